Context: an optimization exercise on an open-source flow, tuned for small area, a short achievable clock period and few clock cycles per item. The choices shown serve that exercise and are no tape-out recipe. Where RTL was checked, it was by simulation tests only, not by an equivalence proof against the original. The runs stand in the order in which they began. Some may have run side by side, so a run need not build on the results above it, and the first need not be the original design. The series may have gaps, and a smaller design here may also do less where the tests do not look. Function not checked in runs 4, 5, 7 to 9 and 11 to 14: the RTL went through the layout flow alone.

## flow/design.v

```verilog
package aes_pkg;
    localparam int BLOCK_W   = 128;
    localparam int HALF_W    = 64;
    localparam int RK_DEPTH  = 11;
    localparam int RK_AW     = $clog2(RK_DEPTH);
    localparam int CFG_IDX_W = 2;
    localparam logic [RK_AW-1:0] LAST_ROUND = RK_AW'(RK_DEPTH - 1);
    typedef enum logic [CFG_IDX_W-1:0] {
        CFG_KEY_UPPER = 2'd0,
        CFG_KEY_LOWER = 2'd1,
        CFG_DIRECTION = 2'd2
    } cfg_index_t;
    typedef enum logic {
        DIR_ENCRYPT = 1'b0,
        DIR_DECRYPT = 1'b1
    } dir_t;
    typedef struct packed {
        logic             load;
        logic             exp_wr;
        logic             keys_set;
        logic             rnd_en;
        logic [RK_AW-1:0] step;
        logic [RK_AW-1:0] rd_addr;
    } aes_cmd_t;
    typedef struct packed {
        logic keys_ready;
        logic direction;
        logic out_busy;
    } aes_sts_t;
endpackage
module aes_ram #(
    parameter int WIDTH = 128,
    parameter int DEPTH = 11
) (
    input  logic                     aclk,
    input  logic                     wr_en,
    input  logic [$clog2(DEPTH)-1:0] wr_addr,
    input  logic [WIDTH-1:0]         wr_data,
    input  logic [$clog2(DEPTH)-1:0] rd_addr,
    output logic [WIDTH-1:0]         rd_data
);
    logic [WIDTH-1:0] mem_reg [DEPTH];
    logic [WIDTH-1:0] rd_data_reg;
    always_ff @(posedge aclk) begin
        if (wr_en) begin
            mem_reg[wr_addr] <= wr_data;
        end
        rd_data_reg <= mem_reg[rd_addr];
    end
    assign rd_data = rd_data_reg;
endmodule
import aes_pkg::*;
module aes_ctrl (
    input  logic              aclk,
    input  logic              aresetn,
    input  logic              s_valid,
    output logic              s_ready,
    input  aes_pkg::aes_sts_t sts,
    output aes_pkg::aes_cmd_t cmd
);
    typedef enum logic [1:0] {
        ST_IDLE,
        ST_EXPAND,
        ST_ISSUE,
        ST_ROUND
    } state_t;
    state_t           state_reg, state_next;
    logic [RK_AW-1:0] cnt_reg, cnt_next;
    logic             last;
    function automatic logic [RK_AW-1:0] key_idx(input logic [RK_AW-1:0] n, input logic d);
        key_idx = (d == DIR_DECRYPT) ? LAST_ROUND - n : n;
    endfunction
    assign last = (cnt_reg == LAST_ROUND);
    always_comb begin
        state_next   = state_reg;
        cnt_next     = cnt_reg;
        cmd          = '0;
        cmd.step     = cnt_reg;
        cmd.rd_addr  = key_idx('0, sts.direction);
        s_ready      = 1'b0;
        case (state_reg)
            ST_IDLE: begin
                s_ready = 1'b1;
                if (s_valid) begin
                    cmd.load   = 1'b1;
                    cnt_next   = '0;
                    state_next = sts.keys_ready ? ST_ROUND : ST_EXPAND;
                end
            end
            ST_EXPAND: begin
                cmd.exp_wr = 1'b1;
                if (last) begin
                    cmd.keys_set = 1'b1;
                    state_next   = ST_ISSUE;
                end else begin
                    cnt_next = cnt_reg + 1'b1;
                end
            end
            ST_ISSUE: begin
                cnt_next   = '0;
                state_next = ST_ROUND;
            end
            ST_ROUND: begin
                cmd.rnd_en = !(last && sts.out_busy);
                if (last) begin
                    cmd.rd_addr = key_idx(cnt_reg, sts.direction);
                    if (cmd.rnd_en) begin
                        state_next = ST_IDLE;
                    end
                end else begin
                    cmd.rd_addr = key_idx(cnt_reg + 1'b1, sts.direction);
                    cnt_next    = cnt_reg + 1'b1;
                end
            end
            default: begin
                state_next = ST_IDLE;
            end
        endcase
    end
    always_ff @(posedge aclk) begin
        if (!aresetn) begin
            state_reg <= ST_IDLE;
            cnt_reg   <= '0;
        end else begin
            state_reg <= state_next;
            cnt_reg   <= cnt_next;
        end
    end
endmodule
import aes_pkg::*;
module aes_dp (
    input  logic                                aclk,
    input  logic                                aresetn,
    input  logic                                cfg_wr_en,
    input  logic [aes_pkg::CFG_IDX_W-1:0]       cfg_index,
    input  logic [aes_pkg::HALF_W-1:0]          cfg_data,
    input  logic [aes_pkg::HALF_W-1:0]          s_block_upper,
    input  logic [aes_pkg::HALF_W-1:0]          s_block_lower,
    output logic                                m_valid,
    input  logic                                m_ready,
    output logic [aes_pkg::HALF_W-1:0]          m_result_upper,
    output logic [aes_pkg::HALF_W-1:0]          m_result_lower,
    input  aes_pkg::aes_cmd_t                   cmd,
    output aes_pkg::aes_sts_t                   sts
);
    function automatic logic [7:0] sbox(input logic [7:0] a);
        logic [7:0] r;
        case (a)
            8'h00: r = 8'h63;
            8'h01: r = 8'h7c;
            8'h02: r = 8'h77;
            8'h03: r = 8'h7b;
            8'h04: r = 8'hf2;
            8'h05: r = 8'h6b;
            8'h06: r = 8'h6f;
            8'h07: r = 8'hc5;
            8'h08: r = 8'h30;
            8'h09: r = 8'h01;
            8'h0a: r = 8'h67;
            8'h0b: r = 8'h2b;
            8'h0c: r = 8'hfe;
            8'h0d: r = 8'hd7;
            8'h0e: r = 8'hab;
            8'h0f: r = 8'h76;
            8'h10: r = 8'hca;
            8'h11: r = 8'h82;
            8'h12: r = 8'hc9;
            8'h13: r = 8'h7d;
            8'h14: r = 8'hfa;
            8'h15: r = 8'h59;
            8'h16: r = 8'h47;
            8'h17: r = 8'hf0;
            8'h18: r = 8'had;
            8'h19: r = 8'hd4;
            8'h1a: r = 8'ha2;
            8'h1b: r = 8'haf;
            8'h1c: r = 8'h9c;
            8'h1d: r = 8'ha4;
            8'h1e: r = 8'h72;
            8'h1f: r = 8'hc0;
            8'h20: r = 8'hb7;
            8'h21: r = 8'hfd;
            8'h22: r = 8'h93;
            8'h23: r = 8'h26;
            8'h24: r = 8'h36;
            8'h25: r = 8'h3f;
            8'h26: r = 8'hf7;
            8'h27: r = 8'hcc;
            8'h28: r = 8'h34;
            8'h29: r = 8'ha5;
            8'h2a: r = 8'he5;
            8'h2b: r = 8'hf1;
            8'h2c: r = 8'h71;
            8'h2d: r = 8'hd8;
            8'h2e: r = 8'h31;
            8'h2f: r = 8'h15;
            8'h30: r = 8'h04;
            8'h31: r = 8'hc7;
            8'h32: r = 8'h23;
            8'h33: r = 8'hc3;
            8'h34: r = 8'h18;
            8'h35: r = 8'h96;
            8'h36: r = 8'h05;
            8'h37: r = 8'h9a;
            8'h38: r = 8'h07;
            8'h39: r = 8'h12;
            8'h3a: r = 8'h80;
            8'h3b: r = 8'he2;
            8'h3c: r = 8'heb;
            8'h3d: r = 8'h27;
            8'h3e: r = 8'hb2;
            8'h3f: r = 8'h75;
            8'h40: r = 8'h09;
            8'h41: r = 8'h83;
            8'h42: r = 8'h2c;
            8'h43: r = 8'h1a;
            8'h44: r = 8'h1b;
            8'h45: r = 8'h6e;
            8'h46: r = 8'h5a;
            8'h47: r = 8'ha0;
            8'h48: r = 8'h52;
            8'h49: r = 8'h3b;
            8'h4a: r = 8'hd6;
            8'h4b: r = 8'hb3;
            8'h4c: r = 8'h29;
            8'h4d: r = 8'he3;
            8'h4e: r = 8'h2f;
            8'h4f: r = 8'h84;
            8'h50: r = 8'h53;
            8'h51: r = 8'hd1;
            8'h52: r = 8'h00;
            8'h53: r = 8'hed;
            8'h54: r = 8'h20;
            8'h55: r = 8'hfc;
            8'h56: r = 8'hb1;
            8'h57: r = 8'h5b;
            8'h58: r = 8'h6a;
            8'h59: r = 8'hcb;
            8'h5a: r = 8'hbe;
            8'h5b: r = 8'h39;
            8'h5c: r = 8'h4a;
            8'h5d: r = 8'h4c;
            8'h5e: r = 8'h58;
            8'h5f: r = 8'hcf;
            8'h60: r = 8'hd0;
            8'h61: r = 8'hef;
            8'h62: r = 8'haa;
            8'h63: r = 8'hfb;
            8'h64: r = 8'h43;
            8'h65: r = 8'h4d;
            8'h66: r = 8'h33;
            8'h67: r = 8'h85;
            8'h68: r = 8'h45;
            8'h69: r = 8'hf9;
            8'h6a: r = 8'h02;
            8'h6b: r = 8'h7f;
            8'h6c: r = 8'h50;
            8'h6d: r = 8'h3c;
            8'h6e: r = 8'h9f;
            8'h6f: r = 8'ha8;
            8'h70: r = 8'h51;
            8'h71: r = 8'ha3;
            8'h72: r = 8'h40;
            8'h73: r = 8'h8f;
            8'h74: r = 8'h92;
            8'h75: r = 8'h9d;
            8'h76: r = 8'h38;
            8'h77: r = 8'hf5;
            8'h78: r = 8'hbc;
            8'h79: r = 8'hb6;
            8'h7a: r = 8'hda;
            8'h7b: r = 8'h21;
            8'h7c: r = 8'h10;
            8'h7d: r = 8'hff;
            8'h7e: r = 8'hf3;
            8'h7f: r = 8'hd2;
            8'h80: r = 8'hcd;
            8'h81: r = 8'h0c;
            8'h82: r = 8'h13;
            8'h83: r = 8'hec;
            8'h84: r = 8'h5f;
            8'h85: r = 8'h97;
            8'h86: r = 8'h44;
            8'h87: r = 8'h17;
            8'h88: r = 8'hc4;
            8'h89: r = 8'ha7;
            8'h8a: r = 8'h7e;
            8'h8b: r = 8'h3d;
            8'h8c: r = 8'h64;
            8'h8d: r = 8'h5d;
            8'h8e: r = 8'h19;
            8'h8f: r = 8'h73;
            8'h90: r = 8'h60;
            8'h91: r = 8'h81;
            8'h92: r = 8'h4f;
            8'h93: r = 8'hdc;
            8'h94: r = 8'h22;
            8'h95: r = 8'h2a;
            8'h96: r = 8'h90;
            8'h97: r = 8'h88;
            8'h98: r = 8'h46;
            8'h99: r = 8'hee;
            8'h9a: r = 8'hb8;
            8'h9b: r = 8'h14;
            8'h9c: r = 8'hde;
            8'h9d: r = 8'h5e;
            8'h9e: r = 8'h0b;
            8'h9f: r = 8'hdb;
            8'ha0: r = 8'he0;
            8'ha1: r = 8'h32;
            8'ha2: r = 8'h3a;
            8'ha3: r = 8'h0a;
            8'ha4: r = 8'h49;
            8'ha5: r = 8'h06;
            8'ha6: r = 8'h24;
            8'ha7: r = 8'h5c;
            8'ha8: r = 8'hc2;
            8'ha9: r = 8'hd3;
            8'haa: r = 8'hac;
            8'hab: r = 8'h62;
            8'hac: r = 8'h91;
            8'had: r = 8'h95;
            8'hae: r = 8'he4;
            8'haf: r = 8'h79;
            8'hb0: r = 8'he7;
            8'hb1: r = 8'hc8;
            8'hb2: r = 8'h37;
            8'hb3: r = 8'h6d;
            8'hb4: r = 8'h8d;
            8'hb5: r = 8'hd5;
            8'hb6: r = 8'h4e;
            8'hb7: r = 8'ha9;
            8'hb8: r = 8'h6c;
            8'hb9: r = 8'h56;
            8'hba: r = 8'hf4;
            8'hbb: r = 8'hea;
            8'hbc: r = 8'h65;
            8'hbd: r = 8'h7a;
            8'hbe: r = 8'hae;
            8'hbf: r = 8'h08;
            8'hc0: r = 8'hba;
            8'hc1: r = 8'h78;
            8'hc2: r = 8'h25;
            8'hc3: r = 8'h2e;
            8'hc4: r = 8'h1c;
            8'hc5: r = 8'ha6;
            8'hc6: r = 8'hb4;
            8'hc7: r = 8'hc6;
            8'hc8: r = 8'he8;
            8'hc9: r = 8'hdd;
            8'hca: r = 8'h74;
            8'hcb: r = 8'h1f;
            8'hcc: r = 8'h4b;
            8'hcd: r = 8'hbd;
            8'hce: r = 8'h8b;
            8'hcf: r = 8'h8a;
            8'hd0: r = 8'h70;
            8'hd1: r = 8'h3e;
            8'hd2: r = 8'hb5;
            8'hd3: r = 8'h66;
            8'hd4: r = 8'h48;
            8'hd5: r = 8'h03;
            8'hd6: r = 8'hf6;
            8'hd7: r = 8'h0e;
            8'hd8: r = 8'h61;
            8'hd9: r = 8'h35;
            8'hda: r = 8'h57;
            8'hdb: r = 8'hb9;
            8'hdc: r = 8'h86;
            8'hdd: r = 8'hc1;
            8'hde: r = 8'h1d;
            8'hdf: r = 8'h9e;
            8'he0: r = 8'he1;
            8'he1: r = 8'hf8;
            8'he2: r = 8'h98;
            8'he3: r = 8'h11;
            8'he4: r = 8'h69;
            8'he5: r = 8'hd9;
            8'he6: r = 8'h8e;
            8'he7: r = 8'h94;
            8'he8: r = 8'h9b;
            8'he9: r = 8'h1e;
            8'hea: r = 8'h87;
            8'heb: r = 8'he9;
            8'hec: r = 8'hce;
            8'hed: r = 8'h55;
            8'hee: r = 8'h28;
            8'hef: r = 8'hdf;
            8'hf0: r = 8'h8c;
            8'hf1: r = 8'ha1;
            8'hf2: r = 8'h89;
            8'hf3: r = 8'h0d;
            8'hf4: r = 8'hbf;
            8'hf5: r = 8'he6;
            8'hf6: r = 8'h42;
            8'hf7: r = 8'h68;
            8'hf8: r = 8'h41;
            8'hf9: r = 8'h99;
            8'hfa: r = 8'h2d;
            8'hfb: r = 8'h0f;
            8'hfc: r = 8'hb0;
            8'hfd: r = 8'h54;
            8'hfe: r = 8'hbb;
            8'hff: r = 8'h16;
            default: r = 8'h00;
        endcase
        sbox = r;
    endfunction
    function automatic logic [7:0] inv_sbox(input logic [7:0] a);
        logic [7:0] r;
        case (a)
            8'h00: r = 8'h52;
            8'h01: r = 8'h09;
            8'h02: r = 8'h6a;
            8'h03: r = 8'hd5;
            8'h04: r = 8'h30;
            8'h05: r = 8'h36;
            8'h06: r = 8'ha5;
            8'h07: r = 8'h38;
            8'h08: r = 8'hbf;
            8'h09: r = 8'h40;
            8'h0a: r = 8'ha3;
            8'h0b: r = 8'h9e;
            8'h0c: r = 8'h81;
            8'h0d: r = 8'hf3;
            8'h0e: r = 8'hd7;
            8'h0f: r = 8'hfb;
            8'h10: r = 8'h7c;
            8'h11: r = 8'he3;
            8'h12: r = 8'h39;
            8'h13: r = 8'h82;
            8'h14: r = 8'h9b;
            8'h15: r = 8'h2f;
            8'h16: r = 8'hff;
            8'h17: r = 8'h87;
            8'h18: r = 8'h34;
            8'h19: r = 8'h8e;
            8'h1a: r = 8'h43;
            8'h1b: r = 8'h44;
            8'h1c: r = 8'hc4;
            8'h1d: r = 8'hde;
            8'h1e: r = 8'he9;
            8'h1f: r = 8'hcb;
            8'h20: r = 8'h54;
            8'h21: r = 8'h7b;
            8'h22: r = 8'h94;
            8'h23: r = 8'h32;
            8'h24: r = 8'ha6;
            8'h25: r = 8'hc2;
            8'h26: r = 8'h23;
            8'h27: r = 8'h3d;
            8'h28: r = 8'hee;
            8'h29: r = 8'h4c;
            8'h2a: r = 8'h95;
            8'h2b: r = 8'h0b;
            8'h2c: r = 8'h42;
            8'h2d: r = 8'hfa;
            8'h2e: r = 8'hc3;
            8'h2f: r = 8'h4e;
            8'h30: r = 8'h08;
            8'h31: r = 8'h2e;
            8'h32: r = 8'ha1;
            8'h33: r = 8'h66;
            8'h34: r = 8'h28;
            8'h35: r = 8'hd9;
            8'h36: r = 8'h24;
            8'h37: r = 8'hb2;
            8'h38: r = 8'h76;
            8'h39: r = 8'h5b;
            8'h3a: r = 8'ha2;
            8'h3b: r = 8'h49;
            8'h3c: r = 8'h6d;
            8'h3d: r = 8'h8b;
            8'h3e: r = 8'hd1;
            8'h3f: r = 8'h25;
            8'h40: r = 8'h72;
            8'h41: r = 8'hf8;
            8'h42: r = 8'hf6;
            8'h43: r = 8'h64;
            8'h44: r = 8'h86;
            8'h45: r = 8'h68;
            8'h46: r = 8'h98;
            8'h47: r = 8'h16;
            8'h48: r = 8'hd4;
            8'h49: r = 8'ha4;
            8'h4a: r = 8'h5c;
            8'h4b: r = 8'hcc;
            8'h4c: r = 8'h5d;
            8'h4d: r = 8'h65;
            8'h4e: r = 8'hb6;
            8'h4f: r = 8'h92;
            8'h50: r = 8'h6c;
            8'h51: r = 8'h70;
            8'h52: r = 8'h48;
            8'h53: r = 8'h50;
            8'h54: r = 8'hfd;
            8'h55: r = 8'hed;
            8'h56: r = 8'hb9;
            8'h57: r = 8'hda;
            8'h58: r = 8'h5e;
            8'h59: r = 8'h15;
            8'h5a: r = 8'h46;
            8'h5b: r = 8'h57;
            8'h5c: r = 8'ha7;
            8'h5d: r = 8'h8d;
            8'h5e: r = 8'h9d;
            8'h5f: r = 8'h84;
            8'h60: r = 8'h90;
            8'h61: r = 8'hd8;
            8'h62: r = 8'hab;
            8'h63: r = 8'h00;
            8'h64: r = 8'h8c;
            8'h65: r = 8'hbc;
            8'h66: r = 8'hd3;
            8'h67: r = 8'h0a;
            8'h68: r = 8'hf7;
            8'h69: r = 8'he4;
            8'h6a: r = 8'h58;
            8'h6b: r = 8'h05;
            8'h6c: r = 8'hb8;
            8'h6d: r = 8'hb3;
            8'h6e: r = 8'h45;
            8'h6f: r = 8'h06;
            8'h70: r = 8'hd0;
            8'h71: r = 8'h2c;
            8'h72: r = 8'h1e;
            8'h73: r = 8'h8f;
            8'h74: r = 8'hca;
            8'h75: r = 8'h3f;
            8'h76: r = 8'h0f;
            8'h77: r = 8'h02;
            8'h78: r = 8'hc1;
            8'h79: r = 8'haf;
            8'h7a: r = 8'hbd;
            8'h7b: r = 8'h03;
            8'h7c: r = 8'h01;
            8'h7d: r = 8'h13;
            8'h7e: r = 8'h8a;
            8'h7f: r = 8'h6b;
            8'h80: r = 8'h3a;
            8'h81: r = 8'h91;
            8'h82: r = 8'h11;
            8'h83: r = 8'h41;
            8'h84: r = 8'h4f;
            8'h85: r = 8'h67;
            8'h86: r = 8'hdc;
            8'h87: r = 8'hea;
            8'h88: r = 8'h97;
            8'h89: r = 8'hf2;
            8'h8a: r = 8'hcf;
            8'h8b: r = 8'hce;
            8'h8c: r = 8'hf0;
            8'h8d: r = 8'hb4;
            8'h8e: r = 8'he6;
            8'h8f: r = 8'h73;
            8'h90: r = 8'h96;
            8'h91: r = 8'hac;
            8'h92: r = 8'h74;
            8'h93: r = 8'h22;
            8'h94: r = 8'he7;
            8'h95: r = 8'had;
            8'h96: r = 8'h35;
            8'h97: r = 8'h85;
            8'h98: r = 8'he2;
            8'h99: r = 8'hf9;
            8'h9a: r = 8'h37;
            8'h9b: r = 8'he8;
            8'h9c: r = 8'h1c;
            8'h9d: r = 8'h75;
            8'h9e: r = 8'hdf;
            8'h9f: r = 8'h6e;
            8'ha0: r = 8'h47;
            8'ha1: r = 8'hf1;
            8'ha2: r = 8'h1a;
            8'ha3: r = 8'h71;
            8'ha4: r = 8'h1d;
            8'ha5: r = 8'h29;
            8'ha6: r = 8'hc5;
            8'ha7: r = 8'h89;
            8'ha8: r = 8'h6f;
            8'ha9: r = 8'hb7;
            8'haa: r = 8'h62;
            8'hab: r = 8'h0e;
            8'hac: r = 8'haa;
            8'had: r = 8'h18;
            8'hae: r = 8'hbe;
            8'haf: r = 8'h1b;
            8'hb0: r = 8'hfc;
            8'hb1: r = 8'h56;
            8'hb2: r = 8'h3e;
            8'hb3: r = 8'h4b;
            8'hb4: r = 8'hc6;
            8'hb5: r = 8'hd2;
            8'hb6: r = 8'h79;
            8'hb7: r = 8'h20;
            8'hb8: r = 8'h9a;
            8'hb9: r = 8'hdb;
            8'hba: r = 8'hc0;
            8'hbb: r = 8'hfe;
            8'hbc: r = 8'h78;
            8'hbd: r = 8'hcd;
            8'hbe: r = 8'h5a;
            8'hbf: r = 8'hf4;
            8'hc0: r = 8'h1f;
            8'hc1: r = 8'hdd;
            8'hc2: r = 8'ha8;
            8'hc3: r = 8'h33;
            8'hc4: r = 8'h88;
            8'hc5: r = 8'h07;
            8'hc6: r = 8'hc7;
            8'hc7: r = 8'h31;
            8'hc8: r = 8'hb1;
            8'hc9: r = 8'h12;
            8'hca: r = 8'h10;
            8'hcb: r = 8'h59;
            8'hcc: r = 8'h27;
            8'hcd: r = 8'h80;
            8'hce: r = 8'hec;
            8'hcf: r = 8'h5f;
            8'hd0: r = 8'h60;
            8'hd1: r = 8'h51;
            8'hd2: r = 8'h7f;
            8'hd3: r = 8'ha9;
            8'hd4: r = 8'h19;
            8'hd5: r = 8'hb5;
            8'hd6: r = 8'h4a;
            8'hd7: r = 8'h0d;
            8'hd8: r = 8'h2d;
            8'hd9: r = 8'he5;
            8'hda: r = 8'h7a;
            8'hdb: r = 8'h9f;
            8'hdc: r = 8'h93;
            8'hdd: r = 8'hc9;
            8'hde: r = 8'h9c;
            8'hdf: r = 8'hef;
            8'he0: r = 8'ha0;
            8'he1: r = 8'he0;
            8'he2: r = 8'h3b;
            8'he3: r = 8'h4d;
            8'he4: r = 8'hae;
            8'he5: r = 8'h2a;
            8'he6: r = 8'hf5;
            8'he7: r = 8'hb0;
            8'he8: r = 8'hc8;
            8'he9: r = 8'heb;
            8'hea: r = 8'hbb;
            8'heb: r = 8'h3c;
            8'hec: r = 8'h83;
            8'hed: r = 8'h53;
            8'hee: r = 8'h99;
            8'hef: r = 8'h61;
            8'hf0: r = 8'h17;
            8'hf1: r = 8'h2b;
            8'hf2: r = 8'h04;
            8'hf3: r = 8'h7e;
            8'hf4: r = 8'hba;
            8'hf5: r = 8'h77;
            8'hf6: r = 8'hd6;
            8'hf7: r = 8'h26;
            8'hf8: r = 8'he1;
            8'hf9: r = 8'h69;
            8'hfa: r = 8'h14;
            8'hfb: r = 8'h63;
            8'hfc: r = 8'h55;
            8'hfd: r = 8'h21;
            8'hfe: r = 8'h0c;
            8'hff: r = 8'h7d;
            default: r = 8'h00;
        endcase
        inv_sbox = r;
    endfunction
    function automatic logic [7:0] rcon_byte(input logic [RK_AW-1:0] n);
        logic [7:0] r;
        case (n)
            4'd0:    r = 8'h01;
            4'd1:    r = 8'h02;
            4'd2:    r = 8'h04;
            4'd3:    r = 8'h08;
            4'd4:    r = 8'h10;
            4'd5:    r = 8'h20;
            4'd6:    r = 8'h40;
            4'd7:    r = 8'h80;
            4'd8:    r = 8'h1b;
            4'd9:    r = 8'h36;
            default: r = 8'h00;
        endcase
        rcon_byte = r;
    endfunction
    function automatic logic [7:0] xtime(input logic [7:0] v);
        xtime = {v[6:0], 1'b0} ^ (v[7] ? 8'h1b : 8'h00);
    endfunction
    function automatic logic [BLOCK_W-1:0] sub_bytes(input logic [BLOCK_W-1:0] s,
                                                     input logic inv);
        logic [BLOCK_W-1:0] o;
        o = '0;
        for (int n = 0; n < 16; n++) begin
            o[127-8*n -: 8] = inv ? inv_sbox(s[127-8*n -: 8]) : sbox(s[127-8*n -: 8]);
        end
        sub_bytes = o;
    endfunction
    function automatic logic [BLOCK_W-1:0] shift_rows(input logic [BLOCK_W-1:0] s,
                                                      input logic inv);
        logic [BLOCK_W-1:0] o;
        o = '0;
        for (int c = 0; c < 4; c++) begin
            for (int r = 0; r < 4; r++) begin
                if (inv) begin
                    o[127-8*(4*((c+r)%4)+r) -: 8] = s[127-8*(4*c+r) -: 8];
                end else begin
                    o[127-8*(4*c+r) -: 8] = s[127-8*(4*((c+r)%4)+r) -: 8];
                end
            end
        end
        shift_rows = o;
    endfunction
    function automatic logic [BLOCK_W-1:0] mix_columns(input logic [BLOCK_W-1:0] s,
                                                       input logic inv);
        logic [BLOCK_W-1:0] o;
        logic [7:0] a [4];
        logic [7:0] x2 [4];
        logic [7:0] x4 [4];
        logic [7:0] x8 [4];
        logic [7:0] m9 [4];
        logic [7:0] mb [4];
        logic [7:0] md [4];
        logic [7:0] me [4];
        o = '0;
        for (int c = 0; c < 4; c++) begin
            for (int k = 0; k < 4; k++) begin
                a[k]  = s[127-8*(4*c+k) -: 8];
                x2[k] = xtime(a[k]);
                x4[k] = xtime(x2[k]);
                x8[k] = xtime(x4[k]);
                m9[k] = x8[k] ^ a[k];
                mb[k] = x8[k] ^ x2[k] ^ a[k];
                md[k] = x8[k] ^ x4[k] ^ a[k];
                me[k] = x8[k] ^ x4[k] ^ x2[k];
            end
            for (int r = 0; r < 4; r++) begin
                if (inv) begin
                    o[127-8*(4*c+r) -: 8] = me[r] ^ mb[(r+1)%4] ^ md[(r+2)%4] ^ m9[(r+3)%4];
                end else begin
                    o[127-8*(4*c+r) -: 8] = x2[r] ^ x2[(r+1)%4] ^ a[(r+1)%4]
                                          ^ a[(r+2)%4] ^ a[(r+3)%4];
                end
            end
        end
        mix_columns = o;
    endfunction
    function automatic logic [BLOCK_W-1:0] key_next(input logic [BLOCK_W-1:0] k,
                                                    input logic [7:0] rc);
        logic [31:0] w [4];
        logic [31:0] t;
        t = {sbox(k[23:16]) ^ rc, sbox(k[15:8]), sbox(k[7:0]), sbox(k[31:24])};
        w[0] = k[127:96] ^ t;
        w[1] = k[95:64] ^ w[0];
        w[2] = k[63:32] ^ w[1];
        w[3] = k[31:0] ^ w[2];
        key_next = {w[0], w[1], w[2], w[3]};
    endfunction
    logic [HALF_W-1:0]  key_upper_reg, key_lower_reg;
    logic               dir_reg;
    logic               keys_ready_reg;
    logic [BLOCK_W-1:0] kexp_reg;
    logic [BLOCK_W-1:0] state_reg, state_next;
    logic [BLOCK_W-1:0] result_reg;
    logic               m_valid_reg;
    logic [BLOCK_W-1:0] rk;
    logic [BLOCK_W-1:0] enc_t, dec_t;
    logic               is_last;
    logic [7:0]         kexp_rc;
    logic [BLOCK_W-1:0] kexp_next;
    logic [BLOCK_W-1:0] enc_sb, enc_sr, enc_mc;
    logic [BLOCK_W-1:0] dec_sr, dec_sb, dec_ak, dec_mc;
    always_ff @(posedge aclk) begin
        if (!aresetn) begin
            key_upper_reg  <= '0;
            key_lower_reg  <= '0;
            dir_reg        <= DIR_ENCRYPT;
            keys_ready_reg <= 1'b0;
        end else begin
            if (cmd.keys_set) begin
                keys_ready_reg <= 1'b1;
            end
            if (cfg_wr_en) begin
                case (cfg_index)
                    CFG_KEY_UPPER: begin
                        key_upper_reg  <= cfg_data;
                        keys_ready_reg <= 1'b0;
                    end
                    CFG_KEY_LOWER: begin
                        key_lower_reg  <= cfg_data;
                        keys_ready_reg <= 1'b0;
                    end
                    CFG_DIRECTION: begin
                        dir_reg <= cfg_data[0];
                    end
                    default: begin
                    end
                endcase
            end
        end
    end
    assign kexp_rc   = rcon_byte(cmd.step);
    assign kexp_next = key_next(kexp_reg, kexp_rc);
    always_ff @(posedge aclk) begin
        if (cmd.load) begin
            kexp_reg <= {key_upper_reg, key_lower_reg};
        end else if (cmd.exp_wr) begin
            kexp_reg <= kexp_next;
        end
    end
    aes_ram #(
        .WIDTH (BLOCK_W),
        .DEPTH (RK_DEPTH)
    ) u_rk_ram (
        .aclk    (aclk),
        .wr_en   (cmd.exp_wr),
        .wr_addr (cmd.step),
        .wr_data (kexp_reg),
        .rd_addr (cmd.rd_addr),
        .rd_data (rk)
    );
    assign is_last = (cmd.step == LAST_ROUND);
    assign enc_sb = sub_bytes(state_reg, 1'b0);
    assign enc_sr = shift_rows(enc_sb, 1'b0);
    assign enc_mc = mix_columns(enc_sr, 1'b0);
    assign dec_sr = shift_rows(state_reg, 1'b1);
    assign dec_sb = sub_bytes(dec_sr, 1'b1);
    assign dec_ak = dec_sb ^ rk;
    assign dec_mc = mix_columns(dec_ak, 1'b1);
    always_comb begin
        enc_t = is_last ? enc_sr : enc_mc;
        dec_t = is_last ? dec_ak : dec_mc;
        if (cmd.step == '0) begin
            state_next = state_reg ^ rk;
        end else if (dir_reg == DIR_DECRYPT) begin
            state_next = dec_t;
        end else begin
            state_next = enc_t ^ rk;
        end
    end
    always_ff @(posedge aclk) begin
        if (cmd.load) begin
            state_reg <= {s_block_upper, s_block_lower};
        end else if (cmd.rnd_en) begin
            state_reg <= state_next;
        end
    end
    always_ff @(posedge aclk) begin
        if (cmd.rnd_en && is_last) begin
            result_reg <= state_next;
        end
    end
    always_ff @(posedge aclk) begin
        if (!aresetn) begin
            m_valid_reg <= 1'b0;
        end else if (cmd.rnd_en && is_last) begin
            m_valid_reg <= 1'b1;
        end else if (m_ready) begin
            m_valid_reg <= 1'b0;
        end
    end
    assign m_valid        = m_valid_reg;
    assign m_result_upper = result_reg[BLOCK_W-1:HALF_W];
    assign m_result_lower = result_reg[HALF_W-1:0];
    assign sts.keys_ready = keys_ready_reg;
    assign sts.direction  = dir_reg;
    assign sts.out_busy   = m_valid_reg && !m_ready;
endmodule
import aes_pkg::*;
module aes128_block_cipher (
    input  logic                          aclk,
    input  logic                          aresetn,
    input  logic                          cfg_wr_en,
    input  logic [aes_pkg::CFG_IDX_W-1:0] cfg_index,
    input  logic [aes_pkg::HALF_W-1:0]    cfg_data,
    input  logic                          s_valid,
    output logic                          s_ready,
    input  logic [aes_pkg::HALF_W-1:0]    s_block_upper,
    input  logic [aes_pkg::HALF_W-1:0]    s_block_lower,
    output logic                          m_valid,
    input  logic                          m_ready,
    output logic [aes_pkg::HALF_W-1:0]    m_result_upper,
    output logic [aes_pkg::HALF_W-1:0]    m_result_lower
);
    aes_pkg::aes_cmd_t cmd;
    aes_pkg::aes_sts_t sts;
    aes_ctrl u_ctrl (
        .aclk    (aclk),
        .aresetn (aresetn),
        .s_valid (s_valid),
        .s_ready (s_ready),
        .sts     (sts),
        .cmd     (cmd)
    );
    aes_dp u_dp (
        .aclk           (aclk),
        .aresetn        (aresetn),
        .cfg_wr_en      (cfg_wr_en),
        .cfg_index      (cfg_index),
        .cfg_data       (cfg_data),
        .s_block_upper  (s_block_upper),
        .s_block_lower  (s_block_lower),
        .m_valid        (m_valid),
        .m_ready        (m_ready),
        .m_result_upper (m_result_upper),
        .m_result_lower (m_result_lower),
        .cmd            (cmd),
        .sts            (sts)
    );
endmodule
```

## flow/run.sh

```bash
#!/bin/bash
# synth_recipe.tcl (not shown) runs the flow's synth.tcl, then flattens the netlist and writes it again
# the make line also repeats each setting of config.mk as NAME=value (left out here)
make -C /OpenROAD-flow-scripts/flow DESIGN_CONFIG=/design/flow/config.mk WORK_HOME=/design/flow/orfs CLKGATE_MAP_FILE= SYNTH_SCRIPT=/design/flow/synth_recipe.tcl finish
```

## flow/config.mk

```make
export PLATFORM = sky130hd
export DESIGN_NAME = aes128_block_cipher
export DESIGN_NICKNAME = aes128_block_cipher
export VERILOG_FILES = /design/flow/design.v
export SDC_FILE = /design/flow/constraint.sdc
export NUM_CORES = 8
export LEC_CHECK = 0
export CAP_MARGIN = 20
export CORE_MARGIN = 2
export CORE_UTILIZATION = 30
export PLACE_DENSITY = 0.4
export SLEW_MARGIN = 20
```

## flow/constraint.sdc

```tcl
create_clock -name core_clock -period 8.0 [get_ports {aclk}]
set_input_delay 1.6000 -clock core_clock [delete_from_list [all_inputs] [get_ports {aclk}]]
set_output_delay 1.6000 -clock core_clock [all_outputs]
set_load 0.01 [all_outputs]
```

==> results.yml, run 1 <==
clocking:
  htreeDepth: 5
  cts_tree: "done"
  cts_sinks: 2353
  clockBufferDepth: 4
  clk_latency_ns: 1.11
  cts_resized: 0
  post_cts_buffers: 0
  root_buffer: "clkbuf_16"
  ctsHoldBuffers: 0
  cts.clk_slew.worst_paths_ns: 0.07
  cts_buffers: 307
floorplan:
  io-pin-count: 329
  dieArea_um2: 716000
  start_util: 0.301
  die_w_um: 846
  core-area_um2: 707000
  rows: 309
  chipHeight_um: 846
logic_synthesis:
  synth_common_cells: "nand2_1 (4,196), a21oi_1 (2,528), nor2_1 (2,242)"
  ys_seq_area_frac: 0.306
  synthFlopType: "edfxtp_1"
  yosysTopAreaCell: "edfxtp_1"
  ys_types: 119
  syn_area_um2: 213000
  async_reset_ff_frac: 0
  synth_edf_count: 1792
  synthTopCellsByArea: "edfxtp_1 (25%), nand2_1 (7.4%), a21oi_1 (5.9%)"
  synth_warnings: 20
  avgSynthCellArea_um2: 7.81
  syn_inst: 27217
  synth_nets: 27855
  synth_seq_cells: 2353
  synth_top_area_frac: 0.253
  synth.most_common_cell: "nand2_1"
timing:
  setup_viol: 0
  hold_viol: 0
  period_share: 0.968
  rsz0062_at_grt: "false"
  fin_skew_ns: 0.142
  worst_pin_slew_ns: 1.36
  min_period_ns: 7.74
  finalMaxSlewViolations: 0
  slew_headroom: 0.0961
  fmax_mhz: 129
worst_setup_path:
  crit_chain: "xnor2_2 -> xnor2_1 -> xnor2_1 -> xnor3_1 -> o211ai_1 -> o221ai_1 -> a21oi_2 -> buf_4 -> inv_1 -> ha_1 -> inv_1 -> nor2_1 -> buf_4 -> o21a_1 -> nor3_1 -> o21ai_0 -> buf_4 -> and3_1 -> a311oi_1 -> buf_4"
  cp_num_buf_inv: 6
  startpoint_type: "register"
  path_max_fanout: 17
  cp.arrival_ns: 8.70
  cp-end-kind: "register"
  slowest_delay_ns: 1.08
  worst-path-stages: 20
  path_common_cell: "buf_4"
  required_ns: 8.96
  crit_type: "register to register"
  critPathTopFamily: "compound AO/OA/AOI/OAI gates"
  r2r_setup_slack_ns: 0.26
  slowest_stage: "dfxtp_1"
  worstRegToRegCells: 20
global_routing:
  busiest_layer: "met2"
  grt_pass1_vias: 239057
  grt_pass1_wl_um: 2160000
  use_met3: 0.140
  grt_max_degree: 121
  antenna_found_initial: 190
  gr-usage-met1: 0.556
  grt.total_usage: 0.428
  use_met2: 0.601
  grt_overflow: 0
worst_hold_path:
  min_path_type: "register to register"
  worstHoldPathCells: 2
finish:
  area_growth_pct: 19.8
  largest_reg_flops: 1408
  drive_gt1_frac: 0.141
  fin_util: 0.360
  final_net_count: 28682
  fillers: 74795
route:
  via_count: 259494
  dr.pass1.iters: 14
  wire_per_inst_um: 42.4
  dr.first_iter.drc_count: 45866
  ant_nets: 0
  routed_wl_um: 1620000
  vias_per_cell: 6.80
  drc: 0
placed_design:
  gp_routability_congestion: 1.08
  io_buffers: 328
  dpl.hpwl_um: 1200000
flow_run:
  drv_cap: 0
run_status:
  status: "no timing/DRC/antenna violations"
worst paths after layout:
path / from / endpoint
setup / recovery: u_dp.dec_sb[109] / u_dp.dec_sb[42]
hold / removal: u_dp.key_lower_reg[37] / u_dp.key_lower_reg[37]
setup reg to reg: u_dp.dec_sb[109] / u_dp.dec_sb[42]
hold reg to reg: u_dp.key_lower_reg[37] / u_dp.key_lower_reg[37]
layout by cell type (no fill, tap or decap), types with 378 or more instances in the layout:
cell      instances
a21oi_1        2482
o21ai_0        2099
a311oi_1        506
nor3_1          741
dfxtp_1         558
a211oi_1        635
nor2_1         2214
nand2_1        4178
a31oi_1         744
buf_4          2770
o211ai_1        620
o311ai_0        378
edfxtp_1       1792
ha_1            438
xnor2_1         736
diode_2         531
nand3_1        1108
area by class of cell:
class                           count  area [um^2]  area share
Sequential cell                  2353        65000       0.255
Multi-Input combinational cell  21861       138000       0.540
Clock inverter                    142         1720     0.00674
Tap cell                         9330        11700      0.0458
Inverter                          220          843     0.00331
Antenna cell                      531         1330     0.00521
Timing Repair Buffer             3301        28100       0.110
Clock buffer                      422         8500      0.0334
stage by stage:
stage / area (um^2) / setup WS, ns / setup TNS (ns) / hold WS [ns] / cells
2_1_floorplan: 213000 / 0.685 / 0 / 0.444 / 27217
5_1_grt: 255000 / 0.560 / 0 / 0.479 / 38075
4_1_cts: 253000 / 0.874 / 0 / 0.467 / 37622
3_3_place_gp: 243000 / -0.0670 / -0.0670 / 0.452 / 37057
6_report: 255000 / 0.260 / 0 / 0.466 / 38160
3_5_place_dp: 243000 / 0.442 / 0 / 0.458 / 37058
worst min-delay path, stage by stage (launching register included):
cell and delay, ns:
dfxtp_1 0.31, nand2_1 0.05, a21boi_0 0.06
per-layer routing:
layer  up-vias  part of all wire
li1     105339                 -
met1    128425              0.39
met2     20623              0.40
met3      5025              0.13
met4        82             0.083
met5         -           0.00038
kinds of logic after synthesis:
group	count (synthesis)	synth area share
compound gates	10297	0.320
xor+xnor	1513	0.0901
fa+ha+maj	440	0.0259
buf+inv	3003	0.0567
flops	2353	0.306
mux	194	0.00991
simple gates	9417	0.192
Testbench counts, summed over its fixed seeds: cycles 19,008, blocks 1,536.
Power of run 1 is not shown: default switching activity piles up to over one toggle a cycle in this logic, so the estimate is an artifact.
==> run 2: too many edits to list; what changed since run 1 <==
flow/design.v: 912 -> 6313 lines; modules unchanged: 0
  aes_ks_front: new, 53 lines
  aes_ks_back: new, 49 lines
  aes_sbox_benc: new, 13 lines
  aes128_block_cipher: edited, 41 -> 6195 lines, shown in part
  removed: aes_ram, aes_ctrl, aes_dp
  code outside the modules changed too, not shown
==> module aes_ks_front as of run 2 <==
module aes_ks_front (
    input  logic [7:0]  x,
    output logic [21:0] q
);
    wire T1, T2, T3, T4, T6, T8, T9, T10, T13, T14, T15, T16, T17, T19, T20, T22, T23, T24, T25, T26, T27;
    assign T1 = x[7] ^ x[4];
    assign T2 = x[7] ^ x[2];
    assign T3 = x[7] ^ x[1];
    assign T4 = x[4] ^ x[2];
    assign T6 = x[7] ^ x[4] ^ x[3] ^ x[1];
    assign T8 = x[7] ^ x[4] ^ x[3] ^ x[1] ^ x[0];
    assign T9 = x[6] ^ x[5] ^ x[0];
    assign T10 = x[7] ^ x[6] ^ x[5] ^ x[4] ^ x[3] ^ x[1];
    assign T13 = x[7] ^ x[4] ^ x[2] ^ x[1];
    assign T14 = x[7] ^ x[6] ^ x[4] ^ x[3] ^ x[2] ^ x[1];
    assign T15 = x[6] ^ x[3] ^ x[2] ^ x[1];
    assign T16 = x[5] ^ x[3] ^ x[2] ^ x[1];
    assign T17 = x[6] ^ x[3] ^ x[2] ^ x[1] ^ x[0];
    assign T19 = x[6] ^ x[5] ^ x[4] ^ x[0];
    assign T20 = x[7] ^ x[6] ^ x[5] ^ x[0];
    assign T22 = x[6] ^ x[5] ^ x[1] ^ x[0];
    assign T23 = x[7] ^ x[6] ^ x[5] ^ x[2] ^ x[1] ^ x[0];
    assign T24 = x[6] ^ x[5] ^ x[4] ^ x[3] ^ x[2] ^ x[1];
    assign T25 = x[7] ^ x[5] ^ x[3] ^ x[2] ^ x[1];
    assign T26 = x[7] ^ x[5] ^ x[3] ^ x[2];
    assign T27 = x[7] ^ x[5] ^ x[4] ^ x[2];
    wire U7 = x[0];
    wire M1, M2, M3, M4, M5, M6, M7, M8, M9, M10, M11, M12, M13, M14, M15, M16, M17, M18, M19, M20, M21, M22, M23;
    assign M1 = T13 & T6;
    assign M2 = T23 & T8;
    assign M3 = T14 ^ M1;
    assign M4 = T19 & U7;
    assign M5 = M4 ^ M1;
    assign M6 = T3 & T16;
    assign M7 = T22 & T9;
    assign M8 = T26 ^ M6;
    assign M9 = T20 & T17;
    assign M10 = M9 ^ M6;
    assign M11 = T1 & T15;
    assign M12 = T4 & T27;
    assign M13 = M12 ^ M11;
    assign M14 = T2 & T10;
    assign M15 = M14 ^ M11;
    assign M16 = M3 ^ M2;
    assign M17 = M5 ^ T24;
    assign M18 = M8 ^ M7;
    assign M19 = M10 ^ M15;
    assign M20 = M16 ^ M13;
    assign M21 = M17 ^ M15;
    assign M22 = M18 ^ M13;
    assign M23 = M19 ^ T25;
    assign q = {M20, M21, M22, M23, T6, T8, U7, T16, T9, T17, T15, T27, T10, T13, T23, T19, T3, T22, T20, T1, T4, T2};
endmodule
==> module aes_ks_back as of run 2 <==
module aes_ks_back (
    input  logic [21:0] q,
    output logic [17:0] m
);
    wire M20, M21, M22, M23, T6, T8, U7, T16, T9, T17, T15, T27, T10, T13, T23, T19, T3, T22, T20, T1, T4, T2;
    assign {M20, M21, M22, M23, T6, T8, U7, T16, T9, T17, T15, T27, T10, T13, T23, T19, T3, T22, T20, T1, T4, T2} = q;
    wire M24, M25, M26, M27, M28, M29, M30, M31, M32, M33, M34, M35, M36, M37, M38, M39, M40, M41, M42, M43, M44, M45, M46, M47, M48, M49, M50, M51, M52, M53, M54, M55, M56, M57, M58, M59, M60, M61, M62, M63;
    assign M24 = M22 ^ M23;
    assign M25 = M22 & M20;
    assign M26 = M21 ^ M25;
    assign M27 = M20 ^ M21;
    assign M28 = M23 ^ M25;
    assign M29 = M28 & M27;
    assign M30 = M26 & M24;
    assign M31 = M20 & M23;
    assign M32 = M27 & M31;
    assign M33 = M27 ^ M25;
    assign M34 = M21 & M22;
    assign M35 = M24 & M34;
    assign M36 = M24 ^ M25;
    assign M37 = M21 ^ M29;
    assign M38 = M32 ^ M33;
    assign M39 = M23 ^ M30;
    assign M40 = M35 ^ M36;
    assign M41 = M38 ^ M40;
    assign M42 = M37 ^ M39;
    assign M43 = M37 ^ M38;
    assign M44 = M39 ^ M40;
    assign M45 = M42 ^ M41;
    assign M46 = M44 & T6;
    assign M47 = M40 & T8;
    assign M48 = M39 & U7;
    assign M49 = M43 & T16;
    assign M50 = M38 & T9;
    assign M51 = M37 & T17;
    assign M52 = M42 & T15;
    assign M53 = M45 & T27;
    assign M54 = M41 & T10;
    assign M55 = M44 & T13;
    assign M56 = M40 & T23;
    assign M57 = M39 & T19;
    assign M58 = M43 & T3;
    assign M59 = M38 & T22;
    assign M60 = M37 & T20;
    assign M61 = M42 & T1;
    assign M62 = M45 & T4;
    assign M63 = M41 & T2;
    assign m = {M63, M62, M61, M60, M59, M58, M57, M56, M55, M54, M53, M52, M51, M50, M49, M48, M47, M46};
endmodule
==> module aes_sbox_benc as of run 2 <==
module aes_sbox_benc (
    input  logic [17:0] m,
    output logic [7:0]  y
);
    assign y[7] = (m[3] ^ m[4] ^ m[6] ^ m[7] ^ m[9] ^ m[10] ^ m[15] ^ m[16]);
    assign y[6] = ~(m[0] ^ m[1] ^ m[6] ^ m[7] ^ m[9] ^ m[10] ^ m[15] ^ m[16]);
    assign y[5] = ~(m[0] ^ m[2] ^ m[6] ^ m[8] ^ m[12] ^ m[14] ^ m[15] ^ m[17]);
    assign y[4] = (m[0] ^ m[1] ^ m[3] ^ m[4] ^ m[9] ^ m[10] ^ m[15] ^ m[16]);
    assign y[3] = (m[1] ^ m[2] ^ m[4] ^ m[5] ^ m[9] ^ m[10] ^ m[15] ^ m[16]);
    assign y[2] = (m[0] ^ m[2] ^ m[3] ^ m[4] ^ m[7] ^ m[8] ^ m[10] ^ m[11] ^ m[12] ^ m[14] ^ m[15] ^ m[16]);
    assign y[1] = ~(m[4] ^ m[5] ^ m[7] ^ m[8] ^ m[12] ^ m[13] ^ m[15] ^ m[16]);
    assign y[0] = ~(m[0] ^ m[2] ^ m[3] ^ m[5] ^ m[12] ^ m[13] ^ m[15] ^ m[16]);
endmodule
==> module aes128_block_cipher, changes in run 2, first 47 of 6234 lines <==
@@ -1,41 +1,6195 @@
 module aes128_block_cipher (
-    input  logic                          aclk,
-    input  logic                          aresetn,
-    input  logic                          cfg_wr_en,
-    input  logic [aes_pkg::CFG_IDX_W-1:0] cfg_index,
-    input  logic [aes_pkg::HALF_W-1:0]    cfg_data,
-    input  logic                          s_valid,
-    output logic                          s_ready,
-    input  logic [aes_pkg::HALF_W-1:0]    s_block_upper,
-    input  logic [aes_pkg::HALF_W-1:0]    s_block_lower,
-    output logic                          m_valid,
-    input  logic                          m_ready,
-    output logic [aes_pkg::HALF_W-1:0]    m_result_upper,
-    output logic [aes_pkg::HALF_W-1:0]    m_result_lower
+    input  logic          aclk,
+    input  logic          aresetn,
+    input  logic          cfg_wr_en,
+    input  logic [1:0]    cfg_index,
+    input  logic [63:0]   cfg_data,
+    input  logic          s_valid,
+    output logic          s_ready,
+    input  logic [63:0]   s_block_upper,
+    input  logic [63:0]   s_block_lower,
+    output logic          m_valid,
+    input  logic          m_ready,
+    output logic [63:0]   m_result_upper,
+    output logic [63:0]   m_result_lower
 );
-    aes_pkg::aes_cmd_t cmd;
-    aes_pkg::aes_sts_t sts;
-    aes_ctrl u_ctrl (
-        .aclk    (aclk),
-        .aresetn (aresetn),
-        .s_valid (s_valid),
-        .s_ready (s_ready),
-        .sts     (sts),
-        .cmd     (cmd)
-    );
-    aes_dp u_dp (
-        .aclk           (aclk),
-        .aresetn        (aresetn),
-        .cfg_wr_en      (cfg_wr_en),
-        .cfg_index      (cfg_index),
-        .cfg_data       (cfg_data),
-        .s_block_upper  (s_block_upper),
-        .s_block_lower  (s_block_lower),
--- a/flow/config.mk
+++ b/flow/config.mk
@@ -5,8 +5,10 @@
 export SDC_FILE = /design/flow/constraint.sdc
 export NUM_CORES = 8
 export LEC_CHECK = 0
+export ABC_AREA = 1
 export CAP_MARGIN = 20
 export CORE_MARGIN = 2
 export CORE_UTILIZATION = 30
 export PLACE_DENSITY = 0.4
+export SETUP_SLACK_MARGIN = 4.5
 export SLEW_MARGIN = 20
==> run 2 against run 1 <==
Effect of this change:
- still clean on timing, DRC and antenna
- cell area decreased by 19%
- first-iteration DRC count is 68% lower
- cell count fell by 20%
- non-clock buffer count shrank 2770
- flip-flop and latch count rose by 162
- utilization is 1.8 points lower
- synthesized cell count decreased by 20%
- via count fell by 43%
- critical path depth shrank 19
- largest cell class unchanged
==> results.yml, run 2 <==
logic_synthesis:
  synth_top_area_frac: 0.355
  synth_common_cells: "nand2_1 (5,827), xor2_1 (3,237), edfxtp_1 (2,151)"
  syn_area_um2: 182000
  synth_edf_count: 2151
  synth_warnings: 1
  synth_simple_gate_area_frac: 0.187
  syn_inst: 21882
  synthTopCellsByArea: "edfxtp_1 (36%), xor2_1 (16%), nand2_1 (12%)"
  synth_comb_area_leader: "XOR/XNOR gates"
  synthFlopType: "edfxtp_1"
  synth_xor_area_frac: 0.262
  synth_nets: 22091
  ys_types: 64
  synth_mux_area_frac: 0.0116
  synth_compound_area_frac: 0.0855
  async_reset_ff_frac: 0
  synth_seq_cells: 2515
  synth.most_common_cell: "nand2_1"
  avgSynthCellArea_um2: 8.31
  ys_seq_area_frac: 0.395
  synthAdderAreaFrac: 0.000688
  yosysTopAreaCell: "edfxtp_1"
clocking:
  clk_latency_ns: 1.04
  clockBufferDepth: 4
  root_buffer: "clkbuf_16"
  cts_tree: "done"
  cts.clk_slew.worst_paths_ns: 0.06
  htreeDepth: 5
  ctsHoldBuffers: 0
  cts_sinks: 2515
  cts_buffers: 328
global_routing:
  grt_max_degree: 168
  antenna_found_initial: 118
  grt_overflow: 0
  grt.total_usage: 0.252
  grt_pass1_wl_um: 1090000
  grt_pass1_vias: 136947
flow_run:
  drv_cap: 0
finish:
  fin_util: 0.342
  biggestRegsByFlops: "u0s1 x352, u1s1 x352"
  final_cell_count_no_fill: 30363
  final_common_cell: "nand2_1"
  regArea_um2: 71900
  multiInputGateArea_um2: 101000
  fillers: 62973
  area_growth_pct: 13.4
  drive_gt1_frac: 0.0684
  layout_common_cells: "nand2_1 (5,816), xor2_1 (3,186), edfxtp_1 (2,151), xnor2_1 (2,014), inv_1 (1,850)"
  final_net_count: 22218
timing:
  fmax_mhz: 266
  period_share: 0.470
  rsz0062_at_grt: "true"
  setup_tns_ns: 0
  setup_viol: 0
  min_period_ns: 3.76
  worst_pin_slew_ns: 1.30
  hold_viol: 0
  slew_headroom: 0.126
  fin_skew_ns: 0.101
  finalMaxSlewViolations: 0
  worst_slack_ns: 4.24
placed_design:
  io_buffers: 328
  dpl.hpwl_um: 650000
  gp_routability_congestion: 0.981
  post-place-cells: 29696
  dp_slack_ns: 2.84
worst_setup_path:
  path_max_fanout: 1
  cp-end-kind: "output port"
  required_ns: 6.40
  slowest_stage: "edfxtp_1"
  cp_num_buf_inv: 1
  cp.arrival_ns: 2.16
  startpoint_type: "register"
  critPathTopFamily: "flip-flops"
  crit_type: "register to output port"
  crit_chain: "buf_2"
  slowest_delay_ns: 0.90
floorplan:
  rows: 285
  core-area_um2: 603000
  start_util: 0.302
  io-pin-count: 329
  chipHeight_um: 783
  die_w_um: 783
  dieArea_um2: 612000
route:
  ant_nets: 0
  via_count: 147273
  dr.first_iter.drc_count: 14798
  routed_wl_um: 806000
  vias_per_cell: 4.85
  drc: 0
  wire_per_inst_um: 26.5
  dr.pass1.iters: 6
worst_hold_path:
  min_path_type: "register to register"
run_status:
  status: "no timing/DRC/antenna violations"
## run 2: cell types whose count changed after synthesis, moves of 429 or more
| cell | before | now |
|---|---|---|
| a211oi_1 | 642 | 1 |
| clkbuf_1 | 1932 | 454 |
| a31oi_1 | 747 | 49 |
| nor3_1 | 748 | 12 |
| inv_1 | 192 | 1863 |
| a21oi_1 | 2528 | 683 |
| xnor2_1 | 749 | 2040 |
| nor2_1 | 2242 | 748 |
| o211ai_1 | 620 | 77 |
| xor2_1 | 323 | 3237 |
| a311oi_1 | 508 | 0 |
| ha_1 | 439 | 10 |
| o21ai_0 | 2118 | 1680 |
| nand2_1 | 4196 | 5827 |
## run 2: metrics by stage
stage | cell area, um^2 | hold slack (ns)
final | 206000 | 0.351
after global routing | 206000 | 0.394
after CTS | 206000 | 0.370
after detailed placement | 194000 | 0.388
after global placement | 194000 | 0.397
after floorplan | 182000 | 0.326
## run 2: worst paths after layout
check             startpoint                 end  slack, ns  cells past startpoint
setup reg to reg      lst[7]              r1[30]       4.42                      6
setup / recovery      oa[92]  m_result_upper[28]       4.24                      1
hold reg to reg       lst[1]              lst[2]       0.35                      0
hold / removal        lst[1]              lst[2]       0.35                      0
## run 2: final cells by class
class,instances,area share
inverters,1920,0.0353
diodes,44,0.000534
multi-input cells,16713,0.488
clock inverters,195,0.00988
repair buffers,531,0.0259
well taps,8036,0.0488
flip-flops and latches,2515,0.349
clock buffers,409,0.0431
## run 2: layer usage
layer / track usage / vias up / share of wire
met5: 0 / - / 0.00011
met4: 0.121 / 12 / 0.057
met3: 0.0352 / 990 / 0.064
met2: 0.388 / 4700 / 0.44
met1: 0.348 / 70831 / 0.44
li1: - / 70740 / -
## run 2: logic make-up after synthesis
family                   Yosys count
adder cells (fa/ha/maj)           10
buffers and inverters           2655
flip-flops                      2515
multiplexers                     195
AND/OR/NAND/NOR                 8246
AO/OA/AOI/OAI                   2900
XOR/XNOR                        5361
## run 2: repair_timing
action	CTS	global route
pin swaps	1	2
gates resized for setup	218	73
endpoints found under the setup margin	1114	416
hold endpoints to repair	0	0
cloned	3	3
setup buffers	3	10
Testbench counts for the RTL of run 2, summed over its fixed seeds: cycles 9,024, blocks 1,536.
Power of run 2 is left out for the same reason.
==> run 3, diff against run 2 <==
--- a/flow/config.mk
+++ b/flow/config.mk
@@ -10,5 +10,5 @@
 export CORE_MARGIN = 2
 export CORE_UTILIZATION = 30
 export PLACE_DENSITY = 0.4
-export SETUP_SLACK_MARGIN = 4.5
+export SETUP_SLACK_MARGIN = 5.0
 export SLEW_MARGIN = 20
==> run 3 against run 2 <==
Effect of this change:
- first-iteration DRC count grew 2.9%
- non-clock buffer count grew 261
- maximum frequency grew 0.45%
- via count grew 1.4%
- flip-flop and latch count is the same
- critical path depth is the same
- largest cell class unchanged
- register-to-register slack gained 0.47 ns
- still clean on timing, DRC and antenna
==> results.yml, run 3 <==
logic_synthesis:
  ys_seq_area_frac: 0.395
  syn_inst: 21882
  yosysTopAreaCell: "edfxtp_1"
  async_reset_ff_frac: 0
  synth_top_area_frac: 0.355
  ys_types: 64
  avgSynthCellArea_um2: 8.31
  synthTopCellsByArea: "edfxtp_1 (36%), xor2_1 (16%), nand2_1 (12%)"
  synth.most_common_cell: "nand2_1"
  syn_area_um2: 182000
  synthFlopType: "edfxtp_1"
  synth_nets: 22091
  synth_common_cells: "nand2_1 (5,827), xor2_1 (3,237), edfxtp_1 (2,151)"
  synth_warnings: 1
  synth_seq_cells: 2515
  synth_edf_count: 2151
floorplan:
  start_util: 0.302
  chipHeight_um: 783
  io-pin-count: 329
  core-area_um2: 603000
  die_w_um: 783
  rows: 285
  dieArea_um2: 612000
clocking:
  cts_sinks: 2515
  cts_tree: "done"
  htreeDepth: 5
  ctsHoldBuffers: 0
  cts_buffers: 328
  clockBufferDepth: 4
  clk_latency_ns: 1.04
  cts.clk_slew.worst_paths_ns: 0.06
  root_buffer: "clkbuf_16"
global_routing:
  grt_max_degree: 168
  grt_pass1_wl_um: 1110000
  grt.total_usage: 0.257
  grt_overflow: 0
  antenna_found_initial: 113
  grt_pass1_vias: 138037
placed_design:
  dpl.hpwl_um: 650000
  gp_routability_congestion: 0.981
  io_buffers: 328
run_status:
  status: "no timing/DRC/antenna violations"
worst_setup_path:
  crit_type: "register to output port"
  path_max_fanout: 1
  cp-end-kind: "output port"
  worst-path-stages: 1
  startpoint_type: "register"
  critPathTopFamily: "flip-flops"
  cp.arrival_ns: 2.14
  startpoint: "oa[92]"
  slowest_stage: "edfxtp_1"
  crit_chain: "buf_2"
  cp_num_buf_inv: 1
  required_ns: 6.40
  slowest_delay_ns: 0.89
  worstRegToRegCells: 6
  r2r_start: "lst[7]"
route:
  dr.pass1.iters: 6
  routed_wl_um: 829000
  vias_per_cell: 4.87
  drc: 0
  wire_per_inst_um: 27.1
  ant_nets: 0
  dr.first_iter.drc_count: 15234
  via_count: 149306
timing:
  rsz0062_at_grt: "true"
  fmax_mhz: 267
  hold_viol: 0
  fin_skew_ns: 0.0952
  worst_pin_slew_ns: 1.27
  setup_viol: 0
  slew_headroom: 0.145
  finalMaxSlewViolations: 0
  setup_tns_ns: 0
  period_share: 0.468
  min_period_ns: 3.74
finish:
  area_growth_pct: 17.0
  fillers: 62553
  final_common_cell: "nand2_1"
  layout_common_cells: "nand2_1 (5,748), xor2_1 (3,088), edfxtp_1 (2,151), xnor2_1 (1,907), inv_1 (1,844)"
  drive_gt1_frac: 0.101
  multiInputGateArea_um2: 104000
  biggestRegsByFlops: "u0s1 x352, u1s1 x352"
  final_net_count: 22483
  regArea_um2: 71900
worst_hold_path:
  worstHoldPathCells: 0
  min_path_type: "register to register"
  min-delay-start: "lst[1]"
flow_run:
  drv_cap: 0
run 3: worst paths after layout:
| check | end | slack [ns] |
|---|---|---|
| setup reg to reg | r1[23] | 4.89 |
| hold reg to reg | lst[2] | 0.37 |
| hold / removal | lst[2] | 0.37 |
| setup / recovery | m_result_upper[28] | 4.26 |
run 3: what timing repair did:
item / CTS / global route
cloned: 25 / 17
setup endpoints to repair: 2669 / 1084
pin swaps: 26 / 78
setup buffers: 68 / 174
gates resized for setup: 969 / 462
run 3: logic make-up (layout without fill, tap and decap cells):
group | after synthesis | after routing | synth area share
buffers and inverters | 2655 | 3319 | 0.0572
other | 0 | 45 | 0
muxes | 195 | 195 | 0.0116
AOI/OAI and AO/OA | 2900 | 2900 | 0.0855
DFF | 2515 | 2515 | 0.395
and+or+nand+nor | 8246 | 8248 | 0.187
xor gates and xnor gates | 5361 | 5361 | 0.262
adders and majority gates | 10 | 10 | 0.000688
run 3: routing by layer:
layer  GRT usage  vias to the layer above  routed length (um)
met5           0                        -                 108
met4       0.124                       16               48200
met3      0.0426                     1083               57900
met2       0.395                     4836              361000
met1       0.351                    72154              362000
li1            -                    71217                   -
run 3: layout make-up:
class | instances | area share
Antenna cell | 45 | 0.000529
Clock buffer | 409 | 0.0418
Clock inverter | 195 | 0.00958
Inverter | 1920 | 0.0347
Multi-Input combinational cell | 16714 | 0.488
Sequential cell | 2515 | 0.338
Tap cell | 8036 | 0.0473
Timing Repair Buffer | 792 | 0.0403
Timing Repair inverter | 3 | 0.000147
run 3: per-stage QoR:
stage,hold slack (ns),cells,setup slack [ns],util,area [um^2]
after global routing,0.394,30599,4.23,0.353,213000
after detailed placement,0.388,29696,2.84,0.322,194000
after global placement,0.397,29684,2.79,0.322,194000
final,0.367,30629,4.26,0.353,213000
after floorplan,0.326,21882,2.40,-,182000
after CTS,0.370,30393,4.24,0.345,208000
Power of run 3 is left out for the same reason.
==> run 4, diff against run 3 <==
--- a/flow/design.v
+++ b/flow/design.v
@@ -168,7 +168,7 @@
     logic         s_ready_r;
     wire [127:0] kfirst = kdec ? k10_r : key_r;
     wire key_wr   = cfg_wr_en & ~cfg_index[1];
-    wire kready   = (kcnt == 7'd0) | (kcnt == (kexp ? 7'd40 : 7'd40));
+    wire kready   = (kcnt == 7'd0) | (kcnt == (kexp ? 7'd30 : 7'd40));
     wire done     = sv[7] & lst[7];
     wire stall    = done & oa_v & ob_v;
     wire ld_a     = kready & (~dir_r | k10_ok);
@@ -194,7 +194,7 @@
     aes_ks_front u_kf3 (.x(ks_rot[7:0]), .q(kq_n[21:0]));
     aes_ks_back  u_kb3 (.q(kq[21:0]), .m(kp_n[17:0]));
     aes_sbox_benc u_ko3 (.m(kp[17:0]), .y(kt_n[7:0]));
-    wire [31:0] kx  = kt ^ {c_rcon, 24'h0};
+    wire [31:0] kx  = kt_n ^ {c_rcon, 24'h0};
     wire [31:0] kb0 = kprev[127:96], kb1 = kprev[95:64], kb2 = kprev[63:32], kb3 = kprev[31:0];
     wire [31:0] kw0 = kb0 ^ kx;
     wire [31:0] kw1 = kdec ? (kb1 ^ kb0) : (kb1 ^ kb0 ^ kx);
@@ -6163,22 +6163,22 @@
     always_comb begin
         first_n = 1'b0; src_n = 2'b1; step_n = '0; klast_n = 1'b0; rcon_n = 8'h00;
         if (kexp_n) begin
-            first_n = (kcnt_n <= 7'd3) | (kcnt_n >= 7'd40);
-            if (kcnt_n >= 7'd8 && kcnt_n <= 7'd11) src_n = 2'b10;
-            if (kcnt_n >= 7'd16 && kcnt_n <= 7'd19) src_n = 2'b10;
-            if (kcnt_n >= 7'd24 && kcnt_n <= 7'd27) src_n = 2'b10;
-            if (kcnt_n >= 7'd32 && kcnt_n <= 7'd35) src_n = 2'b10;
+            first_n = (kcnt_n <= 7'd2) | (kcnt_n >= 7'd30);
+            if (kcnt_n >= 7'd6 && kcnt_n <= 7'd8) src_n = 2'b10;
+            if (kcnt_n >= 7'd12 && kcnt_n <= 7'd14) src_n = 2'b10;
+            if (kcnt_n >= 7'd18 && kcnt_n <= 7'd20) src_n = 2'b10;
+            if (kcnt_n >= 7'd24 && kcnt_n <= 7'd26) src_n = 2'b10;
             case (kcnt_n)
-                7'd3: begin step_n[0] = 1'b1; rcon_n = 8'h01; end
-                7'd7: begin step_n[1] = 1'b1; rcon_n = 8'h02; end
-                7'd11: begin step_n[0] = 1'b1; rcon_n = 8'h04; end
-                7'd15: begin step_n[1] = 1'b1; rcon_n = 8'h08; end
-                7'd19: begin step_n[0] = 1'b1; rcon_n = 8'h10; end
-                7'd23: begin step_n[1] = 1'b1; rcon_n = 8'h20; end
-                7'd27: begin step_n[0] = 1'b1; rcon_n = 8'h40; end
-                7'd31: begin step_n[1] = 1'b1; rcon_n = 8'h80; end
-                7'd35: begin step_n[0] = 1'b1; rcon_n = 8'h1b; end
-                7'd39: begin step_n[1] = 1'b1; rcon_n = 8'h36; klast_n = ~k10_ok_n; end
+                7'd2: begin step_n[0] = 1'b1; rcon_n = 8'h01; end
+                7'd5: begin step_n[1] = 1'b1; rcon_n = 8'h02; end
+                7'd8: begin step_n[0] = 1'b1; rcon_n = 8'h04; end
+                7'd11: begin step_n[1] = 1'b1; rcon_n = 8'h08; end
+                7'd14: begin step_n[0] = 1'b1; rcon_n = 8'h10; end
+                7'd17: begin step_n[1] = 1'b1; rcon_n = 8'h20; end
+                7'd20: begin step_n[0] = 1'b1; rcon_n = 8'h40; end
+                7'd23: begin step_n[1] = 1'b1; rcon_n = 8'h80; end
+                7'd26: begin step_n[0] = 1'b1; rcon_n = 8'h1b; end
+                7'd29: begin step_n[1] = 1'b1; rcon_n = 8'h36; klast_n = ~k10_ok_n; end
                 default: ;
             endcase
         end else if (kdec_n) begin
@@ -6226,12 +6226,12 @@
             klast_n = 1'b0;
         end
     end
-    wire       kready_n = (kcnt_n == 7'd0) | (kcnt_n == (kexp_n ? 7'd40 : 7'd40));
+    wire       kready_n = (kcnt_n == 7'd0) | (kcnt_n == (kexp_n ? 7'd30 : 7'd40));
     wire       done_n   = sv_n[7] & lst_n[7];
     wire       stall_n  = done_n & oa_v_n & ob_v_n;
     wire       lda_n    = kready_n & (~dir_n | k10_ok_n);
     wire       ldb_n    = (kcnt_n != 7'd0) & (kcnt_n < 7'd8) & ~kexp_n;
-    wire       s_ready_n = ~stall_n & (lda_n | ldb_n) & ~((cfg_wr_en & dir_n));
+    wire       s_ready_n = ~stall_n & (lda_n | ldb_n);
     always_ff @(posedge aclk) begin
         if (!aresetn) begin
             key_r     <= '0;
@@ -6276,7 +6276,6 @@
         dirs   <= {dirs[6:0], dir_r};
         kq     <= kq_n;
         kp     <= kp_n;
-        kt     <= kt_n;
         lst    <= lst_n;
         if (!stall) begin
             rnd0 <= rnd0_n;
==> run 4 against run 3 <==
Effect of this change:
- count of clock-buffer cells in the layout is 10 higher
- utilization increased by 0.34 points
- maximum frequency grew 4.8%
- sequential share of layout area shrank 0.28 points
- still clean
- non-clock buffer count rose by 85
==> results.yml, run 4 <==
worst_hold_path:
  min-delay-start: "dir_r"
  holdPathEnd: "dirs[0]"
  worstHoldPathCells: 0
  min_path_type: "register to register"
global_routing:
  grt_overflow: 0
  grt_max_degree: 165
  grt.total_usage: 0.261
  gr-usage-met1: 0.358
  busiest_layer: "met2"
  use_met2: 0.408
  use_met3: 0.0339
  antenna_found_initial: 96
  grt_pass1_vias: 136266
  grt_pass1_wl_um: 1110000
worst_setup_path:
  cp-end-kind: "output port"
  cp.arrival_ns: 1.97
  cp_num_buf_inv: 1
  rr_endpoint: "x1[112]"
  slowest_delay_ns: 0.75
  crit_chain: "buf_6"
  r2r_setup_slack_ns: 4.81
  critPathTopFamily: "flip-flops"
  startpoint_type: "register"
  startpoint: "oa[69]"
  crit_type: "register to output port"
  r2r_start: "lst[3]"
  path_max_fanout: 1
  required_ns: 6.40
  slowest_stage: "edfxtp_1"
  worstRegToRegCells: 4
finish:
  drive_gt1_frac: 0.112
  final_common_cell: "nand2_1"
  layout_common_cells: "nand2_1 (5,187), xor2_1 (3,022), edfxtp_1 (2,151), xnor2_1 (2,059), inv_1 (1,859)"
  fin_area_um2: 213000
  final_net_count: 22100
  biggestRegsByFlops: "u0s1 x352, u1s1 x352"
  area_growth_pct: 18.5
floorplan:
  start_util: 0.300
  die_w_um: 777
  dieArea_um2: 604000
  io-pin-count: 329
  chipHeight_um: 777
  rows: 284
  core-area_um2: 597000
logic_synthesis:
  syn_area_um2: 179000
  synthFlopType: "edfxtp_1"
  avgSynthCellArea_um2: 8.37
  synth_comb_area_leader: "XOR/XNOR gates"
  ys_types: 66
  ys_seq_area_frac: 0.397
  synth_edf_count: 2151
  synth_simple_gate_area_frac: 0.172
  synth_common_cells: "nand2_1 (5,343), xor2_1 (3,226), xnor2_1 (2,192)"
  async_reset_ff_frac: 0
  synthAdderAreaFrac: 0.000697
  yosysTopAreaCell: "edfxtp_1"
  synth_mux_area_frac: 0.0120
  synth_nets: 21637
  synth_top_area_frac: 0.360
  syn_inst: 21428
  synth_warnings: 1
  synth_compound_area_frac: 0.0899
  synth.most_common_cell: "nand2_1"
  synth_xor_area_frac: 0.271
  synthTopCellsByArea: "edfxtp_1 (36%), xor2_1 (16%), nand2_1 (11%)"
  synth_seq_cells: 2483
clocking:
  clockBufferDepth: 4
  cts_sinks: 2483
  cts.clk_slew.worst_paths_ns: 0.06
  clk_latency_ns: 1.00
  cts_tree: "done"
  ctsHoldBuffers: 0
  htreeDepth: 5
  cts_buffers: 321
  root_buffer: "clkbuf_16"
run_status:
  status: "no timing/DRC/antenna violations"
route:
  drc: 0
  vias_per_cell: 4.91
  ant_nets: 0
  routed_wl_um: 837000
  dr.pass1.iters: 6
  via_count: 147578
  wire_per_inst_um: 27.8
  dr.first_iter.drc_count: 15681
timing:
  fmax_mhz: 280
  fin_skew_ns: 0.0786
  period_share: 0.446
  hold_ws_ns: 0.385
  slew_headroom: 0.127
  min_period_ns: 3.57
  finalMaxSlewViolations: 0
  rsz0062_at_grt: "true"
  setup_tns_ns: 0
  worst_slack_ns: 4.43
  setup_viol: 0
  worst_pin_slew_ns: 1.31
  hold_viol: 0
placed_design:
  dpl.hpwl_um: 648000
  dpl-instance-area_um2: 191000
  gp_routability_congestion: 0.969
  dp_slack_ns: 3.04
  io_buffers: 328
flow_run:
  drv_cap: 0
run 4: area by class of cell:
cell class / instances / area, um^2
multi-input combinational: 16278 / 104000
timing repair buffer: 877 / 9520
timing repair inverter: 4 / 43.8
fill: 61818 / 384000
clock inverter: 171 / 1910
inverter: 1926 / 7390
sequential: 2483 / 71300
antenna: 30 / 75.1
tap: 7865 / 9840
clock buffer: 419 / 8820
run 4: layer usage:
metal,vias to the layer above,share of wire,wire length [um]
li1,69788,-,-
met1,71460,0.44,364000
met3,1167,0.067,56000
met4,12,0.059,49400
met2,5151,0.44,367000
met5,-,0.00012,99
run 4: per-stage QoR:
step | util | instances
after global routing | 0.356 | 30036
after detailed placement | 0.321 | 29068
after global placement | 0.321 | 29065
after CTS | 0.346 | 29791
after floorplan | - | 21428
final | 0.356 | 30053
run 4: what timing repair did:
item / CTS / global route
gates resized for setup: 1134 / 713
pin swaps: 40 / 158
gates cloned: 29 / 30
setup buffers: 104 / 202
setup endpoints to repair: 2399 / 929
run 4: logic make-up (layout without fill, tap and decap cells):
| logic type | Yosys count | in the layout |
|---|---|---|
| other | 0 | 30 |
| adder cells (fa/ha/maj) | 10 | 10 |
| flip-flops | 2483 | 2483 |
| XOR/XNOR | 5479 | 5479 |
| AO/OA/AOI/OAI | 3037 | 3037 |
| multiplexers | 199 | 199 |
| buffers and inverters | 2669 | 3397 |
| AND/OR/NAND/NOR | 7551 | 7553 |
run 4: worst max path at each step:
stage                              endpoint  cells after the start
final                     m_result_upper[5]                      1
after global placement            c_rcon[2]                     19
after global routing      m_result_upper[5]                      1
after floorplan                   c_rcon[6]                     13
after detailed placement          c_rcon[2]                     19
after CTS                 m_result_upper[5]                      1
Power of run 4 is left out for the same reason.
==> run 5, diff against run 4 <==
--- a/flow/config.mk
+++ b/flow/config.mk
@@ -8,7 +8,7 @@
 export ABC_AREA = 1
 export CAP_MARGIN = 20
 export CORE_MARGIN = 2
-export CORE_UTILIZATION = 30
-export PLACE_DENSITY = 0.4
+export CORE_UTILIZATION = 45
+export PLACE_DENSITY = 0.6
 export SETUP_SLACK_MARGIN = 5.0
 export SLEW_MARGIN = 20
==> run 5 against run 4 <==
Effect of this change:
- maximum frequency up 7.9%
- sequential share of layout area rose by 1.2 points
- non-clock buffer count fell by 188
- cell count shrank 9.5%
==> results.yml, run 5 <==
timing:
  worst_pin_slew_ns: 1.31
  fmax_mhz: 302
  rsz0062_at_grt: "true"
  setup_viol: 0
  fin_skew_ns: 0.0726
  setup_tns_ns: 0
  hold_viol: 0
  min_period_ns: 3.31
  finalMaxSlewViolations: 0
  slew_headroom: 0.119
  period_share: 0.414
route:
  drc: 0
  routed_wl_um: 715000
  dr.pass1.iters: 6
  ant_nets: 0
  wire_per_inst_um: 26.3
  dr.first_iter.drc_count: 17642
  vias_per_cell: 5.43
  via_count: 147709
worst_hold_path:
  min_path_type: "register to register"
  worstHoldPathCells: 0
finish:
  fin_area_um2: 205000
  final_cell_count_no_fill: 27188
  fin_util: 0.517
  final_net_count: 21892
  area_growth_pct: 14.3
  layout_common_cells: "nand2_1 (5,236), xor2_1 (3,064), edfxtp_1 (2,151), xnor2_1 (2,086), inv_1 (1,856)"
  biggestRegsByFlops: "u0s1 x352, u1s1 x352"
  final_common_cell: "nand2_1"
  drive_gt1_frac: 0.0956
worst_setup_path:
  crit_chain: "buf_2"
  slowest_stage: "edfxtp_1"
  worst-path-stages: 1
  crit_type: "register to output port"
  critPathTopFamily: "flip-flops"
  cp.arrival_ns: 1.71
  required_ns: 6.40
  cp-end-kind: "output port"
  worstRegToRegCells: 6
  slowest_delay_ns: 0.52
  cp_num_buf_inv: 1
  startpoint_type: "register"
  path_max_fanout: 1
floorplan:
  io-pin-count: 329
  rows: 231
  dieArea_um2: 404000
  start_util: 0.453
  core-area_um2: 396000
  die_w_um: 635
  chipHeight_um: 635
logic_synthesis:
  syn_inst: 21428
  ys_types: 66
  synth_common_cells: "nand2_1 (5,343), xor2_1 (3,226), xnor2_1 (2,192)"
  avgSynthCellArea_um2: 8.37
  synth.most_common_cell: "nand2_1"
  synth_seq_cells: 2483
  synthTopCellsByArea: "edfxtp_1 (36%), xor2_1 (16%), nand2_1 (11%)"
  synth_edf_count: 2151
  synth_warnings: 1
  async_reset_ff_frac: 0
  synthFlopType: "edfxtp_1"
  synth_nets: 21637
  yosysTopAreaCell: "edfxtp_1"
  synth_top_area_frac: 0.360
  ys_seq_area_frac: 0.397
  syn_area_um2: 179000
clocking:
  cts_buffers: 297
  clk_latency_ns: 0.99
  cts_sinks: 2483
  cts.clk_slew.worst_paths_ns: 0.06
  root_buffer: "clkbuf_16"
  clockBufferDepth: 4
  cts_tree: "done"
  htreeDepth: 5
global_routing:
  antenna_found_initial: 50
  grt_pass1_vias: 132734
  grt_pass1_wl_um: 973000
  grt_overflow: 0
  grt_max_degree: 166
  grt.total_usage: 0.336
placed_design:
  dpl-instance-area_um2: 188000
  gp_routability_congestion: 1.06
  post-place-cells: 26381
  io_buffers: 328
  dpl.hpwl_um: 552000
flow_run:
  drv_cap: 0
run_status:
  status: "no timing/DRC/antenna violations"
## run 5: per-stage QoR
step           setup slack, ns  hold WS, ns
2_1_floorplan            0.551        0.326
3_3_place_gp              2.93        0.361
3_5_place_dp              3.10        0.357
4_1_cts                   4.66        0.368
5_1_grt                   4.67        0.372
6_report                  4.69        0.370
## run 5: cell type report
type,count,area [um^2]
fill,36847,191000
timing repair buffer,689,7510
timing repair inverter,3,25.0
tap,5242,6560
antenna,18,45.0
multi-input combinational,16283,102000
sequential,2483,71300
clock inverter,179,1960
clock buffer,365,8120
inverter,1926,7360
## run 5: cell families after synthesis
logic type,count (synthesis),share of synthesized area
AOI/OAI and AO/OA,3037,0.0899
xor gates and xnor gates,5479,0.271
adders and majority gates,10,0.000697
buffers and inverters,2669,0.0578
DFF,2483,0.397
muxes,199,0.0120
and+or+nand+nor,7551,0.172
## run 5: timing repair
item                                    in CTS  in global routing
setup buffers                               55                146
endpoints found under the setup margin    2210               1149
endpoints found under the hold margin        0                  0
resized for setup                          958                586
pin swaps                                   17                 95
hold buffers                                 0                  0
cloned                                      20                 24
## run 5: worst paths after layout
check,startpoint,endpoint,slack [ns]
worst min register to register,dir_r,dirs[0],0.37
worst max register to register,u1s3[87],oa[81],4.83
worst min-delay path,dir_r,dirs[0],0.37
worst max-delay path,oa[31],m_result_lower[31],4.69
## run 5: routing by layer
layer / share of wire / vias up / global-route usage / wire, um
met2: 0.43 / 6824 / 0.506 / 305000
met5: 0.00014 / - / 0 / 98
met1: 0.39 / 69947 / 0.432 / 277000
met4: 0.088 / 16 / 0.242 / 63300
li1: - / 69390 / - / -
met3: 0.098 / 1532 / 0.0646 / 70400
Power of run 5 is left out for the same reason.
==> run 6: too many edits to list; what changed since run 5 <==
flow/design.v: 6312 -> 7468 lines; modules unchanged: 3
  aes128_block_cipher: edited, 6194 -> 7350 lines, shown in part
==> module aes128_block_cipher, changes in run 6, first 37 of 7123 lines <==
@@ -45,19 +45,153 @@
     logic [3:0]   rnd5;
     logic [3:0]   rnd6;
     logic [3:0]   rnd7;
-    logic [127:0] oa, ob;
-    logic         oa_v, ob_v;
+    logic [127:0] oa, ob, oc;
+    logic         oa_v, ob_v, oc_v;
     logic         s_ready_r;
     wire [127:0] kfirst = kdec ? k10_r : key_r;
     wire key_wr   = cfg_wr_en & ~cfg_index[1];
     wire kready   = (kcnt == 7'd0) | (kcnt == (kexp ? 7'd30 : 7'd40));
     wire done     = sv[7] & lst[7];
-    wire stall    = done & oa_v & ob_v;
+    wire stall    = done & oc_v;
+    wire push     = done & ~stall;
+    wire adv      = ~oa_v | m_ready;
+    wire ob_ld    = (adv & ob_v) | ~ob_v;
     wire ld_a     = kready & (~dir_r | k10_ok);
     assign s_ready = s_ready_r;
     wire load     = s_valid & s_ready_r;
     wire expand   = (kcnt == 7'd0) & ~|sv & dir_r & ~k10_ok & ~key_wr;
     wire kstart   = (load & ld_a) | expand;
+    wire [127:0] ld_in = {s_block_upper, s_block_lower} ^ kfirst;
+    wire [127:0] ld_xa;
+    assign ld_xa[120] = ~(ld_in[122] ^ ld_in[125] ^ ld_in[127]);
+    assign ld_xa[121] = (ld_in[123] ^ ld_in[126] ^ ld_in[120]);
+    assign ld_xa[122] = ~(ld_in[124] ^ ld_in[127] ^ ld_in[121]);
+    assign ld_xa[123] = (ld_in[125] ^ ld_in[120] ^ ld_in[122]);
+    assign ld_xa[124] = (ld_in[126] ^ ld_in[121] ^ ld_in[123]);
+    assign ld_xa[125] = (ld_in[127] ^ ld_in[122] ^ ld_in[124]);
+    assign ld_xa[126] = (ld_in[120] ^ ld_in[123] ^ ld_in[125]);
+    assign ld_xa[127] = (ld_in[121] ^ ld_in[124] ^ ld_in[126]);
+    assign ld_xa[112] = ~(ld_in[114] ^ ld_in[117] ^ ld_in[119]);
+    assign ld_xa[113] = (ld_in[115] ^ ld_in[118] ^ ld_in[112]);
+    assign ld_xa[114] = ~(ld_in[116] ^ ld_in[119] ^ ld_in[113]);
+    assign ld_xa[115] = (ld_in[117] ^ ld_in[112] ^ ld_in[114]);
--- a/flow/config.mk
+++ b/flow/config.mk
@@ -8,7 +8,7 @@
 export ABC_AREA = 1
 export CAP_MARGIN = 20
 export CORE_MARGIN = 2
-export CORE_UTILIZATION = 45
-export PLACE_DENSITY = 0.6
+export CORE_UTILIZATION = 55
+export PLACE_DENSITY = 0.7
 export SETUP_SLACK_MARGIN = 5.0
 export SLEW_MARGIN = 20
==> run 6 against run 5 <==
Effect of this change:
- still clean on timing, DRC and antenna
- clock skew grew 0.014 ns
- utilization grew 13 points
- via count shrank 9.4%
- die area shrank 22%
- critical path depth grew 6
- critical endpoint is now w1[57]
==> results.yml, run 6 <==
timing:
  rsz0062_at_grt: "true"
  finalMaxSlewViolations: 0
  slew_headroom: 0.0796
  setup_viol: 0
  min_period_ns: 3.28
  worst_pin_slew_ns: 1.37
  fin_skew_ns: 0.0864
  hold_viol: 0
  setup_tns_ns: 0
  period_share: 0.410
  fmax_mhz: 305
logic_synthesis:
  synthTopCellsByArea: "edfxtp_1 (40%), xor2_1 (15%), xnor2_1 (14%)"
  synth_top_area_frac: 0.401
  syn_area_um2: 171000
  synth_warnings: 1
  synth_mux_area_frac: 0.000769
  ys_types: 60
  synth_seq_cells: 2612
  synth_simple_gate_area_frac: 0.144
  syn_inst: 18409
  synth_edf_count: 2279
  synthFlopType: "edfxtp_1"
  yosysTopAreaCell: "edfxtp_1"
  async_reset_ff_frac: 0
  synth_nets: 18682
  synth_compound_area_frac: 0.0643
  ys_seq_area_frac: 0.440
  synthAdderAreaFrac: 0.00542
  synth_xor_area_frac: 0.303
  synth_common_cells: "nand2_1 (4,225), xor2_1 (2,836), xnor2_1 (2,756)"
  synth.most_common_cell: "nand2_1"
  avgSynthCellArea_um2: 9.28
  synth_comb_area_leader: "XOR/XNOR gates"
worst_setup_path:
  crit_type: "register to register"
  startpoint_type: "register"
  cp-end-kind: "register"
  required_ns: 8.69
  path_max_fanout: 47
  cp.arrival_ns: 3.97
global_routing:
  grt_overflow: 0
  grt.total_usage: 0.391
  antenna_found_initial: 38
  grt_pass1_wl_um: 875000
  grt_pass1_vias: 120032
  grt_max_degree: 152
clocking:
  cts_sinks: 2612
  htreeDepth: 5
  root_buffer: "clkbuf_16"
  cts_tree: "done"
  clockBufferDepth: 4
  clk_latency_ns: 0.97
  cts.clk_slew.worst_paths_ns: 0.06
  cts_buffers: 297
placed_design:
  post-place-cells: 22520
  gp_routability_congestion: 1.09
  dpl.hpwl_um: 487000
  io_buffers: 328
floorplan:
  start_util: 0.553
  rows: 204
  die_w_um: 561
  io-pin-count: 329
  chipHeight_um: 561
  core-area_um2: 309000
  dieArea_um2: 315000
finish:
  drive_gt1_frac: 0.127
  fillers: 24937
  area_growth_pct: 16.6
  biggestRegsByFlops: "u0s1 x352, u1s1 x352"
  layout_common_cells: "nand2_1 (4,126), xor2_1 (2,667), xnor2_1 (2,491), edfxtp_1 (2,279), inv_1 (1,268)"
  final_cell_count_no_fill: 23517
  regArea_um2: 75100
  multiInputGateArea_um2: 94700
  final_net_count: 19406
  final_common_cell: "nand2_1"
run_status:
  status: "no timing/DRC/antenna violations"
route:
  ant_nets: 0
  dr.first_iter.drc_count: 18066
  wire_per_inst_um: 27.4
  vias_per_cell: 5.69
  dr.pass1.iters: 6
  drc: 0
  via_count: 133844
  routed_wl_um: 646000
worst_hold_path:
  min_path_type: "register to register"
flow_run:
  drv_cap: 0
[run 6: cell types whose count changed after synthesis, moves of 78 or more]
cell / previous run / this run
o21ai_0: 1834 / 1140
mux2_2: 128 / 1
nand3_1: 863 / 570
nand2_1: 5343 / 4225
inv_1: 1878 / 1299
xnor2_1: 2192 / 2756
xor2_2: 30 / 108
a21oi_1: 712 / 410
edfxtp_1: 2151 / 2279
clkbuf_1: 544 / 332
xor2_1: 3226 / 2836
[run 6: worst paths after layout]
check        startpoint  endpoint  slack, ns  cells past startpoint
min             dirs[4]   dirs[5]       0.33                      0
min reg2reg     dirs[4]   dirs[5]       0.33                      0
max reg2reg    c_src[1]    w1[57]       4.72                      7
max            c_src[1]    w1[57]       4.72                      7
[run 6: worst max-delay path, stage by stage, from the launching register on]
cell	delay (ns)
dfxtp_4	0.40
buf_4	0.16
buf_12	0.18
o21ai_0	0.65
o21ai_0	0.34
xor2_1	0.88
nand2_1	0.16
xor2_1	0.22
[run 6: cells by family (layout without fill, tap and decap cells)]
kind of cell	count (synthesis)	count (layout)
and+or+nand+nor	6069	6072
DFF	2612	2612
other	0	23
muxes	13	13
adders and majority gates	74	74
AOI/OAI and AO/OA	2038	2038
buffers and inverters	1846	2808
xor gates and xnor gates	5757	5757
[run 6: final cells by class]
class | instances | area share
antenna | 23 | 0.000289
clock buffer | 375 | 0.0410
clock inverter | 165 | 0.00979
inverter | 1339 | 0.0261
multi-input combinational | 13954 | 0.475
sequential | 2612 | 0.377
tap | 4120 | 0.0259
timing repair buffer | 923 | 0.0439
timing repair inverter | 6 | 0.000314
[run 6: timing repair]
item	in CTS	in global routing
endpoints found under the hold margin	0	0
cloned	19	19
setup endpoints to repair	3197	1285
setup buffers	100	296
gates resized for setup	1036	746
pin swaps	41	219
hold buffers	0	0
[run 6: layer usage]
metal | share of wire | global-route usage
met4 | 0.086 | 0.263
met3 | 0.13 | 0.108
met5 | 0.00041 | 0
met1 | 0.38 | 0.520
met2 | 0.41 | 0.555
[run 6: metrics by stage]
stage	worst slack [ns]	area, um^2	hold slack, ns	utilization
finish	4.72	199000	0.332	0.645
global route	4.77	199000	0.340	0.645
detailed placement	2.80	179000	0.320	0.578
global placement	2.76	178000	0.312	0.578
floorplan	-7.11	171000	0.310	-
CTS	4.75	192000	0.332	0.622
Testbench counts for the RTL of run 6, summed over its fixed seeds: cycles 8,912, blocks 1,536.
Power of run 6 is left out for the same reason.
==> run 7, diff against run 6 <==
--- a/flow/design.v
+++ b/flow/design.v
@@ -28,7 +28,7 @@
     assign T26 = x[7] ^ x[5] ^ x[3] ^ x[2];
     assign T27 = x[7] ^ x[5] ^ x[4] ^ x[2];
     wire U7 = x[0];
-    wire M1, M2, M3, M4, M5, M6, M7, M8, M9, M10, M11, M12, M13, M14, M15, M16, M17, M18, M19, M20, M21, M22, M23;
+    wire M1, M2, M3, M4, M5, M6, M7, M8, M9, M10, M11, M12, M13, M14, M15, M16, M17, M18, M19, M20, M21, M22, M23, M24, M25, M26, M27, M28, M29, M30, M31, M32, M33, M34, M35, M36, M37, M38, M39, M40;
     assign M1 = T13 & T6;
     assign M2 = T23 & T8;
     assign M3 = T14 ^ M1;
@@ -52,15 +52,6 @@
     assign M21 = M17 ^ M15;
     assign M22 = M18 ^ M13;
     assign M23 = M19 ^ T25;
-    assign q = {M20, M21, M22, M23, T6, T8, U7, T16, T9, T17, T15, T27, T10, T13, T23, T19, T3, T22, T20, T1, T4, T2};
-endmodule
-module aes_ks_back (
-    input  logic [21:0] q,
-    output logic [17:0] m
-);
-    wire M20, M21, M22, M23, T6, T8, U7, T16, T9, T17, T15, T27, T10, T13, T23, T19, T3, T22, T20, T1, T4, T2;
-    assign {M20, M21, M22, M23, T6, T8, U7, T16, T9, T17, T15, T27, T10, T13, T23, T19, T3, T22, T20, T1, T4, T2} = q;
-    wire M24, M25, M26, M27, M28, M29, M30, M31, M32, M33, M34, M35, M36, M37, M38, M39, M40, M41, M42, M43, M44, M45, M46, M47, M48, M49, M50, M51, M52, M53, M54, M55, M56, M57, M58, M59, M60, M61, M62, M63;
     assign M24 = M22 ^ M23;
     assign M25 = M22 & M20;
     assign M26 = M21 ^ M25;
@@ -78,6 +69,15 @@
     assign M38 = M32 ^ M33;
     assign M39 = M23 ^ M30;
     assign M40 = M35 ^ M36;
+    assign q = {M37, M38, M39, M40, T6, T8, U7, T16, T9, T17, T15, T27, T10, T13, T23, T19, T3, T22, T20, T1, T4, T2};
+endmodule
+module aes_ks_back (
+    input  logic [21:0] q,
+    output logic [17:0] m
+);
+    wire M37, M38, M39, M40, T6, T8, U7, T16, T9, T17, T15, T27, T10, T13, T23, T19, T3, T22, T20, T1, T4, T2;
+    assign {M37, M38, M39, M40, T6, T8, U7, T16, T9, T17, T15, T27, T10, T13, T23, T19, T3, T22, T20, T1, T4, T2} = q;
+    wire M41, M42, M43, M44, M45, M46, M47, M48, M49, M50, M51, M52, M53, M54, M55, M56, M57, M58, M59, M60, M61, M62, M63;
     assign M41 = M38 ^ M40;
     assign M42 = M37 ^ M39;
     assign M43 = M37 ^ M38;
@@ -168,7 +168,7 @@
     logic         s_ready_r;
     wire [127:0] kfirst = kdec ? k10_r : key_r;
     wire key_wr   = cfg_wr_en & ~cfg_index[1];
-    wire kready   = (kcnt == 7'd0) | (kcnt == (kexp ? 7'd30 : 7'd40));
+    wire kready   = (kcnt == 7'd0) | (kcnt == (kexp ? 7'd20 : 7'd40));
     wire done     = sv[7] & lst[7];
     wire stall    = done & oc_v;
     wire push     = done & ~stall;
@@ -318,16 +318,16 @@
     wire [31:0]  kt_n;
     aes_ks_front u_kf0 (.x(ks_rot[31:24]), .q(kq_n[87:66]));
     aes_ks_back  u_kb0 (.q(kq[87:66]), .m(kp_n[71:54]));
-    aes_sbox_benc u_ko0 (.m(kp[71:54]), .y(kt_n[31:24]));
+    aes_sbox_benc u_ko0 (.m(kp_n[71:54]), .y(kt_n[31:24]));
     aes_ks_front u_kf1 (.x(ks_rot[23:16]), .q(kq_n[65:44]));
     aes_ks_back  u_kb1 (.q(kq[65:44]), .m(kp_n[53:36]));
-    aes_sbox_benc u_ko1 (.m(kp[53:36]), .y(kt_n[23:16]));
+    aes_sbox_benc u_ko1 (.m(kp_n[53:36]), .y(kt_n[23:16]));
     aes_ks_front u_kf2 (.x(ks_rot[15:8]), .q(kq_n[43:22]));
     aes_ks_back  u_kb2 (.q(kq[43:22]), .m(kp_n[35:18]));
-    aes_sbox_benc u_ko2 (.m(kp[35:18]), .y(kt_n[15:8]));
+    aes_sbox_benc u_ko2 (.m(kp_n[35:18]), .y(kt_n[15:8]));
     aes_ks_front u_kf3 (.x(ks_rot[7:0]), .q(kq_n[21:0]));
     aes_ks_back  u_kb3 (.q(kq[21:0]), .m(kp_n[17:0]));
-    aes_sbox_benc u_ko3 (.m(kp[17:0]), .y(kt_n[7:0]));
+    aes_sbox_benc u_ko3 (.m(kp_n[17:0]), .y(kt_n[7:0]));
     wire [31:0] kx  = kt_n ^ {c_rcon, 24'h0};
     wire [31:0] kb0 = kprev[127:96], kb1 = kprev[95:64], kb2 = kprev[63:32], kb3 = kprev[31:0];
     wire [31:0] kw0 = kb0 ^ kx;
@@ -7320,22 +7320,22 @@
     always_comb begin
         first_n = 1'b0; src_n = 2'b1; step_n = '0; klast_n = 1'b0; rcon_n = 8'h00;
         if (kexp_n) begin
-            first_n = (kcnt_n <= 7'd2) | (kcnt_n >= 7'd30);
-            if (kcnt_n >= 7'd6 && kcnt_n <= 7'd8) src_n = 2'b10;
-            if (kcnt_n >= 7'd12 && kcnt_n <= 7'd14) src_n = 2'b10;
-            if (kcnt_n >= 7'd18 && kcnt_n <= 7'd20) src_n = 2'b10;
-            if (kcnt_n >= 7'd24 && kcnt_n <= 7'd26) src_n = 2'b10;
+            first_n = (kcnt_n <= 7'd1) | (kcnt_n >= 7'd20);
+            if (kcnt_n >= 7'd4 && kcnt_n <= 7'd5) src_n = 2'b10;
+            if (kcnt_n >= 7'd8 && kcnt_n <= 7'd9) src_n = 2'b10;
+            if (kcnt_n >= 7'd12 && kcnt_n <= 7'd13) src_n = 2'b10;
+            if (kcnt_n >= 7'd16 && kcnt_n <= 7'd17) src_n = 2'b10;
             case (kcnt_n)
-                7'd2: begin step_n[0] = 1'b1; rcon_n = 8'h01; end
-                7'd5: begin step_n[1] = 1'b1; rcon_n = 8'h02; end
-                7'd8: begin step_n[0] = 1'b1; rcon_n = 8'h04; end
-                7'd11: begin step_n[1] = 1'b1; rcon_n = 8'h08; end
-                7'd14: begin step_n[0] = 1'b1; rcon_n = 8'h10; end
-                7'd17: begin step_n[1] = 1'b1; rcon_n = 8'h20; end
-                7'd20: begin step_n[0] = 1'b1; rcon_n = 8'h40; end
-                7'd23: begin step_n[1] = 1'b1; rcon_n = 8'h80; end
-                7'd26: begin step_n[0] = 1'b1; rcon_n = 8'h1b; end
-                7'd29: begin step_n[1] = 1'b1; rcon_n = 8'h36; klast_n = ~k10_ok_n; end
+                7'd1: begin step_n[0] = 1'b1; rcon_n = 8'h01; end
+                7'd3: begin step_n[1] = 1'b1; rcon_n = 8'h02; end
+                7'd5: begin step_n[0] = 1'b1; rcon_n = 8'h04; end
+                7'd7: begin step_n[1] = 1'b1; rcon_n = 8'h08; end
+                7'd9: begin step_n[0] = 1'b1; rcon_n = 8'h10; end
+                7'd11: begin step_n[1] = 1'b1; rcon_n = 8'h20; end
+                7'd13: begin step_n[0] = 1'b1; rcon_n = 8'h40; end
+                7'd15: begin step_n[1] = 1'b1; rcon_n = 8'h80; end
+                7'd17: begin step_n[0] = 1'b1; rcon_n = 8'h1b; end
+                7'd19: begin step_n[1] = 1'b1; rcon_n = 8'h36; klast_n = ~k10_ok_n; end
                 default: ;
             endcase
         end else if (kdec_n) begin
@@ -7383,7 +7383,7 @@
             klast_n = 1'b0;
         end
     end
-    wire       kready_n = (kcnt_n == 7'd0) | (kcnt_n == (kexp_n ? 7'd30 : 7'd40));
+    wire       kready_n = (kcnt_n == 7'd0) | (kcnt_n == (kexp_n ? 7'd20 : 7'd40));
     wire       done_n   = sv_n[7] & lst_n[7];
     wire       stall_n  = done_n & oc_v_n;
     wire       lda_n    = kready_n & (~dir_n | k10_ok_n);
@@ -7434,7 +7434,6 @@
         c_rcon <= rcon_n;
         dirs   <= {dirs[6:0], dir_r};
         kq     <= kq_n;
-        kp     <= kp_n;
         lst    <= lst_n;
         if (!stall) begin
             rnd0 <= rnd0_n;
--- a/flow/config.mk
+++ b/flow/config.mk
@@ -6,9 +6,9 @@
 export NUM_CORES = 8
 export LEC_CHECK = 0
 export ABC_AREA = 1
-export CAP_MARGIN = 20
+export CAP_MARGIN = 30
 export CORE_MARGIN = 2
 export CORE_UTILIZATION = 55
 export PLACE_DENSITY = 0.7
 export SETUP_SLACK_MARGIN = 5.0
-export SLEW_MARGIN = 20
+export SLEW_MARGIN = 30
==> run 7 against run 6 <==
Effect of this change:
- register-to-register slack hardly changed
- critical path depth decreased by 6
- wire length up 0.60%
- worst setup slack got worse by 0.090 ns
- die area shrank 2.6%
- non-clock buffer count is 162 higher
- via count down 2.0%
- flip-flop and latch count fell by 72
- utilization increased by 2.2 points
- maximum frequency decreased by 2.7%
==> results.yml, run 7 <==
clocking:
  cts.clk_slew.worst_paths_ns: 0.06
  clk_latency_ns: 0.98
  htreeDepth: 5
  cts_buffers: 289
  cts_sinks: 2540
  clockBufferDepth: 4
  root_buffer: "clkbuf_16"
  cts_tree: "done"
timing:
  fin_skew_ns: 0.0707
  finalMaxSlewViolations: 0
  setup_viol: 0
  hold_viol: 0
  period_share: 0.421
  fmax_mhz: 297
  rsz0062_at_grt: "true"
  slew_headroom: 0.216
  min_period_ns: 3.37
  setup_tns_ns: 0
  worst_pin_slew_ns: 1.16
floorplan:
  die_w_um: 554
  start_util: 0.554
  dieArea_um2: 307000
  io-pin-count: 329
  chipHeight_um: 554
  rows: 201
  core-area_um2: 300000
finish:
  final_common_cell: "nand2_1"
  drive_gt1_frac: 0.163
  final_net_count: 18732
  fin_area_um2: 200000
  layout_common_cells: "nand2_1 (3,437), xor2_1 (2,672), xnor2_1 (2,535), edfxtp_1 (2,279), o21ai_0 (1,064)"
  biggestRegsByFlops: "u0s1 x352, u1s1 x352"
  area_growth_pct: 20.5
  fin_util: 0.667
  fillers: 23282
logic_synthesis:
  avgSynthCellArea_um2: 9.46
  synth.most_common_cell: "nand2_1"
  synthTopCellsByArea: "edfxtp_1 (41%), xor2_1 (16%), xnor2_1 (15%)"
  yosysTopAreaCell: "edfxtp_1"
  syn_inst: 17576
  synth_edf_count: 2279
  synth_seq_cells: 2540
  ys_seq_area_frac: 0.443
  async_reset_ff_frac: 0
  synth_nets: 17849
  syn_area_um2: 166000
  ys_types: 65
  synth_top_area_frac: 0.412
  synthFlopType: "edfxtp_1"
  synth_common_cells: "nand2_1 (3,742), xor2_1 (2,983), xnor2_1 (2,826)"
  synth_warnings: 1
route:
  dr.pass1.iters: 9
  vias_per_cell: 5.78
  ant_nets: 0
  routed_wl_um: 649000
  wire_per_inst_um: 28.6
  dr.first_iter.drc_count: 18137
  drc: 0
  via_count: 131120
run_status:
  status: "no timing/DRC/antenna violations"
worst_setup_path:
  slowest_stage: "edfxtp_1"
  r2r_setup_slack_ns: 4.71
  worstRegToRegCells: 6
  crit_chain: "buf_2"
  cp.arrival_ns: 1.77
  rr_endpoint: "u0s3[39]"
  startpoint_type: "register"
  crit_type: "register to output port"
  critPathTopFamily: "flip-flops"
  required_ns: 6.40
  path_max_fanout: 1
  slowest_delay_ns: 0.61
  cp_num_buf_inv: 1
  r2r_start: "dirs[2]"
  cp-end-kind: "output port"
flow_run:
  drv_cap: 0
worst_hold_path:
  holdPathEnd: "dirs[1]"
  min_path_type: "register to register"
  min-delay-start: "dirs[0]"
  worstHoldPathCells: 0
placed_design:
  io_buffers: 328
  dpl-instance-area_um2: 174000
  gp_routability_congestion: 1.08
  dpl.hpwl_um: 484000
global_routing:
  grt.total_usage: 0.403
  grt_max_degree: 164
  grt_pass1_wl_um: 872000
  antenna_found_initial: 51
  grt_pass1_vias: 117468
  grt_overflow: 0
[run 7: what timing repair did]
action / CTS / global route
endpoints found under the setup margin: 3324 / 1373
cloned: 34 / 20
setup buffers: 198 / 375
hold buffers: 0 / 0
gates resized for setup: 1464 / 1148
pin swaps: 111 / 376
[run 7: cell type report]
cell class	count	area, um^2	area share
Clock buffer	360	7790	0.0389
Inverter	1056	4210	0.0210
Timing Repair Buffer	1085	10900	0.0545
Multi-Input combinational cell	13475	96600	0.482
Antenna cell	22	55.1	0.000275
Sequential cell	2540	73700	0.368
Timing Repair inverter	12	133	0.000662
Clock inverter	167	1940	0.00967
Tap cell	3958	4950	0.0247
[run 7: worst max path at each step]
stage | from | end | slack (ns) | cells after the start
after floorplan | m_ready | oc[0] | -7.11 | 5
after global placement | cfg_wr_en | s_ready_r | 2.99 | 13
after detailed placement | oc_v | u0s1[65] | 3.01 | 6
after CTS | oa[126] | m_result_upper[62] | 4.67 | 1
after global routing | kdec | kq[86] | 4.65 | 23
final | oa[77] | m_result_upper[13] | 4.63 | 1
[run 7: kinds of logic after synthesis]
group                    Yosys count  synth area share
flip-flops                      2540             0.443
buffers and inverters           1563            0.0372
AO/OA/AOI/OAI                   2195            0.0707
AND/OR/NAND/NOR                 5313             0.130
multiplexers                      21           0.00127
XOR/XNOR                        5870             0.312
adder cells (fa/ha/maj)           74           0.00557
[run 7: worst register-to-register path: cells and delay by family (launching register included)]
kind,cells,cell delay [ns]
xor gates and xnor gates,2,0.91
AOI/OAI and AO/OA,1,0.67
and+or+nand+nor,1,0.11
DFF,1,0.66
buffers and inverters,2,0.63
[run 7: per-stage QoR]
stage               hold slack [ns]  std cells  worst slack [ns]
floorplan                     0.310      17576             -7.11
global placement              0.311      21495              2.99
detailed placement            0.312      21497              3.01
finish                        0.327      22675              4.63
global route                  0.328      22654              4.65
CTS                           0.326      22256              4.67
[run 7: metal layers]
metal	up-vias	global-route usage	wire, um
met1	62761	0.519	237000
met2	7816	0.564	262000
met4	26	0.277	57300
met3	1729	0.144	92900
met5	-	0.00656	459
li1	58788	-	-
Power of run 7 is left out for the same reason.
==> run 8, diff against run 7 <==
--- a/flow/config.mk
+++ b/flow/config.mk
@@ -8,7 +8,7 @@
 export ABC_AREA = 1
 export CAP_MARGIN = 30
 export CORE_MARGIN = 2
-export CORE_UTILIZATION = 55
-export PLACE_DENSITY = 0.7
+export CORE_UTILIZATION = 45
+export PLACE_DENSITY = 0.6
 export SETUP_SLACK_MARGIN = 5.0
 export SLEW_MARGIN = 30
==> run 8 against run 7 <==
Effect of this change:
- still clean
- via count down 0.41%
- global-route usage down 6.4 points
- first-iteration DRC count down 9.8%
- synthesized cell count unchanged
- flip-flop and latch count unchanged
- die area up 22%
- critical path type unchanged
- largest cell class unchanged
- highest routed layer unchanged
==> results.yml, run 8 <==
timing:
  rsz0062_at_grt: "true"
  fmax_mhz: 303
  worst_pin_slew_ns: 1.17
  setup_viol: 0
  fin_skew_ns: 0.0595
  hold_viol: 0
  min_period_ns: 3.30
  slew_headroom: 0.213
  period_share: 0.412
  setup_tns_ns: 0
  finalMaxSlewViolations: 0
finish:
  layout_common_cells: "nand2_1 (3,383), xor2_1 (2,668), xnor2_1 (2,535), edfxtp_1 (2,279), o21ai_0 (987)"
  regArea_um2: 73700
  fillers: 32129
  drive_gt1_frac: 0.174
  biggestRegsByFlops: "u0s1 x352, u1s1 x352"
  multiInputGateArea_um2: 97500
  final_common_cell: "nand2_1"
  area_growth_pct: 22.3
  final_net_count: 18806
logic_synthesis:
  synth_edf_count: 2279
  synth_common_cells: "nand2_1 (3,742), xor2_1 (2,983), xnor2_1 (2,826)"
  synthTopCellsByArea: "edfxtp_1 (41%), xor2_1 (16%), xnor2_1 (15%)"
  synth.most_common_cell: "nand2_1"
  yosysTopAreaCell: "edfxtp_1"
  synth_warnings: 1
  synthFlopType: "edfxtp_1"
  synth_seq_cells: 2540
  async_reset_ff_frac: 0
  syn_inst: 17576
  ys_seq_area_frac: 0.443
  avgSynthCellArea_um2: 9.46
  ys_types: 65
  syn_area_um2: 166000
  synth_nets: 17849
  synth_top_area_frac: 0.412
route:
  wire_per_inst_um: 28.3
  via_count: 130584
  dr.pass1.iters: 8
  drc: 0
  dr.first_iter.drc_count: 16365
  ant_nets: 0
  routed_wl_um: 669000
  vias_per_cell: 5.53
clocking:
  ctsHoldBuffers: 0
  cts_sinks: 2540
  clockBufferDepth: 4
  cts_tree: "done"
  htreeDepth: 5
  clk_latency_ns: 0.98
  cts.clk_slew.worst_paths_ns: 0.06
  root_buffer: "clkbuf_16"
  cts_buffers: 298
worst_setup_path:
  r2r_setup_slack_ns: 4.77
  crit_type: "register to output port"
  startpoint_type: "register"
  cp-end-kind: "output port"
  slowest_delay_ns: 0.55
  cp_num_buf_inv: 1
  required_ns: 6.40
  crit_chain: "buf_2"
  critPathTopFamily: "flip-flops"
  slowest_stage: "edfxtp_1"
  path_max_fanout: 1
  cp.arrival_ns: 1.70
floorplan:
  die_w_um: 612
  core-area_um2: 368000
  dieArea_um2: 374000
  io-pin-count: 329
  chipHeight_um: 612
  rows: 223
  start_util: 0.451
global_routing:
  grt_overflow: 0
  grt_pass1_wl_um: 894000
  antenna_found_initial: 47
  grt_max_degree: 180
  grt_pass1_vias: 117393
  grt.total_usage: 0.340
run_status:
  status: "no timing/DRC/antenna violations"
flow_run:
  drv_cap: 0
placed_design:
  io_buffers: 328
  dpl.hpwl_um: 505000
  gp_routability_congestion: 1.05
worst_hold_path:
  min_path_type: "register to register"
-- run 8: cell counts after synthesis --
Identical to the previous run, type by type.
-- run 8: final timing paths --
check                           startpoint                  to  depth (start not counted)
worst max-delay path                oa[77]  m_result_upper[13]                          1
worst min-delay path               dirs[4]             dirs[5]                          0
worst max register to register    c_src[1]              kq[85]                         24
worst min register to register     dirs[4]             dirs[5]                          0
-- run 8: area by class of cell --
type                    count  share of cell area
diodes                     12            0.000148
clock buffers             352              0.0386
clock inverters           198              0.0117
inverters                1056              0.0208
multi-input cells       13474               0.480
flip-flops and latches   2540               0.362
well taps                4837              0.0298
repair buffers           1152              0.0564
repair inverters           11            0.000535
-- run 8: stage by stage --
stage	setup WS, ns	std cells	utilization	hold WS, ns	instance area, um^2
final	4.70	23632	0.552	0.329	203000
after global placement	3.00	22397	0.475	0.316	175000
after detailed placement	2.95	22397	0.475	0.319	175000
after floorplan	-7.11	17576	-	0.310	166000
after CTS	4.66	23155	0.523	0.330	193000
after global routing	4.64	23621	0.552	0.337	203000
-- run 8: timing repair --
| action | CTS | global route |
|---|---|---|
| gates cloned | 34 | 25 |
| pin swaps | 153 | 499 |
| setup buffers | 174 | 438 |
| resized for setup | 1592 | 1298 |
| endpoints found under the setup margin | 3367 | 1755 |
-- run 8: cell families after synthesis --
family / count (synthesis) / synth area share
compound gates: 2195 / 0.0707
xor+xnor: 5870 / 0.312
fa+ha+maj: 74 / 0.00557
buf+inv: 1563 / 0.0372
flops: 2540 / 0.443
mux: 21 / 0.00127
simple gates: 5313 / 0.130
-- run 8: routing by layer --
metal / vias to the layer above / part of all wire / track usage
li1: 59007 / - / -
met1: 63386 / 0.39 / 0.457
met2: 6838 / 0.41 / 0.488
met3: 1333 / 0.11 / 0.0834
met4: 20 / 0.078 / 0.216
met5: - / 0.00016 / 0
Power of run 8 is left out for the same reason.
==> run 9, diff against run 8 <==
==> flow/flow/run.sh (new file) <==
#!/bin/bash
# Layout flow: the standard flow, with one change in synthesis: the
# combinational mapping (ABC) uses an area-oriented script (flow/abc.script)
# instead of ORFS's abc_area.script. Everything else, including the register
# mapping and the names, is the standard synthesis (synth_recipe.tcl).
set -euo pipefail
W=$PWD
{
cat <<'EOF'
# Use flow/abc.script for the combinational mapping; all other steps unchanged.
proc abc {args} {
  set i [lsearch -exact $args -script]
  if {$i >= 0} { set args [lreplace $args $i [expr {$i + 1}] -script $::env(FLOW_ABC_SCRIPT)] }
  yosys abc {*}$args
}
EOF
cat synth_recipe.tcl
} > custom_synth.tcl
export FLOW_ABC_SCRIPT=$W/flow/abc.script
bash standard.sh SYNTH_SCRIPT=$W/custom_synth.tcl synth > synth.log 2>&1
bash standard.sh > layout.log 2>&1
==> flow/flow/abc.script (new file) <==
strash
dch
map -a
topo
stime -c
buffer -c
upsize -c
dnsize -c
==> flow/standard.sh (new file) <==
#!/bin/bash
# synth_recipe.tcl (not shown) runs the flow's synth.tcl, then flattens the netlist and writes it again
# the make line also repeats each setting of config.mk as NAME=value (left out here)
make -C /OpenROAD-flow-scripts/flow DESIGN_CONFIG=/design/flow/config.mk WORK_HOME=/design/flow/orfs CLKGATE_MAP_FILE= SYNTH_SCRIPT=/design/flow/synth_recipe.tcl "${@:-finish}"
--- a/flow/config.mk
+++ b/flow/config.mk
@@ -5,7 +5,6 @@
 export SDC_FILE = /design/flow/constraint.sdc
 export NUM_CORES = 8
 export LEC_CHECK = 0
-export ABC_AREA = 1
 export CAP_MARGIN = 30
 export CORE_MARGIN = 2
 export CORE_UTILIZATION = 45
removed: flow/run.sh
==> run 9 against run 8 <==
Effect of this change:
- critical endpoint is now kq[87]
- die area down 1.6%
- critical path depth grew 17
- count of clock-buffer cells in the layout increased by 11
==> results.yml, run 9 <==
clocking:
  cts_tree: "done"
  root_buffer: "clkbuf_16"
  clockBufferDepth: 4
  cts_sinks: 2540
  cts_buffers: 298
  ctsHoldBuffers: 0
  cts.clk_slew.worst_paths_ns: 0.06
  clk_latency_ns: 0.99
  htreeDepth: 5
worst_setup_path:
  cp.arrival_ns: 4.69
  worstRegToRegCells: 18
  crit_chain: "buf_12 -> buf_6 -> buf_12 -> buf_16 -> mux2i_4 -> a22o_1 -> xnor2_2 -> nor2_1 -> nor2_4 -> xor2_4 -> xor2_2 -> inv_1 -> ha_1 -> xor2_2 -> xnor2_2 -> xor2_2 -> a21oi_1 -> or2_1"
  path_max_fanout: 8
  path_common_cell: "xor2_2"
  slowest_delay_ns: 0.35
  crit_type: "register to register"
  cp-end-kind: "register"
  startpoint_type: "register"
  required_ns: 8.85
  slowest_stage: "dfxtp_4"
logic_synthesis:
  ys_seq_area_frac: 0.451
  synth_top_area_frac: 0.419
  synth_seq_cells: 2540
  avgSynthCellArea_um2: 9.64
  synthTopCellsByArea: "edfxtp_1 (42%), xor2_1 (18%), xnor2_1 (13%)"
  synth_nets: 17230
  synth.most_common_cell: "xor2_1"
  synth_warnings: 1
  syn_area_um2: 163000
  synthFlopType: "edfxtp_1"
  syn_inst: 16957
  async_reset_ff_frac: 0
  synth_edf_count: 2279
  yosysTopAreaCell: "edfxtp_1"
  synth_common_cells: "xor2_1 (3,296), nand2_1 (2,870), xnor2_1 (2,414)"
  ys_types: 66
timing:
  fin_skew_ns: 0.0736
  hold_ws_ns: 0.339
  finalMaxSlewViolations: 0
  slew_headroom: 0.185
  worst_pin_slew_ns: 1.21
  period_share: 0.481
  hold_viol: 0
  rsz0062_at_grt: "true"
  fmax_mhz: 260
  setup_viol: 0
  min_period_ns: 3.85
flow_run:
  drv_cap: 0
global_routing:
  use_met3: 0.0971
  grt_pass1_wl_um: 886000
  grt_pass1_vias: 114063
  busiest_layer: "met2"
  grt_max_degree: 161
  grt.total_usage: 0.344
  grt_overflow: 0
  use_met2: 0.498
  gr-usage-met1: 0.461
  antenna_found_initial: 71
finish:
  layout_common_cells: "xor2_1 (2,963), nand2_1 (2,750), edfxtp_1 (2,279), xnor2_1 (2,181), o21ai_0 (1,083)"
  final_net_count: 18176
  multiInputGateArea_um2: 93100
  fin_area_um2: 198000
  area_growth_pct: 21.1
  biggestRegsByFlops: "u0s1 x352, u1s1 x352"
  regArea_um2: 73800
  final_cell_count_no_fill: 22954
  fillers: 31736
  drive_gt1_frac: 0.162
  final_common_cell: "xor2_1"
  fin_util: 0.547
floorplan:
  chipHeight_um: 607
  io-pin-count: 329
  rows: 221
  die_w_um: 607
  core-area_um2: 362000
  dieArea_um2: 368000
  start_util: 0.452
route:
  dr.pass1.iters: 6
  vias_per_cell: 5.51
  wire_per_inst_um: 28.7
  routed_wl_um: 659000
  drc: 0
  ant_nets: 0
  via_count: 126495
  dr.first_iter.drc_count: 16916
placed_design:
  io_buffers: 328
  dpl.hpwl_um: 500000
  post-place-cells: 21846
  dpl-instance-area_um2: 173000
  gp_routability_congestion: 1.07
run_status:
  status: "no timing/DRC/antenna violations"
worst_hold_path:
  min_path_type: "register to register"
  worstHoldPathCells: 0
## run 9: critical path: cells and delay by family (launching register included)
kind,cells,cell delay (ns)
buffers and inverters,5,0.71
muxes,1,0.26
AOI/OAI and AO/OA,2,0.34
DFF,1,0.35
adders and majority gates,1,0.23
xor gates and xnor gates,6,1.33
and+or+nand+nor,3,0.50
## run 9: per-stage QoR
| step | setup slack (ns) | TNS (ns) |
|---|---|---|
| after global routing | 3.95 | 0 |
| final | 4.15 | 0 |
| after global placement | 1.99 | 0 |
| after floorplan | -7.10 | -908.65 |
| after detailed placement | 2.08 | 0 |
| after CTS | 4.26 | 0 |
## run 9: final cells by class
| class | instances | share of cell area |
|---|---|---|
| Timing Repair Buffer | 1120 | 0.0547 |
| Clock buffer | 363 | 0.0401 |
| Clock inverter | 182 | 0.0102 |
| Multi-Input combinational cell | 12885 | 0.471 |
| Inverter | 1052 | 0.0211 |
| Tap cell | 4794 | 0.0303 |
| Timing Repair inverter | 6 | 0.000278 |
| Sequential cell | 2540 | 0.373 |
| Antenna cell | 12 | 0.000152 |
## run 9: final timing paths
path | start | to | slack, ns
max | kdec | kq[87] | 4.15
min | dirs[4] | dirs[5] | 0.34
max reg2reg | kdec | kq[87] | 4.15
min reg2reg | dirs[4] | dirs[5] | 0.34
## run 9: layer usage
layer / wire length (um) / part of all wire / up-vias
li1: - / - / 57335
met1: 257000 / 0.39 / 61131
met2: 272000 / 0.41 / 6656
met3: 81200 / 0.12 / 1319
met4: 47400 / 0.072 / 54
met5: 440 / 0.00067 / -
## run 9: kinds of logic after synthesis
kind of cell               count (synthesis)  synth area share
and+or+nand+nor                         4326             0.105
adders and majority gates                 74           0.00566
AOI/OAI and AO/OA                       2649            0.0872
buffers and inverters                   1532            0.0360
muxes                                     90           0.00556
DFF                                     2540             0.451
xor gates and xnor gates                5746             0.310
## run 9: timing repair
| action | in CTS | in global routing |
|---|---|---|
| setup endpoints to repair | 2789 | 1336 |
| resized for setup | 1415 | 968 |
| cloned | 31 | 11 |
| setup buffers | 200 | 308 |
| pin swaps | 115 | 268 |
Power of run 9 is left out for the same reason.
==> run 10, diff against run 9 <==
==> flow/design.v: back to that of run 6 <==
==> flow/run.sh (new file) <==
#!/bin/bash
# synth_recipe.tcl (not shown) runs the flow's synth.tcl, then flattens the netlist and writes it again
# the make line also repeats each setting of config.mk as NAME=value (left out here)
make -C /OpenROAD-flow-scripts/flow DESIGN_CONFIG=/design/flow/config.mk WORK_HOME=/design/flow/orfs CLKGATE_MAP_FILE= SYNTH_SCRIPT=/design/flow/synth_recipe.tcl finish
--- a/flow/config.mk
+++ b/flow/config.mk
@@ -5,9 +5,10 @@
 export SDC_FILE = /design/flow/constraint.sdc
 export NUM_CORES = 8
 export LEC_CHECK = 0
-export CAP_MARGIN = 30
+export ABC_AREA = 1
+export CAP_MARGIN = 20
 export CORE_MARGIN = 2
 export CORE_UTILIZATION = 45
 export PLACE_DENSITY = 0.6
 export SETUP_SLACK_MARGIN = 5.0
-export SLEW_MARGIN = 30
+export SLEW_MARGIN = 20
removed: flow/flow/run.sh
removed: flow/flow/abc.script
removed: flow/standard.sh
==> run 10 against run 9 <==
Effect of this change:
- still clean
- via count increased by 4.4%
- hold slack got worse by 0.011 ns
- maximum frequency increased by 19%
- utilization decreased by 1.4 points
- first-iteration DRC count decreased by 1.5%
- flip-flop and latch count increased by 72
- cell area increased by 1.9%
- global-route usage decreased by 1.4 points
- critical path depth decreased by 17
- critical path type is now register to output port
- largest cell class unchanged
==> results.yml, run 10 <==
run_status:
  status: "no timing/DRC/antenna violations"
finish:
  layout_common_cells: "nand2_1 (4,133), xor2_1 (2,647), xnor2_1 (2,479), edfxtp_1 (2,279), inv_1 (1,274)"
  final_net_count: 19443
  final_cell_count_no_fill: 24465
  drive_gt1_frac: 0.130
  area_growth_pct: 18.1
  biggestRegsByFlops: "u0s1 x352, u1s1 x352"
  fin_util: 0.533
  fillers: 34293
  final_common_cell: "nand2_1"
logic_synthesis:
  synth_seq_cells: 2612
  synth_common_cells: "nand2_1 (4,225), xor2_1 (2,836), xnor2_1 (2,756)"
  syn_area_um2: 171000
  synthFlopType: "edfxtp_1"
  ys_types: 60
  synth_comb_area_leader: "XOR/XNOR gates"
  synthAdderAreaFrac: 0.00542
  ys_seq_area_frac: 0.440
  synth_nets: 18682
  synth_edf_count: 2279
  synth_simple_gate_area_frac: 0.144
  async_reset_ff_frac: 0
  synth.most_common_cell: "nand2_1"
  synth_compound_area_frac: 0.0643
  synth_mux_area_frac: 0.000769
  yosysTopAreaCell: "edfxtp_1"
  synth_top_area_frac: 0.401
  avgSynthCellArea_um2: 9.28
  synth_warnings: 1
  synthTopCellsByArea: "edfxtp_1 (40%), xor2_1 (15%), xnor2_1 (14%)"
  syn_inst: 18409
  synth_xor_area_frac: 0.303
timing:
  slew_headroom: 0.167
  fmax_mhz: 310
  setup_viol: 0
  hold_ws_ns: 0.327
  min_period_ns: 3.22
  period_share: 0.403
  hold_viol: 0
  rsz0062_at_grt: "true"
  fin_skew_ns: 0.0615
  worst_pin_slew_ns: 1.24
  finalMaxSlewViolations: 0
route:
  top_layer_used: "met5"
  drt-met1-wl_um: 270000
  wire_per_inst_um: 27.2
  routed_wl_um: 665000
  dr.pass1.iters: 8
  vias_per_cell: 5.40
  ant_nets: 0
  drc: 0
  via_count: 132087
  met2WireLength_um: 276000
  dr.first_iter.drc_count: 16661
  dr_wl_met3_um: 74600
worst_setup_path:
  crit_chain: "buf_2"
  r2r_setup_slack_ns: 4.85
  crit_type: "register to output port"
  startpoint: "oa[85]"
  slowest_delay_ns: 0.48
  cp-end-kind: "output port"
  required_ns: 6.40
  startpoint_type: "register"
  slowest_stage: "edfxtp_1"
  critPathTopFamily: "flip-flops"
  cp_num_buf_inv: 1
  path_max_fanout: 1
  cp.arrival_ns: 1.62
  rr_endpoint: "w1[95]"
  r2r_start: "c_src[1]"
  worstRegToRegCells: 8
worst_hold_path:
  min_path_type: "register to register"
  holdPathEnd: "dirs[1]"
  worstHoldPathCells: 0
  min-delay-start: "dirs[0]"
clocking:
  root_buffer: "clkbuf_16"
  htreeDepth: 5
  cts_sinks: 2612
  cts_tree: "done"
  clk_latency_ns: 0.99
  cts.clk_slew.worst_paths_ns: 0.06
  ctsHoldBuffers: 0
  clockBufferDepth: 4
  cts_buffers: 306
placed_design:
  post-place-cells: 23433
  gp_routability_congestion: 1.04
  dpl.hpwl_um: 511000
  io_buffers: 328
global_routing:
  antenna_found_initial: 42
  grt_pass1_vias: 119037
  grt_max_degree: 131
  grt.total_usage: 0.331
  grt_pass1_wl_um: 896000
  grt_overflow: 0
floorplan:
  chipHeight_um: 620
  dieArea_um2: 384000
  start_util: 0.451
  core-area_um2: 378000
  rows: 226
  io-pin-count: 329
  die_w_um: 620
flow_run:
  drv_cap: 0
-- run 10: per-layer routing --
| metal | up-vias | track usage |
|---|---|---|
| met5 | - | 0 |
| met3 | 1186 | 0.0795 |
| met1 | 63722 | 0.455 |
| met4 | 16 | 0.176 |
| met2 | 6402 | 0.479 |
| li1 | 60761 | - |
-- run 10: worst max path at each step --
stage          cells after the start            endpoint
2_1_floorplan                      5               oc[0]
3_3_place_gp                      16           c_step[0]
3_5_place_dp                      16           c_step[0]
4_1_cts                            1  m_result_upper[21]
5_1_grt                            1  m_result_upper[21]
6_report                           1  m_result_upper[21]
-- run 10: cell type report --
type,count,area [um^2],area share
Sequential cell,2612,75200,0.373
Timing Repair inverter,6,96.3,0.000478
Inverter,1339,5240,0.0260
Tap cell,5016,6280,0.0311
Antenna cell,26,65.1,0.000323
Clock inverter,161,1800,0.00893
Timing Repair Buffer,952,9390,0.0465
Clock buffer,400,8560,0.0424
Multi-Input combinational cell,13953,95200,0.472
-- run 10: metrics by stage --
step           instance area (um^2)  TNS (ns)  worst slack [ns]
2_1_floorplan                171000   -910.29             -7.11
3_3_place_gp                 180000         0              2.83
3_5_place_dp                 180000         0              2.88
4_1_cts                      194000         0              4.73
5_1_grt                      202000         0              4.74
6_report                     202000         0              4.78
-- run 10: logic make-up after synthesis --
family / after synthesis
compound gates: 2038
xor+xnor: 5757
fa+ha+maj: 74
buf+inv: 1846
flops: 2612
mux: 13
simple gates: 6069
-- run 10: worst register-to-register path: stages (launching register included) --
cell	delay, ns
dfxtp_4	0.36
buf_4	0.19
clkbuf_16	0.24
o21ai_1	0.63
o21ai_1	0.30
xnor2_1	0.35
a21oi_1	0.13
o21ai_1	0.31
o21ai_2	0.29
-- run 10: what timing repair did --
item	CTS	global route
endpoints found under the hold margin	0	0
pin swaps	37	230
setup buffers	99	298
endpoints found under the setup margin	2484	1067
gates cloned	23	24
resized for setup	1175	704
Testbench counts for the RTL of run 10, summed over its fixed seeds: cycles 8,912, blocks 1,536.
Power of run 10 is left out for the same reason.
--- run 11: outline of the changes from run 10 ---
flow/design.v: 7468 -> 8521 lines; modules unchanged: 1
  aes_ks_front: edited, 53 -> 70 lines
  aes_ks_back: edited, 49 -> 32 lines
  aes128_block_cipher: edited, 7350 -> 8403 lines, shown in part
==> module aes_ks_front, changes in run 11 <==
@@ -25,7 +25,7 @@
     assign T26 = x[7] ^ x[5] ^ x[3] ^ x[2];
     assign T27 = x[7] ^ x[5] ^ x[4] ^ x[2];
     wire U7 = x[0];
-    wire M1, M2, M3, M4, M5, M6, M7, M8, M9, M10, M11, M12, M13, M14, M15, M16, M17, M18, M19, M20, M21, M22, M23;
+    wire M1, M2, M3, M4, M5, M6, M7, M8, M9, M10, M11, M12, M13, M14, M15, M16, M17, M18, M19, M20, M21, M22, M23, M24, M25, M26, M27, M28, M29, M30, M31, M32, M33, M34, M35, M36, M37, M38, M39, M40;
     assign M1 = T13 & T6;
     assign M2 = T23 & T8;
     assign M3 = T14 ^ M1;
@@ -49,5 +49,22 @@
     assign M21 = M17 ^ M15;
     assign M22 = M18 ^ M13;
     assign M23 = M19 ^ T25;
-    assign q = {M20, M21, M22, M23, T6, T8, U7, T16, T9, T17, T15, T27, T10, T13, T23, T19, T3, T22, T20, T1, T4, T2};
+    assign M24 = M22 ^ M23;
+    assign M25 = M22 & M20;
+    assign M26 = M21 ^ M25;
+    assign M27 = M20 ^ M21;
+    assign M28 = M23 ^ M25;
+    assign M29 = M28 & M27;
+    assign M30 = M26 & M24;
+    assign M31 = M20 & M23;
+    assign M32 = M27 & M31;
+    assign M33 = M27 ^ M25;
+    assign M34 = M21 & M22;
+    assign M35 = M24 & M34;
+    assign M36 = M24 ^ M25;
+    assign M37 = M21 ^ M29;
+    assign M38 = M32 ^ M33;
+    assign M39 = M23 ^ M30;
+    assign M40 = M35 ^ M36;
+    assign q = {M37, M38, M39, M40, T6, T8, U7, T16, T9, T17, T15, T27, T10, T13, T23, T19, T3, T22, T20, T1, T4, T2};
 endmodule
==> module aes_ks_back as of run 11 <==
module aes_ks_back (
    input  logic [21:0] q,
    output logic [17:0] m
);
    wire M37, M38, M39, M40, T6, T8, U7, T16, T9, T17, T15, T27, T10, T13, T23, T19, T3, T22, T20, T1, T4, T2;
    assign {M37, M38, M39, M40, T6, T8, U7, T16, T9, T17, T15, T27, T10, T13, T23, T19, T3, T22, T20, T1, T4, T2} = q;
    wire M41, M42, M43, M44, M45, M46, M47, M48, M49, M50, M51, M52, M53, M54, M55, M56, M57, M58, M59, M60, M61, M62, M63;
    assign M41 = M38 ^ M40;
    assign M42 = M37 ^ M39;
    assign M43 = M37 ^ M38;
    assign M44 = M39 ^ M40;
    assign M45 = M42 ^ M41;
    assign M46 = M44 & T6;
    assign M47 = M40 & T8;
    assign M48 = M39 & U7;
    assign M49 = M43 & T16;
    assign M50 = M38 & T9;
    assign M51 = M37 & T17;
    assign M52 = M42 & T15;
    assign M53 = M45 & T27;
    assign M54 = M41 & T10;
    assign M55 = M44 & T13;
    assign M56 = M40 & T23;
    assign M57 = M39 & T19;
    assign M58 = M43 & T3;
    assign M59 = M38 & T22;
    assign M60 = M37 & T20;
    assign M61 = M42 & T1;
    assign M62 = M45 & T4;
    assign M63 = M41 & T2;
    assign m = {M63, M62, M61, M60, M59, M58, M57, M56, M55, M54, M53, M52, M51, M50, M49, M48, M47, M46};
endmodule
==> module aes128_block_cipher, changes in run 11, first 41 of 3399 lines <==
@@ -30,10 +30,10 @@
     logic [7:0]   c_rcon;
     logic [127:0] r1;
     logic [127:0] x1;
-    logic [351:0] u0s1;
+    logic [191:0] u0s1;
     logic [127:0] u0s2;
     logic [127:0] u0s3;
-    logic [351:0] u1s1;
+    logic [191:0] u1s1;
     logic [127:0] u1s2;
     logic [127:0] u1s3;
     logic [7:0] sv, lst, dirs;
@@ -50,7 +50,7 @@
     logic         s_ready_r;
     wire [127:0] kfirst = kdec ? k10_r : key_r;
     wire key_wr   = cfg_wr_en & ~cfg_index[1];
-    wire kready   = (kcnt == 7'd0) | (kcnt == (kexp ? 7'd30 : 7'd40));
+    wire kready   = (kcnt == 7'd0) | (kcnt == (kexp ? 7'd20 : 7'd40));
     wire done     = sv[7] & lst[7];
     wire stall    = done & oc_v;
     wire push     = done & ~stall;
@@ -200,16 +200,16 @@
     wire [31:0]  kt_n;
     aes_ks_front u_kf0 (.x(ks_rot[31:24]), .q(kq_n[87:66]));
     aes_ks_back  u_kb0 (.q(kq[87:66]), .m(kp_n[71:54]));
-    aes_sbox_benc u_ko0 (.m(kp[71:54]), .y(kt_n[31:24]));
+    aes_sbox_benc u_ko0 (.m(kp_n[71:54]), .y(kt_n[31:24]));
     aes_ks_front u_kf1 (.x(ks_rot[23:16]), .q(kq_n[65:44]));
     aes_ks_back  u_kb1 (.q(kq[65:44]), .m(kp_n[53:36]));
-    aes_sbox_benc u_ko1 (.m(kp[53:36]), .y(kt_n[23:16]));
+    aes_sbox_benc u_ko1 (.m(kp_n[53:36]), .y(kt_n[23:16]));
     aes_ks_front u_kf2 (.x(ks_rot[15:8]), .q(kq_n[43:22]));
     aes_ks_back  u_kb2 (.q(kq[43:22]), .m(kp_n[35:18]));
-    aes_sbox_benc u_ko2 (.m(kp[35:18]), .y(kt_n[15:8]));
+    aes_sbox_benc u_ko2 (.m(kp_n[35:18]), .y(kt_n[15:8]));
     aes_ks_front u_kf3 (.x(ks_rot[7:0]), .q(kq_n[21:0]));
     aes_ks_back  u_kb3 (.q(kq[21:0]), .m(kp_n[17:0]));
-    aes_sbox_benc u_ko3 (.m(kp[17:0]), .y(kt_n[7:0]));
+    aes_sbox_benc u_ko3 (.m(kp_n[17:0]), .y(kt_n[7:0]));
     wire [31:0] kx  = kt_n ^ {c_rcon, 24'h0};
--- a/flow/config.mk
+++ b/flow/config.mk
@@ -6,9 +6,9 @@
 export NUM_CORES = 8
 export LEC_CHECK = 0
 export ABC_AREA = 1
-export CAP_MARGIN = 20
+export CAP_MARGIN = 30
 export CORE_MARGIN = 2
 export CORE_UTILIZATION = 45
 export PLACE_DENSITY = 0.6
 export SETUP_SLACK_MARGIN = 5.0
-export SLEW_MARGIN = 20
+export SLEW_MARGIN = 30
==> run 11 against run 10 <==
Effect of this change:
- count of clock-buffer cells in the layout down 70
- area after synthesis decreased by 5.4%
- largest cell class unchanged
- highest routed layer unchanged
- global-route usage is 1.0 points higher
==> results.yml, run 11 <==
run_status:
  status: "no timing/DRC/antenna violations"
logic_synthesis:
  synth_warnings: 1
  ys_seq_area_frac: 0.397
  syn_area_um2: 161000
  syn_inst: 17976
  yosysTopAreaCell: "edfxtp_1"
  avgSynthCellArea_um2: 8.98
  synth_top_area_frac: 0.364
  synthFlopType: "edfxtp_1"
  synth_edf_count: 1959
  async_reset_ff_frac: 0
  ys_types: 68
  synthTopCellsByArea: "edfxtp_1 (36%), xor2_1 (18%), xnor2_1 (16%)"
  synth_common_cells: "nand2_1 (3,692), xor2_1 (3,283), xnor2_1 (2,998)"
  synth_seq_cells: 2220
  synth.most_common_cell: "nand2_1"
  synth_nets: 18249
finish:
  multiInputGateArea_um2: 102000
  fillers: 31419
  final_net_count: 19226
  regArea_um2: 64100
  biggestRegsByFlops: "u0s1 x192, u1s1 x192"
  final_common_cell: "nand2_1"
  drive_gt1_frac: 0.174
  area_growth_pct: 21.9
  layout_common_cells: "nand2_1 (3,320), xor2_1 (2,932), xnor2_1 (2,710), edfxtp_1 (1,959), o21ai_0 (1,163)"
placed_design:
  gp_routability_congestion: 1.09
  io_buffers: 328
  dp_slack_ns: 2.88
  dpl.hpwl_um: 488000
timing:
  rsz0062_at_grt: "true"
  worst_slack_ns: 4.49
  fin_skew_ns: 0.0930
  min_period_ns: 3.51
  period_share: 0.438
  fmax_mhz: 285
  setup_viol: 0
  slew_headroom: 0.250
  hold_viol: 0
  worst_pin_slew_ns: 1.12
  finalMaxSlewViolations: 0
worst_setup_path:
  cp_num_buf_inv: 1
  path_max_fanout: 1
  r2r_start: "c_src[1]"
  crit_type: "register to output port"
  r2r_setup_slack_ns: 4.81
  critPathTopFamily: "flip-flops"
  slowest_stage: "edfxtp_1"
  cp-end-kind: "output port"
  crit_chain: "buf_2"
  worst-path-stages: 1
  cp.arrival_ns: 1.91
  rr_endpoint: "kq[20]"
  slowest_delay_ns: 0.67
  startpoint_type: "register"
  required_ns: 6.40
  worstRegToRegCells: 26
route:
  dr.first_iter.drc_count: 15498
  drc: 0
  dr.pass1.iters: 10
  routed_wl_um: 651000
  wire_per_inst_um: 27.2
  via_count: 131015
  ant_nets: 0
  vias_per_cell: 5.47
floorplan:
  core-area_um2: 356000
  die_w_um: 603
  io-pin-count: 329
  rows: 219
  dieArea_um2: 364000
  chipHeight_um: 603
  start_util: 0.453
global_routing:
  grt_pass1_wl_um: 880000
  use_met3: 0.0881
  busiest_layer: "met2"
  grt.total_usage: 0.341
  grt_overflow: 0
  grt_pass1_vias: 118818
  antenna_found_initial: 34
  gr-usage-met1: 0.445
  grt_max_degree: 128
  use_met2: 0.490
flow_run:
  drv_cap: 0
clocking:
  cts.clk_slew.worst_paths_ns: 0.06
  ctsHoldBuffers: 0
  cts_buffers: 266
  htreeDepth: 5
  clockBufferDepth: 4
  root_buffer: "clkbuf_16"
  cts_tree: "done"
  cts_sinks: 2220
  clk_latency_ns: 1.00
worst_hold_path:
  min-delay-start: "dirs[4]"
  min_path_type: "register to register"
  worstHoldPathCells: 0
  holdPathEnd: "dirs[5]"
==> run 11: cell types whose count changed in the layout (fill, tap and decap cells not counted), moves of 76 or more <==
| cell | change |
|---|---|
| nand2_1 | -813 |
| edfxtp_1 | -320 |
| xor2_1 | +285 |
| inv_1 | -247 |
| xnor2_1 | +231 |
| o21ai_0 | +195 |
| buf_4 | +188 |
| nand2_2 | +187 |
| nand3_1 | -183 |
| a21oi_1 | +128 |
| nand2_4 | +96 |
| dfxtp_1 | -76 |
==> run 11: metal layers <==
metal | up-vias | routed length, um
met5 | - | 77
met1 | 62850 | 250000
met4 | 10 | 59300
met3 | 1574 | 75100
li1 | 59829 | -
met2 | 6752 | 266000
==> run 11: kinds of logic (layout without fill, tap and decap cells) <==
logic type,count (synthesis),in the layout,share of synthesized area
AND/OR/NAND/NOR,5406,5407,0.136
XOR/XNOR,6327,6327,0.345
flip-flops,2220,2220,0.397
AO/OA/AOI/OAI,2301,2301,0.0757
adder cells (fa/ha/maj),74,74,0.00573
other,0,20,0
buffers and inverters,1630,2818,0.0394
multiplexers,18,18,0.00113
==> run 11: worst max-delay path by stage <==
stage	from	end
detailed placement	cfg_index[1]	c_src[1]
floorplan	m_ready	oc[0]
global route	oa[28]	m_result_lower[28]
global placement	cfg_wr_en	c_src[1]
finish	oa[28]	m_result_lower[28]
CTS	oa[28]	m_result_lower[28]
==> run 11: per-stage QoR <==
| stage | cell area [um^2] | utilization | setup TNS (ns) | instances | hold slack [ns] |
|---|---|---|---|---|---|
| after global routing | 197000 | 0.552 | 0 | 23919 | 0.323 |
| after CTS | 186000 | 0.522 | 0 | 23456 | 0.318 |
| after global placement | 170000 | 0.477 | 0 | 22684 | 0.313 |
| after floorplan | 162000 | - | -910.65 | 17976 | 0.310 |
| after detailed placement | 170000 | 0.477 | 0 | 22690 | 0.312 |
| final | 197000 | 0.552 | 0 | 23936 | 0.326 |
==> run 11: layout make-up <==
type | count | area share
diodes | 20 | 0.000254
clock buffers | 330 | 0.0363
clock inverters | 150 | 0.00843
inverters | 1113 | 0.0226
multi-input cells | 14127 | 0.516
flip-flops and latches | 2220 | 0.326
well taps | 4751 | 0.0302
repair buffers | 1210 | 0.0603
repair inverters | 15 | 0.000851
==> run 11: timing repair <==
action / CTS / global route
pin swaps: 139 / 594
endpoints found under the setup margin: 2682 / 1180
resized for setup: 1411 / 1404
gates cloned: 40 / 21
setup buffers: 246 / 436
Power of run 11 is left out for the same reason.
==> run 12, diff against run 11 <==
--- a/flow/design.v
+++ b/flow/design.v
@@ -170,10 +170,7 @@
     wire key_wr   = cfg_wr_en & ~cfg_index[1];
     wire kready   = (kcnt == 7'd0) | (kcnt == (kexp ? 7'd20 : 7'd40));
     wire done     = sv[7] & lst[7];
-    wire stall    = done & oc_v;
-    wire push     = done & ~stall;
-    wire adv      = ~oa_v | m_ready;
-    wire ob_ld    = (adv & ob_v) | ~ob_v;
+    wire stall    = done & oa_v & ob_v;
     wire ld_a     = kready & (~dir_r | k10_ok);
     assign s_ready = s_ready_r;
     wire load     = s_valid & s_ready_r;
@@ -8356,15 +8353,15 @@
             rnd0_n = load ? 4'd1 : rnd7 + 4'd1;
             lst_n  = {lst[6], lst[5], lst[4], rnd3 == 4'd9, lst[2], lst[1], lst[0], ~load & (rnd7 == 4'd9)};
         end
+        oc_v_n = 1'b0;
         oa_v_n = oa_v;
         ob_v_n = ob_v;
-        oc_v_n = oc_v;
-        if (adv) oa_v_n = ob_v;
-        if (ob_ld) begin
-            ob_v_n = oc_v | push;
-            oc_v_n = oc_v & push;
-        end else if (push) begin
-            oc_v_n = 1'b1;
+        if (oa_v && m_ready) begin
+            oa_v_n = ob_v | (done & ~stall);
+            ob_v_n = 1'b0;
+        end else if (done && !stall) begin
+            if (oa_v) ob_v_n = 1'b1;
+            else oa_v_n = 1'b1;
         end
         kdec_n = dir_n & k10_ok_n;
     end
@@ -8439,7 +8436,7 @@
     end
     wire       kready_n = (kcnt_n == 7'd0) | (kcnt_n == (kexp_n ? 7'd20 : 7'd40));
     wire       done_n   = sv_n[7] & lst_n[7];
-    wire       stall_n  = done_n & oc_v_n;
+    wire       stall_n  = done_n & oa_v_n & ob_v_n;
     wire       lda_n    = kready_n & (~dir_n | k10_ok_n);
     wire       ldb_n    = (kcnt_n != 7'd0) & (kcnt_n < 7'd8) & ~kexp_n;
     wire       s_ready_n = ~stall_n & (lda_n | ldb_n);
@@ -8511,9 +8508,12 @@
             if (c_step[1]) w1 <= knext;
             if (c_last) k10_r <= knext;
         end
-        if (adv) oa <= ob;
-        if (ob_ld) ob <= oc_v ? oc : z1;
-        else if (push) oc <= z1;
+        if (oa_v && m_ready) begin
+            oa <= ob_v ? ob : z1;
+        end else if (done && !stall) begin
+            if (oa_v) ob <= z1;
+            else oa <= z1;
+        end
     end
     assign m_valid        = oa_v;
     assign m_result_upper = oa[127:64];
==> run 12 against run 11 <==
Effect of this change:
- critical endpoint is now m_result_upper[48]
- register-to-register slack worse by 0.08 ns
- first-iteration DRC count increased by 3.1%
- non-clock buffer count fell by 40
- clock skew shrank 0.0097 ns
- highest routed layer unchanged
- die area fell by 2.1%
- via count fell by 1.9%
- cell area is 2.2% lower
- critical path depth unchanged
- flip-flop and latch count down 129
==> results.yml, run 12 <==
timing:
  fin_skew_ns: 0.0833
  rsz0062_at_grt: "true"
  slew_headroom: 0.180
  finalMaxSlewViolations: 0
  min_period_ns: 3.52
  fmax_mhz: 284
  setup_viol: 0
  hold_viol: 0
  setup_tns_ns: 0
  period_share: 0.440
  worst_pin_slew_ns: 1.22
global_routing:
  grt.total_usage: 0.342
  grt_overflow: 0
  grt_max_degree: 127
  grt_pass1_wl_um: 868000
  grt_pass1_vias: 116547
  antenna_found_initial: 53
worst_setup_path:
  r2r_setup_slack_ns: 4.73
  slowest_stage: "edfxtp_1"
  cp.arrival_ns: 1.92
  startpoint_type: "register"
  r2r_start: "c_src[1]"
  rr_endpoint: "kq[41]"
  path_max_fanout: 1
  critPathTopFamily: "flip-flops"
  cp_num_buf_inv: 1
  worstRegToRegCells: 25
  required_ns: 6.40
  cp-end-kind: "output port"
  crit_chain: "buf_6"
  slowest_delay_ns: 0.66
  crit_type: "register to output port"
placed_design:
  dpl.hpwl_um: 481000
  gp_routability_congestion: 1.07
  dpl-instance-area_um2: 167000
  io_buffers: 328
run_status:
  status: "no timing/DRC/antenna violations"
logic_synthesis:
  synth_nets: 17963
  synth_warnings: 1
  synth_common_cells: "nand2_1 (3,383), xor2_1 (3,277), xnor2_1 (3,021)"
  avgSynthCellArea_um2: 8.94
  ys_types: 66
  syn_inst: 17690
  synthFlopType: "edfxtp_1"
  syn_area_um2: 158000
  synth_seq_cells: 2091
  synth.most_common_cell: "nand2_1"
  ys_seq_area_frac: 0.381
  yosysTopAreaCell: "edfxtp_1"
  async_reset_ff_frac: 0
  synth_top_area_frac: 0.348
  synthTopCellsByArea: "edfxtp_1 (35%), xor2_1 (18%), xnor2_1 (17%)"
  synth_edf_count: 1831
worst_hold_path:
  worstHoldPathCells: 0
  holdPathEnd: "dirs[5]"
  min_path_type: "register to register"
  min-delay-start: "dirs[4]"
route:
  routed_wl_um: 638000
  dr.pass1.iters: 6
  dr.first_iter.drc_count: 15980
  ant_nets: 0
  via_count: 128482
  drc: 0
  vias_per_cell: 5.48
  wire_per_inst_um: 27.2
finish:
  final_net_count: 18869
  fin_util: 0.551
  area_growth_pct: 21.9
  final_common_cell: "nand2_1"
  biggestRegsByFlops: "u0s1 x192, u1s1 x192"
  fin_area_um2: 193000
  fillers: 30836
  layout_common_cells: "nand2_1 (3,012), xor2_1 (2,951), xnor2_1 (2,718), edfxtp_1 (1,831), o21ai_0 (1,065)"
  drive_gt1_frac: 0.183
clocking:
  clockBufferDepth: 4
  clk_latency_ns: 1.01
  root_buffer: "clkbuf_16"
  cts_sinks: 2091
  cts.clk_slew.worst_paths_ns: 0.07
  htreeDepth: 4
  cts_buffers: 242
  cts_tree: "done"
  ctsHoldBuffers: 0
floorplan:
  chipHeight_um: 597
  rows: 217
  core-area_um2: 349000
  start_util: 0.452
  io-pin-count: 329
  dieArea_um2: 356000
  die_w_um: 597
flow_run:
  drv_cap: 0
[run 12: layer usage]
layer  global-route usage  share of wire
met4                0.232          0.082
met5                    0        0.00016
met3               0.0783           0.11
met1                0.455           0.39
met2                0.495           0.42
[run 12: layout make-up]
class                   instances  area, um^2  area share
inverters                    1100        4310      0.0224
clock inverters               151        1710     0.00888
diodes                         30        75.1    0.000390
multi-input cells           13985      102000       0.531
repair inverters                6        56.3    0.000292
repair buffers               1170       11700      0.0606
clock buffers                 302        6600      0.0343
flip-flops and latches       2091       60200       0.313
well taps                    4599        5750      0.0299
[run 12: repair_timing]
action,CTS,global route
setup buffers,261,339
cloned,42,10
pin swaps,209,536
gates resized for setup,1574,1250
endpoints found under the setup margin,2883,1100
hold endpoints to repair,0,0
[run 12: stage by stage]
step	instances	hold WS, ns	setup WS (ns)
floorplan	17690	0.310	2.94
global placement	22295	0.311	2.74
detailed placement	22298	0.315	2.82
CTS	23054	0.293	4.41
global route	23422	0.307	4.53
finish	23434	0.316	4.48
[run 12: how the worst max path moves through the flow]
stage	from	end	slack, ns	cells past startpoint
floorplan	m_ready	ob[0]	2.94	1
global placement	cfg_index[0]	c_src[1]	2.74	12
detailed placement	cfg_index[0]	c_src[1]	2.82	12
CTS	oa[112]	m_result_upper[48]	4.41	1
global route	oa[112]	m_result_upper[48]	4.53	1
finish	oa[112]	m_result_upper[48]	4.48	1
[run 12: kinds of logic after synthesis]
logic type / after synthesis / share of synthesized area
simple gates: 5211 / 0.135
buf+inv: 1618 / 0.0403
flops: 2091 / 0.381
compound gates: 2223 / 0.0745
mux: 130 / 0.00915
xor+xnor: 6343 / 0.354
fa+ha+maj: 74 / 0.00586
Power of run 12 is left out for the same reason.
==> run 13, diff against run 12 <==
--- a/flow/design.v
+++ b/flow/design.v
@@ -170,7 +170,10 @@
     wire key_wr   = cfg_wr_en & ~cfg_index[1];
     wire kready   = (kcnt == 7'd0) | (kcnt == (kexp ? 7'd20 : 7'd40));
     wire done     = sv[7] & lst[7];
-    wire stall    = done & oa_v & ob_v;
+    wire stall    = done & oc_v;
+    wire push     = done & ~stall;
+    wire adv      = ~oa_v | m_ready;
+    wire ob_ld    = (adv & ob_v) | ~ob_v;
     wire ld_a     = kready & (~dir_r | k10_ok);
     assign s_ready = s_ready_r;
     wire load     = s_valid & s_ready_r;
@@ -8353,15 +8356,15 @@
             rnd0_n = load ? 4'd1 : rnd7 + 4'd1;
             lst_n  = {lst[6], lst[5], lst[4], rnd3 == 4'd9, lst[2], lst[1], lst[0], ~load & (rnd7 == 4'd9)};
         end
-        oc_v_n = 1'b0;
         oa_v_n = oa_v;
         ob_v_n = ob_v;
-        if (oa_v && m_ready) begin
-            oa_v_n = ob_v | (done & ~stall);
-            ob_v_n = 1'b0;
-        end else if (done && !stall) begin
-            if (oa_v) ob_v_n = 1'b1;
-            else oa_v_n = 1'b1;
+        oc_v_n = oc_v;
+        if (adv) oa_v_n = ob_v;
+        if (ob_ld) begin
+            ob_v_n = oc_v | push;
+            oc_v_n = oc_v & push;
+        end else if (push) begin
+            oc_v_n = 1'b1;
         end
         kdec_n = dir_n & k10_ok_n;
     end
@@ -8436,7 +8439,7 @@
     end
     wire       kready_n = (kcnt_n == 7'd0) | (kcnt_n == (kexp_n ? 7'd20 : 7'd40));
     wire       done_n   = sv_n[7] & lst_n[7];
-    wire       stall_n  = done_n & oa_v_n & ob_v_n;
+    wire       stall_n  = done_n & oc_v_n;
     wire       lda_n    = kready_n & (~dir_n | k10_ok_n);
     wire       ldb_n    = (kcnt_n != 7'd0) & (kcnt_n < 7'd8) & ~kexp_n;
     wire       s_ready_n = ~stall_n & (lda_n | ldb_n);
@@ -8508,12 +8511,9 @@
             if (c_step[1]) w1 <= knext;
             if (c_last) k10_r <= knext;
         end
-        if (oa_v && m_ready) begin
-            oa <= ob_v ? ob : z1;
-        end else if (done && !stall) begin
-            if (oa_v) ob <= z1;
-            else oa <= z1;
-        end
+        if (adv) oa <= ob;
+        if (ob_ld) ob <= oc_v ? oc : z1;
+        else if (push) oc <= z1;
     end
     assign m_valid        = oa_v;
     assign m_result_upper = oa[127:64];
==> flow/flow/run.sh (new file) <==
#!/bin/bash
# Layout flow: the standard flow (standard.sh, unchanged synthesis), with
# one addition after global placement (flow/place_out.tcl): each register that
# drives an output port is moved next to its port before the flow legalizes
# and optimizes the placement. Each tool's output goes to a log file here.
set -euo pipefail
W=$PWD
bash standard.sh POST_GLOBAL_PLACE_TCL=$W/flow/place_out.tcl finish > layout.log 2>&1
==> flow/flow/place_out.tcl (new file) <==
# After global placement: put each flip-flop that drives an output port (through
# the port buffer) next to that port, together with the buffer, so the
# register-to-output paths are short. Detailed placement legalizes them later.
set block [ord::get_db_block]
set core [$block getCoreArea]
set cx0 [$core xMin]; set cy0 [$core yMin]; set cx1 [$core xMax]; set cy1 [$core yMax]
set inset 4000
set moved 0
foreach bt [$block getBTerms] {
  if {[$bt getIoType] != "OUTPUT"} continue
  set net [$bt getNet]
  if {$net == "NULL"} continue
  set bpins [$bt getBPins]
  if {[llength $bpins] == 0} continue
  set bb [[lindex $bpins 0] getBBox]
  set px [expr {([$bb xMin] + [$bb xMax]) / 2}]
  set py [expr {([$bb yMin] + [$bb yMax]) / 2}]
  # target point just inside the core, facing the pin
  set tx [expr {min(max($px, $cx0 + $inset), $cx1 - $inset)}]
  set ty [expr {min(max($py, $cy0 + $inset), $cy1 - $inset)}]
  # the port buffer drives the port; the flop drives the buffer
  foreach it [$net getITerms] {
    if {![$it isOutputSignal]} continue
    set buf [$it getInst]
    set bufin ""
    foreach bi [$buf getITerms] { if {[$bi isInputSignal]} { set bufin $bi } }
    if {$bufin == ""} continue
    set n2 [$bufin getNet]
    if {$n2 == "NULL"} continue
    set drv ""
    foreach it2 [$n2 getITerms] { if {[$it2 isOutputSignal]} { set drv [$it2 getInst] } }
    if {$drv == ""} continue
    if {![[$drv getMaster] isSequential]} continue
    if {[llength [$n2 getITerms]] != 2} continue
    $buf setLocation $tx $ty
    $drv setLocation $tx $ty
    incr moved
  }
}
puts "place_out: moved $moved output registers next to their ports"
==> flow/standard.sh (new file) <==
#!/bin/bash
# synth_recipe.tcl (not shown) runs the flow's synth.tcl, then flattens the netlist and writes it again
# the make line also repeats each setting of config.mk as NAME=value (left out here)
make -C /OpenROAD-flow-scripts/flow DESIGN_CONFIG=/design/flow/config.mk WORK_HOME=/design/flow/orfs CLKGATE_MAP_FILE= SYNTH_SCRIPT=/design/flow/synth_recipe.tcl "${@:-finish}"
removed: flow/run.sh
==> run 13 against run 12 <==
Effect of this change:
- still clean
- register-to-register slack improved by 0.14 ns
- die area increased by 2.1%
- clock skew increased by 0.012 ns
- global-route usage is 0.48 points lower
- synthesized cell count up 1.6%
- cell area up 1.3%
- critical path type is now input port to register
- critical endpoint is now r1[107]
==> results.yml, run 13 <==
run_status:
  status: "no timing/DRC/antenna violations"
worst_setup_path:
  path_max_fanout: 3
  crit_type: "input port to register"
  cp-end-kind: "register"
  slowest_delay_ns: 0.88
  required_ns: 8.67
  crit_chain: "clkdlybuf4s50_1 -> xor2_4 -> xor2_1 -> xor2_1 -> nand2_1 -> o211ai_1 -> o21ai_0"
  path_common_cell: "xor2_1"
  slowest_stage: "clkdlybuf4s50_1"
  cp.arrival_ns: 3.82
  startpoint_type: "input port"
timing:
  setup_tns_ns: 0
  fin_skew_ns: 0.0952
  worst_pin_slew_ns: 1.14
  finalMaxSlewViolations: 0
  rsz0062_at_grt: "true"
  period_share: 0.394
  fmax_mhz: 317
  hold_viol: 0
  min_period_ns: 3.15
  slew_headroom: 0.241
  setup_viol: 0
clocking:
  cts.clk_slew.worst_paths_ns: 0.06
  cts_sinks: 2220
  clockBufferDepth: 4
  ctsHoldBuffers: 0
  root_buffer: "clkbuf_16"
  cts_buffers: 265
  cts_tree: "done"
  clk_latency_ns: 0.99
  htreeDepth: 5
logic_synthesis:
  synth_top_area_frac: 0.364
  async_reset_ff_frac: 0
  ys_types: 68
  yosysTopAreaCell: "edfxtp_1"
  synth.most_common_cell: "nand2_1"
  avgSynthCellArea_um2: 8.98
  synth_nets: 18249
  syn_area_um2: 161000
  syn_inst: 17976
  synth_seq_cells: 2220
  synthFlopType: "edfxtp_1"
  synth_common_cells: "nand2_1 (3,692), xor2_1 (3,283), xnor2_1 (2,998)"
  synth_warnings: 1
  ys_seq_area_frac: 0.397
  synth_edf_count: 1959
  synthTopCellsByArea: "edfxtp_1 (36%), xor2_1 (18%), xnor2_1 (16%)"
route:
  routed_wl_um: 649000
  ant_nets: 0
  via_count: 130262
  wire_per_inst_um: 27.2
  drc: 0
  dr.first_iter.drc_count: 15571
  dr.pass1.iters: 9
  vias_per_cell: 5.46
finish:
  final_net_count: 19157
  area_growth_pct: 20.8
  biggestRegsByFlops: "u0s1 x192, u1s1 x192"
  final_common_cell: "nand2_1"
  final_cell_count_no_fill: 23876
  drive_gt1_frac: 0.163
  layout_common_cells: "nand2_1 (3,410), xor2_1 (2,940), xnor2_1 (2,709), edfxtp_1 (1,959), o21ai_0 (1,174)"
floorplan:
  dieArea_um2: 364000
  die_w_um: 603
  rows: 219
  io-pin-count: 329
  start_util: 0.453
  chipHeight_um: 603
  core-area_um2: 356000
global_routing:
  grt_max_degree: 145
  gr-usage-met1: 0.446
  busiest_layer: "met2"
  use_met3: 0.0791
  antenna_found_initial: 49
  grt_overflow: 0
  grt.total_usage: 0.338
  use_met2: 0.487
  grt_pass1_vias: 118681
  grt_pass1_wl_um: 875000
placed_design:
  dpl.hpwl_um: 490000
  io_buffers: 328
  post-place-cells: 22690
flow_run:
  drv_cap: 0
worst_hold_path:
  min_path_type: "register to register"
## run 13: cell count changes in the layout (fill, tap and decap cells not counted), moves of 44 or more
cell | previous run | this run
nand2_1 | 3012 | 3410
edfxtp_1 | 1831 | 1959
mux2_2 | 116 | 2
o21ai_0 | 1065 | 1174
nand2_4 | 149 | 90
buf_6 | 98 | 51
nand2_2 | 301 | 257
## run 13: cell type report
class	count	area (um^2)
clock buffers	330	7170
diodes	26	65.1
clock inverters	152	1610
well taps	4751	5940
repair buffers	1141	10900
fillers	31623	161000
multi-input cells	14126	101000
repair inverters	17	209
flip-flops and latches	2220	64100
inverters	1113	4450
## run 13: layer usage
layer / wire (um) / vias up
met5: 276 / -
met4: 58600 / 10
met3: 73000 / 1464
met2: 264000 / 6710
met1: 252000 / 62389
li1: - / 59689
## run 13: metrics by stage
stage	hold WS, ns	utilization	area [um^2]	setup slack [ns]
3_3_place_gp	0.313	0.477	170000	2.99
2_1_floorplan	0.310	-	162000	-7.11
3_5_place_dp	0.315	0.477	170000	2.91
6_report	0.326	0.547	195000	4.85
4_1_cts	0.327	0.520	185000	4.77
5_1_grt	0.328	0.547	195000	4.75
## run 13: final timing paths
check	startpoint	to	slack, ns	depth (start not counted)
worst max-delay path	s_block_upper[40]	r1[107]	4.85	7
worst min-delay path	dirs[4]	dirs[5]	0.33	0
worst max register to register	c_src[1]	kq[43]	4.87	24
worst min register to register	dirs[4]	dirs[5]	0.33	0
## run 13: cell families (layout without fill, tap and decap cells)
group,after synthesis,count (layout),share of synthesized area
XOR/XNOR,6327,6327,0.345
adder cells (fa/ha/maj),74,74,0.00573
buffers and inverters,1630,2753,0.0394
flip-flops,2220,2220,0.397
multiplexers,18,18,0.00113
AO/OA/AOI/OAI,2301,2301,0.0757
other,0,26,0
AND/OR/NAND/NOR,5406,5406,0.136
## run 13: repair_timing
item,CTS,global route
gates cloned,34,29
pin swaps,131,453
setup buffers,220,395
setup endpoints to repair,2674,1088
resized for setup,1360,1134
## run 13: critical path: cells and delay by family
family,cells,cell delay (ns)
XOR/XNOR,3,1.06
buffers and inverters,1,0.88
AND/OR/NAND/NOR,1,0.06
AO/OA/AOI/OAI,2,0.20
Power of run 13 is left out for the same reason.
==> run 14, diff against run 13 <==
==> flow/design.v: back to that of run 7 <==
==> run 14 against run 13 <==
Effect of this change:
- still clean
- cell area grew 3.7%
- cell count down 1.1%
- hold slack better by 0.0080 ns
- flip-flop and latch count up 320
- die area increased by 2.9%
- synthesized cell count is 2.2% lower
- clock skew fell by 0.034 ns
- register-to-register slack worse by 0.02 ns
- worst setup slack improved by 0.00077 ns
- count of clock-buffer cells in the layout grew 22
- sequential share of layout area rose by 3.6 points
- utilization increased by 0.18 points
- critical endpoint is now kq[86]
==> results.yml, run 14 <==
floorplan:
  start_util: 0.451
  dieArea_um2: 374000
  io-pin-count: 329
  die_w_um: 612
  chipHeight_um: 612
  core-area_um2: 368000
  rows: 223
finish:
  area_growth_pct: 21.7
  final_cell_count_no_fill: 23621
  final_common_cell: "nand2_1"
  biggestRegsByFlops: "u0s1 x352, u1s1 x352"
  drive_gt1_frac: 0.167
  final_net_count: 18798
  layout_common_cells: "nand2_1 (3,458), xor2_1 (2,664), xnor2_1 (2,540), edfxtp_1 (2,279), o21ai_0 (1,012)"
clocking:
  htreeDepth: 5
  ctsHoldBuffers: 0
  cts_tree: "done"
  cts_sinks: 2540
  cts_buffers: 295
  cts.clk_slew.worst_paths_ns: 0.06
  clk_latency_ns: 0.98
  root_buffer: "clkbuf_16"
  clockBufferDepth: 4
worst_setup_path:
  worstRegToRegCells: 24
  path_max_fanout: 6
  r2r_start: "c_src[1]"
  cp-endpoint: "kq[86]"
  crit_type: "register to register"
  rr_endpoint: "kq[86]"
  startpoint: "c_src[1]"
  r2r_setup_slack_ns: 4.85
  cp-end-kind: "register"
  cp.arrival_ns: 4.02
  startpoint_type: "register"
  required_ns: 8.87
timing:
  slew_headroom: 0.211
  fin_skew_ns: 0.0615
  rsz0062_at_grt: "true"
  min_period_ns: 3.15
  finalMaxSlewViolations: 0
  hold_viol: 0
  setup_viol: 0
  period_share: 0.394
  fmax_mhz: 317
  worst_pin_slew_ns: 1.17
run_status:
  status: "no timing/DRC/antenna violations"
logic_synthesis:
  synth_edf_count: 2279
  syn_area_um2: 166000
  ys_seq_area_frac: 0.443
  synth_top_area_frac: 0.412
  syn_inst: 17576
  synth.most_common_cell: "nand2_1"
  synthFlopType: "edfxtp_1"
  yosysTopAreaCell: "edfxtp_1"
  synthTopCellsByArea: "edfxtp_1 (41%), xor2_1 (16%), xnor2_1 (15%)"
  synth_seq_cells: 2540
  synth_nets: 17849
  synth_common_cells: "nand2_1 (3,742), xor2_1 (2,983), xnor2_1 (2,826)"
  avgSynthCellArea_um2: 9.46
  synth_warnings: 1
  ys_types: 65
  async_reset_ff_frac: 0
global_routing:
  grt.total_usage: 0.341
  antenna_found_initial: 54
  grt_max_degree: 180
  grt_overflow: 0
  grt_pass1_vias: 117267
  grt_pass1_wl_um: 895000
route:
  via_count: 129616
  vias_per_cell: 5.49
  dr.first_iter.drc_count: 16040
  drc: 0
  dr.pass1.iters: 6
  ant_nets: 0
  wire_per_inst_um: 28.2
  routed_wl_um: 667000
placed_design:
  dpl.hpwl_um: 504000
  io_buffers: 328
  post-place-cells: 22397
worst_hold_path:
  min_path_type: "register to register"
flow_run:
  drv_cap: 0
==> run 14: cell count changes after synthesis, sizes merged, moves of 17 or more <==
| cell | previous run | this run |
|---|---|---|
| o22ai | 62 | 79 |
| a21oi | 556 | 486 |
| o21ai | 1491 | 1417 |
| nand2 | 3758 | 3811 |
| xnor2 | 3026 | 2862 |
| xor2 | 3301 | 3008 |
| nand3 | 518 | 444 |
| inv | 1109 | 1049 |
| clkbuf | 389 | 356 |
| buf | 128 | 151 |
| edfxtp | 1959 | 2279 |
| nor2 | 833 | 771 |
| and3 | 1 | 40 |
| or2 | 242 | 166 |
==> run 14: repair_timing <==
action                      CTS  global route
cloned                       40            10
gates resized for setup    1518          1078
setup buffers               227           389
pin swaps                   147           420
setup endpoints to repair  3408          1484
==> run 14: routing by layer <==
layer	share of wire	vias up	GRT usage
li1	-	58890	-
met1	0.39	62545	0.458
met2	0.41	6800	0.487
met3	0.11	1361	0.0852
met4	0.081	20	0.221
met5	0.00020	-	0
==> run 14: layout make-up <==
type                    count  area, um^2
fillers                 32250      166000
multi-input cells       13474       96800
flip-flops and latches   2540       73700
repair buffers           1149       11300
clock buffers             352        7840
well taps                4837        6050
inverters                1056        4190
clock inverters           184        2210
repair inverters            9        83.8
diodes                     20        50.0
==> run 14: how the worst min path moves through the flow <==
| stage | start | endpoint | slack (ns) | cells after the start |
|---|---|---|---|---|
| after floorplan | dirs[0] | dirs[1] | 0.31 | 0 |
| final | dirs[4] | dirs[5] | 0.33 | 0 |
| after global routing | dirs[4] | dirs[5] | 0.34 | 0 |
| after CTS | dirs[4] | dirs[5] | 0.33 | 0 |
| after global placement | dirs[4] | dirs[5] | 0.32 | 0 |
| after detailed placement | dirs[4] | dirs[5] | 0.31 | 0 |
==> run 14: cells by family after synthesis <==
group                      synth area share
DFF                                   0.443
buffers and inverters                0.0372
AOI/OAI and AO/OA                    0.0707
and+or+nand+nor                       0.130
xor gates and xnor gates              0.312
muxes                               0.00127
adders and majority gates           0.00557
==> run 14: critical path, cell delays in order, from the launching register on <==
cell and delay, ns:
dfxtp_4 0.51, clkinv_8 0.12, buf_16 0.18, buf_8 0.14, buf_16 0.13, nand2_4 0.06
nand3_4 0.09, o21ai_4 0.09, buf_12 0.16, xor2_4 0.27, nand2_2 0.11, nand2_4 0.12
buf_6 0.11, nand2_2 0.04, nand2_1 0.06, nand2_1 0.06, nand2_2 0.11, nand2_1 0.07
nand2_1 0.08, nand2_2 0.06, nand2_4 0.11, inv_4 0.05, buf_6 0.11, nand4_1 0.07
nand2_1 0.06
==> run 14: metrics by stage <==
step | instance area [um^2] | setup slack, ns | hold slack (ns) | utilization | setup TNS, ns
6_report | 202000 | 4.85 | 0.334 | 0.549 | 0
5_1_grt | 202000 | 4.76 | 0.336 | 0.549 | 0
4_1_cts | 193000 | 4.67 | 0.333 | 0.524 | 0
3_5_place_dp | 175000 | 2.96 | 0.315 | 0.475 | 0
3_3_place_gp | 175000 | 3.00 | 0.316 | 0.475 | 0
2_1_floorplan | 166000 | -7.11 | 0.310 | - | -910.65
Power of run 14 is left out for the same reason.
==> run 15: too many edits to list; what changed since run 14 <==
flow/design.v: 7467 -> 8527 lines; modules unchanged: 3
  aes128_block_cipher: edited, 7349 -> 8409 lines, shown in part
==> module aes128_block_cipher, changes in run 15, first 47 of 3396 lines <==
@@ -30,10 +30,10 @@
     logic [7:0]   c_rcon;
     logic [127:0] r1;
     logic [127:0] x1;
-    logic [351:0] u0s1;
+    logic [191:0] u0s1;
     logic [127:0] u0s2;
     logic [127:0] u0s3;
-    logic [351:0] u1s1;
+    logic [191:0] u1s1;
     logic [127:0] u1s2;
     logic [127:0] u1s3;
     logic [7:0] sv, lst, dirs;
@@ -50,7 +50,7 @@
     logic         s_ready_r;
     wire [127:0] kfirst = kdec ? k10_r : key_r;
     wire key_wr   = cfg_wr_en & ~cfg_index[1];
-    wire kready   = (kcnt == 7'd0) | (kcnt == (kexp ? 7'd20 : 7'd40));
+    wire kready   = (kcnt == 7'd0) | (kcnt == (kexp ? 7'd21 : 7'd40));
     wire done     = sv[7] & lst[7];
     wire stall    = done & oc_v;
     wire push     = done & ~stall;
@@ -193,8 +193,9 @@
     assign ld_xa[7] = (ld_in[1] ^ ld_in[4] ^ ld_in[6]);
     wire [127:0] ld_x = dir_r ? ld_xa : ld_in;
     wire [127:0] kprev = c_first ? kfirst : (c_src[1] ? w1 : w0);
-    wire [31:0]  ks_in   = kprev[31:0] ^ (kdec ? kprev[63:32] : 32'h0);
-    wire [31:0]  ks_rot  = {ks_in[23:0], ks_in[31:24]};
+    logic [31:0] ksi;
+    wire [31:0]  kf_in   = kfirst[31:0] ^ (kdec ? kfirst[63:32] : 32'h0);
+    wire [31:0]  ks_rot  = ksi;
     wire [87:0]  kq_n;
     wire [71:0]  kp_n;
     wire [31:0]  kt_n;
@@ -217,6 +218,11 @@
     wire [31:0] kw2 = kdec ? (kb2 ^ kb1) : (kb2 ^ kb1 ^ kb0 ^ kx);
     wire [31:0] kw3 = kdec ? (kb3 ^ kb2) : (kb3 ^ kb2 ^ kb1 ^ kb0 ^ kx);
     wire [127:0] knext = {kw0, kw1, kw2, kw3};
+    wire [31:0] kn_in = kdec ? (kb3 ^ kb1) : kw3;
+    always_ff @(posedge aclk) begin
+        if (c_step && !stall) ksi <= {kn_in[23:0], kn_in[31:24]};
+        else if (c_first) ksi <= {kf_in[23:0], kf_in[31:24]};
+    end
     wire dir0 = dirs[0];
     wire last0 = lst[0];
     wire pd0 = dirs[0] & ~lst[0];
@@ -246,103 +252,134 @@
--- a/flow/config.mk
+++ b/flow/config.mk
@@ -10,5 +10,5 @@
 export CORE_MARGIN = 2
 export CORE_UTILIZATION = 45
 export PLACE_DENSITY = 0.6
-export SETUP_SLACK_MARGIN = 5.0
+export SETUP_SLACK_MARGIN = 4.6
 export SLEW_MARGIN = 30
==> run 15 against run 14 <==
Effect of this change:
- still clean on timing, DRC and antenna
- clock skew up 0.0080 ns
- via count up 2.0%
- wire length is 4.7% lower
- global-route usage shrank 1.7 points
- utilization decreased by 4.7 points
- cell count increased by 4.7%
- largest cell class unchanged
==> results.yml, run 15 <==
run_status:
  status: "no timing/DRC/antenna violations"
global_routing:
  grt_max_degree: 176
  antenna_found_initial: 46
  grt_pass1_vias: 120231
  grt_overflow: 0
  grt_pass1_wl_um: 881000
  grt.total_usage: 0.324
clocking:
  clk_latency_ns: 0.94
  cts_tree: "done"
  clockBufferDepth: 4
  root_buffer: "clkbuf_16"
  cts_sinks: 2252
  cts.clk_slew.worst_paths_ns: 0.07
  htreeDepth: 5
  ctsHoldBuffers: 0
  cts_buffers: 272
worst_setup_path:
  cp.arrival_ns: 4.22
  path_max_fanout: 60
  startpoint_type: "register"
  crit_type: "register to register"
  cp-end-kind: "register"
  required_ns: 8.78
logic_synthesis:
  synth_nets: 19585
  synth_common_cells: "nand2_1 (4,449), xor2_1 (3,205), xnor2_1 (2,847)"
  syn_inst: 19312
  synthTopCellsByArea: "edfxtp_1 (35%), xor2_1 (17%), xnor2_1 (15%)"
  synth_top_area_frac: 0.354
  yosysTopAreaCell: "edfxtp_1"
  synthFlopType: "edfxtp_1"
  async_reset_ff_frac: 0
  syn_area_um2: 169000
  avgSynthCellArea_um2: 8.74
  synth.most_common_cell: "nand2_1"
  synth_warnings: 1
  synth_edf_count: 1991
  ys_seq_area_frac: 0.385
  ys_types: 62
  synth_seq_cells: 2252
flow_run:
  drv_cap: 0
timing:
  min_period_ns: 3.44
  rsz0062_at_grt: "true"
  fin_skew_ns: 0.0695
  finalMaxSlewViolations: 0
  hold_viol: 0
  setup_viol: 0
  fmax_mhz: 290
  setup_tns_ns: 0
  slew_headroom: 0.155
  worst_pin_slew_ns: 1.25
  period_share: 0.430
route:
  wire_per_inst_um: 25.7
  ant_nets: 0
  via_count: 132183
  drc: 0
  dr.first_iter.drc_count: 15585
  vias_per_cell: 5.35
  routed_wl_um: 636000
  dr.pass1.iters: 7
floorplan:
  die_w_um: 616
  core-area_um2: 373000
  rows: 224
  start_util: 0.453
  io-pin-count: 329
  dieArea_um2: 380000
  chipHeight_um: 616
finish:
  area_growth_pct: 10.9
  layout_common_cells: "nand2_1 (4,444), xor2_1 (3,166), xnor2_1 (2,836), edfxtp_1 (1,991), inv_1 (1,518)"
  drive_gt1_frac: 0.0599
  final_net_count: 19785
  final_common_cell: "nand2_1"
  biggestRegsByFlops: "u0s1 x192, u1s1 x192"
worst_hold_path:
  min_path_type: "register to register"
placed_design:
  io_buffers: 328
  dpl.hpwl_um: 509000
-- run 15: cell types whose count changed in the layout (fill, tap and decap cells not counted), moves of 93 or more --
cell and change:
xnor2_4 -110, nand2_2 -223, xor2_1 +502, buf_4 -493, nor2_1 +177, nand3_1 +242
o21ai_1 +93, buf_2 -127, xnor2_1 +296, dlygate4sd2_1 +130, inv_1 +534, nand2_1 +986
xor2_2 -135, edfxtp_1 -288
-- run 15: area by class of cell --
type	instances	area [um^2]
Antenna cell	29	72.6
Clock buffer	340	7310
Clock inverter	148	1410
Fill cell	35070	186000
Inverter	1558	5990
Multi-Input combinational cell	14924	96000
Sequential cell	2252	65100
Tap cell	4972	6220
Timing Repair Buffer	504	4990
-- run 15: final timing paths --
check                 end  slack, ns  startpoint  cells after the start
setup / recovery   r1[62]       4.56     dirs[7]                      7
hold reg to reg   dirs[5]       0.33     dirs[4]                      0
setup reg to reg   r1[62]       4.56     dirs[7]                      7
hold / removal    dirs[5]       0.33     dirs[4]                      0
-- run 15: per-stage QoR --
stage / setup slack [ns] / std cells / utilization / instance area [um^2] / hold slack (ns)
floorplan: -7.11 / 19312 / - / 169000 / 0.310
global placement: 3.00 / 24177 / 0.475 / 177000 / 0.312
detailed placement: 3.00 / 24179 / 0.476 / 177000 / 0.316
CTS: 4.59 / 24678 / 0.500 / 186000 / 0.328
global route: 4.57 / 24705 / 0.502 / 187000 / 0.332
finish: 4.56 / 24727 / 0.502 / 187000 / 0.328
-- run 15: repair_timing --
item / in CTS / in global routing
setup buffers: 6 / 15
hold endpoints to repair: 0 / 0
gates cloned: 5 / 3
pin swaps: 1 / 4
setup endpoints to repair: 1571 / 647
gates resized for setup: 202 / 80
-- run 15: per-layer routing --
metal  wire (um)  GRT usage  part of all wire
met1      257000      0.429              0.40
met2      268000      0.485              0.42
met4       51400      0.213             0.081
met5         183   0.000884           0.00029
met3       58600     0.0582             0.092
-- run 15: worst max-delay path, stage by stage, from the launching register on --
cell and delay (ns):
dfxtp_4 0.74, buf_4 0.42, buf_4 0.60, nor2_1 0.25, xnor2_4 0.62, or2_2 0.22, nand3_1 0.16, nand2_1 0.13
-- run 15: logic make-up (layout without fill, tap and decap cells) --
| family | count (synthesis) | in the layout | synth area share |
|---|---|---|---|
| xor+xnor | 6259 | 6259 | 0.335 |
| mux | 20 | 20 | 0.00119 |
| buf+inv | 2138 | 2550 | 0.0497 |
| compound gates | 2272 | 2272 | 0.0733 |
| other cells | 0 | 29 | 0 |
| simple gates | 6297 | 6299 | 0.151 |
| fa+ha+maj | 74 | 74 | 0.00549 |
| flops | 2252 | 2252 | 0.385 |
Testbench counts for the RTL of run 15, summed over its fixed seeds: cycles 8,768, blocks 1,536.
Power of run 15 is left out for the same reason.
==> run 16, diff against run 15 <==
--- a/flow/config.mk
+++ b/flow/config.mk
@@ -8,7 +8,7 @@
 export ABC_AREA = 1
 export CAP_MARGIN = 30
 export CORE_MARGIN = 2
-export CORE_UTILIZATION = 45
-export PLACE_DENSITY = 0.6
-export SETUP_SLACK_MARGIN = 4.6
+export CORE_UTILIZATION = 50
+export PLACE_DENSITY = 0.65
+export SETUP_SLACK_MARGIN = 5.0
 export SLEW_MARGIN = 30
==> run 16 against run 15 <==
Effect of this change:
- count of clock-buffer cells in the layout fell by 2
- wire length rose by 6.0%
- synthesized cell count did not move
- die area fell by 9.9%
- still clean on timing, DRC and antenna
- sequential share of layout area fell by 1.1 points
- utilization rose by 7.3 points
- first-iteration DRC count rose by 6.0%
- clock skew rose by 0.026 ns
- register-to-register slack improved by 0.33 ns
- critical endpoint is now m_result_upper[29]
- hold slack got worse by 0.013 ns
==> results.yml, run 16 <==
worst_setup_path:
  rr_endpoint: "k10_r[9]"
  slowest_stage: "edfxtp_1"
  cp_num_buf_inv: 1
  crit_type: "register to output port"
  cp.arrival_ns: 1.59
  cp-end-kind: "output port"
  r2r_start: "c_src[1]"
  startpoint_type: "register"
  path_max_fanout: 1
  slowest_delay_ns: 0.43
  crit_chain: "buf_2"
  critPathTopFamily: "flip-flops"
  r2r_setup_slack_ns: 4.89
  worstRegToRegCells: 10
  required_ns: 6.40
logic_synthesis:
  ys_types: 62
  synth_top_area_frac: 0.354
  syn_area_um2: 169000
  synth.most_common_cell: "nand2_1"
  syn_inst: 19312
  ys_seq_area_frac: 0.385
  synth_common_cells: "nand2_1 (4,449), xor2_1 (3,205), xnor2_1 (2,847)"
  avgSynthCellArea_um2: 8.74
  yosysTopAreaCell: "edfxtp_1"
  synthTopCellsByArea: "edfxtp_1 (35%), xor2_1 (17%), xnor2_1 (15%)"
  synth_seq_cells: 2252
  async_reset_ff_frac: 0
  synth_edf_count: 1991
  synthFlopType: "edfxtp_1"
  synth_warnings: 1
  synth_nets: 19585
finish:
  final_common_cell: "nand2_1"
  multiInputGateArea_um2: 99500
  final_net_count: 20121
  biggestRegsByFlops: "u0s1 x192, u1s1 x192"
  regArea_um2: 65100
  final_cell_count_no_fill: 24605
  fillers: 29782
  layout_common_cells: "nand2_1 (4,381), xor2_1 (3,033), xnor2_1 (2,728), edfxtp_1 (1,991), inv_1 (1,507)"
  fin_util: 0.575
  fin_area_um2: 193000
  area_growth_pct: 14.6
  drive_gt1_frac: 0.107
timing:
  setup_viol: 0
  hold_ws_ns: 0.315
  fin_skew_ns: 0.0956
  fmax_mhz: 314
  min_period_ns: 3.19
  period_share: 0.398
  worst_pin_slew_ns: 1.13
  hold_viol: 0
  rsz0062_at_grt: "true"
  slew_headroom: 0.241
  finalMaxSlewViolations: 0
placed_design:
  io_buffers: 328
  dpl.hpwl_um: 524000
  dpl-instance-area_um2: 177000
  post-place-cells: 23753
clocking:
  cts_sinks: 2252
  cts_buffers: 269
  htreeDepth: 5
  cts.clk_slew.worst_paths_ns: 0.07
  clk_latency_ns: 0.98
  cts_tree: "done"
  root_buffer: "clkbuf_16"
  clockBufferDepth: 4
global_routing:
  antenna_found_initial: 57
  grt_overflow: 0
  grt_pass1_wl_um: 913000
  grt_pass1_vias: 120713
  grt.total_usage: 0.378
  grt_max_degree: 159
route:
  vias_per_cell: 5.50
  ant_nets: 0
  dr.pass1.iters: 6
  dr.first_iter.drc_count: 16526
  routed_wl_um: 674000
  drc: 0
  wire_per_inst_um: 27.4
  via_count: 135407
worst_hold_path:
  worstHoldPathCells: 0
  holdPathEnd: "dirs[1]"
  min_path_type: "register to register"
  min-delay-start: "dirs[0]"
run_status:
  status: "no timing/DRC/antenna violations"
floorplan:
  rows: 213
  dieArea_um2: 342000
  die_w_um: 585
  core-area_um2: 336000
  chipHeight_um: 585
  start_util: 0.502
  io-pin-count: 329
flow_run:
  drv_cap: 0
[run 16: layout make-up]
type | instances | share of cell area
flip-flops and latches | 2252 | 0.336
repair buffers | 835 | 0.0413
diodes | 27 | 0.000349
well taps | 4515 | 0.0292
repair inverters | 6 | 0.000298
clock inverters | 148 | 0.00838
clock buffers | 338 | 0.0381
inverters | 1558 | 0.0313
multi-input cells | 14926 | 0.515
[run 16: through the flow]
step,setup TNS [ns],setup WS [ns]
after floorplan,-910.29,-7.11
after global placement,0,3.13
after detailed placement,0,3.15
after CTS,0,4.77
after global routing,0,4.81
final,0,4.81
[run 16: what timing repair did]
item                       in CTS  in global routing
pin swaps                      16                140
setup endpoints to repair    1987               1350
setup buffers                  70                229
hold buffers                    0                  0
cloned                         18                 20
resized for setup             853                559
[run 16: how the worst max path moves through the flow]
stage / start / end / slack [ns] / cells past startpoint
final: oa[93] / m_result_upper[29] / 4.81 / 1
after global placement: cfg_index[1] / c_rcon[4] / 3.13 / 11
after floorplan: m_ready / oc[0] / -7.11 / 5
after global routing: r1[38] / u0s1[142] / 4.81 / 15
after detailed placement: cfg_index[1] / c_rcon[4] / 3.15 / 11
after CTS: s_valid / c_step[1] / 4.77 / 14
[run 16: routing by layer]
| layer | global-route usage | vias to the layer above | wire [um] |
|---|---|---|---|
| li1 | - | 62687 | - |
| met5 | 0 | - | 184 |
| met1 | 0.506 | 64880 | 267000 |
| met3 | 0.0724 | 1377 | 68400 |
| met2 | 0.558 | 6435 | 282000 |
| met4 | 0.251 | 28 | 56100 |
[run 16: cell families after synthesis]
family | after synthesis | share of synthesized area
AND/OR/NAND/NOR | 6297 | 0.151
XOR/XNOR | 6259 | 0.335
AO/OA/AOI/OAI | 2272 | 0.0733
buffers and inverters | 2138 | 0.0497
flip-flops | 2252 | 0.385
adder cells (fa/ha/maj) | 74 | 0.00549
multiplexers | 20 | 0.00119
Power of run 16 is left out for the same reason.
==> run 17, diff against run 16 <==
--- a/flow/config.mk
+++ b/flow/config.mk
@@ -8,7 +8,7 @@
 export ABC_AREA = 1
 export CAP_MARGIN = 30
 export CORE_MARGIN = 2
-export CORE_UTILIZATION = 50
-export PLACE_DENSITY = 0.65
+export CORE_UTILIZATION = 45
+export PLACE_DENSITY = 0.6
 export SETUP_SLACK_MARGIN = 5.0
 export SLEW_MARGIN = 30
==> run 17 against run 16 <==
Effect of this change:
- highest routed layer unchanged
- first-iteration DRC count is 2.3% lower
- critical path type unchanged
- die area is 11% higher
- area after synthesis stayed put
- sequential share of layout area is 0.097 points higher
- via count is 0.66% lower
- still clean on timing, DRC and antenna
- critical endpoint is now m_result_lower[18]
==> results.yml, run 17 <==
placed_design:
  post-place-cells: 24179
  dpl-instance-area_um2: 177000
  dpl.hpwl_um: 509000
  io_buffers: 328
clocking:
  cts_sinks: 2252
  cts_buffers: 272
  cts_tree: "done"
  clockBufferDepth: 4
  clk_latency_ns: 0.96
  cts.clk_slew.worst_paths_ns: 0.06
  htreeDepth: 5
  root_buffer: "clkbuf_16"
logic_synthesis:
  synthFlopType: "edfxtp_1"
  synth_nets: 19585
  async_reset_ff_frac: 0
  ys_types: 62
  synth_edf_count: 1991
  synth_top_area_frac: 0.354
  avgSynthCellArea_um2: 8.74
  synth_seq_cells: 2252
  syn_inst: 19312
  synthTopCellsByArea: "edfxtp_1 (35%), xor2_1 (17%), xnor2_1 (15%)"
  synth_warnings: 1
  yosysTopAreaCell: "edfxtp_1"
  ys_seq_area_frac: 0.385
  syn_area_um2: 169000
  synth_common_cells: "nand2_1 (4,449), xor2_1 (3,205), xnor2_1 (2,847)"
  synth.most_common_cell: "nand2_1"
flow_run:
  drv_cap: 0
floorplan:
  dieArea_um2: 380000
  start_util: 0.453
  die_w_um: 616
  rows: 224
  io-pin-count: 329
  core-area_um2: 373000
  chipHeight_um: 616
finish:
  fillers: 34495
  layout_common_cells: "nand2_1 (4,389), xor2_1 (3,022), xnor2_1 (2,730), edfxtp_1 (1,991), inv_1 (1,508)"
  fin_util: 0.517
  biggestRegsByFlops: "u0s1 x192, u1s1 x192"
  final_net_count: 20065
  final_cell_count_no_fill: 25002
  fin_area_um2: 193000
  area_growth_pct: 14.3
  drive_gt1_frac: 0.100
  final_common_cell: "nand2_1"
global_routing:
  antenna_found_initial: 48
  grt.total_usage: 0.327
  grt_max_degree: 167
  grt_overflow: 0
  grt_pass1_wl_um: 890000
  grt_pass1_vias: 121033
worst_setup_path:
  cp_num_buf_inv: 1
  slowest_delay_ns: 0.42
  cp-end-kind: "output port"
  crit_type: "register to output port"
  path_max_fanout: 1
  crit_chain: "buf_2"
  startpoint_type: "register"
  critPathTopFamily: "flip-flops"
  slowest_stage: "edfxtp_1"
  required_ns: 6.40
  cp.arrival_ns: 1.55
timing:
  rsz0062_at_grt: "true"
  fmax_mhz: 318
  finalMaxSlewViolations: 0
  setup_viol: 0
  fin_skew_ns: 0.0737
  hold_ws_ns: 0.328
  hold_viol: 0
  period_share: 0.393
  min_period_ns: 3.15
  worst_pin_slew_ns: 1.17
  slew_headroom: 0.212
worst_hold_path:
  min_path_type: "register to register"
route:
  wire_per_inst_um: 26.1
  routed_wl_um: 652000
  via_count: 134516
  dr.first_iter.drc_count: 16150
  dr.pass1.iters: 7
  ant_nets: 0
  vias_per_cell: 5.38
  drc: 0
run_status:
  status: "no timing/DRC/antenna violations"
-- run 17: logic make-up (layout without fill, tap and decap cells) --
kind of cell,after synthesis,count (layout),synth area share
buffers and inverters,2138,2827,0.0497
adder cells (fa/ha/maj),74,74,0.00549
other,0,24,0
XOR/XNOR,6259,6259,0.335
multiplexers,20,20,0.00119
flip-flops,2252,2252,0.385
AND/OR/NAND/NOR,6297,6302,0.151
AO/OA/AOI/OAI,2272,2272,0.0733
-- run 17: metrics by stage --
| stage | setup WS (ns) | TNS [ns] |
|---|---|---|
| after detailed placement | 3.00 | 0 |
| final | 4.85 | 0 |
| after floorplan | -7.11 | -910.29 |
| after global placement | 3.00 | 0 |
| after CTS | 4.82 | 0 |
| after global routing | 4.85 | 0 |
-- run 17: layout make-up --
cell class | instances | area, um^2 | share of cell area
antenna | 24 | 60.1 | 0.000311
clock buffer | 340 | 7310 | 0.0379
clock inverter | 148 | 1410 | 0.00729
inverter | 1558 | 6070 | 0.0315
multi-input combinational | 14927 | 99300 | 0.515
sequential | 2252 | 65100 | 0.337
tap | 4972 | 6220 | 0.0323
timing repair buffer | 777 | 7400 | 0.0384
timing repair inverter | 4 | 37.5 | 0.000195
-- run 17: per-layer routing --
metal / vias to the layer above / wire, um / global-route usage
met5: - / 104 / 0.000126
met4: 14 / 55500 / 0.219
li1: 62544 / - / -
met3: 1358 / 65000 / 0.0567
met2: 6536 / 274000 / 0.489
met1: 64064 / 258000 / 0.435
-- run 17: path summary, 6_finish.rpt --
kind             from                  to  slack [ns]  cells after the start
max            oa[18]  m_result_lower[18]        4.85                      1
min           dirs[0]             dirs[1]        0.33                      0
max reg2reg  u0s1[27]            u0s2[85]        4.91                      8
min reg2reg   dirs[0]             dirs[1]        0.33                      0
-- run 17: what timing repair did --
action,in CTS,in global routing
resized for setup,869,477
pin swaps,19,117
setup buffers,70,210
hold buffers,0,0
endpoints found under the setup margin,2487,1233
gates cloned,13,18
Power of run 17 is left out for the same reason.
==> run 18, diff against run 17 <==
==> flow/flow/run.sh (replaced) <==
#!/bin/bash
# Layout flow: the standard flow (standard.sh, unchanged synthesis), with
# two changes in placement: the port buffers are buf_4 cells, and after global
# placement (flow/place_out.tcl) each register that drives an output port is
# moved next to its port before the flow legalizes and optimizes the placement.
# Each tool's output goes to a log file here.
set -euo pipefail
W=$PWD
bash standard.sh POST_GLOBAL_PLACE_TCL=$W/flow/place_out.tcl "BUFFER_PORTS_ARGS=-buffer_cell sky130_fd_sc_hd__buf_4" finish > layout.log 2>&1
--- a/flow/config.mk
+++ b/flow/config.mk
@@ -10,5 +10,5 @@
 export CORE_MARGIN = 2
 export CORE_UTILIZATION = 45
 export PLACE_DENSITY = 0.6
-export SETUP_SLACK_MARGIN = 5.0
+export SETUP_SLACK_MARGIN = 4.9
 export SLEW_MARGIN = 30
==> run 18 against run 17 <==
Effect of this change:
- flip-flop and latch count stayed put
- register-to-register slack worse by 0.08 ns
- clock skew up 0.018 ns
- first-iteration DRC count rose by 2.7%
- non-clock buffer count is 151 lower
- wire length decreased by 0.19%
- critical path depth unchanged
- count of clock-buffer cells in the layout is 3 higher
- hold slack worse by 0.0029 ns
- area after synthesis stayed put
- cell count decreased by 0.56%
- critical path type unchanged
- largest cell class unchanged
- highest routed layer unchanged
==> results.yml, run 18 <==
run_status:
  status: "no timing/DRC/antenna violations"
logic_synthesis:
  synth_warnings: 1
  synthFlopType: "edfxtp_1"
  synth_common_cells: "nand2_1 (4,449), xor2_1 (3,205), xnor2_1 (2,847)"
  yosysTopAreaCell: "edfxtp_1"
  ys_seq_area_frac: 0.385
  avgSynthCellArea_um2: 8.74
  synth_edf_count: 1991
  synth_nets: 19585
  synth_seq_cells: 2252
  syn_area_um2: 169000
  ys_types: 62
  synth_top_area_frac: 0.354
  synthTopCellsByArea: "edfxtp_1 (35%), xor2_1 (17%), xnor2_1 (15%)"
  syn_inst: 19312
  synth.most_common_cell: "nand2_1"
  async_reset_ff_frac: 0
clocking:
  cts_tree: "done"
  clockBufferDepth: 4
  cts_buffers: 273
  cts.clk_slew.worst_paths_ns: 0.07
  root_buffer: "clkbuf_16"
  clk_latency_ns: 0.98
  htreeDepth: 5
  cts_sinks: 2252
finish:
  biggestRegsByFlops: "u0s1 x192, u1s1 x192"
  final_common_cell: "nand2_1"
  final_net_count: 19909
  area_growth_pct: 12.7
  layout_common_cells: "nand2_1 (4,407), xor2_1 (3,077), xnor2_1 (2,779), edfxtp_1 (1,991), inv_1 (1,516)"
  fillers: 34647
  drive_gt1_frac: 0.0950
  regArea_um2: 65100
  fin_util: 0.510
  multiInputGateArea_um2: 97800
placed_design:
  dp_slack_ns: 3.05
  io_buffers: 328
  dpl.hpwl_um: 512000
floorplan:
  core-area_um2: 373000
  io-pin-count: 329
  dieArea_um2: 380000
  die_w_um: 616
  start_util: 0.453
  rows: 224
  chipHeight_um: 616
route:
  ant_nets: 0
  via_count: 133524
  wire_per_inst_um: 26.2
  dr.pass1.iters: 7
  drc: 0
  dr.first_iter.drc_count: 16583
  vias_per_cell: 5.37
  routed_wl_um: 651000
timing:
  worst_slack_ns: 4.82
  worst_pin_slew_ns: 1.17
  finalMaxSlewViolations: 0
  period_share: 0.397
  min_period_ns: 3.18
  fmax_mhz: 315
  setup_viol: 0
  slew_headroom: 0.219
  fin_skew_ns: 0.0916
  hold_viol: 0
  rsz0062_at_grt: "true"
worst_setup_path:
  required_ns: 6.40
  path_max_fanout: 1
  startpoint_type: "register"
  slowest_stage: "edfxtp_1"
  crit_type: "register to output port"
  cp.arrival_ns: 1.58
  critPathTopFamily: "flip-flops"
  slowest_delay_ns: 0.45
  crit_chain: "buf_6"
  cp_num_buf_inv: 1
  cp-end-kind: "output port"
flow_run:
  drv_cap: 0
global_routing:
  grt.total_usage: 0.330
  grt_overflow: 0
  grt_max_degree: 186
  grt_pass1_vias: 121050
  grt_pass1_wl_um: 897000
  antenna_found_initial: 59
worst_hold_path:
  min_path_type: "register to register"
run 18: changes by cell type in the layout (fill, tap and decap cells not counted), moves of 16 or more:
cell / delta
o21ai_2: -23
xor2_1: +55
buf_12: -16
clkdlybuf4s50_1: -193
xnor2_2: -39
buf_4: +110
nand2_1: +18
buf_6: +88
o21ai_0: +26
xnor2_1: +49
xor2_2: -40
diode_2: +17
buf_2: -124
run 18: final timing paths:
path	from	to	slack, ns	depth (start not counted)
worst max-delay path	oa[7]	m_result_lower[7]	4.82	1
worst min register to register	dirs[0]	dirs[1]	0.32	0
worst max register to register	u1s2[15]	u1s3[103]	4.83	6
worst min-delay path	dirs[0]	dirs[1]	0.32	0
run 18: final cells by class:
cell class | count | area share
Antenna cell | 41 | 0.000539
Sequential cell | 2252 | 0.342
Clock buffer | 343 | 0.0394
Timing Repair inverter | 2 | 0.000105
Clock inverter | 146 | 0.00841
Timing Repair Buffer | 626 | 0.0311
Inverter | 1558 | 0.0316
Tap cell | 4972 | 0.0327
Multi-Input combinational cell | 14923 | 0.514
run 18: what timing repair did:
action / CTS / global route
setup buffers: 33 / 130
endpoints found under the hold margin: 0 / 0
gates cloned: 6 / 4
gates resized for setup: 302 / 297
pin swaps: 10 / 52
endpoints found under the setup margin: 1786 / 818
hold buffers: 0 / 0
run 18: stage by stage:
step / cell area [um^2] / TNS (ns) / hold slack, ns / cells
after CTS: 187000 / 0 / 0.327 / 24686
after global placement: 176000 / 0 / 0.310 / 24155
after floorplan: 169000 / -910.29 / 0.310 / 19312
after detailed placement: 176000 / 0 / 0.314 / 24158
after global routing: 190000 / 0 / 0.337 / 24834
final: 190000 / 0 / 0.325 / 24863
run 18: kinds of logic (layout without fill, tap and decap cells):
group,count (synthesis),in the layout,synth area share
and+or+nand+nor,6297,6298,0.151
AOI/OAI and AO/OA,2272,2272,0.0733
buffers and inverters,2138,2675,0.0497
other,0,41,0
DFF,2252,2252,0.385
muxes,20,20,0.00119
adders and majority gates,74,74,0.00549
xor gates and xnor gates,6259,6259,0.335
run 18: metal layers:
| layer | vias up | track usage | share of wire |
|---|---|---|---|
| li1 | 62304 | - | - |
| met1 | 63507 | 0.438 | 0.40 |
| met2 | 6427 | 0.481 | 0.41 |
| met3 | 1252 | 0.0647 | 0.10 |
| met4 | 34 | 0.237 | 0.088 |
| met5 | - | 0 | 0.00037 |
Power of run 18 is left out for the same reason.
==> run 19, diff against run 18 <==
--- a/flow/config.mk
+++ b/flow/config.mk
@@ -8,7 +8,7 @@
 export ABC_AREA = 1
 export CAP_MARGIN = 30
 export CORE_MARGIN = 2
-export CORE_UTILIZATION = 45
-export PLACE_DENSITY = 0.6
-export SETUP_SLACK_MARGIN = 4.9
+export CORE_UTILIZATION = 50
+export PLACE_DENSITY = 0.65
+export SETUP_SLACK_MARGIN = 5.0
 export SLEW_MARGIN = 30
==> run 19 against run 18 <==
Effect of this change:
- clock skew shrank 0.020 ns
- flip-flop and latch count unchanged
- synthesized cell count unchanged
- count of clock-buffer cells in the layout down 9
- wire length is 2.5% higher
- area after synthesis stayed put
- die area shrank 9.9%
- cell area is 1.2% higher
- via count rose by 1.3%
- cell count down 1.3%
- utilization increased by 6.2 points
- global-route usage grew 4.7 points
- critical endpoint is now m_result_lower[20]
==> results.yml, run 19 <==
clocking:
  cts_tree: "done"
  htreeDepth: 5
  root_buffer: "clkbuf_16"
  cts.clk_slew.worst_paths_ns: 0.06
  cts_buffers: 271
  clockBufferDepth: 4
  cts_sinks: 2252
  clk_latency_ns: 0.95
  ctsHoldBuffers: 0
finish:
  area_growth_pct: 14.1
  biggestRegsByFlops: "u0s1 x192, u1s1 x192"
  final_common_cell: "nand2_1"
  final_net_count: 20064
  multiInputGateArea_um2: 98900
  layout_common_cells: "nand2_1 (4,402), xor2_1 (3,035), xnor2_1 (2,739), edfxtp_1 (1,991), inv_1 (1,512)"
  fin_util: 0.572
  regArea_um2: 65100
  fillers: 29951
  drive_gt1_frac: 0.110
worst_setup_path:
  required_ns: 6.40
  slowest_delay_ns: 0.46
  worst-path-stages: 1
  path_max_fanout: 1
  cp-end-kind: "output port"
  crit_chain: "buf_6"
  worstRegToRegCells: 8
  cp_num_buf_inv: 1
  r2r_start: "u0s3[127]"
  critPathTopFamily: "flip-flops"
  crit_type: "register to output port"
  cp.arrival_ns: 1.57
  startpoint: "oa[20]"
  slowest_stage: "edfxtp_1"
  startpoint_type: "register"
route:
  wire_per_inst_um: 27.2
  dr.first_iter.drc_count: 16822
  top_layer_used: "met5"
  met2WireLength_um: 281000
  dr_wl_met3_um: 70100
  routed_wl_um: 667000
  vias_per_cell: 5.51
  ant_nets: 0
  dr.pass1.iters: 6
  drt-met1-wl_um: 262000
  drc: 0
  via_count: 135273
logic_synthesis:
  synth_top_area_frac: 0.354
  synthFlopType: "edfxtp_1"
  ys_types: 62
  async_reset_ff_frac: 0
  synth_warnings: 1
  avgSynthCellArea_um2: 8.74
  synthTopCellsByArea: "edfxtp_1 (35%), xor2_1 (17%), xnor2_1 (15%)"
  synth_mux_area_frac: 0.00119
  synth_common_cells: "nand2_1 (4,449), xor2_1 (3,205), xnor2_1 (2,847)"
  yosysTopAreaCell: "edfxtp_1"
  synth_nets: 19585
  synth_compound_area_frac: 0.0733
  synth_comb_area_leader: "XOR/XNOR gates"
  synth.most_common_cell: "nand2_1"
  synthAdderAreaFrac: 0.00549
  syn_inst: 19312
  ys_seq_area_frac: 0.385
  synth_seq_cells: 2252
  synth_xor_area_frac: 0.335
  synth_simple_gate_area_frac: 0.151
  synth_edf_count: 1991
  syn_area_um2: 169000
timing:
  slew_headroom: 0.211
  rsz0062_at_grt: "true"
  fin_skew_ns: 0.0711
  fmax_mhz: 316
  hold_viol: 0
  min_period_ns: 3.17
  setup_viol: 0
  finalMaxSlewViolations: 0
  worst_pin_slew_ns: 1.17
  hold_ws_ns: 0.326
  period_share: 0.396
worst_hold_path:
  worstHoldPathCells: 0
  min-delay-start: "dirs[4]"
  min_path_type: "register to register"
placed_design:
  dpl.hpwl_um: 520000
  io_buffers: 328
floorplan:
  rows: 213
  io-pin-count: 329
  start_util: 0.502
  core-area_um2: 336000
  chipHeight_um: 585
  die_w_um: 585
  dieArea_um2: 342000
flow_run:
  drv_cap: 0
run_status:
  status: "no timing/DRC/antenna violations"
global_routing:
  antenna_found_initial: 39
  grt_overflow: 0
  grt.total_usage: 0.377
  grt_pass1_vias: 121878
  grt_max_degree: 168
  grt_pass1_wl_um: 912000
==> run 19: cell count changes in the layout (fill, tap and decap cells not counted), sizes merged, moves of 2 or more <==
cell      previous run  this run
bufinv              24        30
diode               41        13
bufbuf               2         8
clkinvlp            15        17
inv               1568      1570
buf                620       766
clkbuf             347       343
==> run 19: per-layer routing <==
metal,vias to the layer above,GRT usage
met5,-,0
met4,24,0.242
met3,1236,0.0709
met2,6863,0.561
met1,64630,0.504
li1,62520,-
==> run 19: repair_timing <==
action / 4_1_cts / 5_1_grt
pin swaps: 17 / 120
setup endpoints to repair: 2166 / 1257
hold endpoints to repair: 0 / 0
gates cloned: 12 / 8
resized for setup: 395 / 475
setup buffers: 85 / 209
==> run 19: path summary, 6_finish.rpt <==
check	to	slack (ns)
setup / recovery	m_result_lower[20]	4.83
hold / removal	dirs[5]	0.33
setup reg to reg	x1[103]	4.94
hold reg to reg	dirs[5]	0.33
==> run 19: layout make-up <==
| type | count | share of cell area |
|---|---|---|
| Timing Repair inverter | 1 | 0.0000455 |
| Timing Repair Buffer | 783 | 0.0404 |
| Sequential cell | 2252 | 0.338 |
| Clock inverter | 156 | 0.00872 |
| Antenna cell | 13 | 0.000169 |
| Multi-Input combinational cell | 14924 | 0.514 |
| Clock buffer | 334 | 0.0382 |
| Tap cell | 4515 | 0.0293 |
| Inverter | 1558 | 0.0312 |
==> run 19: kinds of logic after synthesis <==
kind of cell | Yosys count
simple gates | 6297
xor+xnor | 6259
compound gates | 2272
flops | 2252
buf+inv | 2138
fa+ha+maj | 74
mux | 20
==> run 19: metrics by stage <==
| stage | area, um^2 | setup WS [ns] | setup TNS (ns) | cells |
|---|---|---|---|---|
| final | 192000 | 4.83 | 0 | 24536 |
| after global routing | 192000 | 4.83 | 0 | 24524 |
| after CTS | 188000 | 4.79 | 0 | 24304 |
| after detailed placement | 176000 | 3.39 | 0 | 23717 |
| after global placement | 176000 | 3.42 | 0 | 23717 |
| after floorplan | 169000 | -7.11 | -910.29 | 19312 |
Power of run 19 is left out for the same reason.
==> run 20, diff against run 19 <==
--- a/flow/config.mk
+++ b/flow/config.mk
@@ -5,7 +5,6 @@
 export SDC_FILE = /design/flow/constraint.sdc
 export NUM_CORES = 8
 export LEC_CHECK = 0
-export ABC_AREA = 1
 export CAP_MARGIN = 30
 export CORE_MARGIN = 2
 export CORE_UTILIZATION = 50
==> run 20 against run 19 <==
Effect of this change:
- register-to-register slack lost 0.11 ns
- cell count shrank 11%
- clock skew grew 0.0085 ns
- flip-flop and latch count is the same
- count of clock-buffer cells in the layout shrank 1
- still clean
- critical path depth grew 8
- worst setup slack lost 0.0060 ns
- synthesized cell count shrank 13%
- area after synthesis shrank 1.6%
- non-clock buffer count grew 247
- first-iteration DRC count shrank 8.0%
- critical endpoint is now c_step[0]
- hold slack gained 0.0025 ns
==> results.yml, run 20 <==
logic_synthesis:
  syn_area_um2: 166000
  synth_warnings: 1
  synth.most_common_cell: "xnor2_1"
  avgSynthCellArea_um2: 9.91
  yosysTopAreaCell: "edfxtp_1"
  synth_nets: 17029
  ys_types: 96
  syn_inst: 16756
  synthFlopType: "edfxtp_1"
  synthTopCellsByArea: "edfxtp_1 (36%), xnor2_1 (25%), xor2_1 (7.7%)"
  async_reset_ff_frac: 0
  synth_edf_count: 1991
  synth_seq_cells: 2252
  synth_top_area_frac: 0.360
  synth_common_cells: "xnor2_1 (4,776), edfxtp_1 (1,991), nand2_1 (1,615)"
  ys_seq_area_frac: 0.392
floorplan:
  io-pin-count: 329
  dieArea_um2: 337000
  chipHeight_um: 580
  core-area_um2: 330000
  rows: 211
  start_util: 0.503
  die_w_um: 580
finish:
  final_net_count: 17493
  area_growth_pct: 17.2
  final_common_cell: "xnor2_1"
  fin_util: 0.589
  layout_common_cells: "xnor2_1 (4,224), edfxtp_1 (1,991), nand2_1 (1,609), xor2_1 (1,329), nor2_1 (1,033)"
  drive_gt1_frac: 0.157
  fin_area_um2: 195000
  fillers: 27649
  biggestRegsByFlops: "u0s1 x192, u1s1 x192"
worst_setup_path:
  cp-end-kind: "register"
  slowest_stage: "or4_4"
  required_ns: 8.84
  path_max_fanout: 18
  crit_type: "register to register"
  startpoint_type: "register"
  r2r_setup_slack_ns: 4.83
  path_common_cell: "or3_1"
  crit_chain: "and3_4 -> buf_6 -> or3_1 -> a21o_1 -> or4_4 -> or3_1 -> nand3_1 -> nor3_1 -> nor4_1"
  slowest_delay_ns: 0.61
  cp.arrival_ns: 4.02
global_routing:
  grt_pass1_wl_um: 844000
  grt.total_usage: 0.350
  antenna_found_initial: 41
  grt_pass1_vias: 112820
  grt_overflow: 0
  grt_max_degree: 199
route:
  dr.pass1.iters: 10
  dr.first_iter.drc_count: 15472
  drc: 0
  via_count: 126618
  ant_nets: 0
  vias_per_cell: 5.80
  wire_per_inst_um: 28.5
  routed_wl_um: 621000
clocking:
  root_buffer: "clkbuf_16"
  clockBufferDepth: 4
  cts_sinks: 2252
  clk_latency_ns: 0.94
  cts_tree: "done"
  htreeDepth: 5
  cts_buffers: 271
  cts.clk_slew.worst_paths_ns: 0.06
flow_run:
  drv_cap: 0
placed_design:
  dpl.hpwl_um: 472000
  io_buffers: 328
  dpl-instance-area_um2: 172000
  dp_slack_ns: 3.58
timing:
  setup_viol: 0
  worst_pin_slew_ns: 1.17
  slew_headroom: 0.212
  period_share: 0.396
  min_period_ns: 3.17
  finalMaxSlewViolations: 0
  worst_slack_ns: 4.83
  hold_viol: 0
  rsz0062_at_grt: "true"
  fin_skew_ns: 0.0796
  setup_tns_ns: 0
  fmax_mhz: 315
run_status:
  status: "no timing/DRC/antenna violations"
worst_hold_path:
  min_path_type: "register to register"
-- run 20: cell count changes after synthesis, sizes merged, moves of 434 or more --
cell / previous run / this run
a21oi: 471 / 905
inv: 1553 / 231
mux2i: 19 / 543
nand2: 4485 / 1615
nand3: 584 / 71
o21ai: 1415 / 919
xnor2: 2960 / 4782
xor2: 3296 / 1465
-- run 20: timing repair --
item,CTS,global route
resized for setup,659,687
endpoints found under the setup margin,2361,1067
hold buffers,0,0
pin swaps,55,133
setup buffers,189,386
cloned,13,8
-- run 20: worst max-delay path: cells and delay by family (launching register included) --
kind | cells | cell delay, ns
AO/OA/AOI/OAI | 1 | 0.31
AND/OR/NAND/NOR | 7 | 2.20
buffers and inverters | 1 | 0.19
flip-flops | 1 | 0.36
-- run 20: worst paths after layout --
kind                            cells after the start     from         to
worst max register to register                      9   lst[7]  c_step[0]
worst min-delay path                                0  dirs[4]    dirs[5]
worst max-delay path                                9   lst[7]  c_step[0]
worst min register to register                      0  dirs[4]    dirs[5]
-- run 20: kinds of logic after synthesis --
| logic type | Yosys count | synth area share |
|---|---|---|
| flops | 2252 | 0.392 |
| compound gates | 2703 | 0.0956 |
| mux | 659 | 0.0408 |
| simple gates | 3633 | 0.0965 |
| xor+xnor | 6352 | 0.345 |
| buf+inv | 1079 | 0.0250 |
| fa+ha+maj | 78 | 0.00582 |
-- run 20: stage by stage --
stage               hold WS, ns  instances
floorplan                 0.310      16756
global placement          0.311      20714
detailed placement        0.315      20714
CTS                       0.327      21401
global route              0.328      21799
finish                    0.328      21813
-- run 20: final cells by class --
type	count	area (um^2)	area share
Multi-Input combinational cell	13432	105000	0.538
Sequential cell	2252	65100	0.335
Timing Repair Buffer	1030	9460	0.0486
Clock buffer	333	7340	0.0377
Tap cell	4366	5460	0.0281
Clock inverter	152	1600	0.00821
Inverter	232	902	0.00464
Antenna cell	15	37.5	0.000193
Timing Repair inverter	1	16.3	0.0000836
-- run 20: per-layer routing --
layer,vias to the layer above,global-route usage,routed length (um)
met2,6372,0.511,261000
met5,-,0,173
met3,1199,0.0762,68000
li1,57570,-,-
met1,61463,0.469,242000
met4,14,0.226,50400
Power of run 20 is left out for the same reason.

## static timing again, ports no longer ideal
No port has a modelled driver above. Below, the same layouts with a new extraction and two added sets of constraints. Step 1 assumes that a clkbuf_16 drives the clock port and a buf_2 every other input. Step 2 also shifts input and output timing later by t, the mid clock arrival at the registers, as if the neighbouring blocks saw the same clock. a / b / c = no drivers / after step 1 / after step 2; a / b = the first two.
| run | t (ns) | setup WS [ns] | slew at the worst register clock pin (ns) |
|---|---|---|---|
| run 1 | 1.168 | 0.260 / 0.260 / 0.209 | 0.08 / 0.08 |
| run 2 | 1.119 | 4.242 / 4.110 / 3.482 | 0.07 / 0.07 |
| run 3 | 1.123 | 4.259 / 4.125 / 3.953 | 0.07 / 0.07 |
| run 4 | 1.099 | 4.431 / 4.296 / 3.969 | 0.07 / 0.07 |
| run 5 | 1.074 | 4.691 / 4.576 / 4.114 | 0.07 / 0.07 |
| run 6 | 1.040 | 4.721 / 4.654 / 3.960 | 0.07 / 0.07 |
| run 7 | 1.052 | 4.630 / 4.521 / 4.040 | 0.07 / 0.07 |
| run 8 | 1.069 | 4.704 / 4.586 / 3.954 | 0.07 / 0.07 |
| run 9 | 1.071 | 4.154 / 4.154 / 3.878 | 0.07 / 0.07 |
| run 10 | 1.069 | 4.775 / 4.661 / 3.989 | 0.07 / 0.07 |
| run 11 | 1.060 | 4.493 / 4.387 / 3.888 | 0.07 / 0.07 |
| run 12 | 1.097 | 4.480 / 4.355 / 3.932 | 0.08 / 0.08 |
| run 13 | 1.053 | 4.846 / 4.778 / 3.875 | 0.07 / 0.07 |
| run 14 | 1.059 | 4.847 / 4.752 / 3.933 | 0.07 / 0.07 |
| run 15 | 1.028 | 4.556 / 4.556 / 3.648 | 0.07 / 0.07 |
| run 16 | 1.043 | 4.815 / 4.708 / 3.894 | 0.07 / 0.07 |
| run 17 | 1.042 | 4.854 / 4.735 / 3.962 | 0.07 / 0.07 |
| run 18 | 1.054 | 4.822 / 4.698 / 4.036 | 0.07 / 0.07 |
| run 19 | 1.032 | 4.834 / 4.725 / 4.007 | 0.07 / 0.07 |
| run 20 | 1.016 | 4.828 / 4.749 / 3.980 | 0.07 / 0.07 |
After both steps setup and hold are still met in every run listed. The setup slack of run 13, which loses most, moves by -0.068 ns with the drivers and by -0.971 ns with both steps.
